Background: an optimization exercise with open tools, aiming at small area and a short achievable clock period. Do not read the settings as production practice. At most, simulation tests tie the RTL to the original design; equivalence was not proved. Order is by start time. A run may have started before the one above it ended, and the first run may already hold edits. Not every run is shown, and edits may drop behaviour that the tests do not exercise. Only the layout flow was run in runs 2 to 9, 12 and 14; the RTL was not checked for function there. The flow treats the clock pin as an ideal source, which a real chip does not have. Power and IR drop assume default switching activity.

### design/flow/run.sh
#!/bin/bash
# synth_recipe.tcl (not shown) runs the flow's synth.tcl, then flattens the netlist and writes it again
# the make line also repeats each setting of config.mk as NAME=value (left out here)
make -C /OpenROAD-flow-scripts/flow DESIGN_CONFIG=/design/flow/config.mk WORK_HOME=/design/flow/orfs CLKGATE_MAP_FILE= SYNTH_SCRIPT=/design/flow/synth_recipe.tcl finish
### design/flow/config.mk
export PLATFORM = sky130hd
export DESIGN_NAME = axis_boxcar_fir_mc
export DESIGN_NICKNAME = axis_boxcar_fir_mc
export VERILOG_FILES = /design/flow/design.v
export SDC_FILE = /design/flow/constraint.sdc
export NUM_CORES = 4
export LEC_CHECK = 0
export CAP_MARGIN = 20
export CORE_MARGIN = 2
export CORE_UTILIZATION = 40
export SETUP_SLACK_MARGIN = 0.3
export SLEW_MARGIN = 20
export SYNTH_MEMORY_MAX_BITS = 8192
### design/flow/constraint.sdc
create_clock -name core_clock -period 8.5 [get_ports {a_clk}]
set_input_delay 1.7000 -clock core_clock [delete_from_list [all_inputs] [get_ports {a_clk}]]
set_output_delay 1.7000 -clock core_clock [all_outputs]
set_load 0.01 [all_outputs]
### design/flow/design.v
module axis_boxcar_fir_mc #(
  parameter int CH        = 2,
  parameter int DW_IN     = 32,
  parameter int DW_OUT    = 32,
  parameter int LEN_L_MAX = 6,
  parameter int DECI_W    = 16,
  localparam int LW       = $clog2(LEN_L_MAX + 1)
) (
  input  logic                   a_clk,
  input  logic                   a_reset,
  input  logic [LW-1:0]          len_l,
  input  logic [DECI_W-1:0]      deci,
  input  logic                   next_dv,
  input  logic [CH*DW_IN-1:0]    S_AXIS_tdata,
  input  logic                   S_AXIS_tvalid,
  output logic [CH*DW_OUT-1:0]   M_AXIS_tdata,
  output logic                   M_AXIS_tvalid,
  input  logic                   M_AXIS_tready,
  output logic                   overrun
);
  localparam int DEPTH = 2 ** LEN_L_MAX;
  localparam int FW    = LEN_L_MAX + 1;
  localparam int SW    = DW_IN + LEN_L_MAX;
  function automatic logic [SW-1:0] sx(input logic [DW_IN-1:0] v);
    sx = {{LEN_L_MAX{v[DW_IN-1]}}, v};
  endfunction
  logic [CH*DW_IN-1:0]       line_r [DEPTH];
  logic [CH*DW_IN-1:0]       xr_r;
  logic                      accr_r;
  logic [FW-1:0]             fill_r;
  logic [DECI_W-1:0]         dcnt_r;
  logic [LW-1:0]             len_q_r;
  logic [DECI_W-1:0]         deci_q_r;
  logic [SW-1:0]             as_r    [CH];
  logic [SW-1:0]             ac_r    [CH];
  logic                      s1_vld_r;
  logic [LW-1:0]             len_c_s;
  logic                      accept_s;
  logic                      restart_s;
  logic [FW-1:0]             winq_s;
  logic                      full_s;
  logic                      step_nr_s;
  logic                      emit_nr_s;
  logic [DECI_W-1:0]         dmaxq_s;
  logic [FW-1:0]             fill_nr_s;
  logic [DECI_W-1:0]         dcnt_nr_s;
  logic                      step_rs_s;
  logic                      emit_rs_s;
  logic [FW-1:0]             fill_n_s;
  logic [DECI_W-1:0]         dcnt_n_s;
  logic                      emit_s;
  logic [SW-1:0]             bias_s;
  logic [CH*DW_IN-1:0]       old_s;
  logic [SW-1:0]             y_s     [CH];
  logic [SW-1:0]             x_s     [CH];
  logic [SW-1:0]             s1_s    [CH];
  logic [SW-1:0]             c1_s    [CH];
  logic [SW-1:0]             c1s_s   [CH];
  logic [SW-1:0]             s2_s    [CH];
  logic [SW-1:0]             c2_s    [CH];
  logic [SW-1:0]             as_n_s  [CH];
  logic [SW-1:0]             ac_n_s  [CH];
  logic [SW-1:0]             tot_s   [CH];
  logic [CH*DW_OUT-1:0]      out_s;
  logic                      load_s;
  always_comb begin
    if (len_l > LW'(LEN_L_MAX)) begin
      len_c_s = LW'(LEN_L_MAX);
    end else begin
      len_c_s = len_l;
    end
    accept_s  = S_AXIS_tvalid & next_dv;
    restart_s = (len_c_s != len_q_r) || (deci != deci_q_r);
    if (len_c_s == '0) begin
      bias_s = '0;
    end else begin
      bias_s = SW'(1) << (len_c_s - LW'(1));
    end
  end
  always_comb begin
    winq_s    = FW'(1) << len_q_r;
    full_s    = (fill_r == winq_s);
    dmaxq_s   = (deci_q_r > DECI_W'(1)) ? (deci_q_r - DECI_W'(1)) : '0;
    step_nr_s = accept_s && (full_s || (fill_r == winq_s - FW'(1)));
    emit_nr_s = step_nr_s && (dcnt_r >= dmaxq_s);
    fill_nr_s = (accept_s && !full_s) ? (fill_r + FW'(1)) : fill_r;
    if (step_nr_s) begin
      dcnt_nr_s = emit_nr_s ? '0 : (dcnt_r + DECI_W'(1));
    end else begin
      dcnt_nr_s = dcnt_r;
    end
    step_rs_s = accept_s && (len_c_s == '0);
    emit_rs_s = step_rs_s && (deci <= DECI_W'(1));
    if (restart_s) begin
      fill_n_s = accept_s ? FW'(1) : FW'(0);
      dcnt_n_s = (step_rs_s && !emit_rs_s) ? DECI_W'(1) : DECI_W'(0);
      emit_s   = emit_rs_s;
    end else begin
      fill_n_s = fill_nr_s;
      dcnt_n_s = dcnt_nr_s;
      emit_s   = emit_nr_s;
    end
  end
  always_comb begin
    if (accr_r) begin
      old_s = (len_q_r == '0) ? xr_r : line_r[DEPTH-2];
    end else begin
      old_s = line_r[DEPTH-1];
    end
  end
  always_comb begin
    for (int c = 0; c < CH; c++) begin
      y_s[c]   = full_s ? ~sx(old_s[c*DW_IN +: DW_IN]) : '0;
      x_s[c]   = sx(S_AXIS_tdata[c*DW_IN +: DW_IN]);
      s1_s[c]  = as_r[c] ^ ac_r[c] ^ y_s[c];
      c1_s[c]  = (as_r[c] & ac_r[c]) | (as_r[c] & y_s[c]) | (ac_r[c] & y_s[c]);
      c1s_s[c] = {c1_s[c][SW-2:0], full_s};
      s2_s[c]  = s1_s[c] ^ c1s_s[c] ^ x_s[c];
      c2_s[c]  = (s1_s[c] & c1s_s[c]) | (s1_s[c] & x_s[c]) | (c1s_s[c] & x_s[c]);
      if (restart_s) begin
        as_n_s[c] = accept_s ? x_s[c] : '0;
        ac_n_s[c] = bias_s;
      end else if (accept_s) begin
        as_n_s[c] = s2_s[c];
        ac_n_s[c] = {c2_s[c][SW-2:0], 1'b0};
      end else begin
        as_n_s[c] = as_r[c];
        ac_n_s[c] = ac_r[c];
      end
    end
  end
  always_comb begin
    for (int c = 0; c < CH; c++) begin
      tot_s[c] = as_r[c] + ac_r[c];
      out_s[c*DW_OUT +: DW_OUT] = DW_OUT'(tot_s[c][len_q_r +: DW_IN]);
    end
    load_s = s1_vld_r && !restart_s;
  end
  always_ff @(posedge a_clk) begin
    xr_r   <= S_AXIS_tdata;
    accr_r <= accept_s;
    if (accr_r) begin
      for (int i = 0; i < DEPTH; i++) begin
        if (i == 0) begin
          line_r[i] <= xr_r;
        end else if (((DEPTH - i) & (DEPTH - i - 1)) == 0) begin
          line_r[i] <= (len_q_r == LW'($clog2(DEPTH - i))) ? xr_r : line_r[i-1];
        end else begin
          line_r[i] <= line_r[i-1];
        end
      end
    end
  end
  always_ff @(posedge a_clk) begin
    if (a_reset) begin
      fill_r        <= '0;
      dcnt_r        <= '0;
      len_q_r       <= '0;
      deci_q_r      <= '0;
      s1_vld_r      <= 1'b0;
      M_AXIS_tdata  <= '0;
      M_AXIS_tvalid <= 1'b0;
      overrun       <= 1'b0;
      for (int c = 0; c < CH; c++) begin
        as_r[c] <= '0;
        ac_r[c] <= '0;
      end
    end else begin
      len_q_r  <= len_c_s;
      deci_q_r <= deci;
      fill_r   <= fill_n_s;
      dcnt_r   <= dcnt_n_s;
      s1_vld_r <= emit_s;
      for (int c = 0; c < CH; c++) begin
        as_r[c] <= as_n_s[c];
        ac_r[c] <= ac_n_s[c];
      end
      if (load_s) begin
        M_AXIS_tdata  <= out_s;
        M_AXIS_tvalid <= 1'b1;
        if (M_AXIS_tvalid && !M_AXIS_tready) begin
          overrun <= 1'b1;
        end
      end else if (M_AXIS_tvalid && M_AXIS_tready) begin
        M_AXIS_tvalid <= 1'b0;
      end
    end
  end
endmodule
==> results.tsv, run 1 <==
stage	metric	value	unit
run_status	outcome	finished clean	
logic_synthesis	synthCells	7867	
pwr	swShare	20.4	%
job	maxCapViolations	0	
logic_synthesis	avgSynthCellArea	19.2	um^2
grt	grt_usage	14.3	%
layout	layout_commonest_cell	edfxtp_1	
grt	grt_pass1_vias	66600	
sta	layout_min_cycle_time	5420	ps
pwr	p_leak	58.0	nW
placed_design	gp_congestion	0.896	
floorplanning	die_y	618	um
clock_network	post_cts_buffers	0	
layout	drive_above_1_share	11.3	%
logic_synthesis	yosysUniqueCellTypes	91	
sta	setup_ws	3080	ps
floorplanning	fp.dieW	618	um
logic_synthesis	ys.flop_type	edfxtp_1	
sta	min_period_over_period	63.7	%
layout	area.growth.synth_to_final	14.5	%
detailed_routing	drc	0	
worst_setup_path	crit_fanout	31	
placed_design	port_buffers	153	
hold_path	hp-class	reg -> reg	
clock_network	numCtsBuffers	429	
layout	most-common-layout-cells	edfxtp_1 (4032), nand2_1 (802), clkbuf_16 (431), nor2_1 (423), dfxtp_1 (385)	
worst_setup_path	required	9350	ps
logic_synthesis	netlist.area_leader.share	80.3	%
detailed_routing	antenna_left	0	
logic_synthesis	async_reset_ff_share	0	%
pwr	p_sw	0.00920	W
placed_design	dp_hpwl	164	mm
logic_synthesis	synth-seq-cells	4421	
floorplanning	io_pins	154	
logic_synthesis	synth.yosys.seq_area_share	85.5	%
layout	final_util	46.0	%
clock_network	cts_buffer_depth	4	
pwr	p_per_area	261	mW/mm^2
floorplanning	core_area	0.375	mm^2
sta	worst_pin_slew	1180	ps
clock_network	clk_latency	950	ps
sta	slew_viol_final	0	
pwr	finalPower	0.0450	W
grt	grt_pass1_wl	420	mm
logic_synthesis	syn-cell-area	0.151	mm^2
worst_setup_path	reg2reg_to	dcnt_r[8]	
detailed_routing	viasPerCell	4.91	
floorplanning	initial_core_util	40.2	%
worst_setup_path	start_kind	register	
grt	antenna_found_initial	26	
pwr	power_frac_clock	42.0	%
clock_network	cts_root_buf	clkbuf_16	
worst_setup_path	rr_startpoint	len_q_r[2]	
clock_network	numClockSinks	4421	
logic_synthesis	syn-num-nets	8200	
clock_network	htreeDepth	5	
worst_setup_path	worstSetupPathType	reg -> reg	
logic_synthesis	synth_warnings	14	
clock_network	cts_hold_buffers	0	
worst_setup_path	end_kind	register	
sta	finalSetupTns	0	ps
placed_design	dp_slack	2470	ps
pwr	peakVddDrop	0.000196	V
detailed_routing	finalWirelength	278	mm
clock_network	clk_pin_slew	60	ps
hold_path	min_from	line_r[39][29]	
hold_path	hold_depth	0	
sta	rsz0062_at_grt	no	
detailed_routing	dr.pass1.iters	5	
pwr	p_int	0.0358	W
clock_network	cts_resized	0	
clock_network	cts_tree	built	
sta	report.final.setup_viol	0	
layout	fin_nets	8610	
worst_setup_path	ff2ff_setup_slack	3080	ps
detailed_routing	dr_total_vias	67000	
sta	hold_violations	0	
detailed_routing	drt_iter0_drc	6748	
hold_path	hold_end	line_r[40][29]	
logic_synthesis	synth_edf_count	4032	
logic_synthesis	yosys-top-cells-area	edfxtp_1 (80%), dfxtp_1 (5.2%), nand2_1 (2.0%), fa_1 (2.0%), mux2_2 (1.5%)	
grt	grt_max_degree	219	
sta	slew_headroom	21.2	%
sta	hold_ws	379	ps
pwr	p_seq_share	55.4	%
grt	grt-ovfl-total	0	
sta	fmax	185	MHz
worst_setup_path	arrival	6260	ps
detailed_routing	wl_per_cell	20.4	um
floorplanning	rows	225	
floorplanning	die-area	0.382	mm^2
sta	skew	72.5	ps
worst_setup_path	r2r_cells	16	
logic_synthesis	synth_largest_area_cell	edfxtp_1	
pwr	pwr-share-comb	2.7	%
-- cell usage after synthesis, drive strengths merged, types with 16 or more instances --
cell type	count
nor3	42
nand3	55
o211ai	35
mux2	203
xnor2	55
nand4	29
and2	18
nor2	430
nor2b	24
mux2i	46
buf	45
nand2	807
ha	95
nand2b	18
edfxtp	4032
a22oi	75
inv	218
clkbuf	204
nor4	16
a31oi	103
dfxtp	389
a21oi	161
a21o	41
fa	150
o21a	18
xor2	57
a211oi	87
o21ai	180
and3	30
-- critical path: stages (launching register included) --
cell and delay [ps]:
dfxtp_2 400, inv_2 370, buf_4 340, nand2_1 320, nor2_4 150, buf_4 400, inv_2 440, ha_1 430
nor3_1 190, a21oi_1 60, o32ai_1 180, nor2_1 100, a2111oi_2 430, o21ai_1 410, nor2_2 570, nand3_1 230
o21ai_0 250
-- sequential cells by signal, indices dropped and copies added, names as in the netlist --
| register | count |
|---|---|
| line_r | 4096 |
| as_r | 76 |
| ac_r | 75 |
| M_AXIS_tdata | 64 |
| xr_r | 64 |
| dcnt_r | 16 |
| deci_q_r | 16 |
| fill_r | 7 |
| len_q_r | 3 |
| M_AXIS_tvalid | 1 |
| accr_r | 1 |
| overrun | 1 |
| s1_vld_r | 1 |
-- power by group through the flow --
stage,logic [W],registers [W],clock network (W)
2_1_floorplan,0.000536,0.0265,0
3_3_place_gp,0.00117,0.0254,0
3_5_place_dp,0.00122,0.0254,0
4_1_cts,0.00122,0.0249,0.0195
5_1_grt,0.00135,0.0250,0.0203
6_report,0.00120,0.0249,0.0189
-- worst max-delay path by stage --
stage                from          endpoint  cells past startpoint
2_1_floorplan      accr_r        as_r[1][0]                      9
3_3_place_gp     len_l[1]  M_AXIS_tdata[63]                     11
3_5_place_dp     len_l[1]  M_AXIS_tdata[25]                     12
4_1_cts        len_q_r[2]         dcnt_r[8]                     16
5_1_grt        len_q_r[2]         dcnt_r[8]                     16
6_report       len_q_r[2]         dcnt_r[8]                     16
-- per-stage QoR --
stage               cell area [um^2]  std cells
finish                        173000      13600
global route                  173000      13600
detailed placement            158000      12800
CTS                           173000      13600
global placement              158000      12800
floorplan                     151000       7867
-- area by class of cell --
class | instances | area, um^2
Clock inverter | 259 | 2810
Clock buffer | 541 | 11400
Tap cell | 4994 | 6250
Sequential cell | 4421 | 129000
Timing Repair Buffer | 228 | 2290
Antenna cell | 6 | 15.0
Inverter | 218 | 825
Fill cell | 31300 | 203000
Multi-Input combinational cell | 2979 | 20200
-- routing by layer --
layer	up-vias	wire [um]	track usage (%)
met5	-	59	0
met4	10	14400	7.09
met1	34300	124000	19.8
li1	30600	-	-
met2	1404	129000	22.3
met3	559	10900	2.03
-- logic make-up (layout without fill, tap and decap cells) --
logic type / after synthesis / in the layout / share of synthesized area (%)
AND/OR/NAND/NOR: 1526 / 1526 / 4.26
flip-flops: 4421 / 4421 / 85.5
adder cells (fa/ha/maj): 245 / 245 / 2.78
buffers and inverters: 467 / 1246 / 1.18
AO/OA/AOI/OAI: 836 / 836 / 3.66
XOR/XNOR: 112 / 112 / 0.651
other: 0 / 6 / 0
multiplexers: 260 / 260 / 1.99
==> run 2, diff against run 1 <==
==> design/flow/design.v (replaced) <==
module axis_boxcar_fir_mc #(
  parameter int CH        = 2,
  parameter int DW_IN     = 32,
  parameter int DW_OUT    = 32,
  parameter int LEN_L_MAX = 6,
  parameter int DECI_W    = 16,
  localparam int LW       = $clog2(LEN_L_MAX + 1)
) (
  input  logic                   a_clk,
  input  logic                   a_reset,
  input  logic [LW-1:0]          len_l,
  input  logic [DECI_W-1:0]      deci,
  input  logic                   next_dv,
  input  logic [CH*DW_IN-1:0]    S_AXIS_tdata,
  input  logic                   S_AXIS_tvalid,
  output logic [CH*DW_OUT-1:0]   M_AXIS_tdata,
  output logic                   M_AXIS_tvalid,
  input  logic                   M_AXIS_tready,
  output logic                   overrun
);
  localparam int DEPTH = 2 ** LEN_L_MAX;
  localparam int FW    = LEN_L_MAX + 1;
  localparam int SW    = DW_IN + LEN_L_MAX;
  localparam int NL    = LEN_L_MAX + 1;
  function automatic logic [SW-1:0] sx(input logic [DW_IN-1:0] v);
    sx = {{LEN_L_MAX{v[DW_IN-1]}}, v};
  endfunction
  logic [CH*DW_IN-1:0]       line_r [DEPTH];
  logic [FW-1:0]             fill_r;
  logic                      full_r;
  logic                      almost_r;
  logic [DECI_W-1:0]         drem_r;
  logic                      dz_r;
  logic [LW-1:0]             len_q_r;
  logic [NL-1:0]             lsel_r;
  logic [DECI_W-1:0]         deci_q_r;
  logic [DECI_W-1:0]         dm_q_r;
  logic                      dmz_q_r;
  logic [SW-1:0]             sum_r   [CH];
  logic                      s1_vld_r;
  logic                      nb_r;
  logic [LW-1:0]             len_c_s;
  logic [NL-1:0]             lsel_s;
  logic                      accept_s;
  logic                      restart_s;
  logic [FW-1:0]             winq_s;
  logic                      step_nr_s;
  logic                      emit_nr_s;
  logic [DECI_W-1:0]         dm_s;
  logic                      dmz_s;
  logic                      step_rs_s;
  logic                      emit_rs_s;
  logic [FW-1:0]             fill_n_s;
  logic                      full_n_s;
  logic                      almost_n_s;
  logic [DECI_W-1:0]         drem_n_s;
  logic                      dz_n_s;
  logic                      emit_s;
  logic [SW-1:0]             bias_s;
  logic [CH*DW_IN-1:0]       old_s;
  logic [SW-1:0]             sub_s   [CH];
  logic [SW-1:0]             sum_n_s [CH];
  logic [CH*DW_OUT-1:0]      out_s;
  logic                      load_s;
  always_comb begin
    if (len_l > LW'(LEN_L_MAX)) begin
      len_c_s = LW'(LEN_L_MAX);
    end else begin
      len_c_s = len_l;
    end
    for (int l = 0; l < NL; l++) begin
      lsel_s[l] = (len_c_s == LW'(l));
    end
    accept_s  = S_AXIS_tvalid & next_dv;
    restart_s = (len_c_s != len_q_r) || (deci != deci_q_r);
    bias_s    = '0;
    for (int l = 1; l < NL; l++) begin
      bias_s[l-1] = lsel_r[l];
    end
    dm_s  = (deci > DECI_W'(1)) ? (deci - DECI_W'(1)) : '0;
    dmz_s = (deci <= DECI_W'(1));
  end
  always_comb begin
    winq_s    = FW'(1) << len_q_r;
    step_nr_s = accept_s && (full_r || almost_r);
    emit_nr_s = step_nr_s && dz_r;
    step_rs_s = accept_s && lsel_s[0];
    emit_rs_s = step_rs_s && dmz_s;
    if (restart_s) begin
      fill_n_s   = accept_s ? FW'(1) : FW'(0);
      full_n_s   = accept_s && lsel_s[0];
      almost_n_s = accept_s ? lsel_s[1] : lsel_s[0];
      if (step_rs_s && !dmz_s) begin
        drem_n_s = dm_s - DECI_W'(1);
        dz_n_s   = (dm_s == DECI_W'(1));
      end else begin
        drem_n_s = dm_s;
        dz_n_s   = dmz_s;
      end
      emit_s     = emit_rs_s;
    end else begin
      if (accept_s && !full_r) begin
        fill_n_s   = fill_r + FW'(1);
        full_n_s   = almost_r;
        almost_n_s = (fill_r + FW'(2) == winq_s);
      end else begin
        fill_n_s   = fill_r;
        full_n_s   = full_r;
        almost_n_s = almost_r;
      end
      if (step_nr_s) begin
        if (dz_r) begin
          drem_n_s = dm_q_r;
          dz_n_s   = dmz_q_r;
        end else begin
          drem_n_s = drem_r - DECI_W'(1);
          dz_n_s   = (drem_r == DECI_W'(1));
        end
      end else begin
        drem_n_s = drem_r;
        dz_n_s   = dz_r;
      end
      emit_s     = emit_nr_s;
    end
  end
  always_comb begin
    old_s = '0;
    for (int l = 0; l < NL; l++) begin
      old_s = old_s | (line_r[(1 << l) - 1] & {(CH*DW_IN){lsel_r[l]}});
    end
  end
  always_comb begin
    for (int c = 0; c < CH; c++) begin
      if (full_r) begin
        sub_s[c] = ~sx(old_s[c*DW_IN +: DW_IN]);
      end else if (nb_r) begin
        sub_s[c] = bias_s;
      end else begin
        sub_s[c] = '0;
      end
      if (restart_s) begin
        sum_n_s[c] = accept_s ? sx(S_AXIS_tdata[c*DW_IN +: DW_IN]) : '0;
      end else if (accept_s) begin
        sum_n_s[c] = sum_r[c] + sx(S_AXIS_tdata[c*DW_IN +: DW_IN]) + sub_s[c]
                   + SW'(full_r);
      end else begin
        sum_n_s[c] = sum_r[c];
      end
    end
  end
  always_comb begin
    out_s = '0;
    for (int c = 0; c < CH; c++) begin
      for (int l = 0; l < NL; l++) begin
        out_s[c*DW_OUT +: DW_OUT] = out_s[c*DW_OUT +: DW_OUT]
            | (DW_OUT'(sum_r[c][l +: DW_IN]) & {DW_OUT{lsel_r[l]}});
      end
    end
    load_s = s1_vld_r && !restart_s;
  end
  always_ff @(posedge a_clk) begin
    if (accept_s) begin
      line_r[0] <= S_AXIS_tdata;
      for (int i = 1; i < DEPTH; i++) begin
        line_r[i] <= line_r[i-1];
      end
    end
  end
  always_ff @(posedge a_clk) begin
    if (a_reset) begin
      fill_r        <= '0;
      full_r        <= 1'b0;
      almost_r      <= 1'b1;
      drem_r        <= '0;
      dz_r          <= 1'b1;
      len_q_r       <= '0;
      lsel_r        <= NL'(1);
      deci_q_r      <= '0;
      dm_q_r        <= '0;
      dmz_q_r       <= 1'b1;
      s1_vld_r      <= 1'b0;
      nb_r          <= 1'b0;
      M_AXIS_tdata  <= '0;
      M_AXIS_tvalid <= 1'b0;
      overrun       <= 1'b0;
      for (int c = 0; c < CH; c++) begin
        sum_r[c] <= '0;
      end
    end else begin
      len_q_r  <= len_c_s;
      lsel_r   <= lsel_s;
      deci_q_r <= deci;
      dm_q_r   <= dm_s;
      dmz_q_r  <= dmz_s;
      fill_r   <= fill_n_s;
      full_r   <= full_n_s;
      almost_r <= almost_n_s;
      drem_r   <= drem_n_s;
      dz_r     <= dz_n_s;
      s1_vld_r <= emit_s;
      if (restart_s) begin
        nb_r <= 1'b1;
      end else if (accept_s) begin
        nb_r <= 1'b0;
      end
      for (int c = 0; c < CH; c++) begin
        sum_r[c] <= sum_n_s[c];
      end
      if (load_s) begin
        M_AXIS_tdata  <= out_s;
        M_AXIS_tvalid <= 1'b1;
        if (M_AXIS_tvalid && !M_AXIS_tready) begin
          overrun <= 1'b1;
        end
      end else if (M_AXIS_tvalid && M_AXIS_tready) begin
        M_AXIS_tvalid <= 1'b0;
      end
    end
  end
endmodule
--- a/design/flow/config.mk
+++ b/design/flow/config.mk
@@ -8,6 +8,6 @@
 export CAP_MARGIN = 20
 export CORE_MARGIN = 2
-export CORE_UTILIZATION = 40
-export SETUP_SLACK_MARGIN = 0.3
+export CORE_UTILIZATION = 65
+export SETUP_SLACK_MARGIN = 5
 export SLEW_MARGIN = 20
 export SYNTH_MEMORY_MAX_BITS = 8192
==> results.tsv, run 2 <==
stage	metric	value	unit
pwr	peakVddDrop	0.000217	V
placed_design	dp_slack	2410	ps
worst_setup_path	required	9290	ps
logic_synthesis	synth_most_common_cell	edfxtp_1	
floorplanning	die_y	473	um
logic_synthesis	yosys-top-cells-area	edfxtp_1 (86%), dfxtp_1 (3.0%), fa_1 (1.1%), a221oi_1 (0.90%), a22o_1 (0.79%)	
layout	regMostFlops	line_r	
logic_synthesis	synth.yosys.seq_area_share	88.8	%
sta	report.final.setup_viol	0	
clock_network	cts_tree	built	
grt	grt_usage	24.1	%
grt	grt-ovfl-total	0	
sta	fmax	236	MHz
clock_network	clk_latency	970	ps
layout	stdcell_area	0.167	mm^2
floorplanning	initial_core_util	65.3	%
sta	layout_min_cycle_time	4240	ps
hold_path	hp-class	reg -> reg	
clock_network	cts_root_buf	clkbuf_16	
clock_network	clk_pin_slew	60	ps
sta	rsz0062_at_grt	yes	
logic_synthesis	synth-seq-cells	4309	
logic_synthesis	syn-cell-area	0.143	mm^2
logic_synthesis	synth_edf_count	4096	
grt	antenna_found_initial	34	
logic_synthesis	synthCells	6681	
placed_design	dpl.cell_count	9479	
pwr	p_per_area	262	mW/mm^2
clock_network	cts_buffer_depth	4	
pwr	finalPower	0.0438	W
logic_synthesis	netlist.area_leader.share	85.9	%
clock_network	numCtsBuffers	417	
layout	fin_nets	7499	
placed_design	post_dp_cell_area	0.148	mm^2
grt	grt_pass1_vias	60900	
sta	slew_viol_final	0	
worst_setup_path	arrival	5040	ps
sta	worst_pin_slew	1190	ps
placed_design	dp_hpwl	136	mm
grt	grt_max_degree	204	
logic_synthesis	synth_largest_area_cell	edfxtp_1	
floorplanning	rows	172	
detailed_routing	dr.pass1.iters	12	
worst_setup_path	worstSetupPathType	reg -> reg	
detailed_routing	drt_iter0_drc	8451	
worst_setup_path	crit_fanout	11	
sta	hold_violations	0	
logic_synthesis	synth_warnings	5	
logic_synthesis	avgSynthCellArea	21.4	um^2
logic_synthesis	ys.flop_type	edfxtp_1	
layout	layout_commonest_cell	edfxtp_1	
placed_design	gp_congestion	0.857	
detailed_routing	viasPerCell	6.08	
sta	min_period_over_period	49.9	%
detailed_routing	drc	0	
sta	skew	82.8	ps
sta	setup_ws	4260	ps
logic_synthesis	synth_common_cells	edfxtp_1 (4096), nor2_1 (234), clkbuf_1 (231)	
logic_synthesis	async_reset_ff_share	0	%
clock_network	numClockSinks	4309	
layout	drive_above_1_share	16.5	%
layout	top_regs	line_r x4096, sum_r x76, M_AXIS_tdata x64	
sta	finalSetupTns	0	ps
job	maxCapViolations	0	
layout	n_fill_cell	11900	
clock_network	htreeDepth	5	
detailed_routing	dr_total_vias	63700	
layout	largest_reg_flops	4096	
worst_setup_path	end_kind	register	
floorplanning	io_pins	154	
logic_synthesis	syn-num-nets	6929	
pwr	p_leak	55.6	nW
layout	final_cells	10500	
placed_design	port_buffers	153	
detailed_routing	finalWirelength	272	mm
sta	slew_headroom	20.8	%
layout	most-common-layout-cells	edfxtp_1 (4096), clkbuf_16 (424), nor2_1 (222), nand2_1 (214), dfxtp_1 (202)	
floorplanning	core_area	0.219	mm^2
floorplanning	die-area	0.224	mm^2
grt	grt_pass1_wl	395	mm
worst_setup_path	start_kind	register	
run_status	outcome	finished clean	
floorplanning	fp.dieW	473	um
detailed_routing	antenna_left	0	
detailed_routing	wl_per_cell	26.0	um
layout	area.growth.synth_to_final	16.6	%
logic_synthesis	yosysUniqueCellTypes	82	
==> run 2: kinds of logic (layout without fill, tap and decap cells) <==
kind of cell,count (synthesis),after routing,synth area share [%]
and+or+nand+nor,746,751,2.54
adders and majority gates,160,160,1.80
muxes,13,13,0.0926
xor gates and xnor gates,108,108,0.660
AOI/OAI and AO/OA,941,941,4.98
buffers and inverters,404,1300,1.09
other,0,18,0
DFF,4309,4309,88.8
==> run 2: metrics by stage <==
step | hold WS (ps) | util [%]
2_1_floorplan | 400 | -
3_3_place_gp | 400 | 67.5
3_5_place_dp | 405 | 67.5
4_1_cts | 360 | 75.8
5_1_grt | 370 | 76.2
6_report | 360 | 76.2
==> run 2: final timing paths <==
check	from	end	slack (ps)	cells past startpoint
worst max-delay path	full_r	sum_r[1][35]	4260	15
worst min-delay path	line_r[36][18]	line_r[37][18]	360	0
worst max register to register	full_r	sum_r[1][35]	4260	15
worst min register to register	line_r[36][18]	line_r[37][18]	360	0
==> run 2: critical path: stages (launching register included) <==
cell and delay [ps]:
dfxtp_4 400, nor2b_4 560, a22oi_1 250, fa_1 530, inv_1 70, ha_4 290, o211ai_1 120, o211a_4 290
nor3_4 230, nor4_4 70, buf_4 170, o31ai_4 250, a31oi_4 150, or4_1 410, and3_1 180, o221ai_1 160
==> run 2: cell type report <==
class                           count  area, um^2  area share, %
Clock buffer                      502       10900           6.55
Timing Repair inverter              4        35.0         0.0210
Clock inverter                    248        2580           1.54
Tap cell                         2871        3590           2.15
Inverter                          117         480          0.288
Multi-Input combinational cell   1973       16500           9.88
Sequential cell                  4309      127000           76.2
Timing Repair Buffer              429        5560           3.33
Antenna cell                       18        45.0         0.0270
==> run 2: report_power, final <==
part           total (W)  leakage [nW]  switching, W  internal [W]
Combinational    0.00127          8.80      0.000860      0.000412
Clock             0.0182          6.59       0.00751        0.0107
Sequential        0.0244          40.2      0.000301        0.0241
Total             0.0438          55.6       0.00867        0.0352
==> run 2: what timing repair did <==
item	in CTS	in global routing
pin swaps	154	109
gates cloned	43	3
setup buffers	131	47
resized for setup	623	135
hold buffers	0	0
endpoints found under the setup margin	3396	371
==> run 2: metal layers <==
metal  vias to the layer above  track usage, %  part of all wire, %
li1                      27900               -                    -
met1                     32400            37.1                   44
met2                      2701            35.1                   45
met3                       671            4.08                  7.1
met4                         8            9.46                  4.0
met5                         -               0                0.020
==> run 3, diff against run 2 <==
--- a/design/flow/config.mk
+++ b/design/flow/config.mk
@@ -8,5 +8,5 @@
 export CAP_MARGIN = 20
 export CORE_MARGIN = 2
-export CORE_UTILIZATION = 65
+export CORE_UTILIZATION = 40
 export SETUP_SLACK_MARGIN = 5
 export SLEW_MARGIN = 20
==> results.tsv, run 3 <==
stage	metric	value	unit
grt	grt_use_met2	23.3	%
worst_setup_path	arrival	5020	ps
logic_synthesis	synthMuxAreaShare	0.0926	%
logic_synthesis	synth_compound_area_share	4.98	%
clock_network	clk_latency	960	ps
grt	globalRouteMet3Util	2.67	%
grt	grt.busiest_layer	met2	
floorplanning	fp.dieW	602	um
detailed_routing	drc	0	
logic_synthesis	synthAdderAreaFrac	1.80	%
floorplanning	io_pins	154	
logic_synthesis	synth_common_cells	edfxtp_1 (4096), nor2_1 (234), clkbuf_1 (231)	
sta	report.final.setup_viol	0	
worst_setup_path	path_cells	buf_12 > buf_16 > a22o_1 > a221oi_2 > and4_4 > fa_1 > ha_4 > o21a_1 > o21ai_2 > nor3_4 > nor4_4 > buf_6 > o31ai_4 > a31oi_4 > or4_1 > and3_1 > o221ai_1	
sta	rsz0062_at_grt	yes	
logic_synthesis	synth-seq-cells	4309	
worst_setup_path	cp_num_buf_inv	3	
worst_setup_path	end_kind	register	
layout	regMostFlops	line_r	
detailed_routing	drt_iter0_drc	8029	
layout	largest_reg_flops	4096	
grt	grt_pass1_wl	412	mm
sta	fmax	238	MHz
job	maxCapViolations	0	
logic_synthesis	synth_warnings	5	
pwr	finalPower	0.0437	W
hold_path	hp-class	reg -> reg	
clock_network	htreeDepth	5	
logic_synthesis	async_reset_ff_share	0	%
placed_design	dp_hpwl	146	mm
layout	n_fill_cell	28700	
detailed_routing	dr.pass1.iters	10	
clock_network	cts_root_buf	clkbuf_16	
grt	grt_max_degree	222	
logic_synthesis	synth_edf_count	4096	
detailed_routing	finalWirelength	290	mm
pwr	p_leak	55.8	nW
detailed_routing	antenna_left	0	
layout	fin_nets	7559	
run_status	outcome	finished clean	
layout	drive_above_1_share	18.5	%
logic_synthesis	synth_most_common_cell	edfxtp_1	
worst_setup_path	critical_path.max_stage_delay	430	ps
logic_synthesis	syn-num-nets	6929	
worst_setup_path	start_kind	register	
grt	grt_pass1_vias	61400	
grt	antenna_found_initial	46	
sta	slew_headroom	26.8	%
detailed_routing	viasPerCell	5.16	
floorplanning	core_area	0.356	mm^2
layout	most-common-layout-cells	edfxtp_1 (4096), clkbuf_16 (425), nor2_1 (216), nand2_1 (200), dfxtp_1 (196)	
logic_synthesis	synth.yosys.seq_area_share	88.8	%
worst_setup_path	required	9330	ps
logic_synthesis	avgSynthCellArea	21.4	um^2
placed_design	port_buffers	153	
sta	min_period_over_period	49.3	%
floorplanning	rows	219	
clock_network	cts_buffer_depth	4	
logic_synthesis	ys.flop_type	edfxtp_1	
logic_synthesis	synth_comb_area_leader	compound AO/OA/AOI/OAI gates	
worst_setup_path	slowest_stage	fa_1	
clock_network	clk_pin_slew	70	ps
logic_synthesis	synth_simple_gate_area_share	2.54	%
layout	top_regs	line_r x4096, sum_r x76, M_AXIS_tdata x64	
worst_setup_path	worstSetupPathType	reg -> reg	
logic_synthesis	yosys-top-cells-area	edfxtp_1 (86%), dfxtp_1 (3.0%), fa_1 (1.1%), a221oi_1 (0.90%), a22o_1 (0.79%)	
logic_synthesis	yosysUniqueCellTypes	82	
grt	grt_usage	15.1	%
sta	finalSetupTns	0	ps
detailed_routing	dr_total_vias	64100	
floorplanning	initial_core_util	40.2	%
logic_synthesis	netlist.area_leader.share	85.9	%
floorplanning	die-area	0.363	mm^2
layout	area.growth.synth_to_final	19.1	%
worst_setup_path	crit_family	compound AO/OA/AOI/OAI gates	
sta	layout_min_cycle_time	4190	ps
clock_network	numClockSinks	4309	
clock_network	numCtsBuffers	408	
floorplanning	die_y	602	um
clock_network	cts_hold_buffers	0	
sta	hold_violations	0	
logic_synthesis	synth_largest_area_cell	edfxtp_1	
sta	worst_pin_slew	1100	ps
sta	slew_viol_final	0	
clock_network	cts_tree	built	
logic_synthesis	synthXorXnorAreaFrac	0.660	%
layout	layout_commonest_cell	edfxtp_1	
grt	grt-ovfl-total	0	
worst_setup_path	crit_fanout	5	
sta	skew	85.4	ps
pwr	p_per_area	256	mW/mm^2
grt	grt_util_met1	21.1	%
placed_design	gp_congestion	0.837	
detailed_routing	wl_per_cell	23.3	um
logic_synthesis	synthCells	6681	
logic_synthesis	syn-cell-area	0.143	mm^2
pwr	peakVddDrop	0.000208	V
-- run 3: cell counts after synthesis --
Identical to the previous run, type by type.
-- run 3: where the power goes --
group | internal [W] | switching [W] | leakage, nW
Sequential | 0.0241 | 0.000293 | 40.2
Clock | 0.0102 | 0.00773 | 6.45
Combinational | 0.000453 | 0.000897 | 9.11
-- run 3: routing by layer --
metal	vias up	part of all wire, %
li1	28000	-
met1	33000	43
met2	2344	46
met3	763	6.4
met4	20	5.2
met5	-	0.042
-- run 3: logic make-up (layout without fill, tap and decap cells) --
group                    after synthesis  after routing
buffers and inverters                404           1371
flip-flops                          4309           4309
other                                  0             11
XOR/XNOR                             108            108
AO/OA/AOI/OAI                        941            941
multiplexers                          13             13
AND/OR/NAND/NOR                      746            750
adder cells (fa/ha/maj)              160            160
-- run 3: path summary, 6_finish.rpt --
check	from	end	slack, ps	cells after the start
max	lsel_r[0]	sum_r[1][35]	4310	17
min	line_r[60][29]	line_r[61][29]	360	0
max reg2reg	lsel_r[0]	sum_r[1][35]	4310	17
min reg2reg	line_r[60][29]	line_r[61][29]	360	0
-- run 3: timing repair --
action | CTS | global route
setup buffers | 137 | 93
cloned | 36 | 15
endpoints found under the setup margin | 3357 | 1196
resized for setup | 750 | 209
pin swaps | 203 | 185
-- run 3: worst reg2reg max path, cell delays in order (launching register included) --
cell      delay [ps]
dfxtp_4          380
buf_12           160
buf_16           180
a22o_1           240
a221oi_2         200
and4_4           290
fa_1             430
ha_4             310
o21a_1           180
o21ai_2          110
nor3_4           210
nor4_4            50
buf_6            160
o31ai_4          340
a31oi_4          140
or4_1            400
and3_1           150
o221ai_1         150
-- run 3: metrics by stage --
| step | std cells | util (%) | hold slack [ps] | setup slack [ps] | cell area [um^2] |
|---|---|---|---|---|---|
| final | 12400 | 47.9 | 358 | 4310 | 171000 |
| after global routing | 12400 | 47.9 | 353 | 4160 | 171000 |
| after CTS | 12300 | 47.3 | 359 | 4420 | 169000 |
| after detailed placement | 11400 | 42.3 | 405 | 2630 | 151000 |
| after global placement | 11400 | 42.3 | 400 | 2570 | 151000 |
| after floorplan | 6681 | - | 400 | -4330 | 143000 |
-- run 3: cell type report --
type / instances / area (um^2) / area share (%)
multi-input cells: 1972 / 17000 / 9.98
diodes: 11 / 27.5 / 0.0161
well taps: 4751 / 5940 / 3.48
repair buffers: 500 / 6440 / 3.77
flip-flops and latches: 4309 / 127000 / 74.6
inverters: 117 / 479 / 0.281
clock inverters: 248 / 2610 / 1.53
repair inverters: 3 / 26.3 / 0.0154
clock buffers: 503 / 10700 / 6.28
==> run 4, diff against run 3 <==
==> design/flow/design.v (replaced) <==
module axis_boxcar_fir_mc #(
  parameter int CH        = 2,
  parameter int DW_IN     = 32,
  parameter int DW_OUT    = 32,
  parameter int LEN_L_MAX = 6,
  parameter int DECI_W    = 16,
  localparam int LW       = $clog2(LEN_L_MAX + 1)
) (
  input  logic                   a_clk,
  input  logic                   a_reset,
  input  logic [LW-1:0]          len_l,
  input  logic [DECI_W-1:0]      deci,
  input  logic                   next_dv,
  input  logic [CH*DW_IN-1:0]    S_AXIS_tdata,
  input  logic                   S_AXIS_tvalid,
  output logic [CH*DW_OUT-1:0]   M_AXIS_tdata,
  output logic                   M_AXIS_tvalid,
  input  logic                   M_AXIS_tready,
  output logic                   overrun
);
  localparam int DEPTH = 2 ** LEN_L_MAX;
  localparam int FW    = LEN_L_MAX + 1;
  localparam int SW    = DW_IN + LEN_L_MAX;
  localparam int NL    = LEN_L_MAX + 1;
  function automatic logic [SW-1:0] sx(input logic [DW_IN-1:0] v);
    sx = {{LEN_L_MAX{v[DW_IN-1]}}, v};
  endfunction
  logic [CH*DW_IN-1:0]       line_r [DEPTH];
  logic [FW-1:0]             fill_r;
  logic                      full_r;
  logic                      almost_r;
  logic [DECI_W-1:0]         dcnt_r;
  logic                      dz_r;
  logic [LW-1:0]             len_q_r;
  logic [NL-1:0]             lsel_r;
  logic [DECI_W-1:0]         deci_q_r;
  logic [SW-1:0]             as_r    [CH];
  logic [SW-1:0]             ac_r    [CH];
  logic                      s1_vld_r;
  logic [LW-1:0]             len_c_s;
  logic [NL-1:0]             lsel_s;
  logic                      accept_s;
  logic                      restart_s;
  logic [FW-1:0]             winq_s;
  logic                      step_nr_s;
  logic                      emit_nr_s;
  logic                      dle1_s;
  logic                      dle2_s;
  logic                      step_rs_s;
  logic                      emit_rs_s;
  logic [FW-1:0]             fill_n_s;
  logic                      full_n_s;
  logic                      almost_n_s;
  logic [DECI_W-1:0]         dcnt_n_s;
  logic                      dz_n_s;
  logic                      emit_s;
  logic [SW-1:0]             bias_s;
  logic [SW-1:0]             old_s   [CH];
  logic [SW-1:0]             y_s     [CH];
  logic [SW-1:0]             x_s     [CH];
  logic [SW-1:0]             s1_s    [CH];
  logic [SW-1:0]             c1_s    [CH];
  logic [SW-1:0]             c1s_s   [CH];
  logic [SW-1:0]             s2_s    [CH];
  logic [SW-1:0]             c2_s    [CH];
  logic [SW-1:0]             as_n_s  [CH];
  logic [SW-1:0]             ac_n_s  [CH];
  logic [SW-1:0]             tot_s   [CH];
  logic [CH*DW_OUT-1:0]      out_s;
  logic                      load_s;
  always_comb begin
    if (len_l > LW'(LEN_L_MAX)) begin
      len_c_s = LW'(LEN_L_MAX);
    end else begin
      len_c_s = len_l;
    end
    for (int l = 0; l < NL; l++) begin
      lsel_s[l] = (len_c_s == LW'(l));
    end
    accept_s  = S_AXIS_tvalid & next_dv;
    restart_s = (len_c_s != len_q_r) || (deci != deci_q_r);
    bias_s    = '0;
    bias_s[LEN_L_MAX-1] = !lsel_s[0];
    dle1_s = (deci <= DECI_W'(1));
    dle2_s = (deci <= DECI_W'(2));
  end
  always_comb begin
    winq_s    = FW'(1) << len_q_r;
    step_nr_s = accept_s && (full_r || almost_r);
    emit_nr_s = step_nr_s && dz_r;
    step_rs_s = accept_s && lsel_s[0];
    emit_rs_s = step_rs_s && dle1_s;
    if (restart_s) begin
      fill_n_s   = accept_s ? FW'(1) : FW'(0);
      full_n_s   = accept_s && lsel_s[0];
      almost_n_s = accept_s ? lsel_s[1] : lsel_s[0];
      if (step_rs_s && !dle1_s) begin
        dcnt_n_s = DECI_W'(2);
        dz_n_s   = dle2_s;
      end else begin
        dcnt_n_s = DECI_W'(1);
        dz_n_s   = dle1_s;
      end
      emit_s     = emit_rs_s;
    end else begin
      if (accept_s && !full_r) begin
        fill_n_s   = fill_r + FW'(1);
        full_n_s   = almost_r;
        almost_n_s = (fill_r + FW'(2) == winq_s);
      end else begin
        fill_n_s   = fill_r;
        full_n_s   = full_r;
        almost_n_s = almost_r;
      end
      if (step_nr_s) begin
        if (dz_r) begin
          dcnt_n_s = DECI_W'(1);
          dz_n_s   = (deci_q_r <= DECI_W'(1));
        end else begin
          dcnt_n_s = dcnt_r + DECI_W'(1);
          dz_n_s   = (dcnt_r + DECI_W'(1) == deci_q_r);
        end
      end else begin
        dcnt_n_s = dcnt_r;
        dz_n_s   = dz_r;
      end
      emit_s     = emit_nr_s;
    end
  end
  always_comb begin
    for (int c = 0; c < CH; c++) begin
      old_s[c] = '0;
      x_s[c]   = '0;
      for (int l = 0; l < NL; l++) begin
        old_s[c] = old_s[c]
                 | ((sx(line_r[(1 << l) - 1][c*DW_IN +: DW_IN]) << (LEN_L_MAX - l))
                    & {SW{lsel_r[l]}});
        x_s[c]   = x_s[c]
                 | ((sx(S_AXIS_tdata[c*DW_IN +: DW_IN]) << (LEN_L_MAX - l))
                    & {SW{lsel_s[l]}});
      end
    end
  end
  always_comb begin
    for (int c = 0; c < CH; c++) begin
      y_s[c]   = full_r ? ~old_s[c] : '0;
      s1_s[c]  = as_r[c] ^ ac_r[c] ^ y_s[c];
      c1_s[c]  = (as_r[c] & ac_r[c]) | (as_r[c] & y_s[c]) | (ac_r[c] & y_s[c]);
      c1s_s[c] = {c1_s[c][SW-2:0], full_r};
      s2_s[c]  = s1_s[c] ^ c1s_s[c] ^ x_s[c];
      c2_s[c]  = (s1_s[c] & c1s_s[c]) | (s1_s[c] & x_s[c]) | (c1s_s[c] & x_s[c]);
      if (restart_s) begin
        as_n_s[c] = accept_s ? x_s[c] : '0;
        ac_n_s[c] = bias_s;
      end else if (accept_s) begin
        as_n_s[c] = s2_s[c];
        ac_n_s[c] = {c2_s[c][SW-2:0], 1'b0};
      end else begin
        as_n_s[c] = as_r[c];
        ac_n_s[c] = ac_r[c];
      end
    end
  end
  always_comb begin
    for (int c = 0; c < CH; c++) begin
      tot_s[c] = as_r[c] + ac_r[c];
      out_s[c*DW_OUT +: DW_OUT] = DW_OUT'(tot_s[c][LEN_L_MAX +: DW_IN]);
    end
    load_s = s1_vld_r && !restart_s;
  end
  always_ff @(posedge a_clk) begin
    if (accept_s) begin
      line_r[0] <= S_AXIS_tdata;
      for (int i = 1; i < DEPTH; i++) begin
        line_r[i] <= line_r[i-1];
      end
    end
  end
  always_ff @(posedge a_clk) begin
    if (a_reset) begin
      fill_r        <= '0;
      full_r        <= 1'b0;
      almost_r      <= 1'b1;
      dcnt_r        <= DECI_W'(1);
      dz_r          <= 1'b1;
      len_q_r       <= '0;
      lsel_r        <= NL'(1);
      deci_q_r      <= '0;
      s1_vld_r      <= 1'b0;
      M_AXIS_tdata  <= '0;
      M_AXIS_tvalid <= 1'b0;
      overrun       <= 1'b0;
      for (int c = 0; c < CH; c++) begin
        as_r[c] <= '0;
        ac_r[c] <= '0;
      end
    end else begin
      len_q_r  <= len_c_s;
      lsel_r   <= lsel_s;
      deci_q_r <= deci;
      fill_r   <= fill_n_s;
      full_r   <= full_n_s;
      almost_r <= almost_n_s;
      dcnt_r   <= dcnt_n_s;
      dz_r     <= dz_n_s;
      s1_vld_r <= emit_s;
      for (int c = 0; c < CH; c++) begin
        as_r[c] <= as_n_s[c];
        ac_r[c] <= ac_n_s[c];
      end
      if (load_s) begin
        M_AXIS_tdata  <= out_s;
        M_AXIS_tvalid <= 1'b1;
        if (M_AXIS_tvalid && !M_AXIS_tready) begin
          overrun <= 1'b1;
        end
      end else if (M_AXIS_tvalid && M_AXIS_tready) begin
        M_AXIS_tvalid <= 1'b0;
      end
    end
  end
endmodule
--- a/design/flow/config.mk
+++ b/design/flow/config.mk
@@ -9,4 +9,6 @@
 export CORE_MARGIN = 2
 export CORE_UTILIZATION = 40
+export CTS_CLUSTER_DIAMETER = 100
+export CTS_CLUSTER_SIZE = 30
 export SETUP_SLACK_MARGIN = 5
 export SLEW_MARGIN = 20
==> results.tsv, run 4 <==
stage	metric	value	unit
layout	final_cells	12300	
clock_network	htreeDepth	4	
floorplanning	die-area	0.370	mm^2
sta	slew_viol_final	0	
logic_synthesis	synth_edf_count	4096	
pwr	p_leak	52.0	nW
logic_synthesis	ys.flop_type	edfxtp_1	
layout	final_util	44.5	%
sta	rsz0062_at_grt	yes	
logic_synthesis	synth-seq-cells	4365	
layout	fin_nets	7683	
worst_setup_path	start_kind	primary input	
grt	antenna_found_initial	62	
pwr	p_per_area	221	mW/mm^2
detailed_routing	drt_iter0_drc	8136	
clock_network	cts_buffer_depth	4	
placed_design	dpl.cell_count	11900	
clock_network	cts_tree	built	
worst_setup_path	worstSetupPathType	in -> reg	
logic_synthesis	yosysUniqueCellTypes	72	
logic_synthesis	yosys-top-cells-area	edfxtp_1 (84%), dfxtp_1 (3.7%), fa_1 (2.0%), nand2_1 (1.3%), a21oi_1 (1.1%)	
detailed_routing	viasPerCell	5.22	
clock_network	numCtsBuffers	176	
logic_synthesis	avgSynthCellArea	20.6	um^2
grt	grt_pass1_vias	60400	
job	maxCapViolations	0	
worst_setup_path	required	9320	ps
sta	layout_min_cycle_time	3510	ps
detailed_routing	antenna_left	0	
logic_synthesis	synth_largest_area_cell	edfxtp_1	
detailed_routing	wl_per_cell	23.0	um
sta	worst_pin_slew	1140	ps
layout	most-common-layout-cells	edfxtp_1 (4096), nand2_1 (506), a21oi_1 (313), nor2_1 (234), dfxtp_1 (210)	
worst_setup_path	crit_fanout	7	
logic_synthesis	synth_most_common_cell	edfxtp_1	
worst_setup_path	end_kind	register	
detailed_routing	finalWirelength	281	mm
logic_synthesis	synth_common_cells	edfxtp_1 (4096), nand2_1 (510), a21oi_1 (318)	
layout	layout_commonest_cell	edfxtp_1	
clock_network	cts_hold_buffers	0	
layout	largest_reg_flops	4096	
clock_network	cts_root_buf	clkbuf_16	
worst_setup_path	arrival	4340	ps
logic_synthesis	netlist.area_leader.share	84.1	%
logic_synthesis	syn-cell-area	0.146	mm^2
layout	drive_above_1_share	7.87	%
placed_design	port_buffers	153	
logic_synthesis	synthCells	7091	
layout	regMostFlops	line_r	
logic_synthesis	async_reset_ff_share	0	%
pwr	finalPower	0.0357	W
clock_network	numClockSinks	4365	
run_status	outcome	finished clean	
floorplanning	rows	221	
floorplanning	io_pins	154	
sta	skew	75.7	ps
detailed_routing	dr.pass1.iters	6	
placed_design	dp_hpwl	155	mm
sta	slew_headroom	24.2	%
floorplanning	die_y	609	um
floorplanning	fp.dieW	609	um
sta	finalSetupTns	0	ps
logic_synthesis	syn-num-nets	7402	
floorplanning	core_area	0.363	mm^2
grt	grt-ovfl-total	0	
floorplanning	initial_core_util	40.3	%
detailed_routing	dr_total_vias	63900	
placed_design	gp_congestion	0.843	
sta	fmax	285	MHz
grt	grt_usage	14.5	%
detailed_routing	drc	0	
pwr	peakVddDrop	0.000178	V
sta	report.final.setup_viol	0	
grt	grt_max_degree	214	
clock_network	clk_pin_slew	120	ps
sta	min_period_over_period	41.3	%
logic_synthesis	synth.yosys.seq_area_share	87.8	%
hold_path	hp-class	reg -> reg	
sta	hold_violations	0	
layout	top_regs	line_r x4096, as_r x76, ac_r x74	
clock_network	clk_latency	920	ps
layout	area.growth.synth_to_final	10.4	%
logic_synthesis	synth_warnings	15	
grt	grt_pass1_wl	404	mm
[run 4: worst max-delay path: stages]
cell     delay (ps)
buf_12          120
buf_16          150
xor2_4          190
nor4_4          320
o21ai_4         100
or4_4           610
or2_4           310
buf_12          160
or4_4           540
a21oi_2         130
[run 4: cell families (layout without fill, tap and decap cells)]
logic type | count (synthesis) | after routing | synth area share, %
flops | 4365 | 4365 | 87.8
compound gates | 1050 | 1050 | 4.81
simple gates | 1021 | 1034 | 3.05
buf+inv | 297 | 635 | 0.777
fa+ha+maj | 223 | 223 | 2.66
xor+xnor | 88 | 88 | 0.527
mux | 47 | 47 | 0.354
other cells | 0 | 14 | 0
[run 4: timing repair]
action | in CTS | in global routing
endpoints found under the setup margin | 3767 | 591
hold endpoints to repair | 0 | 0
pin swaps | 15 | 22
resized for setup | 316 | 107
setup buffers | 41 | 10
cloned | 29 | 10
[run 4: area by class of cell]
| cell class | instances | area [um^2] |
|---|---|---|
| diodes | 14 | 35.0 |
| clock buffers | 227 | 4660 |
| clock inverters | 21 | 307 |
| fillers | 30400 | 202000 |
| inverters | 50 | 209 |
| multi-input cells | 2442 | 17400 |
| flip-flops and latches | 4365 | 129000 |
| well taps | 4794 | 6000 |
| repair buffers | 334 | 4120 |
| repair inverters | 3 | 26.3 |
[run 4: through the flow]
step / hold slack, ps / cell area (um^2) / setup slack (ps)
after detailed placement: 405 / 154000 / 2460
after floorplan: 400 / 146000 / -3970
after global routing: 378 / 161000 / 4910
final: 374 / 161000 / 4990
after global placement: 400 / 154000 / 2550
after CTS: 374 / 161000 / 4940
[run 4: path summary, 6_finish.rpt]
check / slack (ps) / startpoint / endpoint / cells after the start
hold / removal: 370 / line_r[24][26] / line_r[25][26] / 0
setup reg to reg: 5040 / lsel_r[2] / as_r[0][25] / 12
setup / recovery: 4990 / len_l[2] / M_AXIS_tdata[44] / 10
hold reg to reg: 370 / line_r[24][26] / line_r[25][26] / 0
[run 4: power breakdown]
group | switching, W | internal (W) | leakage (nW) | total [W]
Combinational | 0.000810 | 0.000284 | 8.95 | 0.00109
Clock | 0.00606 | 0.00399 | 2.41 | 0.0101
Sequential | 0.000278 | 0.0243 | 40.7 | 0.0246
[run 4: per-layer routing]
metal  up-vias  share of wire [%]  GRT usage (%)
met5         -              0.041              0
met4        20                3.4           4.79
met3       546                6.6           2.60
met2      2110                 45           21.8
met1     33100                 45           21.4
li1      28100                  -              -
==> run 5, diff against run 4 <==
==> design/flow/flow/run.sh (new file) <==
#!/bin/bash
# Standard ORFS layout with two sizing knobs changed: resizing may swap cells of
# different footprints, and ports are buffered with a plain buffer cell.
set -euo pipefail
bash standard.sh MATCH_CELL_FOOTPRINT=0 "BUFFER_PORTS_ARGS=-buffer_cell sky130_fd_sc_hd__buf_4" finish > make_finish.log 2>&1
==> design/flow/standard.sh (new file) <==
#!/bin/bash
# synth_recipe.tcl (not shown) runs the flow's synth.tcl, then flattens the netlist and writes it again
# the make line also repeats each setting of config.mk as NAME=value (left out here)
make -C /OpenROAD-flow-scripts/flow DESIGN_CONFIG=/design/flow/config.mk WORK_HOME=/design/flow/orfs CLKGATE_MAP_FILE= SYNTH_SCRIPT=/design/flow/synth_recipe.tcl "${@:-finish}"
removed: design/flow/run.sh
==> results.tsv, run 5 <==
stage	metric	value	unit
worst_setup_path	arrival	3990	ps
sta	skew	79.1	ps
logic_synthesis	synth_common_cells	edfxtp_1 (4096), nand2_1 (510), a21oi_1 (318)	
clock_network	cts_root_buf	clkbuf_16	
logic_synthesis	synthCells	7091	
hold_path	min_from	line_r[28][31]	
worst_setup_path	worstSetupPathType	in -> reg	
placed_design	dp_hpwl	157	mm
sta	setup_ws	5000	ps
grt	grt_max_degree	212	
logic_synthesis	synth_edf_count	4096	
logic_synthesis	syn-num-nets	7402	
grt	grt_pass1_wl	393	mm
floorplanning	initial_core_util	40.3	%
floorplanning	core_area	0.363	mm^2
layout	regMostFlops	line_r	
clock_network	numCtsBuffers	178	
logic_synthesis	async_reset_ff_share	0	%
grt	grt_pass1_vias	60100	
logic_synthesis	synthXorXnorAreaFrac	0.527	%
logic_synthesis	synthMuxAreaShare	0.354	%
logic_synthesis	synth_largest_area_cell	edfxtp_1	
grt	grt_usage	14.0	%
sta	hold_violations	0	
layout	layout_commonest_cell	edfxtp_1	
logic_synthesis	synth-seq-cells	4365	
logic_synthesis	synth_simple_gate_area_share	3.05	%
hold_path	hp-class	reg -> reg	
detailed_routing	dr_total_vias	63200	
grt	antenna_found_initial	47	
sta	worst_pin_slew	1160	ps
layout	drive_above_1_share	8.16	%
floorplanning	fp.dieW	609	um
grt	grt-ovfl-total	0	
worst_setup_path	rr_startpoint	lsel_r[5]	
worst_setup_path	path_cells	buf_4 > nand2_8 > clkinv_16 > buf_12 > buf_12 > buf_16	
clock_network	clk_latency	920	ps
worst_setup_path	crit_top_cell	buf_12	
detailed_routing	antenna_left	0	
layout	top_regs	line_r x4096, as_r x76, ac_r x74	
logic_synthesis	syn-cell-area	0.146	mm^2
sta	report.final.setup_viol	0	
logic_synthesis	synth_comb_area_leader	compound AO/OA/AOI/OAI gates	
detailed_routing	finalWirelength	271	mm
worst_setup_path	start_kind	primary input	
worst_setup_path	startpoint	S_AXIS_tvalid	
floorplanning	die_y	609	um
clock_network	cts_buffer_depth	4	
job	maxCapViolations	0	
sta	slew_headroom	22.4	%
pwr	p_leak	51.3	nW
pwr	peakVddDrop	0.000173	V
pwr	p_per_area	224	mW/mm^2
sta	rsz0062_at_grt	yes	
logic_synthesis	synth.yosys.seq_area_share	87.8	%
placed_design	port_buffers	153	
clock_network	clk_pin_slew	110	ps
logic_synthesis	netlist.area_leader.share	84.1	%
worst_setup_path	slowest_stage	buf_16	
logic_synthesis	synth_compound_area_share	4.81	%
worst_setup_path	crit_fanout	168	
placed_design	dp_slack	3190	ps
clock_network	htreeDepth	4	
sta	layout_min_cycle_time	3500	ps
sta	min_period_over_period	41.1	%
logic_synthesis	synthAdderAreaFrac	2.66	%
logic_synthesis	ys.flop_type	edfxtp_1	
layout	final_cells	12200	
layout	fin_nets	7635	
placed_design	gp_congestion	0.851	
detailed_routing	drt_iter0_drc	8312	
run_status	outcome	finished clean	
logic_synthesis	synth_most_common_cell	edfxtp_1	
worst_setup_path	end_kind	register	
layout	area.growth.synth_to_final	9.36	%
sta	hold_ws	367	ps
sta	slew_viol_final	0	
logic_synthesis	avgSynthCellArea	20.6	um^2
layout	largest_reg_flops	4096	
logic_synthesis	yosysUniqueCellTypes	72	
detailed_routing	dr.pass1.iters	8	
logic_synthesis	synth_warnings	15	
sta	fmax	286	MHz
detailed_routing	drc	0	
detailed_routing	viasPerCell	5.18	
floorplanning	rows	221	
worst_setup_path	required	8990	ps
clock_network	cts_tree	built	
clock_network	numClockSinks	4365	
sta	finalSetupTns	0	ps
detailed_routing	wl_per_cell	22.2	um
placed_design	dpl.cell_count	11900	
floorplanning	die-area	0.370	mm^2
logic_synthesis	yosys-top-cells-area	edfxtp_1 (84%), dfxtp_1 (3.7%), fa_1 (2.0%), nand2_1 (1.3%), a21oi_1 (1.1%)	
clock_network	cts_hold_buffers	0	
floorplanning	io_pins	154	
worst_setup_path	critical_path.max_stage_delay	560	ps
layout	most-common-layout-cells	edfxtp_1 (4096), nand2_1 (507), a21oi_1 (318), dfxtp_1 (261), nor2_1 (234)	
==> run 5: cell counts after synthesis <==
Identical to the previous run, type by type.
==> run 5: path summary, 6_finish.rpt <==
kind                                       end  slack [ps]  cells after the start
worst max-delay path            line_r[49][22]        5000                      6
worst max register to register     as_r[0][16]        5110                     10
worst min-delay path            line_r[29][31]         370                      0
worst min register to register  line_r[29][31]         370                      0
==> run 5: cells by family after synthesis <==
kind of cell | count (synthesis)
muxes | 47
xor gates and xnor gates | 88
buffers and inverters | 297
AOI/OAI and AO/OA | 1050
DFF | 4365
adders and majority gates | 223
and+or+nand+nor | 1021
==> run 5: timing repair <==
action,4_1_cts,5_1_grt
endpoints found under the setup margin,2060,1447
pin swaps,12,6
cloned,11,7
resized for setup,96,41
setup buffers,22,6
==> run 5: power breakdown <==
group / internal [W] / leakage [nW] / switching, W
combinational: 0.000249 / 8.19 / 0.000780
sequential: 0.0243 / 40.6 / 0.000277
clock: 0.00409 / 2.47 / 0.00613
total: 0.0286 / 51.3 / 0.00719
==> run 5: metal layers <==
metal	wire, um	vias to the layer above	part of all wire, %	GRT usage, %
met1	123000	32800	45	20.7
met3	16300	505	6.0	2.30
met2	122000	1988	45	21.2
li1	-	28000	-	-
met4	9430	10	3.5	4.48
met5	68	-	0.025	0
==> run 5: final cells by class <==
cell class	count	area, um^2
Fill cell	30600	203000
Sequential cell	4365	128000
Multi-Input combinational cell	2439	17200
Tap cell	4794	6000
Clock buffer	237	4740
Timing Repair Buffer	287	2840
Clock inverter	24	392
Inverter	50	216
Timing Repair inverter	3	33.8
Antenna cell	3	7.51
==> run 5: through the flow <==
step / area [um^2] / util [%] / total power (W)
after CTS: 159000 / 43.9 / 0.0363
after global routing: 160000 / 44.0 / 0.0371
final: 160000 / 44.0 / 0.0358
after detailed placement: 154000 / 42.3 / 0.0260
after global placement: 153000 / 42.3 / 0.0260
after floorplan: 146000 / - / 0.0259
==> run 5: critical path: cells and delay by family <==
kind | cells | cell delay [ps]
AND/OR/NAND/NOR | 1 | 260
buffers and inverters | 5 | 1430
==> run 6, diff against run 5 <==
==> design/flow/flow/run.sh (replaced) <==
#!/bin/bash
# Standard ORFS layout with a few repair knobs changed: resizing may swap cells
# of different footprints, ports are buffered with a plain buffer cell, and the
# setup repair aims at the given slack margin.
set -euo pipefail
bash standard.sh MATCH_CELL_FOOTPRINT=0 "BUFFER_PORTS_ARGS=-buffer_cell sky130_fd_sc_hd__buf_4" SETUP_SLACK_MARGIN=5.6 finish > make_finish.log 2>&1
--- a/design/flow/config.mk
+++ b/design/flow/config.mk
@@ -9,7 +9,6 @@
 export CORE_MARGIN = 2
 export CORE_UTILIZATION = 40
-export CTS_CLUSTER_DIAMETER = 100
-export CTS_CLUSTER_SIZE = 30
-export SETUP_SLACK_MARGIN = 5
+export CTS_CLUSTER_DIAMETER = 70
+export CTS_CLUSTER_SIZE = 25
 export SLEW_MARGIN = 20
 export SYNTH_MEMORY_MAX_BITS = 8192
==> results.tsv, run 6 <==
stage	metric	value	unit
detailed_routing	antenna_left	0	
worst_setup_path	start_kind	primary input	
floorplanning	rows	221	
sta	report.final.setup_viol	0	
logic_synthesis	synth_most_common_cell	edfxtp_1	
logic_synthesis	syn-num-nets	7402	
logic_synthesis	synth-seq-cells	4365	
grt	grt_pass1_wl	429	mm
grt	grt_util_met1	22.5	%
detailed_routing	finalWirelength	301	mm
clock_network	clk_latency	940	ps
sta	layout_min_cycle_time	3300	ps
pwr	p_per_area	223	mW/mm^2
worst_setup_path	crit_fanout	7	
layout	most-common-layout-cells	edfxtp_1 (4096), nand2_1 (475), clkbuf_16 (273), nor2_1 (227), buf_4 (210)	
worst_setup_path	required	9250	ps
logic_synthesis	synth.yosys.seq_area_share	87.8	%
floorplanning	io_pins	154	
logic_synthesis	synth_warnings	15	
grt	grt.busiest_layer	met2	
clock_network	htreeDepth	4	
worst_setup_path	worstSetupPathType	in -> reg	
sta	slew_viol_final	0	
logic_synthesis	synth_common_cells	edfxtp_1 (4096), nand2_1 (510), a21oi_1 (318)	
layout	area.growth.synth_to_final	13.8	%
layout	final_cells	12500	
logic_synthesis	yosysUniqueCellTypes	72	
worst_setup_path	end_kind	register	
hold_path	min_from	line_r[38][26]	
job	maxCapViolations	0	
run_status	outcome	finished clean	
worst_setup_path	rr_startpoint	as_r[1][21]	
floorplanning	fp.dieW	609	um
sta	worst_pin_slew	1170	ps
pwr	peakVddDrop	0.000187	V
layout	layout_commonest_cell	edfxtp_1	
grt	grt_use_met2	22.9	%
placed_design	dpl.cell_count	11900	
hold_path	hp-class	reg -> reg	
worst_setup_path	crit_family	simple AND/OR/NAND/NOR gates	
detailed_routing	viasPerCell	5.30	
floorplanning	initial_core_util	40.3	%
grt	antenna_found_initial	46	
clock_network	numClockSinks	4365	
placed_design	gp_congestion	0.851	
clock_network	cts_buffer_depth	4	
sta	skew	80.0	ps
worst_setup_path	arrival	4050	ps
placed_design	post_dp_cell_area	0.154	mm^2
grt	grt_pass1_vias	62800	
pwr	p_leak	53.8	nW
detailed_routing	dr.pass1.iters	19	
detailed_routing	drc	0	
logic_synthesis	synth_edf_count	4096	
floorplanning	core_area	0.363	mm^2
worst_setup_path	path_cells	buf_12 > xor2_4 > nor4_4 > nand3_1 > buf_6 > or4_4 > buf_6 > buf_12 > or2_4 > nand2_2 > a21oi_1	
sta	rsz0062_at_grt	yes	
layout	regMostFlops	line_r	
layout	final_util	45.8	%
logic_synthesis	netlist.area_leader.share	84.1	%
placed_design	port_buffers	153	
logic_synthesis	yosys-top-cells-area	edfxtp_1 (84%), dfxtp_1 (3.7%), fa_1 (2.0%), nand2_1 (1.3%), a21oi_1 (1.1%)	
detailed_routing	wl_per_cell	24.1	um
layout	stdcell_area	0.166	mm^2
floorplanning	die_y	609	um
worst_setup_path	critical_path.max_stage_delay	600	ps
worst_setup_path	slowest_stage	or4_4	
clock_network	numCtsBuffers	215	
sta	finalSetupTns	0	ps
logic_synthesis	async_reset_ff_share	0	%
logic_synthesis	synthCells	7091	
layout	top_regs	line_r x4096, as_r x76, ac_r x74	
grt	grt-ovfl-total	0	
detailed_routing	drt_iter0_drc	8784	
logic_synthesis	avgSynthCellArea	20.6	um^2
clock_network	clk_pin_slew	90	ps
grt	globalRouteMet3Util	3.38	%
sta	slew_headroom	22.3	%
logic_synthesis	synth_largest_area_cell	edfxtp_1	
grt	grt_max_degree	212	
detailed_routing	dr_total_vias	66200	
floorplanning	die-area	0.370	mm^2
sta	min_period_over_period	38.8	%
sta	fmax	303	MHz
clock_network	cts_root_buf	clkbuf_16	
worst_setup_path	startpoint	deci[1]	
grt	grt_usage	15.5	%
placed_design	dp_hpwl	157	mm
layout	fin_nets	7881	
sta	hold_violations	0	
worst_setup_path	cp_num_buf_inv	4	
layout	largest_reg_flops	4096	
logic_synthesis	ys.flop_type	edfxtp_1	
logic_synthesis	syn-cell-area	0.146	mm^2
layout	drive_above_1_share	15.0	%
clock_network	cts_tree	built	
-- run 6: logic make-up after synthesis --
family	synth area share (%)
flip-flops	87.8
AO/OA/AOI/OAI	4.81
AND/OR/NAND/NOR	3.05
XOR/XNOR	0.527
buffers and inverters	0.777
adder cells (fa/ha/maj)	2.66
multiplexers	0.354
-- run 6: per-stage QoR --
| step | setup WS [ps] | hold slack [ps] | total power [W] |
|---|---|---|---|
| 6_report | 5200 | 380 | 0.0370 |
| 5_1_grt | 5110 | 387 | 0.0383 |
| 4_1_cts | 5180 | 377 | 0.0374 |
| 3_5_place_dp | 3190 | 405 | 0.0260 |
| 3_3_place_gp | 3270 | 400 | 0.0260 |
| 2_1_floorplan | -3860 | 400 | 0.0259 |
-- run 6: worst paths after layout --
check	to	slack, ps	depth (start not counted)
min	line_r[39][26]	380	0
max	M_AXIS_tdata[10]	5200	11
min reg2reg	line_r[39][26]	380	0
max reg2reg	M_AXIS_tdata[62]	5300	9
-- run 6: power breakdown --
part | internal (W) | switching, W | leakage, nW
registers | 0.0243 | 0.000274 | 40.7
logic | 0.000317 | 0.000866 | 10.1
clock network | 0.00486 | 0.00645 | 3.02
total | 0.0294 | 0.00759 | 53.8
-- run 6: layout make-up --
class                   count  area [um^2]
clock inverters            38          504
diodes                      7         17.5
well taps                4794         6000
multi-input cells        2456        18900
inverters                  50          224
flip-flops and latches   4365       129000
repair buffers            479         6420
repair inverters            3         33.8
fillers                 29900       197000
clock buffers             292         5740
-- run 6: worst register-to-register path, stage by stage (launching register included) --
cell       delay, ps
dfxtp_1          360
ha_1             410
a21oi_1          160
o21ai_0          140
a2111oi_0        580
o21ai_1          280
o31ai_2          400
o211ai_1         210
or4_1            430
a31oi_1          150
-- run 6: per-layer routing --
metal / up-vias / part of all wire [%]
met5: - / 0.018
met4: 8 / 4.5
met3: 765 / 7.9
met2: 2602 / 44
met1: 34200 / 43
li1: 28600 / -
-- run 6: what timing repair did --
action / CTS / global route
pin swaps: 81 / 101
gates resized for setup: 588 / 229
cloned: 101 / 11
setup buffers: 111 / 32
endpoints found under the setup margin: 4068 / 308
hold buffers: 0 / 0
==> run 7, diff against run 6 <==
--- a/design/flow/design.v
+++ b/design/flow/design.v
@@ -35,6 +35,6 @@
   logic [NL-1:0]             lsel_r;
   logic [DECI_W-1:0]         deci_q_r;
-  logic [SW-1:0]             as_r    [CH];
-  logic [SW-1:0]             ac_r    [CH];
+  logic [SW-1:0]             ap_r    [CH];
+  logic [SW-1:0]             ag_r    [CH];
   logic                      s1_vld_r;
   logic [LW-1:0]             len_c_s;
@@ -64,6 +64,10 @@
   logic [SW-1:0]             s2_s    [CH];
   logic [SW-1:0]             c2_s    [CH];
-  logic [SW-1:0]             as_n_s  [CH];
-  logic [SW-1:0]             ac_n_s  [CH];
+  logic [SW-1:0]             b_s     [CH];
+  logic [SW-1:0]             c2s_s   [CH];
+  logic [SW-1:0]             ap_n_s  [CH];
+  logic [SW-1:0]             ag_n_s  [CH];
+  logic [SW-1:0]             pp_s    [CH][LEN_L_MAX+1];
+  logic [SW-1:0]             gg_s    [CH][LEN_L_MAX+1];
   logic [SW-1:0]             tot_s   [CH];
   logic [CH*DW_OUT-1:0]      out_s;
@@ -145,18 +149,25 @@
     for (int c = 0; c < CH; c++) begin
       y_s[c]   = full_r ? ~old_s[c] : '0;
-      s1_s[c]  = as_r[c] ^ ac_r[c] ^ y_s[c];
-      c1_s[c]  = (as_r[c] & ac_r[c]) | (as_r[c] & y_s[c]) | (ac_r[c] & y_s[c]);
+      b_s[c]   = {ag_r[c][SW-2:0], 1'b0};
+      s1_s[c]  = ap_r[c] ^ b_s[c] ^ y_s[c];
+      c1_s[c]  = (ap_r[c] & b_s[c]) | (ap_r[c] & y_s[c]) | (b_s[c] & y_s[c]);
       c1s_s[c] = {c1_s[c][SW-2:0], full_r};
       s2_s[c]  = s1_s[c] ^ c1s_s[c] ^ x_s[c];
       c2_s[c]  = (s1_s[c] & c1s_s[c]) | (s1_s[c] & x_s[c]) | (c1s_s[c] & x_s[c]);
+      c2s_s[c] = {c2_s[c][SW-2:0], 1'b0};
       if (restart_s) begin
-        as_n_s[c] = accept_s ? x_s[c] : '0;
-        ac_n_s[c] = bias_s;
+        if (accept_s) begin
+          ap_n_s[c] = x_s[c] ^ bias_s;
+          ag_n_s[c] = x_s[c] & bias_s;
+        end else begin
+          ap_n_s[c] = bias_s;
+          ag_n_s[c] = '0;
+        end
       end else if (accept_s) begin
-        as_n_s[c] = s2_s[c];
-        ac_n_s[c] = {c2_s[c][SW-2:0], 1'b0};
-      end else begin
-        as_n_s[c] = as_r[c];
-        ac_n_s[c] = ac_r[c];
+        ap_n_s[c] = s2_s[c] ^ c2s_s[c];
+        ag_n_s[c] = s2_s[c] & c2s_s[c];
+      end else begin
+        ap_n_s[c] = ap_r[c];
+        ag_n_s[c] = ag_r[c];
       end
     end
@@ -164,5 +175,18 @@
   always_comb begin
     for (int c = 0; c < CH; c++) begin
-      tot_s[c] = as_r[c] + ac_r[c];
+      pp_s[c][0] = ap_r[c];
+      gg_s[c][0] = ag_r[c];
+      for (int k = 1; k <= LEN_L_MAX; k++) begin
+        for (int i = 0; i < SW; i++) begin
+          if (i >= (1 << (k - 1))) begin
+            gg_s[c][k][i] = gg_s[c][k-1][i] | (pp_s[c][k-1][i] & gg_s[c][k-1][i - (1 << (k - 1))]);
+            pp_s[c][k][i] = pp_s[c][k-1][i] & pp_s[c][k-1][i - (1 << (k - 1))];
+          end else begin
+            gg_s[c][k][i] = gg_s[c][k-1][i];
+            pp_s[c][k][i] = pp_s[c][k-1][i];
+          end
+        end
+      end
+      tot_s[c] = ap_r[c] ^ {gg_s[c][LEN_L_MAX][SW-2:0], 1'b0};
       out_s[c*DW_OUT +: DW_OUT] = DW_OUT'(tot_s[c][LEN_L_MAX +: DW_IN]);
     end
@@ -192,6 +216,6 @@
       overrun       <= 1'b0;
       for (int c = 0; c < CH; c++) begin
-        as_r[c] <= '0;
-        ac_r[c] <= '0;
+        ap_r[c] <= '0;
+        ag_r[c] <= '0;
       end
     end else begin
@@ -206,6 +230,6 @@
       s1_vld_r <= emit_s;
       for (int c = 0; c < CH; c++) begin
-        as_r[c] <= as_n_s[c];
-        ac_r[c] <= ac_n_s[c];
+        ap_r[c] <= ap_n_s[c];
+        ag_r[c] <= ag_n_s[c];
       end
       if (load_s) begin
==> design/flow/flow/run.sh (replaced) <==
#!/bin/bash
# Standard ORFS layout with a few repair knobs changed: resizing may swap cells
# of different footprints, ports are buffered with a plain buffer cell, and the
# setup repair aims at the given slack margin.
set -euo pipefail
bash standard.sh MATCH_CELL_FOOTPRINT=0 "BUFFER_PORTS_ARGS=-buffer_cell sky130_fd_sc_hd__buf_4" SETUP_SLACK_MARGIN=5 finish > make_finish.log 2>&1
==> results.tsv, run 7 <==
stage	metric	value	unit
clock_network	cts_hold_buffers	0	
layout	top_regs	line_r x4096, ap_r x76, ag_r x72	
worst_setup_path	cp_num_buf_inv	4	
placed_design	port_buffers	153	
layout	area.growth.synth_to_final	11.2	%
worst_setup_path	path_cells	buf_16 > buf_4 > xnor2_4 > nand4_1 > buf_6 > or4_4 > or2_4 > buf_16 > or3_1 > or3_1 > nand3_1	
grt	grt_usage	14.1	%
floorplanning	initial_core_util	40.2	%
grt	grt_max_degree	209	
grt	grt-ovfl-total	0	
clock_network	clk_pin_slew	90	ps
grt	antenna_found_initial	41	
sta	worst_pin_slew	1190	ps
worst_setup_path	crit_family	simple AND/OR/NAND/NOR gates	
detailed_routing	antenna_left	0	
logic_synthesis	synth.yosys.seq_area_share	87.3	%
logic_synthesis	yosysUniqueCellTypes	72	
clock_network	numClockSinks	4363	
logic_synthesis	syn-num-nets	7538	
sta	fmax	280	MHz
detailed_routing	drc	0	
worst_setup_path	critical_path.max_stage_delay	600	ps
floorplanning	rows	222	
logic_synthesis	avgSynthCellArea	20.6	um^2
grt	grt_pass1_vias	61400	
clock_network	cts_tree	built	
floorplanning	fp.dieW	610	um
logic_synthesis	synth_edf_count	4096	
run_status	outcome	finished clean	
layout	most-common-layout-cells	edfxtp_1 (4096), nand2_1 (560), buf_4 (290), dfxtp_1 (256), a21oi_1 (253)	
detailed_routing	viasPerCell	5.13	
worst_setup_path	crit_fanout	6	
sta	slew_headroom	20.5	%
pwr	peakVddDrop	0.000222	V
worst_setup_path	required	9350	ps
pwr	p_leak	53.2	nW
worst_setup_path	start_kind	primary input	
logic_synthesis	synth_largest_area_cell	edfxtp_1	
floorplanning	die-area	0.373	mm^2
clock_network	cts_root_buf	clkbuf_16	
layout	fin_nets	7893	
sta	layout_min_cycle_time	3570	ps
sta	min_period_over_period	41.9	%
layout	largest_reg_flops	4096	
grt	grt_pass1_wl	400	mm
hold_path	hold_depth	0	
layout	layout_commonest_cell	edfxtp_1	
logic_synthesis	synth_warnings	19	
job	maxCapViolations	0	
sta	rsz0062_at_grt	yes	
logic_synthesis	synth-seq-cells	4363	
logic_synthesis	synth_common_cells	edfxtp_1 (4096), nand2_1 (563), dfxtp_1 (267)	
layout	drive_above_1_share	10.6	%
worst_setup_path	path_depth	11	
sta	hold_ws	382	ps
worst_setup_path	arrival	4420	ps
logic_synthesis	netlist.area_leader.share	83.6	%
placed_design	dp_hpwl	155	mm
worst_setup_path	slowest_stage	or4_4	
sta	slew_viol_final	0	
layout	final_util	44.7	%
worst_setup_path	end_kind	register	
logic_synthesis	synth_most_common_cell	edfxtp_1	
clock_network	clk_latency	950	ps
floorplanning	io_pins	154	
pwr	p_per_area	228	mW/mm^2
detailed_routing	finalWirelength	275	mm
floorplanning	die_y	610	um
clock_network	numCtsBuffers	215	
logic_synthesis	yosys-top-cells-area	edfxtp_1 (84%), dfxtp_1 (3.6%), fa_1 (2.0%), nand2_1 (1.4%), ha_1 (1.3%)	
logic_synthesis	ys.flop_type	edfxtp_1	
sta	finalSetupTns	0	ps
detailed_routing	dr.pass1.iters	7	
placed_design	gp_congestion	0.846	
logic_synthesis	async_reset_ff_share	0	%
layout	final_cells	12500	
hold_path	hp-class	reg -> reg	
layout	regMostFlops	line_r	
sta	report.final.setup_viol	0	
clock_network	htreeDepth	4	
sta	skew	59.1	ps
clock_network	cts_buffer_depth	4	
floorplanning	core_area	0.366	mm^2
detailed_routing	drt_iter0_drc	7377	
detailed_routing	wl_per_cell	22.0	um
worst_setup_path	worstSetupPathType	in -> reg	
logic_synthesis	syn-cell-area	0.147	mm^2
detailed_routing	dr_total_vias	64100	
sta	hold_violations	0	
placed_design	dpl.cell_count	12000	
logic_synthesis	synthCells	7155	
worst_setup_path	r2r_cells	11	
-- run 7: changes by cell type in the layout (fill, tap and decap cells not counted), moves of 26 or more --
cell	before	now
a21oi_2	94	1
buf_6	102	15
nand2_1	475	560
buf_4	210	290
ha_1	77	151
dfxtp_1	196	256
a21oi_1	207	253
dfxtp_4	53	7
clkbuf_16	273	238
a31oi_1	61	94
nand2_2	31	1
a21o_1	31	3
buf_12	59	32
a22oi_1	154	180
-- run 7: path summary, 6_finish.rpt --
| kind | to | start | slack [ps] |
|---|---|---|---|
| hold reg to reg | line_r[49][49] | line_r[48][49] | 380 |
| setup / recovery | M_AXIS_tdata[60] | len_l[2] | 4930 |
| setup reg to reg | ap_r[0][5] | lsel_r[6] | 5040 |
| hold / removal | line_r[49][49] | line_r[48][49] | 380 |
-- run 7: power breakdown --
group	internal, W	total, W	switching [W]
Sequential	0.0243	0.0246	0.000285
Clock	0.00506	0.0116	0.00657
Combinational	0.000305	0.00112	0.000817
Total	0.0297	0.0373	0.00768
-- run 7: metal layers --
metal	share of wire (%)	vias up	GRT usage, %	wire [um]
li1	-	28500	-	-
met1	45	33100	20.4	122000
met2	45	1896	21.1	124000
met3	6.2	561	2.65	16900
met4	4.1	12	5.78	11300
met5	0.024	-	0	65
-- run 7: logic make-up after synthesis --
logic type / after synthesis / share of synthesized area (%)
flip-flops: 4363 / 87.3
adder cells (fa/ha/maj): 295 / 3.24
XOR/XNOR: 101 / 0.601
buffers and inverters: 300 / 0.779
AO/OA/AOI/OAI: 957 / 4.46
multiplexers: 64 / 0.476
AND/OR/NAND/NOR: 1075 / 3.18
-- run 7: what timing repair did --
action / CTS / global route
pin swaps: 14 / 31
gates resized for setup: 182 / 88
cloned: 24 / 9
setup buffers: 58 / 47
setup endpoints to repair: 1608 / 1524
-- run 7: area by class of cell --
type / instances / area (um^2)
clock inverter: 54 / 822
inverter: 47 / 211
clock buffer: 313 / 5820
multi-input combinational: 2503 / 18300
tap: 4816 / 6030
timing repair inverter: 1 / 11.3
sequential: 4363 / 128000
timing repair buffer: 379 / 3980
fill: 30400 / 202000
antenna: 11 / 27.5
-- run 7: per-stage QoR --
step	cell area [um^2]	worst slack [ps]	total power, W
2_1_floorplan	147000	-3890	0.0259
3_3_place_gp	154000	2590	0.0260
3_5_place_dp	154000	2470	0.0261
4_1_cts	163000	4910	0.0378
5_1_grt	164000	4880	0.0387
6_report	164000	4930	0.0373
==> run 8, diff against run 7 <==
==> design/flow/flow/run.sh (replaced) <==
#!/bin/bash
# Standard ORFS layout with a few repair knobs changed: resizing may swap cells
# of different footprints, ports are buffered with a plain buffer cell, the
# setup repair aims at the given slack margin, and a fanout limit is set before
# placement, resizing, CTS and global routing.
set -euo pipefail
H=$PWD/flow/fanout.tcl
bash standard.sh MATCH_CELL_FOOTPRINT=0 "BUFFER_PORTS_ARGS=-buffer_cell sky130_fd_sc_hd__buf_4" SETUP_SLACK_MARGIN=5.6 \
  PRE_GLOBAL_PLACE_TCL=$H PRE_RESIZE_TCL=$H PRE_CTS_TCL=$H PRE_GLOBAL_ROUTE_TCL=$H finish > make_finish.log 2>&1
==> design/flow/flow/fanout.tcl (new file) <==
# Limit fanout so that repair_design builds balanced buffer trees for wide
# nets (the sample-accept enable drives every delay-line register).
set_max_fanout 24 [current_design]
==> results.tsv, run 8 <==
stage	metric	value	unit
placed_design	port_buffers	153	
worst_setup_path	r2r_cells	13	
worst_setup_path	arrival	4390	ps
grt	grt_pass1_vias	63700	
clock_network	clk_pin_slew	100	ps
pwr	swShare	20.7	%
hold_path	hp-class	reg -> reg	
clock_network	numCtsBuffers	220	
worst_setup_path	rr_startpoint	lsel_r[6]	
logic_synthesis	ys.flop_type	edfxtp_1	
placed_design	dp_hpwl	167	mm
logic_synthesis	synthCells	7155	
logic_synthesis	synth.yosys.seq_area_share	87.3	%
pwr	p_per_area	218	mW/mm^2
layout	stdcell_area	0.172	mm^2
layout	most-common-layout-cells	edfxtp_1 (4096), nand2_1 (500), buf_4 (395), clkbuf_16 (259), nor2_1 (212)	
logic_synthesis	netlist.area_leader.share	83.6	%
sta	hold_violations	0	
floorplanning	initial_core_util	40.2	%
detailed_routing	dr.pass1.iters	7	
logic_synthesis	synth_edf_count	4096	
layout	regMostFlops	line_r	
layout	area.growth.synth_to_final	17.1	%
pwr	peakVddDrop	0.000202	V
placed_design	post_dp_cell_area	0.156	mm^2
logic_synthesis	syn-num-nets	7538	
sta	finalSetupTns	0	ps
clock_network	cts_hold_buffers	0	
logic_synthesis	synth_warnings	19	
pwr	p_int	0.0297	W
clock_network	numClockSinks	4363	
pwr	p_sw	0.00778	W
sta	worst_pin_slew	939	ps
worst_setup_path	ff2ff_setup_slack	5030	ps
sta	fmax	280	MHz
logic_synthesis	synth_largest_area_cell	edfxtp_1	
grt	grt_pass1_wl	412	mm
sta	rsz0062_at_grt	yes	
detailed_routing	viasPerCell	5.15	
logic_synthesis	synth_most_common_cell	edfxtp_1	
detailed_routing	finalWirelength	284	mm
sta	layout_min_cycle_time	3570	ps
layout	final_util	47.1	%
sta	min_period_over_period	42.0	%
pwr	pwr-share-comb	3.7	%
pwr	p_leak	56.6	nW
worst_setup_path	crit_fanout	5	
worst_setup_path	reg2reg_to	ap_r[1][3]	
placed_design	gp_congestion	0.873	
detailed_routing	drc	0	
logic_synthesis	async_reset_ff_share	0	%
logic_synthesis	avgSynthCellArea	20.6	um^2
sta	skew	51.4	ps
sta	slew_headroom	37.0	%
floorplanning	rows	222	
worst_setup_path	startpoint	len_l[2]	
grt	grt_max_degree	26	
floorplanning	die_y	610	um
layout	largest_reg_flops	4096	
logic_synthesis	syn-cell-area	0.147	mm^2
layout	layout_commonest_cell	edfxtp_1	
clock_network	cts_tree	built	
worst_setup_path	required	9320	ps
floorplanning	core_area	0.366	mm^2
grt	antenna_found_initial	31	
logic_synthesis	synth-seq-cells	4363	
layout	top_regs	line_r x4096, ap_r x76, ag_r x72	
worst_setup_path	worstSetupPathType	in -> reg	
sta	report.final.setup_viol	0	
worst_setup_path	crit_end	ap_r[0][28]	
layout	fin_nets	8303	
detailed_routing	antenna_left	0	
layout	drive_above_1_share	21.3	%
job	maxCapViolations	0	
detailed_routing	wl_per_cell	22.0	um
sta	slew_viol_final	0	
pwr	power_frac_clock	30.9	%
floorplanning	die-area	0.373	mm^2
logic_synthesis	yosys-top-cells-area	edfxtp_1 (84%), dfxtp_1 (3.6%), fa_1 (2.0%), nand2_1 (1.4%), ha_1 (1.3%)	
detailed_routing	dr_total_vias	66400	
logic_synthesis	yosysUniqueCellTypes	72	
worst_setup_path	start_kind	primary input	
grt	grt_usage	14.5	%
floorplanning	fp.dieW	610	um
pwr	p_seq_share	65.4	%
logic_synthesis	synth_common_cells	edfxtp_1 (4096), nand2_1 (563), dfxtp_1 (267)	
run_status	outcome	finished clean	
sta	hold_ws	390	ps
grt	grt-ovfl-total	0	
detailed_routing	drt_iter0_drc	6930	
floorplanning	io_pins	154	
clock_network	clk_latency	950	ps
worst_setup_path	end_kind	register	
[run 8: cell counts after synthesis]
Identical to the previous run, type by type.
[run 8: final cells by class]
cell class,count,area (um^2)
Sequential cell,4363,129000
Antenna cell,15,37.5
Tap cell,4816,6030
Timing Repair inverter,2,27.5
Clock inverter,46,759
Multi-Input combinational cell,2498,21300
Inverter,47,214
Timing Repair Buffer,788,9370
Fill cell,29500,194000
Clock buffer,307,5850
[run 8: cells by family after synthesis]
kind of cell    Yosys count  synth area share (%)
compound gates          957                  4.46
xor+xnor                101                 0.601
fa+ha+maj               295                  3.24
buf+inv                 300                 0.779
flops                  4363                  87.3
mux                      64                 0.476
simple gates           1075                  3.18
[run 8: worst min path at each step]
stage | from | endpoint | slack (ps) | depth (start not counted)
after floorplan | line_r[9][0] | line_r[10][0] | 400 | 0
after global placement | line_r[17][14] | line_r[18][14] | 400 | 0
after detailed placement | line_r[9][42] | line_r[10][42] | 400 | 0
after CTS | line_r[55][15] | line_r[56][15] | 390 | 0
after global routing | line_r[39][42] | line_r[40][42] | 390 | 0
final | line_r[10][37] | line_r[11][37] | 390 | 0
[run 8: repair_timing]
| item | 4_1_cts | 5_1_grt |
|---|---|---|
| endpoints found under the setup margin | 2624 | 1331 |
| pin swaps | 165 | 249 |
| setup buffers | 164 | 102 |
| resized for setup | 967 | 540 |
| gates cloned | 41 | 15 |
[run 8: per-stage QoR]
step,setup WS (ps),power [W],instances
floorplan,-3890,0.0259,7155
global placement,1890,0.0261,12200
detailed placement,1900,0.0261,12200
CTS,5090,0.0379,12800
global route,4880,0.0389,12900
finish,4930,0.0375,12900
[run 8: critical path, stage by stage]
cell      delay [ps]
buf_16           130
buf_12           140
buf_12           130
buf_4            130
mux2_4           300
a221o_1          310
a222oi_1         310
inv_1            150
fa_2             580
ha_4             200
nand2_2           50
a21oi_2           50
a31oi_1          150
nor2_1            70
[run 8: power by group through the flow]
stage,combinational (W),sequential (W),clock [W]
global route,0.00149,0.0246,0.0127
finish,0.00139,0.0246,0.0116
global placement,0.00103,0.0250,0
detailed placement,0.00107,0.0250,0
floorplan,0.000644,0.0253,0
CTS,0.00127,0.0246,0.0121
[run 8: metal layers]
metal,global-route usage (%),vias to the layer above,routed length (um)
met1,20.8,34500,125000
met3,2.40,551,16100
met2,22.2,1914,131000
li1,-,29400,-
met5,0,-,70
met4,5.57,12,11500
==> run 9, diff against run 8 <==
==> design/flow/design.v: back to that of run 4 <==
==> design/flow/flow/run.sh (replaced) <==
#!/bin/bash
# Standard ORFS layout with a few repair knobs changed: resizing may swap cells
# of different footprints, ports are buffered with a plain buffer cell, and the
# setup repair aims at the given slack margin.
set -euo pipefail
bash standard.sh MATCH_CELL_FOOTPRINT=0 "BUFFER_PORTS_ARGS=-buffer_cell sky130_fd_sc_hd__buf_4" SETUP_SLACK_MARGIN=5 finish > make_finish.log 2>&1
--- a/design/flow/config.mk
+++ b/design/flow/config.mk
@@ -8,7 +8,7 @@
 export CAP_MARGIN = 20
 export CORE_MARGIN = 2
-export CORE_UTILIZATION = 40
-export CTS_CLUSTER_DIAMETER = 70
-export CTS_CLUSTER_SIZE = 25
+export CORE_UTILIZATION = 65
+export CTS_CLUSTER_DIAMETER = 90
+export CTS_CLUSTER_SIZE = 28
 export SLEW_MARGIN = 20
 export SYNTH_MEMORY_MAX_BITS = 8192
removed: design/flow/flow/fanout.tcl
==> results.tsv, run 9 <==
stage	metric	value	unit
detailed_routing	drt_iter0_drc	6969	
layout	layout_commonest_cell	edfxtp_1	
pwr	peakVddDrop	0.000179	V
worst_setup_path	reg2reg_to	as_r[1][20]	
floorplanning	fp.dieW	478	um
hold_path	hold_depth	0	
floorplanning	io_pins	154	
sta	report.final.setup_viol	0	
placed_design	port_buffers	153	
logic_synthesis	synth_compound_area_share	4.81	%
worst_setup_path	start_kind	primary input	
clock_network	cts_root_buf	clkbuf_16	
clock_network	cts_tree	built	
grt	grt_usage	22.0	%
worst_setup_path	worstSetupPathType	in -> reg	
logic_synthesis	syn-cell-area	0.146	mm^2
pwr	finalPower	0.0357	W
layout	top_regs	line_r x4096, as_r x76, ac_r x74	
hold_path	min_from	line_r[11][5]	
sta	worst_pin_slew	1070	ps
layout	area.growth.synth_to_final	7.87	%
floorplanning	core_area	0.224	mm^2
detailed_routing	drc	0	
sta	skew	20.8	ps
logic_synthesis	synth_comb_area_leader	compound AO/OA/AOI/OAI gates	
detailed_routing	antenna_left	0	
floorplanning	initial_core_util	65.2	%
clock_network	numClockSinks	4365	
logic_synthesis	synthCells	7091	
placed_design	gp_congestion	0.862	
detailed_routing	dr_total_vias	62800	
layout	largest_reg_flops	4096	
detailed_routing	wl_per_cell	24.6	um
logic_synthesis	avgSynthCellArea	20.6	um^2
layout	regMostFlops	line_r	
worst_setup_path	crit_top_cell	nor2_1	
run_status	outcome	finished clean	
logic_synthesis	synthAdderAreaFrac	2.66	%
grt	grt_max_degree	211	
worst_setup_path	end_kind	register	
floorplanning	die-area	0.229	mm^2
grt	grt-ovfl-total	0	
worst_setup_path	rr_startpoint	lsel_r[0]	
worst_setup_path	arrival	4200	ps
sta	min_period_over_period	41.0	%
sta	finalSetupTns	0	ps
logic_synthesis	netlist.area_leader.share	84.1	%
logic_synthesis	yosys-top-cells-area	edfxtp_1 (84%), dfxtp_1 (3.7%), fa_1 (2.0%), nand2_1 (1.3%), a21oi_1 (1.1%)	
worst_setup_path	ff2ff_setup_slack	5120	ps
sta	slew_headroom	28.5	%
worst_setup_path	slowest_stage	nor2_4	
grt	grt_pass1_vias	59100	
logic_synthesis	synth_largest_area_cell	edfxtp_1	
placed_design	dp_hpwl	146	mm
logic_synthesis	synth_edf_count	4096	
clock_network	numCtsBuffers	181	
floorplanning	die_y	478	um
clock_network	htreeDepth	4	
logic_synthesis	synthMuxAreaShare	0.354	%
sta	hold_ws	415	ps
logic_synthesis	syn-num-nets	7402	
clock_network	clk_latency	870	ps
grt	grt_pass1_wl	374	mm
hold_path	hp-class	reg -> reg	
pwr	p_per_area	226	mW/mm^2
layout	fin_nets	7624	
layout	most-common-layout-cells	edfxtp_1 (4096), nand2_1 (506), a21oi_1 (318), dfxtp_1 (262), nor2_1 (236)	
worst_setup_path	required	9220	ps
logic_synthesis	ys.flop_type	edfxtp_1	
logic_synthesis	synth-seq-cells	4365	
clock_network	cts_buffer_depth	3	
logic_synthesis	synth_most_common_cell	edfxtp_1	
layout	drive_above_1_share	8.07	%
worst_setup_path	crit_fanout	30	
logic_synthesis	yosysUniqueCellTypes	72	
logic_synthesis	synth.yosys.seq_area_share	87.8	%
grt	antenna_found_initial	24	
detailed_routing	finalWirelength	256	mm
detailed_routing	viasPerCell	6.05	
sta	hold_violations	0	
detailed_routing	dr.pass1.iters	6	
clock_network	clk_pin_slew	100	ps
logic_synthesis	synth_common_cells	edfxtp_1 (4096), nand2_1 (510), a21oi_1 (318)	
sta	slew_viol_final	0	
job	maxCapViolations	0	
pwr	p_leak	51.3	nW
hold_path	hold_end	line_r[12][5]	
sta	layout_min_cycle_time	3480	ps
sta	rsz0062_at_grt	yes	
logic_synthesis	synthXorXnorAreaFrac	0.527	%
worst_setup_path	r2r_cells	10	
sta	fmax	287	MHz
logic_synthesis	synth_warnings	15	
floorplanning	rows	174	
logic_synthesis	synth_simple_gate_area_share	3.05	%
worst_setup_path	path_cells	buf_8 > inv_4 > nor2_4 > a22o_1 > nor2_1 > o21ai_0 > fa_1 > nand2_1 > a21oi_1 > a31oi_1 > nor2_1	
logic_synthesis	async_reset_ff_share	0	%
worst_setup_path	critical_path.max_stage_delay	550	ps
==> run 9: changes by cell type in the layout (fill, tap and decap cells not counted), moves of 46 or more <==
cell       before  now
a21oi_1       121  318
a21oi_2       124    0
o21ai_0        50  116
ha_1          131   77
clkbuf_1       86   40
dfxtp_4        53    6
dfxtp_1       192  262
buf_4         395  216
buf_12        109   20
buf_8          78    8
a22oi_2        48    0
buf_6         154   11
clkbuf_16     259  195
==> run 9: cells by family (layout without fill, tap and decap cells) <==
logic type               Yosys count  count (layout)
XOR/XNOR                          88              88
adder cells (fa/ha/maj)          223             223
buffers and inverters            297             581
flip-flops                      4365            4365
multiplexers                      47              47
AND/OR/NAND/NOR                 1021            1030
other                              0              10
AO/OA/AOI/OAI                   1050            1050
==> run 9: cell type report <==
cell class                      count  area [um^2]
Clock buffer                      226         4800
Fill cell                       13700        66600
Sequential cell                  4365       128000
Antenna cell                       10         25.0
Timing Repair Buffer              276         2820
Tap cell                         2992         3740
Inverter                           50          224
Timing Repair inverter              1         11.3
Clock inverter                     28          428
Multi-Input combinational cell   2438        17200
==> run 9: through the flow <==
stage,worst slack [ps],util (%),instances,area [um^2]
after floorplan,-3860,-,7091,146000
after global placement,2550,67.4,10100,151000
after detailed placement,2560,67.4,10100,151000
after CTS,4920,70.1,10400,157000
after global routing,4950,70.3,10400,158000
final,5020,70.3,10400,158000
==> run 9: metal layers <==
layer  GRT usage (%)  share of wire [%]  vias to the layer above
met5               0              0.012                        -
met4            8.48                3.9                        4
met3            2.90                5.9                      451
met2            31.6                 44                     2048
met1            35.3                 46                    32400
li1                -                  -                    28000
==> run 9: power breakdown <==
part	leakage (nW)	total (W)	switching, W	internal (W)
clock	2.52	0.0101	0.00599	0.00413
combinational	8.13	0.00101	0.000766	0.000245
sequential	40.6	0.0246	0.000282	0.0243
total	51.3	0.0357	0.00704	0.0287
==> run 9: worst max path at each step <==
stage	startpoint	endpoint	slack, ps
2_1_floorplan	S_AXIS_tvalid	line_r[0][0]	-3860
3_3_place_gp	len_l[2]	M_AXIS_tdata[21]	2550
5_1_grt	lsel_r[0]	as_r[1][13]	4950
4_1_cts	len_l[1]	M_AXIS_tdata[21]	4920
3_5_place_dp	len_l[2]	M_AXIS_tdata[21]	2560
6_report	len_l[0]	as_r[1][19]	5020
==> run 9: worst max-delay path, delay by kind of cell <==
| family | cells | cell delay, ps |
|---|---|---|
| AND/OR/NAND/NOR | 4 | 720 |
| AO/OA/AOI/OAI | 4 | 710 |
| buffers and inverters | 2 | 510 |
| adder cells (fa/ha/maj) | 1 | 500 |
==> run 9: repair_timing <==
item | CTS | global route
hold buffers | 0 | 0
pin swaps | 12 | 10
setup buffers | 21 | 10
cloned | 10 | 9
endpoints found under the setup margin | 2091 | 1448
resized for setup | 94 | 61
==> run 10, diff against run 9 <==
--- a/design/flow/design.v
+++ b/design/flow/design.v
@@ -57,4 +57,5 @@
   logic [SW-1:0]             bias_s;
   logic [SW-1:0]             old_s   [CH];
+  logic                      sub_s;
   logic [SW-1:0]             y_s     [CH];
   logic [SW-1:0]             x_s     [CH];
@@ -138,25 +139,23 @@
         x_s[c]   = x_s[c]
                  | ((sx(S_AXIS_tdata[c*DW_IN +: DW_IN]) << (LEN_L_MAX - l))
-                    & {SW{lsel_s[l]}});
-      end
-    end
-  end
-  always_comb begin
+                    & {SW{lsel_s[l] && accept_s}});
+      end
+    end
+  end
+  always_comb begin
+    sub_s = full_r && accept_s;
     for (int c = 0; c < CH; c++) begin
-      y_s[c]   = full_r ? ~old_s[c] : '0;
+      y_s[c]   = sub_s ? ~old_s[c] : '0;
       s1_s[c]  = as_r[c] ^ ac_r[c] ^ y_s[c];
       c1_s[c]  = (as_r[c] & ac_r[c]) | (as_r[c] & y_s[c]) | (ac_r[c] & y_s[c]);
-      c1s_s[c] = {c1_s[c][SW-2:0], full_r};
+      c1s_s[c] = {c1_s[c][SW-2:0], sub_s};
       s2_s[c]  = s1_s[c] ^ c1s_s[c] ^ x_s[c];
       c2_s[c]  = (s1_s[c] & c1s_s[c]) | (s1_s[c] & x_s[c]) | (c1s_s[c] & x_s[c]);
       if (restart_s) begin
-        as_n_s[c] = accept_s ? x_s[c] : '0;
+        as_n_s[c] = x_s[c];
         ac_n_s[c] = bias_s;
-      end else if (accept_s) begin
+      end else begin
         as_n_s[c] = s2_s[c];
         ac_n_s[c] = {c2_s[c][SW-2:0], 1'b0};
-      end else begin
-        as_n_s[c] = as_r[c];
-        ac_n_s[c] = ac_r[c];
       end
     end
==> design/flow/run.sh (new file) <==
#!/bin/bash
# synth_recipe.tcl (not shown) runs the flow's synth.tcl, then flattens the netlist and writes it again
# the make line also repeats each setting of config.mk as NAME=value (left out here)
make -C /OpenROAD-flow-scripts/flow DESIGN_CONFIG=/design/flow/config.mk WORK_HOME=/design/flow/orfs CLKGATE_MAP_FILE= SYNTH_SCRIPT=/design/flow/synth_recipe.tcl finish
--- a/design/flow/config.mk
+++ b/design/flow/config.mk
@@ -11,4 +11,5 @@
 export CTS_CLUSTER_DIAMETER = 90
 export CTS_CLUSTER_SIZE = 28
+export SETUP_SLACK_MARGIN = 5
 export SLEW_MARGIN = 20
 export SYNTH_MEMORY_MAX_BITS = 8192
removed: design/flow/flow/run.sh
removed: design/flow/standard.sh
==> results.tsv, run 10 <==
stage	metric	value	unit
layout	fin_nets	7093	
logic_synthesis	avgSynthCellArea	22.1	um^2
sta	skew	41.0	ps
detailed_routing	antenna_left	0	
pwr	p_int	0.0286	W
detailed_routing	dr.pass1.iters	6	
detailed_routing	viasPerCell	5.96	
detailed_routing	dr_total_vias	58600	
pwr	peakVddDrop	0.000209	V
sta	min_period_over_period	41.4	%
logic_synthesis	synth_largest_area_cell	edfxtp_1	
clock_network	numCtsBuffers	178	
grt	grt_max_degree	195	
hold_path	min_from	line_r[54][27]	
detailed_routing	drc	0	
logic_synthesis	synth_warnings	15	
logic_synthesis	synth-seq-cells	4365	
clock_network	cts_tree	built	
floorplanning	fp.dieW	475	um
placed_design	dp_hpwl	137	mm
detailed_routing	drt_iter0_drc	6637	
floorplanning	io_pins	154	
worst_setup_path	path_cells	buf_2 > and3_4 > buf_8 > inv_12 > buf_16 > a221oi_2 > and3_1 > fa_1 > fa_1 > mux2i_2 > nor2_1	
grt	grt_usage	21.8	%
pwr	swShare	19.3	%
floorplanning	die_y	475	um
worst_setup_path	rr_startpoint	lsel_r[2]	
logic_synthesis	yosys-top-cells-area	edfxtp_1 (85%), dfxtp_1 (3.7%), fa_1 (2.0%), mux2i_1 (0.93%), a22oi_1 (0.92%)	
placed_design	port_buffers	153	
hold_path	hold_end	line_r[55][27]	
worst_setup_path	cp_num_buf_inv	4	
worst_setup_path	critical_path.max_stage_delay	510	ps
grt	antenna_found_initial	21	
grt	grt_pass1_wl	361	mm
logic_synthesis	synth_edf_count	4096	
logic_synthesis	ys.flop_type	edfxtp_1	
pwr	p_leak	51.8	nW
sta	finalSetupTns	0	ps
worst_setup_path	required	9210	ps
logic_synthesis	syn-cell-area	0.144	mm^2
layout	layout_commonest_cell	edfxtp_1	
clock_network	clk_pin_slew	110	ps
logic_synthesis	yosysUniqueCellTypes	76	
layout	n_fill_cell	13100	
placed_design	dpl.cell_count	9503	
pwr	finalPower	0.0355	W
sta	slew_headroom	28.9	%
sta	hold_ws	411	ps
placed_design	gp_congestion	0.888	
pwr	pwr-share-comb	2.4	%
logic_synthesis	synthCells	6512	
worst_setup_path	crit_fanout	14	
worst_setup_path	crit_top_cell	fa_1	
layout	top_regs	line_r x4096, as_r x76, ac_r x74	
worst_setup_path	end_kind	register	
worst_setup_path	slowest_stage	fa_1	
layout	drive_above_1_share	8.05	%
hold_path	hold_depth	0	
logic_synthesis	synth.yosys.seq_area_share	89.1	%
clock_network	clk_latency	850	ps
hold_path	hp-class	reg -> reg	
logic_synthesis	synth_common_cells	edfxtp_1 (4096), dfxtp_1 (269), nor2_1 (221)	
worst_setup_path	reg2reg_to	as_r[0][4]	
floorplanning	rows	172	
sta	rsz0062_at_grt	yes	
layout	final_cells	9823	
logic_synthesis	async_reset_ff_share	0	%
pwr	p_seq_share	69.3	%
worst_setup_path	worstSetupPathType	in -> reg	
logic_synthesis	syn-num-nets	6823	
logic_synthesis	netlist.area_leader.share	85.4	%
pwr	power_frac_clock	28.3	%
floorplanning	core_area	0.220	mm^2
detailed_routing	finalWirelength	246	mm
job	maxCapViolations	0	
pwr	p_per_area	226	mW/mm^2
clock_network	numClockSinks	4365	
run_status	outcome	finished clean	
worst_setup_path	start_kind	primary input	
sta	worst_pin_slew	1070	ps
worst_setup_path	arrival	4230	ps
floorplanning	initial_core_util	65.5	%
grt	grt_pass1_vias	56200	
layout	largest_reg_flops	4096	
sta	layout_min_cycle_time	3520	ps
worst_setup_path	r2r_cells	7	
layout	final_util	71.3	%
detailed_routing	wl_per_cell	25.0	um
pwr	p_sw	0.00686	W
floorplanning	die-area	0.225	mm^2
grt	grt-ovfl-total	0	
layout	area.growth.synth_to_final	8.81	%
sta	slew_viol_final	0	
worst_setup_path	ff2ff_setup_slack	5130	ps
layout	most-common-layout-cells	edfxtp_1 (4096), dfxtp_1 (228), nor2_1 (220), a21oi_1 (201), clkbuf_16 (185)	
sta	report.final.setup_viol	0	
logic_synthesis	synth_most_common_cell	edfxtp_1	
clock_network	htreeDepth	4	
worst_setup_path	crit_family	adder cells	
clock_network	cts_buffer_depth	3	
sta	hold_violations	0	
layout	regMostFlops	line_r	
clock_network	cts_root_buf	clkbuf_16	
sta	fmax	284	MHz
==> run 10: cells by family (layout without fill, tap and decap cells) <==
kind of cell / after synthesis / after routing / share of synthesized area, %
adders and majority gates: 223 / 223 / 2.69
DFF: 4365 / 4365 / 89.1
other: 0 / 9 / 0
muxes: 139 / 139 / 0.970
xor gates and xnor gates: 111 / 111 / 0.675
AOI/OAI and AO/OA: 686 / 686 / 3.35
and+or+nand+nor: 764 / 771 / 2.61
buffers and inverters: 224 / 561 / 0.592
==> run 10: repair_timing <==
action                     in CTS  in global routing
gates resized for setup       251                 52
setup endpoints to repair    3435               1282
pin swaps                      24                 19
gates cloned                   29                  2
hold buffers                    0                  0
setup buffers                  20                  6
==> run 10: worst max path at each step <==
| stage | end | startpoint | depth (start not counted) | slack [ps] |
|---|---|---|---|---|
| 2_1_floorplan | dz_r | S_AXIS_tvalid | 11 | -6020 |
| 3_3_place_gp | as_r[0][4] | next_dv | 11 | 2470 |
| 3_5_place_dp | as_r[0][4] | next_dv | 11 | 2390 |
| 4_1_cts | as_r[1][26] | lsel_r[1] | 8 | 5000 |
| 5_1_grt | as_r[1][35] | next_dv | 11 | 4980 |
| 6_report | as_r[1][30] | next_dv | 11 | 4980 |
==> run 10: layout make-up <==
class / instances / area (um^2) / share of cell area (%)
sequential: 4365 / 128000 / 82.0
multi-input combinational: 1930 / 15800 / 10.1
clock buffer: 230 / 4760 / 3.03
tap: 2958 / 3700 / 2.36
timing repair buffer: 265 / 3470 / 2.21
clock inverter: 24 / 372 / 0.237
inverter: 41 / 183 / 0.117
antenna: 9 / 22.5 / 0.0144
timing repair inverter: 1 / 8.76 / 0.00559
==> run 10: per-layer routing <==
metal,routed length (um),global-route usage (%)
met1,111000,33.7
met2,113000,32.6
met3,12700,3.07
met4,8790,7.74
met5,53,0
==> run 10: per-stage QoR <==
stage                     area (um^2)  setup slack, ps
final                          157000             4980
after global placement         150000             2470
after detailed placement       150000             2390
after CTS                      156000             5000
after floorplan                145000            -6020
after global routing           157000             4980
==> run 10: power groups by stage <==
stage	Sequential, W	Combinational, W	Clock [W]
2_1_floorplan	0.0253	0.000512	0
3_3_place_gp	0.0251	0.000783	0
3_5_place_dp	0.0251	0.000804	0
4_1_cts	0.0246	0.000843	0.0104
5_1_grt	0.0247	0.000926	0.0111
6_report	0.0246	0.000849	0.0100
==> run 11, diff against run 10 <==
==> design/flow/flow/run.sh (new file) <==
#!/bin/bash
# Standard ORFS layout with a few repair knobs changed: resizing may swap cells
# of different footprints, ports are buffered with a plain buffer cell, and the
# setup repair aims at the given slack margin.
set -euo pipefail
bash standard.sh MATCH_CELL_FOOTPRINT=0 "BUFFER_PORTS_ARGS=-buffer_cell sky130_fd_sc_hd__buf_4" SETUP_SLACK_MARGIN=5.8 finish > make_finish.log 2>&1
==> design/flow/standard.sh (new file) <==
#!/bin/bash
# synth_recipe.tcl (not shown) runs the flow's synth.tcl, then flattens the netlist and writes it again
# the make line also repeats each setting of config.mk as NAME=value (left out here)
make -C /OpenROAD-flow-scripts/flow DESIGN_CONFIG=/design/flow/config.mk WORK_HOME=/design/flow/orfs CLKGATE_MAP_FILE= SYNTH_SCRIPT=/design/flow/synth_recipe.tcl "${@:-finish}"
--- a/design/flow/config.mk
+++ b/design/flow/config.mk
@@ -11,5 +11,4 @@
 export CTS_CLUSTER_DIAMETER = 90
 export CTS_CLUSTER_SIZE = 28
-export SETUP_SLACK_MARGIN = 5
 export SLEW_MARGIN = 20
 export SYNTH_MEMORY_MAX_BITS = 8192
removed: design/flow/run.sh
==> results.tsv, run 11 <==
stage	metric	value	unit
placed_design	gp_congestion	0.848	
grt	grt-ovfl-total	0	
logic_synthesis	yosysUniqueCellTypes	76	
logic_synthesis	synth_common_cells	edfxtp_1 (4096), dfxtp_1 (269), nor2_1 (221)	
detailed_routing	dr.pass1.iters	9	
worst_setup_path	arrival	4200	ps
pwr	p_leak	54.4	nW
worst_setup_path	end_kind	register	
detailed_routing	dr_total_vias	61000	
sta	finalSetupTns	0	ps
grt	grt_pass1_wl	382	mm
worst_setup_path	worstSetupPathType	in -> reg	
clock_network	cts_hold_buffers	0	
logic_synthesis	ys.flop_type	edfxtp_1	
placed_design	port_buffers	153	
layout	n_fill_cell	12400	
clock_network	numCtsBuffers	177	
worst_setup_path	crit_fanout	8	
pwr	peakVddDrop	0.000196	V
detailed_routing	antenna_left	0	
logic_synthesis	synth_most_common_cell	edfxtp_1	
floorplanning	fp.dieW	475	um
logic_synthesis	yosys-top-cells-area	edfxtp_1 (85%), dfxtp_1 (3.7%), fa_1 (2.0%), mux2i_1 (0.93%), a22oi_1 (0.92%)	
logic_synthesis	synthCells	6512	
layout	area.growth.synth_to_final	13.4	%
placed_design	dp_hpwl	138	mm
logic_synthesis	synth_edf_count	4096	
worst_setup_path	start_kind	primary input	
worst_setup_path	slowest_stage	fa_1	
sta	slew_headroom	36.4	%
grt	antenna_found_initial	24	
detailed_routing	drc	0	
floorplanning	io_pins	154	
layout	regMostFlops	line_r	
layout	largest_reg_flops	4096	
grt	grt_usage	23.4	%
clock_network	clk_latency	860	ps
floorplanning	rows	172	
worst_setup_path	required	9210	ps
sta	worst_pin_slew	953	ps
sta	fmax	287	MHz
logic_synthesis	synth_warnings	15	
logic_synthesis	async_reset_ff_share	0	%
clock_network	numClockSinks	4365	
floorplanning	initial_core_util	65.5	%
floorplanning	core_area	0.220	mm^2
logic_synthesis	syn-num-nets	6823	
floorplanning	die_y	475	um
layout	layout_commonest_cell	edfxtp_1	
grt	grt_max_degree	194	
layout	most-common-layout-cells	edfxtp_1 (4096), clkbuf_16 (271), nor2_1 (195), dfxtp_1 (195), buf_4 (178)	
logic_synthesis	synth_largest_area_cell	edfxtp_1	
worst_setup_path	path_cells	buf_8 > and3_4 > buf_12 > clkinv_16 > buf_4 > clkbuf_16 > a221oi_4 > and3_4 > fa_1 > fa_1 > mux2i_1 > nor2_1	
clock_network	cts_tree	built	
layout	top_regs	line_r x4096, as_r x76, ac_r x74	
floorplanning	die-area	0.225	mm^2
logic_synthesis	synth.yosys.seq_area_share	89.1	%
sta	slew_viol_final	0	
worst_setup_path	critical_path.max_stage_delay	440	ps
pwr	p_per_area	217	mW/mm^2
clock_network	htreeDepth	4	
grt	grt_pass1_vias	57600	
sta	hold_violations	0	
clock_network	cts_root_buf	clkbuf_16	
sta	layout_min_cycle_time	3490	ps
placed_design	post_dp_cell_area	0.149	mm^2
sta	report.final.setup_viol	0	
logic_synthesis	avgSynthCellArea	22.1	um^2
logic_synthesis	synth-seq-cells	4365	
clock_network	cts_buffer_depth	3	
layout	fin_nets	7352	
detailed_routing	wl_per_cell	26.9	um
hold_path	hp-class	reg -> reg	
job	maxCapViolations	0	
detailed_routing	finalWirelength	272	mm
sta	skew	32.7	ps
sta	min_period_over_period	41.0	%
sta	rsz0062_at_grt	yes	
layout	drive_above_1_share	18.7	%
layout	stdcell_area	0.163	mm^2
layout	final_util	74.2	%
run_status	outcome	finished clean	
logic_synthesis	syn-cell-area	0.144	mm^2
logic_synthesis	netlist.area_leader.share	85.4	%
clock_network	clk_pin_slew	100	ps
detailed_routing	drt_iter0_drc	7214	
detailed_routing	viasPerCell	6.05	
run 11: cell counts after synthesis:
Identical to the previous run, type by type.
run 11: logic make-up after synthesis:
group | count (synthesis) | share of synthesized area (%)
DFF | 4365 | 89.1
xor gates and xnor gates | 111 | 0.675
muxes | 139 | 0.970
and+or+nand+nor | 764 | 2.61
adders and majority gates | 223 | 2.69
AOI/OAI and AO/OA | 686 | 3.35
buffers and inverters | 224 | 0.592
run 11: worst max-delay path: cells and delay by family:
family | cells | cell delay, ps
multiplexers | 1 | 150
AO/OA/AOI/OAI | 1 | 210
AND/OR/NAND/NOR | 3 | 550
buffers and inverters | 5 | 690
adder cells (fa/ha/maj) | 2 | 870
run 11: where the power goes:
| part | switching [W] | leakage [nW] | internal (W) |
|---|---|---|---|
| sequential | 0.000301 | 40.7 | 0.0243 |
| clock | 0.00594 | 2.40 | 0.00395 |
| combinational | 0.000721 | 11.3 | 0.000327 |
| total | 0.00696 | 54.4 | 0.0286 |
run 11: per-stage QoR:
stage                     power (W)  hold WS, ps  setup WS, ps  cells
final                        0.0355          406          5010  10100
after global routing         0.0366          418          5000  10100
after CTS                    0.0357          399          5100   9953
after detailed placement     0.0259          405          3060   9506
after global placement       0.0258          400          3150   9506
after floorplan              0.0258          400         -5930   6512
run 11: worst paths after layout:
path                  start             end  slack (ps)  cells past startpoint
min          line_r[13][39]  line_r[14][39]         410                      0
max           S_AXIS_tvalid     as_r[1][26]        5010                     12
max reg2reg          full_r     as_r[1][26]        5310                     11
min reg2reg  line_r[13][39]  line_r[14][39]         410                      0
run 11: what timing repair did:
item | CTS | global route
pin swaps | 180 | 112
endpoints found under the setup margin | 3475 | 2255
setup buffers | 106 | 61
cloned | 90 | 57
gates resized for setup | 843 | 266
run 11: final cells by class:
type | instances | area (um^2) | share of cell area, %
timing repair buffer | 524 | 7960 | 4.87
tap | 2958 | 3700 | 2.27
clock buffer | 231 | 4670 | 2.86
sequential | 4365 | 129000 | 78.7
multi-input combinational | 1929 | 17800 | 10.9
inverter | 41 | 206 | 0.126
clock inverter | 20 | 293 | 0.179
timing repair inverter | 3 | 33.8 | 0.0207
antenna | 13 | 32.5 | 0.0199
run 11: metal layers:
layer | track usage, % | share of wire [%]
met1 | 35.4 | 43
met2 | 34.4 | 45
met3 | 4.04 | 6.5
met4 | 10.2 | 4.9
met5 | 0 | 0.023
==> run 12, diff against run 11 <==
--- a/design/flow/design.v
+++ b/design/flow/design.v
@@ -41,4 +41,5 @@
   logic [NL-1:0]             lsel_s;
   logic                      accept_s;
+  logic [LW-1:0]             len_x_s;
   logic                      restart_s;
   logic [FW-1:0]             winq_s;
@@ -80,5 +81,7 @@
     end
     accept_s  = S_AXIS_tvalid & next_dv;
-    restart_s = (len_c_s != len_q_r) || (deci != deci_q_r);
+    len_x_s   = len_l ^ len_q_r;
+    restart_s = len_x_s[2] || len_x_s[1] || (len_x_s[0] && !lsel_r[LEN_L_MAX])
+             || (deci != deci_q_r);
     bias_s    = '0;
     bias_s[LEN_L_MAX-1] = !lsel_s[0];
==> design/flow/flow/run.sh (replaced) <==
#!/bin/bash
# Standard ORFS layout with a few repair knobs changed: resizing may swap cells
# of different footprints, ports are buffered with a plain buffer cell, and the
# setup repair aims at the given slack margin.
set -euo pipefail
bash standard.sh MATCH_CELL_FOOTPRINT=0 "BUFFER_PORTS_ARGS=-buffer_cell sky130_fd_sc_hd__buf_4" SETUP_SLACK_MARGIN=5.6 finish > make_finish.log 2>&1
--- a/design/flow/config.mk
+++ b/design/flow/config.mk
@@ -8,5 +8,5 @@
 export CAP_MARGIN = 20
 export CORE_MARGIN = 2
-export CORE_UTILIZATION = 65
+export CORE_UTILIZATION = 40
 export CTS_CLUSTER_DIAMETER = 90
 export CTS_CLUSTER_SIZE = 28
==> results.tsv, run 12 <==
stage	metric	value	unit
run_status	outcome	finished clean	
worst_setup_path	cp_num_buf_inv	5	
clock_network	numClockSinks	4365	
hold_path	hp-class	reg -> reg	
layout	most-common-layout-cells	edfxtp_1 (4096), clkbuf_16 (254), dfxtp_1 (192), a22oi_1 (169), buf_4 (169)	
detailed_routing	wl_met3	18.3	mm
clock_network	cts_root_buf	clkbuf_16	
clock_network	numCtsBuffers	187	
sta	setup_ws	5110	ps
worst_setup_path	worstSetupPathType	in -> reg	
logic_synthesis	netlist.area_leader.share	85.4	%
layout	largest_reg_flops	4096	
sta	worst_pin_slew	1040	ps
logic_synthesis	synth-seq-cells	4365	
logic_synthesis	syn-num-nets	6776	
detailed_routing	antenna_left	0	
sta	layout_min_cycle_time	3390	ps
layout	top_regs	line_r x4096, as_r x76, ac_r x74	
logic_synthesis	synth_common_cells	edfxtp_1 (4096), dfxtp_1 (269), clkbuf_1 (177), nor2_1 (177), a22oi_1 (170)	
sta	finalSetupTns	0	ps
logic_synthesis	synth_edf_count	4096	
layout	final_cells	11800	
logic_synthesis	async_reset_ff_share	0	%
worst_setup_path	critical_path.max_stage_delay	510	ps
placed_design	dp_hpwl	147	mm
detailed_routing	wl_per_cell	24.0	um
detailed_routing	dr_total_vias	61600	
worst_setup_path	path_cells	buf_8 > and3_4 > buf_12 > clkinv_16 > buf_16 > buf_12 > a221oi_2 > and3_4 > fa_1 > fa_1 > nor2_1 > a311oi_1	
worst_setup_path	end_kind	register	
grt	antenna_found_initial	49	
hold_path	min_from	line_r[58][8]	
logic_synthesis	synthCells	6465	
logic_synthesis	synth_most_common_cell	edfxtp_1	
worst_setup_path	crit_family	adder cells	
layout	regMostFlops	line_r	
grt	grt_usage	14.3	%
hold_path	hold_end	line_r[59][8]	
worst_setup_path	arrival	4200	ps
placed_design	gp_congestion	0.839	
detailed_routing	drc	0	
placed_design	dpl.cell_count	11300	
worst_setup_path	crit_fanout	8	
sta	min_period_over_period	39.8	%
detailed_routing	finalWirelength	282	mm
sta	rsz0062_at_grt	yes	
worst_setup_path	ff2ff_setup_slack	5350	ps
floorplanning	rows	220	
layout	n_fill_cell	29400	
logic_synthesis	ys.flop_type	edfxtp_1	
logic_synthesis	synth_largest_area_cell	edfxtp_1	
clock_network	clk_latency	910	ps
worst_setup_path	start_kind	primary input	
detailed_routing	top_layer_used	met5	
placed_design	port_buffers	153	
sta	slew_headroom	30.8	%
grt	grt_pass1_vias	58300	
grt	grt_max_degree	106	
pwr	p_per_area	220	mW/mm^2
sta	hold_ws	388	ps
worst_setup_path	startpoint	next_dv	
job	maxCapViolations	0	
clock_network	htreeDepth	4	
floorplanning	die-area	0.365	mm^2
detailed_routing	dr.pass1.iters	12	
detailed_routing	viasPerCell	5.24	
grt	grt_pass1_wl	391	mm
clock_network	cts_hold_buffers	0	
pwr	p_leak	53.3	nW
sta	report.final.setup_viol	0	
floorplanning	io_pins	154	
clock_network	cts_buffer_depth	4	
worst_setup_path	required	9310	ps
logic_synthesis	synth.yosys.seq_area_share	89.1	%
sta	hold_violations	0	
worst_setup_path	reg2reg_to	as_r[0][2]	
floorplanning	core_area	0.359	mm^2
logic_synthesis	avgSynthCellArea	22.3	um^2
sta	skew	50.0	ps
floorplanning	fp.dieW	604	um
layout	fin_nets	7220	
logic_synthesis	yosysUniqueCellTypes	74	
logic_synthesis	syn-cell-area	0.144	mm^2
layout	drive_above_1_share	15.8	%
detailed_routing	route.met2.wl	127	mm
worst_setup_path	slowest_stage	fa_1	
floorplanning	initial_core_util	40.2	%
clock_network	clk_pin_slew	110	ps
grt	grt-ovfl-total	0	
detailed_routing	m1WireLength	123	mm
placed_design	dp_slack	2890	ps
detailed_routing	drt_iter0_drc	8492	
floorplanning	die_y	604	um
layout	stdcell_area	0.163	mm^2
worst_setup_path	r2r_cells	7	
placed_design	post_dp_cell_area	0.151	mm^2
logic_synthesis	yosys-top-cells-area	edfxtp_1 (85%), dfxtp_1 (3.7%), fa_1 (2.0%), a22oi_1 (0.89%), a222oi_1 (0.83%)	
sta	slew_viol_final	0	
sta	fmax	295	MHz
logic_synthesis	synth_warnings	15	
hold_path	hold_depth	0	
worst_setup_path	rr_startpoint	lsel_r[4]	
layout	area.growth.synth_to_final	13.2	%
pwr	peakVddDrop	0.000148	V
layout	layout_commonest_cell	edfxtp_1	
clock_network	cts_tree	built	
[run 12: cell count changes in the layout (fill, tap and decap cells not counted), moves of 34 or more]
cell / delta
a222oi_1: +61
fa_2: +34
a21oi_2: -45
nand2_4: -43
nand3_2: -46
a22oi_1: +44
nand2_1: +47
a22oi_2: -50
fa_1: -34
a21oi_1: -44
nand3_1: +59
mux2i_1: -69
[run 12: where the power goes]
group | internal (W) | switching (W) | total, W
sequential | 0.0243 | 0.000293 | 0.0246
combinational | 0.000264 | 0.000710 | 0.000974
clock | 0.00423 | 0.00607 | 0.0103
[run 12: layer usage]
layer	vias to the layer above	global-route usage [%]
met2	2231	21.7
met1	32200	20.9
met4	2	5.89
met3	581	2.04
li1	26600	-
met5	-	0
[run 12: kinds of logic after synthesis]
| group | Yosys count | share of synthesized area, % |
|---|---|---|
| xor gates and xnor gates | 93 | 0.566 |
| and+or+nand+nor | 742 | 2.61 |
| DFF | 4365 | 89.1 |
| adders and majority gates | 223 | 2.69 |
| AOI/OAI and AO/OA | 741 | 3.92 |
| muxes | 66 | 0.460 |
| buffers and inverters | 235 | 0.614 |
[run 12: worst max path at each step]
stage / end / cells past startpoint
after floorplan: as_r[0][10] / 12
after global placement: line_r[56][40] / 6
after detailed placement: line_r[6][7] / 6
after CTS: as_r[1][3] / 11
after global routing: as_r[1][35] / 11
final: as_r[1][9] / 12
[run 12: timing repair]
| action | CTS | global route |
|---|---|---|
| gates cloned | 44 | 54 |
| gates resized for setup | 602 | 215 |
| pin swaps | 176 | 128 |
| setup buffers | 85 | 52 |
| endpoints found under the setup margin | 3510 | 2229 |
[run 12: final cells by class]
class                   count  area (um^2)  share of cell area (%)
multi-input cells        1875        16800                    10.3
repair buffers            435         6180                    3.79
flip-flops and latches   4365       129000                    78.9
well taps                4773         5970                    3.66
repair inverters            6         95.1                  0.0583
inverters                  39          203                   0.124
diodes                     13         32.5                  0.0200
clock buffers             233         4970                    3.05
clock inverters            18          254                   0.156
[run 12: through the flow]
stage	power, W	utilization [%]
CTS	0.0362	44.7
finish	0.0358	45.4
global route	0.0371	45.4
detailed placement	0.0259	42.2
floorplan	0.0258	-
global placement	0.0258	42.2
==> run 13, diff against run 12 <==
--- a/design/flow/design.v
+++ b/design/flow/design.v
@@ -58,5 +58,4 @@
   logic [SW-1:0]             bias_s;
   logic [SW-1:0]             old_s   [CH];
-  logic                      sub_s;
   logic [SW-1:0]             y_s     [CH];
   logic [SW-1:0]             x_s     [CH];
@@ -142,23 +141,25 @@
         x_s[c]   = x_s[c]
                  | ((sx(S_AXIS_tdata[c*DW_IN +: DW_IN]) << (LEN_L_MAX - l))
-                    & {SW{lsel_s[l] && accept_s}});
-      end
-    end
-  end
-  always_comb begin
-    sub_s = full_r && accept_s;
+                    & {SW{lsel_s[l]}});
+      end
+    end
+  end
+  always_comb begin
     for (int c = 0; c < CH; c++) begin
-      y_s[c]   = sub_s ? ~old_s[c] : '0;
+      y_s[c]   = full_r ? ~old_s[c] : '0;
       s1_s[c]  = as_r[c] ^ ac_r[c] ^ y_s[c];
       c1_s[c]  = (as_r[c] & ac_r[c]) | (as_r[c] & y_s[c]) | (ac_r[c] & y_s[c]);
-      c1s_s[c] = {c1_s[c][SW-2:0], sub_s};
+      c1s_s[c] = {c1_s[c][SW-2:0], full_r};
       s2_s[c]  = s1_s[c] ^ c1s_s[c] ^ x_s[c];
       c2_s[c]  = (s1_s[c] & c1s_s[c]) | (s1_s[c] & x_s[c]) | (c1s_s[c] & x_s[c]);
       if (restart_s) begin
-        as_n_s[c] = x_s[c];
+        as_n_s[c] = accept_s ? x_s[c] : '0;
         ac_n_s[c] = bias_s;
-      end else begin
+      end else if (accept_s) begin
         as_n_s[c] = s2_s[c];
         ac_n_s[c] = {c2_s[c][SW-2:0], 1'b0};
+      end else begin
+        as_n_s[c] = as_r[c];
+        ac_n_s[c] = ac_r[c];
       end
     end
==> results.tsv, run 13 <==
stage	metric	value	unit
clock_network	htreeDepth	4	
job	maxCapViolations	0	
layout	layout_commonest_cell	edfxtp_1	
grt	grt_pass1_vias	61400	
detailed_routing	drc	0	
logic_synthesis	syn-num-nets	7338	
pwr	p_seq_share	67.3	%
clock_network	cts_tree	built	
placed_design	port_buffers	153	
logic_synthesis	synthCells	7027	
layout	most-common-layout-cells	edfxtp_1 (4096), nand2_1 (515), a21oi_1 (271), buf_4 (259), clkbuf_16 (254)	
worst_setup_path	worstSetupPathType	in -> reg	
worst_setup_path	crit_fanout	6	
clock_network	cts_buffer_depth	4	
clock_network	clk_latency	920	ps
worst_setup_path	arrival	4010	ps
sta	fmax	311	MHz
sta	min_period_over_period	37.8	%
detailed_routing	antenna_left	0	
clock_network	numClockSinks	4365	
grt	antenna_found_initial	50	
logic_synthesis	synth_most_common_cell	edfxtp_1	
grt	grt_pass1_wl	425	mm
floorplanning	rows	221	
logic_synthesis	async_reset_ff_share	0	%
grt	grt-ovfl-total	0	
pwr	swShare	20.6	%
layout	area.growth.synth_to_final	14.3	%
logic_synthesis	avgSynthCellArea	20.8	um^2
logic_synthesis	synth_common_cells	edfxtp_1 (4096), nand2_1 (551), a21oi_1 (327)	
placed_design	gp_congestion	0.833	
pwr	power_frac_clock	29.1	%
pwr	p_per_area	219	mW/mm^2
sta	skew	53.4	ps
floorplanning	fp.dieW	608	um
detailed_routing	dr.pass1.iters	6	
layout	fin_nets	7854	
grt	grt_usage	15.5	%
logic_synthesis	synth_edf_count	4096	
detailed_routing	dr_total_vias	65400	
logic_synthesis	yosysUniqueCellTypes	83	
placed_design	dp_hpwl	153	mm
worst_setup_path	start_kind	primary input	
sta	worst_pin_slew	916	ps
clock_network	numCtsBuffers	188	
hold_path	hp-class	reg -> reg	
detailed_routing	wl_per_cell	24.2	um
logic_synthesis	synth_warnings	15	
worst_setup_path	end_kind	register	
logic_synthesis	synth_largest_area_cell	edfxtp_1	
sta	slew_headroom	38.9	%
detailed_routing	drt_iter0_drc	8756	
layout	drive_above_1_share	16.3	%
floorplanning	core_area	0.363	mm^2
floorplanning	initial_core_util	40.2	%
layout	regMostFlops	line_r	
sta	report.final.setup_viol	0	
clock_network	cts_root_buf	clkbuf_16	
logic_synthesis	ys.flop_type	edfxtp_1	
floorplanning	die_y	608	um
layout	n_fill_cell	29800	
sta	finalSetupTns	0	ps
detailed_routing	viasPerCell	5.25	
worst_setup_path	required	9300	ps
pwr	peakVddDrop	0.000155	V
clock_network	clk_pin_slew	100	ps
pwr	p_leak	54.1	nW
run_status	outcome	finished clean	
logic_synthesis	yosys-top-cells-area	edfxtp_1 (84%), dfxtp_1 (3.7%), fa_1 (2.0%), nand2_1 (1.4%), a21oi_1 (1.1%)	
sta	hold_violations	0	
logic_synthesis	syn-cell-area	0.146	mm^2
pwr	pwr-share-comb	3.7	%
detailed_routing	finalWirelength	302	mm
pwr	p_int	0.0290	W
logic_synthesis	synth.yosys.seq_area_share	88.0	%
clock_network	cts_hold_buffers	0	
sta	layout_min_cycle_time	3210	ps
layout	largest_reg_flops	4096	
floorplanning	io_pins	154	
logic_synthesis	synth-seq-cells	4365	
grt	grt_max_degree	160	
pwr	p_sw	0.00751	W
sta	slew_viol_final	0	
floorplanning	die-area	0.370	mm^2
pwr	finalPower	0.0365	W
layout	top_regs	line_r x4096, as_r x76, ac_r x74	
logic_synthesis	netlist.area_leader.share	84.3	%
sta	rsz0062_at_grt	yes	
run 13: final cells by class:
cell class | instances | area [um^2] | area share, %
Clock buffer | 256 | 5020 | 3.01
Clock inverter | 34 | 557 | 0.334
Sequential cell | 4365 | 129000 | 77.0
Timing Repair Buffer | 549 | 7440 | 4.46
Timing Repair inverter | 5 | 50.0 | 0.0300
Tap cell | 4794 | 6000 | 3.59
Inverter | 47 | 292 | 0.175
Multi-Input combinational cell | 2387 | 18900 | 11.3
Antenna cell | 13 | 32.5 | 0.0195
run 13: cell families (layout without fill, tap and decap cells):
kind of cell,Yosys count,count (layout),synth area share (%)
buf+inv,284,891,0.764
compound gates,997,997,4.58
fa+ha+maj,223,223,2.66
flops,4365,4365,88.0
other cells,0,13,0
mux,56,56,0.450
simple gates,992,1001,2.92
xor+xnor,110,110,0.660
run 13: routing by layer:
layer	up-vias	GRT usage [%]	share of wire [%]
li1	28300	-	-
met5	-	0	0.044
met4	22	6.07	4.5
met2	2489	22.9	44
met3	630	2.86	7.7
met1	33900	22.7	43
run 13: power by group through the flow:
| stage | combinational [W] | clock [W] | sequential, W |
|---|---|---|---|
| global route | 0.00142 | 0.0117 | 0.0246 |
| finish | 0.00134 | 0.0106 | 0.0246 |
| detailed placement | 0.000967 | 0 | 0.0251 |
| CTS | 0.00123 | 0.0111 | 0.0246 |
| floorplan | 0.000631 | 0 | 0.0253 |
| global placement | 0.000935 | 0 | 0.0251 |
run 13: through the flow:
stage | area (um^2) | worst slack (ps) | instances | utilization (%) | hold WS [ps]
2_1_floorplan | 146000 | -3860 | 7027 | - | 400
3_3_place_gp | 153000 | 3300 | 11800 | 42.3 | 400
3_5_place_dp | 153000 | 3240 | 11800 | 42.3 | 405
4_1_cts | 164000 | 5200 | 12300 | 45.3 | 386
5_1_grt | 167000 | 5220 | 12400 | 46.0 | 383
6_report | 167000 | 5290 | 12500 | 46.0 | 388
run 13: worst max-delay path, stage by stage:
cell and delay, ps:
buf_16 140, clkinvlp_4 70, buf_6 110, buf_12 120, buf_6 100, buf_8 110
nor2_4 50, buf_12 150, a222oi_1 370, nand2_1 210, fa_1 500, nand2_1 70
a21oi_1 60, a31oi_1 170, nor2_1 50
run 13: repair_timing:
item                                    in CTS  in global routing
setup buffers                              129                 90
pin swaps                                  121                230
gates resized for setup                    618                276
endpoints found under the setup margin    3531               1933
cloned                                      83                 14
run 13: path summary, 6_finish.rpt:
| kind | start | end | slack [ps] | depth (start not counted) |
|---|---|---|---|---|
| setup / recovery | len_l[0] | as_r[0][20] | 5290 | 15 |
| setup reg to reg | lsel_r[5] | as_r[1][6] | 5350 | 12 |
| hold reg to reg | line_r[43][60] | line_r[44][60] | 390 | 0 |
| hold / removal | line_r[43][60] | line_r[44][60] | 390 | 0 |
==> run 14, diff against run 13 <==
--- a/design/flow/design.v
+++ b/design/flow/design.v
@@ -60,4 +60,5 @@
   logic [SW-1:0]             y_s     [CH];
   logic [SW-1:0]             x_s     [CH];
+  logic [SW-1:0]             xn_s    [CH];
   logic [SW-1:0]             s1_s    [CH];
   logic [SW-1:0]             c1_s    [CH];
@@ -135,4 +136,5 @@
       old_s[c] = '0;
       x_s[c]   = '0;
+      xn_s[c]  = '0;
       for (int l = 0; l < NL; l++) begin
         old_s[c] = old_s[c]
@@ -140,4 +142,7 @@
                     & {SW{lsel_r[l]}});
         x_s[c]   = x_s[c]
+                 | ((sx(S_AXIS_tdata[c*DW_IN +: DW_IN]) << (LEN_L_MAX - l))
+                    & {SW{lsel_r[l]}});
+        xn_s[c]  = xn_s[c]
                  | ((sx(S_AXIS_tdata[c*DW_IN +: DW_IN]) << (LEN_L_MAX - l))
                     & {SW{lsel_s[l]}});
@@ -154,5 +159,5 @@
       c2_s[c]  = (s1_s[c] & c1s_s[c]) | (s1_s[c] & x_s[c]) | (c1s_s[c] & x_s[c]);
       if (restart_s) begin
-        as_n_s[c] = accept_s ? x_s[c] : '0;
+        as_n_s[c] = accept_s ? xn_s[c] : '0;
         ac_n_s[c] = bias_s;
       end else if (accept_s) begin
==> results.tsv, run 14 <==
stage	metric	value	unit
placed_design	dp_hpwl	157	mm
logic_synthesis	yosysUniqueCellTypes	72	
worst_setup_path	crit_end	M_AXIS_tdata[56]	
detailed_routing	drc	0	
logic_synthesis	synth_warnings	16	
layout	regMostFlops	line_r	
clock_network	cts_buffer_depth	4	
clock_network	clk_latency	930	ps
floorplanning	initial_core_util	40.1	%
grt	antenna_found_initial	54	
logic_synthesis	netlist.area_leader.share	83.1	%
layout	drive_above_1_share	17.7	%
floorplanning	fp.dieW	612	um
detailed_routing	dr.pass1.iters	8	
layout	most-common-layout-cells	edfxtp_1 (4096), nand2_1 (382), clkbuf_16 (268), a22oi_1 (239), a21oi_1 (209)	
clock_network	cts_tree	built	
sta	fmax	309	MHz
layout	largest_reg_flops	4096	
clock_network	cts_root_buf	clkbuf_16	
sta	hold_violations	0	
logic_synthesis	syn-num-nets	7602	
layout	multi_input_area	0.0219	mm^2
run_status	outcome	finished clean	
worst_setup_path	rr_startpoint	lsel_r[4]	
floorplanning	core_area	0.369	mm^2
detailed_routing	wl_per_cell	24.9	um
placed_design	gp_congestion	0.831	
grt	grt_pass1_vias	64400	
sta	rsz0062_at_grt	yes	
pwr	p_leak	55.1	nW
clock_network	clk_pin_slew	120	ps
detailed_routing	dr_total_vias	68600	
sta	worst_pin_slew	1260	ps
detailed_routing	antenna_left	0	
sta	slew_headroom	15.8	%
worst_setup_path	arrival	1540	ps
worst_setup_path	crit_family	flip-flops	
worst_setup_path	slowest_stage	dfxtp_4	
hold_path	hp-class	reg -> reg	
floorplanning	rows	223	
layout	n_fill_cell	30200	
grt	grt_pass1_wl	442	mm
layout	fin_nets	8007	
clock_network	htreeDepth	4	
detailed_routing	viasPerCell	5.38	
worst_setup_path	critical_path.max_stage_delay	470	ps
clock_network	numCtsBuffers	189	
grt	grt_max_degree	105	
logic_synthesis	avgSynthCellArea	20.3	um^2
worst_setup_path	r2r_cells	11	
layout	layout_commonest_cell	edfxtp_1	
floorplanning	die-area	0.375	mm^2
worst_setup_path	reg2reg_to	as_r[1][12]	
worst_setup_path	startpoint	M_AXIS_tdata[56]	
worst_setup_path	path_depth	1	
logic_synthesis	synth_common_cells	edfxtp_1 (4096), nand2_1 (483), a21oi_1 (332)	
worst_setup_path	worstSetupPathType	reg -> out	
grt	grt_usage	15.8	%
worst_setup_path	required	6800	ps
logic_synthesis	synth_most_common_cell	edfxtp_1	
worst_setup_path	crit_fanout	2	
logic_synthesis	synth-seq-cells	4365	
sta	slew_viol_final	0	
floorplanning	io_pins	154	
logic_synthesis	yosys-top-cells-area	edfxtp_1 (83%), dfxtp_1 (3.6%), fa_1 (2.0%), a22oi_1 (1.4%), nand2_1 (1.2%)	
clock_network	numClockSinks	4365	
logic_synthesis	synth.yosys.seq_area_share	86.8	%
logic_synthesis	synth_edf_count	4096	
sta	skew	52.7	ps
sta	finalSetupTns	0	ps
worst_setup_path	ff2ff_setup_slack	5360	ps
job	maxCapViolations	0	
placed_design	dp_slack	3160	ps
worst_setup_path	cp_num_buf_inv	1	
detailed_routing	drt_iter0_drc	8926	
sta	layout_min_cycle_time	3240	ps
logic_synthesis	syn-cell-area	0.148	mm^2
layout	top_regs	line_r x4096, as_r x76, ac_r x74	
sta	min_period_over_period	38.1	%
grt	grt-ovfl-total	0	
worst_setup_path	end_kind	primary output	
logic_synthesis	synthCells	7291	
sta	setup_ws	5260	ps
placed_design	port_buffers	153	
worst_setup_path	path_cells	buf_6	
pwr	peakVddDrop	0.000168	V
logic_synthesis	synth_largest_area_cell	edfxtp_1	
worst_setup_path	start_kind	register	
pwr	p_per_area	215	mW/mm^2
floorplanning	die_y	612	um
layout	area.growth.synth_to_final	14.9	%
sta	report.final.setup_viol	0	
detailed_routing	finalWirelength	318	mm
logic_synthesis	ys.flop_type	edfxtp_1	
logic_synthesis	async_reset_ff_share	0	%
layout	seq_area	0.129	mm^2
-- run 14: worst min path at each step --
stage,from,cells after the start,slack (ps),to
6_report,line_r[30][23],0,380,line_r[31][23]
2_1_floorplan,line_r[9][0],0,400,line_r[10][0]
5_1_grt,line_r[36][19],0,390,line_r[37][19]
3_5_place_dp,line_r[10][10],0,400,line_r[11][10]
4_1_cts,line_r[30][22],0,390,line_r[31][22]
3_3_place_gp,line_r[11][1],0,400,line_r[12][1]
-- run 14: cell type report --
type,count,area share (%)
flip-flops and latches,4365,75.6
multi-input cells,2562,12.9
repair buffers,508,4.36
well taps,4950,3.64
clock buffers,238,2.91
clock inverters,39,0.387
inverters,66,0.176
repair inverters,4,0.0265
diodes,12,0.0177
-- run 14: cells by family (layout without fill, tap and decap cells) --
group / count (synthesis) / count (layout) / share of synthesized area (%)
flip-flops: 4365 / 4365 / 86.8
AO/OA/AOI/OAI: 1172 / 1172 / 5.53
AND/OR/NAND/NOR: 960 / 994 / 2.85
buffers and inverters: 398 / 855 / 1.06
adder cells (fa/ha/maj): 223 / 223 / 2.63
XOR/XNOR: 110 / 110 / 0.651
multiplexers: 63 / 63 / 0.505
other: 0 / 12 / 0
-- run 14: timing repair --
action / 4_1_cts / 5_1_grt
resized for setup: 682 / 488
pin swaps: 150 / 216
setup endpoints to repair: 4173 / 2164
setup buffers: 90 / 65
hold buffers: 0 / 0
cloned: 101 / 41
-- run 14: routing by layer --
| layer | routed length (um) | global-route usage [%] | up-vias |
|---|---|---|---|
| met3 | 27400 | 2.99 | 778 |
| met4 | 17300 | 6.64 | 20 |
| met1 | 136000 | 23.3 | 35300 |
| li1 | - | - | 29400 |
| met2 | 137000 | 23.1 | 3076 |
| met5 | 136 | 0 | - |
-- run 14: power breakdown --
part / switching (W) / internal (W) / leakage (nW) / total, W
Sequential: 0.000280 / 0.0243 / 40.7 / 0.0246
Clock: 0.00636 / 0.00434 / 2.69 / 0.0107
Combinational: 0.000971 / 0.000395 / 11.8 / 0.00137
Total: 0.00761 / 0.0290 / 55.1 / 0.0366
-- run 14: through the flow --
stage / power, W / hold slack [ps] / util [%] / instance area (um^2) / cells
finish: 0.0366 / 380 / 46.1 / 170000 / 12700
floorplan: 0.0260 / 400 / - / 148000 / 7291
global route: 0.0379 / 390 / 46.1 / 170000 / 12700
detailed placement: 0.0261 / 405 / 42.1 / 155000 / 12200
CTS: 0.0369 / 387 / 45.2 / 166000 / 12600
global placement: 0.0261 / 400 / 42.1 / 155000 / 12200
==> run 15, diff against run 14 <==
--- a/design/flow/design.v
+++ b/design/flow/design.v
@@ -60,5 +60,4 @@
   logic [SW-1:0]             y_s     [CH];
   logic [SW-1:0]             x_s     [CH];
-  logic [SW-1:0]             xn_s    [CH];
   logic [SW-1:0]             s1_s    [CH];
   logic [SW-1:0]             c1_s    [CH];
@@ -136,5 +135,4 @@
       old_s[c] = '0;
       x_s[c]   = '0;
-      xn_s[c]  = '0;
       for (int l = 0; l < NL; l++) begin
         old_s[c] = old_s[c]
@@ -142,7 +140,4 @@
                     & {SW{lsel_r[l]}});
         x_s[c]   = x_s[c]
-                 | ((sx(S_AXIS_tdata[c*DW_IN +: DW_IN]) << (LEN_L_MAX - l))
-                    & {SW{lsel_r[l]}});
-        xn_s[c]  = xn_s[c]
                  | ((sx(S_AXIS_tdata[c*DW_IN +: DW_IN]) << (LEN_L_MAX - l))
                     & {SW{lsel_s[l]}});
@@ -159,5 +154,5 @@
       c2_s[c]  = (s1_s[c] & c1s_s[c]) | (s1_s[c] & x_s[c]) | (c1s_s[c] & x_s[c]);
       if (restart_s) begin
-        as_n_s[c] = accept_s ? xn_s[c] : '0;
+        as_n_s[c] = accept_s ? x_s[c] : '0;
         ac_n_s[c] = bias_s;
       end else if (accept_s) begin
==> design/flow/flow/run.sh (replaced) <==
#!/bin/bash
# Standard ORFS layout with a few repair knobs changed: resizing may swap cells
# of different footprints, ports are buffered with a plain buffer cell, and the
# setup repair aims at the given slack margin.
set -euo pipefail
bash standard.sh MATCH_CELL_FOOTPRINT=0 "BUFFER_PORTS_ARGS=-buffer_cell sky130_fd_sc_hd__buf_4" SETUP_SLACK_MARGIN=5.9 finish > make_finish.log 2>&1
==> results.tsv, run 15 <==
stage	metric	value	unit
clock_network	cts_buffer_depth	4	
layout	stdcell_area	0.171	mm^2
detailed_routing	drc	0	
detailed_routing	drt_iter0_drc	9017	
logic_synthesis	synthXorXnorAreaFrac	0.660	%
sta	hold_violations	0	
placed_design	post_dp_cell_area	0.153	mm^2
floorplanning	initial_core_util	40.2	%
worst_setup_path	required	9280	ps
logic_synthesis	async_reset_ff_share	0	%
sta	rsz0062_at_grt	yes	
logic_synthesis	synthMuxAreaShare	0.450	%
logic_synthesis	yosysUniqueCellTypes	83	
logic_synthesis	syn-cell-area	0.146	mm^2
layout	top_regs	line_r x4096, as_r x76, ac_r x74	
detailed_routing	wl_per_cell	25.3	um
floorplanning	io_pins	154	
placed_design	port_buffers	153	
clock_network	htreeDepth	4	
worst_setup_path	crit_fanout	6	
sta	report.final.setup_viol	0	
sta	skew	58.6	ps
run_status	outcome	finished clean	
logic_synthesis	syn-num-nets	7338	
clock_network	cts_root_buf	clkbuf_16	
logic_synthesis	yosys-top-cells-area	edfxtp_1 (84%), dfxtp_1 (3.7%), fa_1 (2.0%), nand2_1 (1.4%), a21oi_1 (1.1%)	
grt	antenna_found_initial	54	
clock_network	numCtsBuffers	188	
sta	min_period_over_period	38.4	%
placed_design	dp_hpwl	153	mm
job	maxCapViolations	0	
floorplanning	die-area	0.370	mm^2
pwr	p_per_area	214	mW/mm^2
worst_setup_path	end_kind	register	
placed_design	dp_slack	3240	ps
logic_synthesis	synth_compound_area_share	4.58	%
grt	grt_usage	16.3	%
grt	globalRouteMet3Util	3.72	%
pwr	p_leak	55.4	nW
sta	fmax	306	MHz
logic_synthesis	netlist.area_leader.share	84.3	%
layout	most-common-layout-cells	edfxtp_1 (4096), nand2_1 (459), buf_4 (284), clkbuf_16 (277), nor2_1 (184)	
logic_synthesis	synth_edf_count	4096	
worst_setup_path	worstSetupPathType	in -> reg	
logic_synthesis	synthAdderAreaFrac	2.66	%
hold_path	hp-class	reg -> reg	
sta	setup_ws	5240	ps
layout	largest_reg_flops	4096	
clock_network	cts_tree	built	
layout	regMostFlops	line_r	
logic_synthesis	synth_largest_area_cell	edfxtp_1	
grt	grt-ovfl-total	0	
logic_synthesis	synth_warnings	15	
clock_network	clk_pin_slew	110	ps
floorplanning	rows	221	
grt	grt_pass1_vias	63200	
sta	slew_headroom	28.1	%
logic_synthesis	synth-seq-cells	4365	
floorplanning	fp.dieW	608	um
sta	finalSetupTns	0	ps
grt	grt_use_met2	23.8	%
placed_design	gp_congestion	0.833	
clock_network	cts_hold_buffers	0	
detailed_routing	dr_total_vias	67500	
sta	worst_pin_slew	1080	ps
logic_synthesis	synthCells	7027	
logic_synthesis	synth.yosys.seq_area_share	88.0	%
grt	grt.busiest_layer	met2	
clock_network	clk_latency	960	ps
sta	layout_min_cycle_time	3260	ps
logic_synthesis	ys.flop_type	edfxtp_1	
logic_synthesis	synth_common_cells	edfxtp_1 (4096), nand2_1 (551), a21oi_1 (327)	
clock_network	numClockSinks	4365	
pwr	peakVddDrop	0.000198	V
detailed_routing	dr.pass1.iters	6	
worst_setup_path	start_kind	primary input	
floorplanning	core_area	0.363	mm^2
logic_synthesis	synth_most_common_cell	edfxtp_1	
layout	layout_commonest_cell	edfxtp_1	
logic_synthesis	avgSynthCellArea	20.8	um^2
grt	grt_pass1_wl	444	mm
detailed_routing	viasPerCell	5.36	
layout	drive_above_1_share	22.1	%
logic_synthesis	synth_comb_area_leader	compound AO/OA/AOI/OAI gates	
floorplanning	die_y	608	um
worst_setup_path	arrival	4040	ps
layout	area.growth.synth_to_final	17.1	%
grt	grt_max_degree	160	
grt	grt_util_met1	23.4	%
layout	fin_nets	7998	
logic_synthesis	synth_simple_gate_area_share	2.92	%
sta	slew_viol_final	0	
detailed_routing	antenna_left	0	
detailed_routing	finalWirelength	319	mm
## run 15: path summary, 6_finish.rpt
path                                      from             end  slack (ps)  cells after the start
worst min-delay path            line_r[28][48]  line_r[29][48]         390                      0
worst max-delay path                  len_l[0]      as_r[1][5]        5240                     15
worst min register to register  line_r[28][48]  line_r[29][48]         390                      0
worst max register to register       lsel_r[6]      as_r[1][5]        5340                     11
## run 15: final cells by class
| cell class | count | area (um^2) |
|---|---|---|
| fill | 29300 | 192000 |
| sequential | 4365 | 129000 |
| timing repair buffer | 685 | 9550 |
| multi-input combinational | 2395 | 20900 |
| clock buffer | 256 | 5020 |
| inverter | 47 | 283 |
| antenna | 14 | 35.0 |
| timing repair inverter | 5 | 50.0 |
| tap | 4794 | 6000 |
| clock inverter | 34 | 557 |
## run 15: cells by family (layout without fill, tap and decap cells)
kind of cell	after synthesis	in the layout
buffers and inverters	284	1027
AOI/OAI and AO/OA	997	997
other	0	14
DFF	4365	4365
adders and majority gates	223	223
muxes	56	56
and+or+nand+nor	992	1009
xor gates and xnor gates	110	110
## run 15: per-stage QoR
stage / std cells / hold WS, ps / utilization, % / total power [W]
global route: 12600 / 383 / 47.1 / 0.0379
finish: 12600 / 385 / 47.1 / 0.0366
global placement: 11800 / 400 / 42.3 / 0.0260
detailed placement: 11800 / 405 / 42.3 / 0.0260
floorplan: 7027 / 400 / - / 0.0259
CTS: 12500 / 386 / 46.2 / 0.0369
## run 15: critical path: stages
cell and delay, ps:
buf_16 140, clkinvlp_4 100, buf_6 130, buf_12 130
buf_8 130, buf_6 130, buf_6 110, nor2_4 190
a221oi_2 120, a21oi_2 180, fa_2 480, nand2_2 80
a21oi_2 70, a31oi_1 210, nor2_1 130
## run 15: what timing repair did
action	4_1_cts	5_1_grt
resized for setup	1036	447
hold endpoints to repair	0	0
setup buffers	240	80
cloned	111	29
pin swaps	312	298
endpoints found under the setup margin	4346	1709
## run 15: where the power goes
| group | total, W | switching, W | internal, W |
|---|---|---|---|
| combinational | 0.00145 | 0.000973 | 0.000474 |
| sequential | 0.0246 | 0.000283 | 0.0243 |
| clock | 0.0106 | 0.00633 | 0.00430 |
## run 15: per-layer routing
metal  part of all wire (%)  vias to the layer above
met3                    8.7                      834
met5                  0.061                        -
met4                    5.0                       30
met1                     43                    35000
li1                       -                    28600
met2                     44                     2893
==> run 16, diff against run 15 <==
==> design/flow/flow/run.sh (replaced) <==
#!/bin/bash
# Standard ORFS layout with a few repair knobs changed: resizing may swap cells
# of different footprints, ports are buffered with a plain buffer cell, and the
# setup repair aims at the given slack margin.
set -euo pipefail
bash standard.sh MATCH_CELL_FOOTPRINT=0 "BUFFER_PORTS_ARGS=-buffer_cell sky130_fd_sc_hd__buf_4" SETUP_SLACK_MARGIN=5.6 finish > make_finish.log 2>&1
--- a/design/flow/config.mk
+++ b/design/flow/config.mk
@@ -13,2 +13,3 @@
 export SLEW_MARGIN = 20
 export SYNTH_MEMORY_MAX_BITS = 8192
+export TNS_END_PERCENT = 5
==> results.tsv, run 16 <==
stage	metric	value	unit
layout	drive_above_1_share	10.8	%
hold_path	hold_end	line_r[44][60]	
sta	layout_min_cycle_time	3230	ps
floorplanning	fp.dieW	608	um
logic_synthesis	netlist.area_leader.share	84.3	%
sta	hold_violations	0	
worst_setup_path	r2r_cells	10	
run_status	outcome	finished clean	
clock_network	cts_hold_buffers	0	
grt	grt_usage	15.0	%
pwr	p_leak	52.5	nW
detailed_routing	antenna_left	0	
hold_path	min_from	line_r[43][60]	
detailed_routing	finalWirelength	288	mm
sta	skew	50.1	ps
sta	report.final.setup_viol	0	
clock_network	clk_latency	900	ps
worst_setup_path	arrival	4090	ps
grt	grt_pass1_vias	60700	
logic_synthesis	synth_most_common_cell	edfxtp_1	
logic_synthesis	synth_warnings	15	
hold_path	hp-class	reg -> reg	
job	maxCapViolations	0	
logic_synthesis	syn-cell-area	0.146	mm^2
clock_network	clk_pin_slew	100	ps
sta	slew_viol_final	0	
worst_setup_path	crit_family	compound AO/OA/AOI/OAI gates	
worst_setup_path	end_kind	register	
detailed_routing	wl_per_cell	23.4	um
floorplanning	die_y	608	um
sta	slew_headroom	41.3	%
floorplanning	initial_core_util	40.2	%
floorplanning	rows	221	
grt	grt_pass1_wl	414	mm
logic_synthesis	async_reset_ff_share	0	%
logic_synthesis	synth_common_cells	edfxtp_1 (4096), nand2_1 (551), a21oi_1 (327)	
clock_network	cts_tree	built	
worst_setup_path	rr_startpoint	dcnt_r[0]	
floorplanning	io_pins	154	
sta	hold_ws	387	ps
logic_synthesis	yosysUniqueCellTypes	83	
sta	fmax	309	MHz
pwr	p_per_area	223	mW/mm^2
logic_synthesis	synth.yosys.seq_area_share	88.0	%
clock_network	cts_buffer_depth	4	
logic_synthesis	yosys-top-cells-area	edfxtp_1 (84%), dfxtp_1 (3.7%), fa_1 (2.0%), nand2_1 (1.4%), a21oi_1 (1.1%)	
clock_network	numClockSinks	4365	
worst_setup_path	worstSetupPathType	in -> reg	
sta	worst_pin_slew	881	ps
clock_network	cts_root_buf	clkbuf_16	
floorplanning	core_area	0.363	mm^2
worst_setup_path	start_kind	primary input	
layout	largest_reg_flops	4096	
sta	rsz0062_at_grt	yes	
sta	finalSetupTns	0	ps
floorplanning	die-area	0.370	mm^2
layout	final_util	44.8	%
clock_network	htreeDepth	4	
placed_design	gp_congestion	0.833	
layout	n_fill_cell	30300	
logic_synthesis	syn-num-nets	7338	
pwr	finalPower	0.0363	W
logic_synthesis	synth_largest_area_cell	edfxtp_1	
hold_path	hold_depth	0	
detailed_routing	drt_iter0_drc	8379	
placed_design	dp_hpwl	153	mm
placed_design	dpl.cell_count	11800	
layout	most-common-layout-cells	edfxtp_1 (4096), nand2_1 (544), a21oi_1 (324), buf_4 (247), dfxtp_1 (236)	
worst_setup_path	ff2ff_setup_slack	5400	ps
detailed_routing	viasPerCell	5.21	
pwr	peakVddDrop	0.000155	V
detailed_routing	drc	0	
clock_network	numCtsBuffers	188	
logic_synthesis	synth-seq-cells	4365	
worst_setup_path	crit_top_cell	nand2_1	
layout	final_cells	12300	
sta	min_period_over_period	38.0	%
layout	top_regs	line_r x4096, as_r x76, ac_r x74	
grt	grt-ovfl-total	0	
layout	layout_commonest_cell	edfxtp_1	
placed_design	port_buffers	153	
detailed_routing	dr.pass1.iters	6	
logic_synthesis	synthCells	7027	
grt	grt_max_degree	172	
detailed_routing	dr_total_vias	64000	
layout	fin_nets	7693	
worst_setup_path	critical_path.max_stage_delay	540	ps
layout	regMostFlops	line_r	
grt	antenna_found_initial	49	
worst_setup_path	reg2reg_to	dz_r	
logic_synthesis	avgSynthCellArea	20.8	um^2
worst_setup_path	crit_fanout	9	
worst_setup_path	required	9360	ps
logic_synthesis	ys.flop_type	edfxtp_1	
worst_setup_path	slowest_stage	fa_1	
logic_synthesis	synth_edf_count	4096	
worst_setup_path	cp_num_buf_inv	4	
layout	area.growth.synth_to_final	11.4	%
worst_setup_path	path_cells	buf_16 > clkinvlp_4 > buf_6 > buf_4 > nand2_1 > o21ai_0 > mux4_2 > a21o_1 > fa_1 > nand2_1 > a21oi_1 > a31oi_1 > nor2_1	
## run 16: cell types whose count changed in the layout (fill, tap and decap cells not counted), sizes merged
cell / delta
diode: -2
clkinv: -2
and2: -1
clkbuf: -51
buf: -243
nand2: -8
## run 16: timing repair
action                                  4_1_cts  5_1_grt
gates resized for setup                     340       17
cloned                                       51        7
pin swaps                                    57        0
setup buffers                                97        0
endpoints found under the setup margin     3531     3011
## run 16: layer usage
layer / track usage, % / vias to the layer above / share of wire (%)
met5: 0 / - / 0.048
met4: 5.80 / 22 / 4.1
met3: 2.78 / 548 / 7.2
met2: 22.2 / 2208 / 44
met1: 22.1 / 33200 / 44
li1: - / 28000 / -
## run 16: final cells by class
type	count	area [um^2]	share of cell area, %
Multi-Input combinational cell	2386	17400	10.7
Tap cell	4794	6000	3.69
Timing Repair inverter	3	27.5	0.0169
Clock buffer	256	5020	3.09
Inverter	47	254	0.156
Antenna cell	12	30.0	0.0185
Clock inverter	34	557	0.342
Timing Repair Buffer	391	4820	2.96
Sequential cell	4365	128000	79.0
## run 16: stage by stage
step | worst slack (ps) | instance area, um^2
3_5_place_dp | 3240 | 153000
6_report | 5270 | 163000
4_1_cts | 5200 | 162000
2_1_floorplan | -3860 | 146000
3_3_place_gp | 3300 | 153000
5_1_grt | 5220 | 163000
## run 16: how the worst max path moves through the flow
stage / start / to / slack [ps] / depth (start not counted)
floorplan: S_AXIS_tvalid / line_r[0][0] / -3860 / 5
global placement: len_l[1] / M_AXIS_tdata[25] / 3300 / 11
detailed placement: len_l[0] / ac_r[1][32] / 3240 / 8
CTS: M_AXIS_tdata[24] / M_AXIS_tdata[24] / 5200 / 1
global route: M_AXIS_tdata[24] / M_AXIS_tdata[24] / 5220 / 1
finish: len_l[0] / as_r[0][10] / 5270 / 13
## run 16: power by group
part           internal (W)  switching [W]
Clock               0.00430        0.00630
Combinational      0.000321       0.000840
Sequential           0.0243       0.000275
Total                0.0289        0.00742
## run 16: kinds of logic (layout without fill, tap and decap cells)
group / after synthesis / after routing / share of synthesized area (%)
and+or+nand+nor: 992 / 1000 / 2.92
buffers and inverters: 284 / 731 / 0.764
DFF: 4365 / 4365 / 88.0
adders and majority gates: 223 / 223 / 2.66
muxes: 56 / 56 / 0.450
other: 0 / 12 / 0
AOI/OAI and AO/OA: 997 / 997 / 4.58
xor gates and xnor gates: 110 / 110 / 0.660
==> run 17, diff against run 16 <==
--- a/design/flow/config.mk
+++ b/design/flow/config.mk
@@ -8,8 +8,8 @@
 export CAP_MARGIN = 20
 export CORE_MARGIN = 2
-export CORE_UTILIZATION = 40
+export CORE_UTILIZATION = 50
 export CTS_CLUSTER_DIAMETER = 90
 export CTS_CLUSTER_SIZE = 28
 export SLEW_MARGIN = 20
 export SYNTH_MEMORY_MAX_BITS = 8192
-export TNS_END_PERCENT = 5
+export TNS_END_PERCENT = 10
==> results.tsv, run 17 <==
stage	metric	value	unit
clock_network	htreeDepth	4	
detailed_routing	dr.pass1.iters	8	
worst_setup_path	arrival	1470	ps
pwr	peakVddDrop	0.000214	V
logic_synthesis	netlist.area_leader.share	84.3	%
logic_synthesis	async_reset_ff_share	0	%
hold_path	hold_depth	0	
logic_synthesis	synth.yosys.seq_area_share	88.0	%
logic_synthesis	synth_common_cells	edfxtp_1 (4096), nand2_1 (551), a21oi_1 (327)	
logic_synthesis	synth_most_common_cell	edfxtp_1	
placed_design	port_buffers	153	
grt	grt_usage	18.9	%
detailed_routing	drc	0	
worst_setup_path	crit_family	flip-flops	
sta	finalSetupTns	0	ps
detailed_routing	finalWirelength	288	mm
floorplanning	die_y	544	um
job	maxCapViolations	0	
sta	rsz0062_at_grt	yes	
floorplanning	core_area	0.291	mm^2
grt	antenna_found_initial	34	
layout	drive_above_1_share	13.4	%
logic_synthesis	synthCells	7027	
layout	fin_nets	7778	
layout	regMostFlops	line_r	
worst_setup_path	crit_fanout	2	
sta	fmax	316	MHz
worst_setup_path	ff2ff_setup_slack	5410	ps
hold_path	min_from	line_r[40][61]	
floorplanning	io_pins	154	
worst_setup_path	required	6800	ps
clock_network	numCtsBuffers	186	
layout	final_cells	11400	
worst_setup_path	worstSetupPathType	reg -> out	
layout	top_regs	line_r x4096, as_r x76, ac_r x74	
logic_synthesis	synth_edf_count	4096	
detailed_routing	antenna_left	0	
worst_setup_path	reg2reg_to	as_r[0][10]	
hold_path	hp-class	reg -> reg	
sta	layout_min_cycle_time	3170	ps
floorplanning	fp.dieW	544	um
grt	grt-ovfl-total	0	
logic_synthesis	yosys-top-cells-area	edfxtp_1 (84%), dfxtp_1 (3.7%), fa_1 (2.0%), nand2_1 (1.4%), a21oi_1 (1.1%)	
clock_network	cts_hold_buffers	0	
floorplanning	rows	198	
layout	final_util	56.2	%
grt	grt_max_degree	204	
floorplanning	initial_core_util	50.2	%
sta	slew_viol_final	0	
sta	slew_headroom	25.4	%
run_status	outcome	finished clean	
placed_design	dpl.cell_count	10900	
clock_network	cts_tree	built	
clock_network	clk_latency	930	ps
logic_synthesis	ys.flop_type	edfxtp_1	
pwr	finalPower	0.0362	W
worst_setup_path	end_kind	primary output	
logic_synthesis	synth_warnings	15	
worst_setup_path	cp_num_buf_inv	1	
worst_setup_path	rr_startpoint	lsel_r[6]	
placed_design	dp_hpwl	149	mm
detailed_routing	wl_per_cell	25.2	um
sta	report.final.setup_viol	0	
sta	worst_pin_slew	1120	ps
logic_synthesis	avgSynthCellArea	20.8	um^2
detailed_routing	drt_iter0_drc	7572	
sta	hold_violations	0	
clock_network	cts_root_buf	clkbuf_16	
clock_network	numClockSinks	4365	
logic_synthesis	synth-seq-cells	4365	
grt	grt_pass1_wl	409	mm
clock_network	cts_buffer_depth	4	
worst_setup_path	critical_path.max_stage_delay	430	ps
floorplanning	die-area	0.296	mm^2
layout	layout_commonest_cell	edfxtp_1	
pwr	p_per_area	222	mW/mm^2
logic_synthesis	syn-num-nets	7338	
logic_synthesis	syn-cell-area	0.146	mm^2
layout	most-common-layout-cells	edfxtp_1 (4096), nand2_1 (535), a21oi_1 (313), buf_4 (257), clkbuf_16 (234)	
pwr	p_leak	53.1	nW
placed_design	gp_congestion	0.846	
sta	min_period_over_period	37.2	%
hold_path	hold_end	line_r[41][61]	
worst_setup_path	r2r_cells	12	
sta	skew	43.7	ps
detailed_routing	dr_total_vias	64100	
layout	area.growth.synth_to_final	11.8	%
detailed_routing	viasPerCell	5.60	
layout	stdcell_area	0.163	mm^2
worst_setup_path	path_cells	buf_6	
clock_network	clk_pin_slew	110	ps
layout	largest_reg_flops	4096	
worst_setup_path	start_kind	register	
logic_synthesis	yosysUniqueCellTypes	83	
worst_setup_path	slowest_stage	dfxtp_4	
logic_synthesis	synth_largest_area_cell	edfxtp_1	
placed_design	post_dp_cell_area	0.152	mm^2
grt	grt_pass1_vias	60300	
run 17: cell counts after synthesis:
Identical to the previous run, type by type.
run 17: how the worst max path moves through the flow:
stage	depth (start not counted)	to	startpoint
after floorplan	5	line_r[0][0]	S_AXIS_tvalid
after global placement	11	M_AXIS_tdata[63]	deci[9]
after detailed placement	11	M_AXIS_tdata[63]	deci[9]
after CTS	1	M_AXIS_tdata[39]	M_AXIS_tdata[39]
after global routing	1	M_AXIS_tdata[47]	M_AXIS_tdata[47]
final	1	M_AXIS_tdata[17]	M_AXIS_tdata[17]
run 17: final cells by class:
| cell class | instances | area (um^2) |
|---|---|---|
| fill | 21400 | 127000 |
| timing repair buffer | 474 | 5930 |
| timing repair inverter | 6 | 57.6 |
| inverter | 47 | 275 |
| clock buffer | 226 | 4850 |
| antenna | 13 | 32.5 |
| sequential | 4365 | 129000 |
| clock inverter | 30 | 474 |
| multi-input combinational | 2387 | 18100 |
| tap | 3900 | 4880 |
run 17: through the flow:
step / worst slack [ps] / hold slack [ps]
2_1_floorplan: -3860 / 400
3_3_place_gp: 3430 / 400
3_5_place_dp: 3420 / 405
4_1_cts: 5260 / 400
5_1_grt: 5290 / 403
6_report: 5330 / 388
run 17: power by group:
part	switching [W]	leakage, nW	internal, W
Combinational	0.000871	9.88	0.000356
Clock	0.00619	2.58	0.00422
Sequential	0.000273	40.7	0.0243
Total	0.00733	53.1	0.0289
run 17: per-layer routing:
layer,vias up,track usage (%),share of wire [%]
li1,28100,-,-
met1,33300,27.8,43
met2,2131,28.2,46
met3,603,3.24,6.6
met4,4,7.54,4.3
met5,-,0,0.0076
run 17: what timing repair did:
item,4_1_cts,5_1_grt
setup buffers,142,25
gates resized for setup,514,114
setup endpoints to repair,4008,1599
pin swaps,129,30
cloned,64,10
run 17: cells by family after synthesis:
kind of cell	share of synthesized area (%)
compound gates	4.58
fa+ha+maj	2.66
xor+xnor	0.660
mux	0.450
simple gates	2.92
flops	88.0
buf+inv	0.764
==> run 18, diff against run 17 <==
--- a/design/flow/config.mk
+++ b/design/flow/config.mk
@@ -8,5 +8,5 @@
 export CAP_MARGIN = 20
 export CORE_MARGIN = 2
-export CORE_UTILIZATION = 50
+export CORE_UTILIZATION = 56
 export CTS_CLUSTER_DIAMETER = 90
 export CTS_CLUSTER_SIZE = 28
==> results.tsv, run 18 <==
stage	metric	value	unit
layout	layout_commonest_cell	edfxtp_1	
placed_design	port_buffers	153	
floorplanning	die-area	0.265	mm^2
worst_setup_path	path_cells	buf_16 > buf_16 > buf_6 > mux2_2 > mux4_2 > a21o_1 > fa_1 > nand2_1 > a21oi_2 > a31oi_1 > nor2_1	
detailed_routing	dr.pass1.iters	6	
layout	n_fill_cell	17500	
detailed_routing	dr_total_vias	64400	
clock_network	clk_latency	890	ps
worst_setup_path	end_kind	register	
clock_network	htreeDepth	4	
worst_setup_path	start_kind	primary input	
worst_setup_path	crit_fanout	6	
logic_synthesis	syn-num-nets	7338	
layout	fin_nets	7800	
clock_network	cts_buffer_depth	3	
sta	skew	37.1	ps
worst_setup_path	slowest_stage	mux4_2	
logic_synthesis	syn-cell-area	0.146	mm^2
logic_synthesis	synth_warnings	15	
worst_setup_path	crit_top_cell	buf_16	
grt	grt_pass1_vias	60200	
sta	fmax	312	MHz
sta	rsz0062_at_grt	yes	
layout	most-common-layout-cells	edfxtp_1 (4096), nand2_1 (529), a21oi_1 (290), buf_4 (238), clkbuf_16 (229)	
detailed_routing	drc	0	
layout	area.growth.synth_to_final	12.0	%
pwr	peakVddDrop	0.000213	V
placed_design	dp_hpwl	148	mm
grt	grt_pass1_wl	409	mm
clock_network	cts_tree	built	
layout	stdcell_area	0.164	mm^2
grt	grt_max_degree	217	
grt	grt_usage	21.2	%
hold_path	hp-class	reg -> reg	
placed_design	gp_congestion	0.844	
detailed_routing	viasPerCell	5.88	
clock_network	numClockSinks	4365	
pwr	p_per_area	221	mW/mm^2
job	maxCapViolations	0	
worst_setup_path	required	9230	ps
floorplanning	rows	187	
logic_synthesis	synth_largest_area_cell	edfxtp_1	
logic_synthesis	synth_common_cells	edfxtp_1 (4096), nand2_1 (551), a21oi_1 (327)	
logic_synthesis	netlist.area_leader.share	84.3	%
floorplanning	io_pins	154	
sta	layout_min_cycle_time	3210	ps
sta	finalSetupTns	0	ps
placed_design	post_dp_cell_area	0.152	mm^2
layout	drive_above_1_share	14.6	%
sta	slew_headroom	29.9	%
logic_synthesis	synth_most_common_cell	edfxtp_1	
sta	hold_violations	0	
detailed_routing	drt_iter0_drc	8263	
logic_synthesis	synth_edf_count	4096	
layout	regMostFlops	line_r	
worst_setup_path	critical_path.max_stage_delay	510	ps
pwr	p_leak	53.4	nW
sta	report.final.setup_viol	0	
run_status	outcome	finished clean	
sta	min_period_over_period	37.8	%
sta	worst_pin_slew	1050	ps
logic_synthesis	yosysUniqueCellTypes	83	
layout	top_regs	line_r x4096, as_r x76, ac_r x74	
worst_setup_path	crit_family	multiplexers	
worst_setup_path	arrival	3940	ps
clock_network	cts_root_buf	clkbuf_16	
logic_synthesis	synthCells	7027	
logic_synthesis	ys.flop_type	edfxtp_1	
floorplanning	core_area	0.259	mm^2
worst_setup_path	cp_num_buf_inv	3	
sta	slew_viol_final	0	
logic_synthesis	synth-seq-cells	4365	
grt	grt-ovfl-total	0	
clock_network	clk_pin_slew	110	ps
logic_synthesis	async_reset_ff_share	0	%
grt	antenna_found_initial	28	
detailed_routing	antenna_left	0	
floorplanning	initial_core_util	56.2	%
logic_synthesis	yosys-top-cells-area	edfxtp_1 (84%), dfxtp_1 (3.7%), fa_1 (2.0%), nand2_1 (1.4%), a21oi_1 (1.1%)	
floorplanning	fp.dieW	515	um
floorplanning	die_y	515	um
detailed_routing	finalWirelength	288	mm
detailed_routing	wl_per_cell	26.3	um
worst_setup_path	worstSetupPathType	in -> reg	
clock_network	cts_hold_buffers	0	
logic_synthesis	avgSynthCellArea	20.8	um^2
clock_network	numCtsBuffers	181	
layout	largest_reg_flops	4096	
logic_synthesis	synth.yosys.seq_area_share	88.0	%
[run 18: cell counts after synthesis]
No cell type changed its count.
[run 18: path summary, 6_finish.rpt]
| kind | from | end | depth (start not counted) | slack (ps) |
|---|---|---|---|---|
| min | line_r[61][42] | line_r[62][42] | 0 | 410 |
| min reg2reg | line_r[61][42] | line_r[62][42] | 0 | 410 |
| max reg2reg | lsel_r[6] | as_r[0][11] | 10 | 5390 |
| max | len_l[0] | as_r[0][10] | 11 | 5290 |
[run 18: kinds of logic after synthesis]
family | synth area share, %
adder cells (fa/ha/maj) | 2.66
flip-flops | 88.0
XOR/XNOR | 0.660
buffers and inverters | 0.764
AND/OR/NAND/NOR | 2.92
multiplexers | 0.450
AO/OA/AOI/OAI | 4.58
[run 18: what timing repair did]
action	CTS	global route
setup buffers	145	56
cloned	65	9
pin swaps	123	139
setup endpoints to repair	4315	2191
resized for setup	441	303
[run 18: where the power goes]
group          internal [W]  total [W]  switching, W
clock network       0.00410     0.0103       0.00616
registers            0.0243     0.0246      0.000276
logic              0.000388    0.00129      0.000903
[run 18: area by class of cell]
type	instances	area [um^2]	share of cell area (%)
clock buffers	212	4730	2.89
inverters	47	251	0.154
repair buffers	500	6510	3.98
clock inverters	32	513	0.314
flip-flops and latches	4365	129000	78.6
well taps	3402	4260	2.60
repair inverters	6	57.6	0.0352
diodes	12	30.0	0.0184
multi-input cells	2388	18600	11.4
[run 18: worst reg2reg max path: stages (launching register included)]
cell,delay (ps)
dfxtp_4,390
buf_12,160
buf_16,160
a22o_4,320
a2111oi_4,590
fa_1,560
fa_1,450
nand2_1,90
a21oi_2,60
a31oi_1,160
nor2_1,60
[run 18: through the flow]
stage	util (%)	hold WS (ps)	total power (W)	setup slack [ps]	instances
finish	63.0	405	0.0361	5290	11000
CTS	62.3	400	0.0365	5240	10900
global placement	58.4	400	0.0260	2480	10400
global route	63.0	413	0.0373	5180	11000
detailed placement	58.4	405	0.0260	2480	10400
floorplan	-	400	0.0259	-3860	7027
[run 18: routing by layer]
layer / vias up / share of wire (%) / track usage (%)
met4: 10 / 4.2 / 8.42
met1: 33600 / 45 / 32.6
met5: - / 0.024 / 0
met3: 561 / 6.2 / 3.36
li1: 28200 / - / -
met2: 2103 / 45 / 30.8

## re-timing with driven ports
The flow's constraints put no driver on any port. The routed layouts listed below were extracted and timed again, unchanged, in two steps. Step 1 sets driving cells, clkbuf_16 on the clock port and buf_2 on the other inputs (assumed; they add their load-dependent delay and slew). Step 2 times the ports against the registers' clock, not the clock port: input delays grow and output delays shrink by t, the midpoint of the rising clock arrivals with the driver on. a / b / c = no drivers / after step 1 / after step 2; a / b = the first two.
| run | t, ns | slack for setup (ns) | cell pins on the clock port's net |
|---|---|---|---|
| run 1 | 1.014 | 3.084 / 3.084 / 2.424 | 1 |
| run 2 | 1.026 | 4.255 / 4.255 / 3.279 | 1 |
| run 3 | 1.010 | 4.307 / 4.243 / 3.233 | 1 |
| run 4 | 0.977 | 4.986 / 5.000 / 4.035 | 1 |
| run 5 | 0.978 | 5.004 / 4.998 / 4.098 | 1 |
| run 6 | 0.998 | 5.205 / 5.014 / 4.015 | 1 |
| run 7 | 1.022 | 4.935 / 4.691 / 3.669 | 1 |
| run 8 | 1.016 | 4.927 / 4.860 / 3.844 | 1 |
| run 9 | 0.965 | 5.016 / 4.929 / 3.964 | 1 |
| run 10 | 0.919 | 4.977 / 5.046 / 4.126 | 1 |
| run 11 | 0.935 | 5.014 / 5.025 / 4.090 | 1 |
| run 12 | 0.976 | 5.114 / 5.160 / 4.184 | 1 |
| run 13 | 1.004 | 5.289 / 5.109 / 4.105 | 1 |
| run 14 | 1.006 | 5.262 / 5.151 / 4.175 | 1 |
| run 15 | 1.015 | 5.236 / 4.972 / 3.957 | 1 |
| run 16 | 1.004 | 5.267 / 5.043 / 4.040 | 1 |
| run 17 | 0.999 | 5.335 / 5.104 / 4.104 | 1 |
| run 18 | 0.966 | 5.291 / 5.134 / 4.169 | 1 |
After both steps setup and hold are still met in every run listed. For run 15, which loses most, drivers alone change the setup slack by -0.264 ns; drivers and shift together by -1.279 ns.
